This design comes from an exercise in tuning for small area on the open sky130 flow, not from production work.
At most, simulation tests tie the RTL to the original design; equivalence was not proved.
The runs stand in the order in which they began. Some may have run side by side, so a run need not build on the results above it, and the first need not be the original design.
Not every run is shown, and edits may drop behaviour that the tests do not exercise.
The RTL of run 8 was laid out without a check of its function.
Power figures rest on the tool's default switching activity, not on a simulated workload.

==> design/flow/design.v <==
module dds_demod #(
    parameter int     SYMBOL_LEN = 300,
    parameter int     ACC_W      = 40,
    parameter longint ASK_THRESH = 268435456
) (
    input  logic               clk,
    input  logic               rst,
    input  logic               en,
    input  logic [3:0]         mode,
    input  logic               sym_start,
    input  logic               sample_valid,
    input  logic signed [11:0] wave,
    input  logic signed [11:0] ref_sin,
    input  logic signed [11:0] ref_cos,
    output logic [1:0]         data_out,
    output logic               data_valid,
    output logic               mode_err
);
    localparam int               CNT_W     = $clog2(SYMBOL_LEN);
    localparam logic [CNT_W-1:0] LAST_IDX  = CNT_W'(SYMBOL_LEN - 1);
    localparam logic [ACC_W-1:0] THRESH    = ACC_W'(ASK_THRESH);
    localparam logic [3:0]       MODE_ASK  = 4'b1000;
    localparam logic [3:0]       MODE_BPSK = 4'b1010;
    localparam logic [3:0]       MODE_QPSK = 4'b1100;
    typedef enum logic [1:0] {IDLE, INTEG, DUMP} state_t;
    state_t           state_reg, state_next;
    logic [CNT_W-1:0] cnt_reg, cnt_next;
    logic [3:0]       mode_q_reg, mode_q_next;
    logic             start, take, tag_first, tag_last;
    logic             s1_valid_reg, s1_first_reg, s1_last_reg;
    logic [3:0]       s1_mode_reg;
    logic             dump_reg;
    logic [3:0]       dump_mode_reg;
    logic [1:0]       data_out_reg;
    logic             data_valid_reg, mode_err_reg;
    logic signed [11:0]      carrier [2];
    logic signed [ACC_W-1:0] sum_w   [2];
    logic [ACC_W-2:0]        abs_w   [2];
    logic [ACC_W-1:0]        mag;
    logic [1:0]              dec_bits;
    logic                    dec_ok, dec_err;
    assign start = sym_start & sample_valid;
    always_comb begin
        state_next  = state_reg;
        cnt_next    = cnt_reg;
        mode_q_next = mode_q_reg;
        take        = 1'b0;
        tag_first   = 1'b0;
        tag_last    = 1'b0;
        case (state_reg)
            INTEG: begin
                if (start) begin
                    cnt_next    = CNT_W'(1);
                    mode_q_next = mode;
                    take        = 1'b1;
                    tag_first   = 1'b1;
                end else if (sample_valid) begin
                    take = 1'b1;
                    if (cnt_reg == LAST_IDX) begin
                        tag_last   = 1'b1;
                        cnt_next   = '0;
                        state_next = DUMP;
                    end else begin
                        cnt_next = cnt_reg + CNT_W'(1);
                    end
                end
            end
            default: begin
                state_next = IDLE;
                if (start) begin
                    state_next  = INTEG;
                    cnt_next    = CNT_W'(1);
                    mode_q_next = mode;
                    take        = 1'b1;
                    tag_first   = 1'b1;
                end
            end
        endcase
    end
    assign carrier[0] = ref_cos;
    assign carrier[1] = ref_sin;
    for (genvar gi = 0; gi < 2; gi++) begin : g_chan
        logic signed [23:0]      prod_reg;
        logic signed [ACC_W-1:0] acc_reg, sum_reg, prod_ext, total;
        logic [ACC_W-1:0]        neg;
        assign prod_ext = {{(ACC_W-24){prod_reg[23]}}, prod_reg};
        assign total    = (s1_first_reg ? '0 : acc_reg) + prod_ext;
        always_ff @(posedge clk or negedge rst) begin
            if (!rst) begin
                prod_reg <= '0;
                acc_reg  <= '0;
                sum_reg  <= '0;
            end else if (en) begin
                if (take)
                    prod_reg <= 24'(wave) * 24'(carrier[gi]);
                if (s1_valid_reg) begin
                    if (s1_last_reg) begin
                        sum_reg <= total;
                        acc_reg <= '0;
                    end else begin
                        acc_reg <= total;
                    end
                end
            end
        end
        assign neg        = -sum_reg;
        assign abs_w[gi]  = !sum_reg[ACC_W-1] ? sum_reg[ACC_W-2:0] :
                            (neg[ACC_W-1] ? '1 : neg[ACC_W-2:0]);
        assign sum_w[gi]  = sum_reg;
    end
    assign mag = {1'b0, abs_w[0]} + {1'b0, abs_w[1]};
    always_comb begin
        dec_bits = data_out_reg;
        dec_ok   = 1'b0;
        dec_err  = 1'b0;
        case (dump_mode_reg)
            MODE_ASK: begin
                dec_bits = {1'b0, mag >= THRESH};
                dec_ok   = 1'b1;
            end
            MODE_BPSK: begin
                dec_bits = {1'b0, sum_w[1][ACC_W-1]};
                dec_ok   = 1'b1;
            end
            MODE_QPSK: begin
                dec_bits = {sum_w[0][ACC_W-1], sum_w[1][ACC_W-1]};
                dec_ok   = 1'b1;
            end
            default: dec_err = 1'b1;
        endcase
    end
    always_ff @(posedge clk or negedge rst) begin
        if (!rst) begin
            state_reg      <= IDLE;
            cnt_reg        <= '0;
            mode_q_reg     <= '0;
            s1_valid_reg   <= 1'b0;
            s1_first_reg   <= 1'b0;
            s1_last_reg    <= 1'b0;
            s1_mode_reg    <= '0;
            dump_reg       <= 1'b0;
            dump_mode_reg  <= '0;
            data_out_reg   <= '0;
            data_valid_reg <= 1'b0;
            mode_err_reg   <= 1'b0;
        end else if (en) begin
            state_reg    <= state_next;
            cnt_reg      <= cnt_next;
            mode_q_reg   <= mode_q_next;
            s1_valid_reg <= take;
            s1_first_reg <= tag_first;
            s1_last_reg  <= tag_last;
            if (tag_last)
                s1_mode_reg <= mode_q_reg;
            dump_reg <= s1_valid_reg & s1_last_reg;
            if (s1_valid_reg & s1_last_reg)
                dump_mode_reg <= s1_mode_reg;
            data_valid_reg <= dump_reg & dec_ok;
            mode_err_reg   <= dump_reg & dec_err;
            if (dump_reg & dec_ok)
                data_out_reg <= dec_bits;
        end
    end
    assign data_out   = data_out_reg;
    assign data_valid = data_valid_reg & en;
    assign mode_err   = mode_err_reg & en;
endmodule
==> design/flow/run.sh <==
#!/bin/bash
# synth_recipe.tcl (not shown) runs the flow's synth.tcl, then flattens the netlist and writes it again
# the make line also repeats each setting of config.mk as NAME=value (left out here)
make -C /OpenROAD-flow-scripts/flow DESIGN_CONFIG=/design/flow/config.mk WORK_HOME=/design/flow/orfs CLKGATE_MAP_FILE= SYNTH_SCRIPT=/design/flow/synth_recipe.tcl finish
==> design/flow/config.mk <==
export PLATFORM = sky130hd
export DESIGN_NAME = dds_demod
export DESIGN_NICKNAME = dds_demod
export VERILOG_FILES = /design/flow/design.v
export SDC_FILE = /design/flow/constraint.sdc
export NUM_CORES = 4
export LEC_CHECK = 0
export CAP_MARGIN = 20
export CORE_MARGIN = 2
export CORE_UTILIZATION = 40
export SLEW_MARGIN = 20
==> design/flow/constraint.sdc <==
create_clock -name core_clock -period 10.0 [get_ports {clk}]
set_input_delay 2.0000 -clock core_clock [delete_from_list [all_inputs] [get_ports {clk}]]
set_output_delay 2.0000 -clock core_clock [all_outputs]
set_load 0.01 [all_outputs]
==> results of run 1 <==
==> cells in the final DEF, fill, tap and decap left out, types with 17 or more instances in the layout <==
master / instances
nand2_1: 553
inv_1: 334
o21ai_0: 281
fa_1: 279
dfrtp_1: 238
ha_1: 222
xor2_1: 125
a21oi_1: 118
and2_1: 111
nor2b_1: 96
nor2_1: 84
xnor2_1: 72
a21o_1: 66
clkdlybuf4s50_1: 47
nand2b_1: 42
o31ai_1: 40
nor3_1: 34
nand3_1: 31
clkbuf_16: 29
a31oi_1: 21
o21bai_1: 21
nand4_1: 20
mux2_2: 20
or3_1: 18
o21a_1: 17
==> critical path, stage by stage <==
cell,delay [ns]
clkdlybuf4s50_1,1.14
nand2_1,0.15
fa_1,0.53
inv_1,0.04
ha_1,0.27
inv_1,0.05
fa_1,0.53
fa_1,0.45
fa_1,0.55
inv_1,0.04
ha_1,0.32
a21oi_1,0.21
o21ai_0,0.13
a2111oi_0,0.61
o31ai_1,0.22
o21ai_0,0.27
o21ai_0,0.17
o41ai_1,0.35
xor2_1,0.18
o21ai_0,0.08
==> stage by stage <==
stage / power (mW) / util / area, µm² / std cells / hold slack [ns]
floorplan: 5.747 / - / 27270 / 3142 / 0.4407
global placement: 7.068 / 0.4225 / 28480 / 3952 / 0.4539
detailed placement: 7.104 / 0.4225 / 28480 / 3952 / 0.4627
CTS: 8.359 / 0.4388 / 29570 / 4006 / 0.4753
global route: 9.185 / 0.4388 / 29570 / 4006 / 0.4929
finish: 8.274 / 0.4388 / 29570 / 4006 / 0.4702
==> cell usage after synthesis (6+ instances only) <==
cell	number	share of area
o21bai_1	21	0.0058
clkbuf_1	113	0.016
o41ai_1	13	0.0042
o21ai_0	281	0.052
nand2_1	556	0.077
and2_1	111	0.025
or3_1	18	0.0041
xnor2_1	72	0.023
buf_1	6	0.00083
xor2_1	125	0.040
a31oi_1	21	0.0048
nand4_1	20	0.0046
ha_1	222	0.10
nor2_1	84	0.012
a21o_1	66	0.018
nand3_1	31	0.0057
or2_2	6	0.0014
o211ai_1	10	0.0028
fa_1	279	0.20
nor3_1	34	0.0062
o31ai_1	40	0.011
a211oi_1	12	0.0033
dfrtp_1	239	0.22
and3_1	15	0.0034
nand2b_1	42	0.0096
nor2b_1	96	0.022
a21boi_0	7	0.0019
a21oi_1	118	0.022
or4_1	9	0.0025
o21a_1	17	0.0047
mux2_2	20	0.0083
inv_1	334	0.046
==> logic make-up (layout without fill, tap and decap cells) <==
family	Yosys count	after routing
AOI/OAI and AO/OA	669	669
muxes	23	23
buffers and inverters	460	451
adders and majority gates	502	502
xor gates and xnor gates	198	198
and+or+nand+nor	1051	1051
DFF	239	239
==> final cells by class <==
| cell class | count | area share |
|---|---|---|
| inverter | 334 | 0.04240 |
| timing repair buffer | 63 | 0.02023 |
| clock buffer | 34 | 0.02619 |
| sequential | 239 | 0.2023 |
| multi-input combinational | 2443 | 0.6612 |
| clock inverter | 20 | 0.01079 |
| tap | 873 | 0.03694 |
==> report_power, final <==
part	internal, mW	total (mW)	switching [mW]
Sequential	1.21	1.39	0.178
Clock	0.761	1.20	0.436
Combinational	2.44	5.69	3.24
Total	4.42	8.27	3.86
==> worst paths after layout <==
kind	slack (ns)	to	depth (start not counted)
hold / removal	0.47	g_chan[1].acc_reg[28]$_DFFE_PN0P_	2
setup / recovery	2.10	g_chan[1].prod_reg[22]$_DFFE_PN0P_	20
max in group asynchronous	7.04	s1_first_reg$_DFFE_PN0P_	2
min in group asynchronous	1.52	g_chan[1].acc_reg[34]$_DFFE_PN0P_	1
hold reg to reg	0.47	g_chan[1].acc_reg[28]$_DFFE_PN0P_	2
setup reg to reg	4.50	data_out_reg[0]$_DFFE_PN0P_	19
==> metal layers <==
layer,vias up,routed length [µm]
met1,10365,30260
met2,330,30080
met5,-,0
met3,70,1957
met4,0,1038
li1,10346,-
==> out/qor.csv, run 1 <==
stage,metric,value,unit
power_and_ir_drop,VDD IR-drop max,0.0002304,V
floorplanning,Die Height,265.1,µm
detailed_routing,drt total wl,63340,µm
yosys,sequential-to-total area share from yosys stat,0.2193,
final_layout,Fill cells,6748,
detailed_routing,DRT antenna net count,0,
timing,setup clock skew after layout,0.03330,ns
placed_design,IO Port Bufs,48,
timing,RSZ-0062 raised after global routing,false,
timing,setup violators final,0,
yosys,simple-gate portion of the synthesized area,0.1843,
global_routing,GR met3 Demand/Resource,0.01435,
yosys,dominant synthesized flop cell,dfrtp_1,
timing,slew margin rel.,0.2683,
yosys,xor-xnor portion of the synthesized cell area,0.06409,
floorplanning,I/O pins,49,
power_and_ir_drop,Leakage,14.91,nW
global_routing,overflow left after global routing,0,
clock_network,root buffer cell,clkbuf_16,
yosys,post-synthesis mux area share,0.009358,
yosys,#FFs+latches synth,239,
worst_setup_path,R2R Path Start,g_chan[1].sum_reg[19]$_DFFE_PN0P_,
clock_network,Worst-Skew Late Latency,0.57,ns
worst_setup_path,startpoint types,primary input,
clock_network,# H-tree levels,1,
status,outcome,"complete, no violations",
yosys,Synth Warn #,4,
timing,Slew @ Worst Pin,1.094,ns
timing,Tmin final,7.896,ns
final_layout,Register Area,0.005982,mm²
timing,Final Max Slew Viols,0,
yosys,Synth Net Count,3688,
worst_setup_path,"Max FO, Critical Path",24,
min_path,Worst Hold Class,register to register,
worst_setup_path,Crit. End Element,register,
clock_network,clk slew on worst S/H paths,0.06,ns
global_routing,GR Util met2,0.3175,
yosys,adder and majority cell fraction of the synthesized area,0.3070,
placed_design,post-DP HPWL,48370,µm
final_layout,# diodes,0,
timing,fmax,0.1266,GHz
detailed_routing,drt initial violations,1208,
min_path,Hold Crit Start,g_chan[1].acc_reg[28]$_DFFE_PN0P_,
worst_setup_path,CP required,10.40,ns
global_routing,initial antenna violation count,0,
final_layout,Area Overhead vs Synth,8.418,%
final_layout,# nets final,3656,
placed_design,global placer's final weighted congestion,0.8695,
clock_network,CTS tree,done,
yosys,Syn Area/Cell,8.681,µm²
detailed_routing,DR pass1 iterations,5,
floorplanning,FP Rows,95,
global_routing,first-pass GRT wire length,108000,µm
clock_network,CTS Sinks,239,
yosys,post-synth cell types,82,
clock_network,postcts setup bufs,0,
yosys,Post-synth EDFFs,0,
run,max cap viols,0,
floorplanning,Die W,265.1,µm
floorplanning,DIE AREA,0.07029,mm²
timing,count of final hold-check violations,0,
power_and_ir_drop,pwr dens,279.8,mW/mm²
yosys,post-synthesis compound-gate area fraction,0.1515,
detailed_routing,vias,21111,
global_routing,vias in the first global route,21421,
detailed_routing,vias per inst,5.270,
final_layout,layout cell share with drive strength beyond 1,0.03830,
yosys,Post-Synthesis Cells,3142,
global_routing,pin count of the biggest net entering global routing,111,
yosys,largest family of logic cells by synthesized area,adder cells,
worst_setup_path,Setup crit start,wave[7],
clock_network,TritonCTS Buffers,29,
worst_setup_path,kind of critical path,primary input to register,
timing,final worst setup slack,2.104,ns
worst_setup_path,"Arr. time, crit path",8.30,ns
global_routing,total track usage,0.1848,
timing,period utilization,0.7896,
global_routing,met1 global-route usage,0.2567,
detailed_routing,DRC Markers,0,
clock_network,Longest Clk Path Bufs,3,
yosys,mapped cell area,0.02727,mm²
placed_design,Place WS,1.552,ns
final_layout,multi-input logic area,0.01955,mm²
floorplanning,Core Area,0.06740,mm²
yosys,asr flop ratio synth,1.000,
detailed_routing,drt wl/cell,15.81,µm
global_routing,grt peak-use layer,met2,
timing,total negative slack,0,ns
clock_network,# hold bufs at CTS,0,
floorplanning,initial core utilization,0.4047,
clock_network,post-CTS sizing,0,
--- run 2: outline of the changes from run 1 ---
design/flow/design.v: 167 -> 1022 lines; modules unchanged: 0
  dds_demod: edited, 167 -> 985 lines, shown in part
  dds_g_fa: new, 4 lines
  dds_g_xor2: new, 3 lines
  dds_g_xnor2: new, 3 lines
  dds_g_nand2: new, 3 lines
  dds_g_nor2: new, 3 lines
  dds_g_or2: new, 3 lines
  dds_g_and2: new, 3 lines
  dds_g_orn2: new, 3 lines
  dds_g_a21oi: new, 3 lines
  dds_g_o21bai: new, 3 lines
  dds_g_o22ai: new, 3 lines
  dds_g_a22o: new, 3 lines
==> module dds_demod, changes in run 2, first 41 of 1119 lines <==
@@ -1,7 +1,3 @@
-module dds_demod #(
-    parameter int     SYMBOL_LEN = 300,
-    parameter int     ACC_W      = 40,
-    parameter longint ASK_THRESH = 268435456
-) (
+module dds_demod (
     input  logic               clk,
     input  logic               rst,
@@ -17,151 +13,973 @@
     output logic               mode_err
 );
-    localparam int               CNT_W     = $clog2(SYMBOL_LEN);
-    localparam logic [CNT_W-1:0] LAST_IDX  = CNT_W'(SYMBOL_LEN - 1);
-    localparam logic [ACC_W-1:0] THRESH    = ACC_W'(ASK_THRESH);
-    localparam logic [3:0]       MODE_ASK  = 4'b1000;
-    localparam logic [3:0]       MODE_BPSK = 4'b1010;
-    localparam logic [3:0]       MODE_QPSK = 4'b1100;
-    typedef enum logic [1:0] {IDLE, INTEG, DUMP} state_t;
-    state_t           state_reg, state_next;
-    logic [CNT_W-1:0] cnt_reg, cnt_next;
-    logic [3:0]       mode_q_reg, mode_q_next;
-    logic             start, take, tag_first, tag_last;
-    logic             s1_valid_reg, s1_first_reg, s1_last_reg;
-    logic [3:0]       s1_mode_reg;
-    logic             dump_reg;
-    logic [3:0]       dump_mode_reg;
-    logic [1:0]       data_out_reg;
-    logic             data_valid_reg, mode_err_reg;
-    logic signed [11:0]      carrier [2];
-    logic signed [ACC_W-1:0] sum_w   [2];
-    logic [ACC_W-2:0]        abs_w   [2];
-    logic [ACC_W-1:0]        mag;
-    logic [1:0]              dec_bits;
-    logic                    dec_ok, dec_err;
+    localparam logic [31:0] KLOAD = 32'b10011100000001100100000000000000;
+    logic              active_reg, done_reg, pv_reg, pe_reg, dv_reg, me_reg;
+    logic [8:0]        cnt_reg;      
+    logic [1:0]        mq_reg;       
+    logic [1:0]        dec_reg, dout_reg;
+    logic [31:0]      ci_nacc, cq_nacc, ci_nsum, cq_nsum;
==> module dds_g_fa as of run 2 <==
module dds_g_fa (input logic a, b, c, output logic s, co);
    assign s = a ^ b ^ c;
    assign co = (a & b) | (a & c) | (b & c);
endmodule
==> module dds_g_xor2 as of run 2 <==
module dds_g_xor2 (input logic a, b, output logic y);
    assign y = a ^ b;
endmodule
==> module dds_g_xnor2 as of run 2 <==
module dds_g_xnor2 (input logic a, b, output logic y);
    assign y = ~(a ^ b);
endmodule
==> module dds_g_nand2 as of run 2 <==
module dds_g_nand2 (input logic a, b, output logic y);
    assign y = ~(a & b);
endmodule
==> module dds_g_nor2 as of run 2 <==
module dds_g_nor2 (input logic a, b, output logic y);
    assign y = ~(a | b);
endmodule
==> module dds_g_or2 as of run 2 <==
module dds_g_or2 (input logic a, b, output logic y);
    assign y = a | b;
endmodule
==> module dds_g_and2 as of run 2 <==
module dds_g_and2 (input logic a, b, output logic y);
    assign y = a & b;
endmodule
==> module dds_g_orn2 as of run 2 <==
module dds_g_orn2 (input logic a, b, output logic y);
    assign y = a | ~b;
endmodule
==> module dds_g_a21oi as of run 2 <==
module dds_g_a21oi (input logic a, b, c, output logic y);
    assign y = ~((a & b) | c);
endmodule
==> module dds_g_o21bai as of run 2 <==
module dds_g_o21bai (input logic a, b, c, output logic y);
    assign y = ~((a | b) & ~c);
endmodule
==> module dds_g_o22ai as of run 2 <==
module dds_g_o22ai (input logic a, b, c, d, output logic y);
    assign y = ~((a | b) & (c | d));
endmodule
==> module dds_g_a22o as of run 2 <==
module dds_g_a22o (input logic a, b, c, d, output logic y);
    assign y = (a & b) | (c & d);
endmodule
--- a/design/flow/config.mk
+++ b/design/flow/config.mk
@@ -6,6 +6,12 @@
 export NUM_CORES = 4
 export LEC_CHECK = 0
-export CAP_MARGIN = 20
+export CAP_MARGIN = 0
 export CORE_MARGIN = 2
-export CORE_UTILIZATION = 40
-export SLEW_MARGIN = 20
+export CORE_UTILIZATION = 65
+export CTS_BUF_LIST = sky130_fd_sc_hd__clkbuf_16
+export CTS_CLUSTER_DIAMETER = 150
+export CTS_CLUSTER_SIZE = 45
+export GPL_TIMING_DRIVEN = 0
+export SLEW_MARGIN = 0
+export SYNTH_HIERARCHICAL = 1
+export SYNTH_MINIMUM_KEEP_SIZE = 0
==> run 2 against run 1 <==
Still clean. Register-to-register slack lost 3.2 ns. Core utilization grew 33 points. Cell area shrank 59%. Critical path depth grew 11. Global-route usage grew 15 points. Die area shrank 75%. Area after synthesis shrank 61%. Worst hold slack gained 0.0088 ns. Via count shrank 59%. Total power shrank 57%. Highest routed layer unchanged.
==> out/qor.csv, run 2 <==
stage,metric,value,unit
status,outcome,"complete, no violations",
clock_network,CTS Sinks,85,
timing,Tmin final,9.473,ns
yosys,mapped cell area,0.01057,mm²
yosys,Synth Warn #,7,
clock_network,# hold bufs at CTS,0,
timing,count of final hold-check violations,0,
worst_setup_path,CP required,10.30,ns
placed_design,IO Port Bufs,48,
min_path,Min-Delay Path Depth,1,
detailed_routing,DR pass1 iterations,5,
worst_setup_path,kind of critical path,primary input to register,
detailed_routing,vias,8613,
min_path,Hold EP,dout_reg[0]$_DFFE_PN0P_,
floorplanning,FP Rows,46,
clock_network,CTS tree,done,
yosys,Synth Net Count,1275,
timing,setup violators final,0,
yosys,post-synth cell types,38,
worst_setup_path,CP peak stage delay,0.91,ns
yosys,top cell type by total area after synthesis,fa_1,
timing,fmax,0.1056,GHz
floorplanning,I/O pins,49,
global_routing,vias in the first global route,9120,
yosys,Post-synth EDFFs,13,
final_layout,layout cell share with drive strength beyond 1,0.09620,
clock_network,Longest Clk Path Bufs,2,
clock_network,# H-tree levels,3,
worst_setup_path,"Max stage delay cell, worst path",clkinvlp_2,
final_layout,multi-input logic area,0.008745,mm²
yosys,post-synth top area share,0.2575,
yosys,dominant synthesized flop cell,dfxtp_1,
global_routing,first-pass GRT wire length,46130,µm
power_and_ir_drop,total power,3.523,mW
yosys,asr flop ratio synth,0.09412,
worst_setup_path,R2R cell count,34,
power_and_ir_drop,Leakage,3.884,nW
power_and_ir_drop,pwr dens,290.1,mW/mm²
floorplanning,initial core utilization,0.6655,
clock_network,Worst-Skew Late Latency,0.37,ns
final_layout,"most common cell after layout, fill and taps aside",xnor2_1,
min_path,Hold Crit Start,dec_reg[0]$_DFFE_PP_,
timing,setup clock skew after layout,0.01129,ns
yosys,sequential-to-total area share from yosys stat,0.1771,
detailed_routing,DRC Markers,0,
final_layout,most frequent cells in the layout,"xnor2_1 (232), o22ai_1 (145), fa_1 (136)",
global_routing,total track usage,0.3357,
worst_setup_path,Crit. End Element,register,
run,max cap viols,0,
final_layout,Area Overhead vs Synth,14.87,%
global_routing,overflow left after global routing,0,
floorplanning,Die W,131.5,µm
worst_setup_path,R2R Path Start,cq_nacc[31]$_DFF_P_,
yosys,top-count cell post-synth,xnor2_1,
clock_network,root buffer cell,clkbuf_16,
placed_design,post-DP HPWL,18820,µm
worst_setup_path,Worst R2R End,dec_reg[0]$_DFFE_PP_,
timing,hold slack,0.4789,ns
timing,period utilization,0.9473,
floorplanning,Core Area,0.01589,mm²
yosys,Syn Area/Cell,9.681,µm²
floorplanning,DIE AREA,0.01730,mm²
min_path,Worst Hold Class,register to register,
final_layout,# nets final,1363,
worst_setup_path,r2r setup slk,1.30,ns
worst_setup_path,"Max FO, Critical Path",12,
detailed_routing,drt wl/cell,19.92,µm
floorplanning,Die Height,131.5,µm
power_and_ir_drop,VDD IR-drop max,0.0003077,V
yosys,#FFs+latches synth,85,
worst_setup_path,"Arr. time, crit path",9.77,ns
timing,final worst setup slack,0.5274,ns
timing,slew margin rel.,0.08792,
detailed_routing,DRT antenna net count,0,
timing,Slew @ Worst Pin,1.367,ns
clock_network,clk slew on worst S/H paths,0.08,ns
detailed_routing,vias per inst,6.143,
final_layout,Fill cells,1172,
detailed_routing,drt initial violations,776,
placed_design,global placer's final weighted congestion,0.8354,
yosys,Post-Synthesis Cells,1092,
timing,Final Max Slew Viols,0,
global_routing,initial antenna violation count,1,
detailed_routing,drt total wl,27930,µm
final_layout,Register Area,0.001872,mm²
worst_setup_path,startpoint types,primary input,
clock_network,TritonCTS Buffers,9,
yosys,synth top area cells,"fa_1 (26%), xnor2_1 (19%), dfxtp_1 (12%)",
placed_design,Place WS,-2.197,ns
yosys,"top cells by count, synth","xnor2_1 (232), o22ai_1 (146), fa_1 (136)",
global_routing,pin count of the biggest net entering global routing,53,
-- run 2: cell types whose count changed in the layout (fill, tap and decap cells not counted), sizes merged, moves of 96 or more --
cell / before / now
a21oi: 118 / 14
dfrtp: 239 / 8
fa: 279 / 136
ha: 222 / 2
inv: 336 / 39
nand2: 557 / 48
nor2b: 96 / 0
o21ai: 282 / 7
o22ai: 2 / 146
or2: 6 / 105
xnor2: 72 / 232
-- run 2: kinds of logic (layout without fill, tap and decap cells) --
| logic type | after synthesis | after routing | share of synthesized area |
|---|---|---|---|
| AO/OA/AOI/OAI | 216 | 216 | 0.1393 |
| XOR/XNOR | 305 | 305 | 0.2527 |
| adder cells (fa/ha/maj) | 138 | 138 | 0.2599 |
| buffers and inverters | 42 | 134 | 0.01574 |
| flip-flops | 85 | 85 | 0.1771 |
| multiplexers | 3 | 3 | 0.003195 |
| other | 0 | 1 | 0 |
| AND/OR/NAND/NOR | 303 | 304 | 0.1521 |
-- run 2: how the worst max path moves through the flow --
stage                            start                   to  slack (ns)  depth (start not counted)
after floorplan                     en  ci_nacc[31]$_DFF_P_        0.09                         37
after global placement    sample_valid  cq_nacc[31]$_DFF_P_       -2.01                         38
after detailed placement  sample_valid  cq_nacc[31]$_DFF_P_       -2.20                         38
after CTS                           en  ci_nacc[31]$_DFF_P_        0.02                         39
after global routing                en  cq_nacc[31]$_DFF_P_      -0.007                         38
final                               en  ci_nacc[31]$_DFF_P_        0.53                         31
-- run 2: final cells by class --
type,instances,share of cell area
Antenna cell,1,0.0002061
Multi-Input combinational cell,966,0.7201
Buffer,2,0.002061
Sequential cell,85,0.1541
Timing Repair inverter,5,0.002473
Timing Repair Buffer,71,0.05935
Tap cell,216,0.02226
Inverter,40,0.01453
Clock inverter,7,0.006285
Clock buffer,9,0.01855
-- run 2: worst max-delay path: cells and delay by family --
family / cells / cell delay (ns)
xor gates and xnor gates: 2 / 0.66
buffers and inverters: 2 / 1.38
and+or+nand+nor: 11 / 1.86
AOI/OAI and AO/OA: 12 / 1.84
adders and majority gates: 4 / 1.98
-- run 2: routing by layer --
| layer | global-route usage | routed length [µm] |
|---|---|---|
| met2 | 0.5384 | 13250 |
| met4 | 0.1304 | 854 |
| met5 | 0 | 0 |
| met3 | 0.06983 | 2370 |
| met1 | 0.4487 | 11450 |
-- run 2: where the power goes --
part / internal (mW) / switching [mW]
Combinational: 1.25 / 1.32
Sequential: 0.511 / 0.0899
Clock: 0.178 / 0.173
-- run 2: through the flow --
stage | area (µm²) | setup TNS (ns) | utilization | cells
2_1_floorplan | 10570 | 0 | - | 1092
3_3_place_gp | 11320 | -28.83 | 0.7127 | 1356
3_5_place_dp | 11420 | -33.00 | 0.7188 | 1361
4_1_cts | 11940 | 0 | 0.7518 | 1393
5_1_grt | 12140 | -0.007296 | 0.7643 | 1401
6_report | 12140 | 0 | 0.7644 | 1402
-- run 2: timing repair --
item,CTS,global route
gates cloned,5,1
endpoints found under the setup margin,24,10
pin swaps,1,1
resized for setup,27,30
setup buffers,11,7
-- run 2: Yosys stat by module (local to each module, per instance) --
module / flops+latches / copies in the design / cells inside / area, µm²
dds_demod: 85 / 1 / 215 / 2618
dds_g_a21oi: 0 / 14 / 1 / 8.758
dds_g_a22o: 0 / 28 / 1 / 8.758
dds_g_and2: 0 / 14 / 1 / 6.256
dds_g_fa: 0 / 136 / 1 / 20.02
dds_g_nand2: 0 / 28 / 1 / 3.754
dds_g_nor2: 0 / 82 / 1 / 3.754
dds_g_o21bai: 0 / 16 / 1 / 7.507
dds_g_o22ai: 0 / 144 / 1 / 6.256
dds_g_or2: 0 / 105 / 1 / 6.256
dds_g_orn2: 0 / 12 / 1 / 6.256
dds_g_xnor2: 0 / 230 / 1 / 8.758
dds_g_xor2: 0 / 68 / 1 / 8.758
==> run 3, diff against run 2 <==
--- a/design/flow/config.mk
+++ b/design/flow/config.mk
@@ -9,7 +9,5 @@
 export CORE_MARGIN = 2
 export CORE_UTILIZATION = 65
-export CTS_BUF_LIST = sky130_fd_sc_hd__clkbuf_16
-export CTS_CLUSTER_DIAMETER = 150
-export CTS_CLUSTER_SIZE = 45
+export CTS_BUF_LIST = sky130_fd_sc_hd__clkbuf_8
 export GPL_TIMING_DRIVEN = 0
 export SLEW_MARGIN = 0
==> run 3 against run 2 <==
Clock power decreased by 26%. Cell area decreased by 1.2%. Sequential cell count unchanged. Critical endpoint unchanged. Core utilization decreased by 0.95 points. Largest power group unchanged. Sequential power about the same. Area after synthesis unchanged. Register-to-register slack about the same. Clock skew increased by 0.0024 ns. Final cell count decreased by 0.14%. Combinational power about the same.
==> out/qor.csv, run 3 <==
stage,metric,value,unit
floorplanning,Die W,131.5,µm
clock_network,TritonCTS Buffers,9,
worst_setup_path,kind of critical path,primary input to register,
yosys,sequential-to-total area share from yosys stat,0.1771,
clock_network,root buffer cell,clkbuf_8,
global_routing,pin count of the biggest net entering global routing,53,
clock_network,Longest Clk Path Bufs,2,
yosys,mapped cell area,0.01057,mm²
worst_setup_path,Worst R2R End,dec_reg[0]$_DFFE_PP_,
yosys,Syn Area/Cell,9.681,µm²
floorplanning,I/O pins,49,
worst_setup_path,startpoint types,primary input,
power_and_ir_drop,Leakage,3.822,nW
final_layout,fin util,0.7550,
global_routing,initial antenna violation count,0,
final_layout,"most common cell after layout, fill and taps aside",xnor2_1,
min_path,Hold Crit Start,dec_reg[0]$_DFFE_PP_,
timing,setup violators final,0,
clock_network,CTS tree,done,
timing,period utilization,0.9494,
yosys,"top cells by count, synth","xnor2_1 (232), o22ai_1 (146), fa_1 (136)",
placed_design,post-DP HPWL,18820,µm
worst_setup_path,Crit. End Element,register,
power_and_ir_drop,VDD IR-drop max,0.0003076,V
timing,Slew @ Worst Pin,1.354,ns
yosys,Post-Synthesis Cells,1092,
detailed_routing,DRC Markers,0,
timing,Final Max Slew Viols,0,
detailed_routing,DRT antenna net count,0,
clock_network,# hold bufs at CTS,0,
worst_setup_path,"Max FO, Critical Path",52,
detailed_routing,drt total wl,27300,µm
min_path,Hold EP,dout_reg[0]$_DFFE_PN0P_,
yosys,top-count cell post-synth,xnor2_1,
yosys,synth top area cells,"fa_1 (26%), xnor2_1 (19%), dfxtp_1 (12%)",
global_routing,first-pass GRT wire length,45760,µm
clock_network,# H-tree levels,3,
timing,fmax,0.1053,GHz
detailed_routing,vias per inst,6.106,
timing,count of final hold-check violations,0,
placed_design,IO Port Bufs,48,
min_path,Min-Delay Path Depth,1,
min_path,Worst Hold Class,register to register,
detailed_routing,DR pass1 iterations,5,
yosys,#FFs+latches synth,85,
yosys,post-synth top area share,0.2575,
global_routing,total track usage,0.3315,
worst_setup_path,R2R cell count,34,
clock_network,CTS Sinks,85,
placed_design,global placer's final weighted congestion,0.8354,
global_routing,overflow left after global routing,0,
final_layout,most frequent cells in the layout,"xnor2_1 (232), o22ai_1 (146), fa_1 (136)",
clock_network,Worst-Skew Late Latency,0.40,ns
timing,Tmin final,9.494,ns
global_routing,vias in the first global route,9137,
status,outcome,"complete, no violations",
power_and_ir_drop,pwr dens,284.9,mW/mm²
worst_setup_path,CP required,10.33,ns
timing,setup clock skew after layout,0.01367,ns
floorplanning,Die Height,131.5,µm
detailed_routing,drt wl/cell,19.50,µm
detailed_routing,vias,8548,
floorplanning,Core Area,0.01589,mm²
run,max cap viols,0,
yosys,Synth Warn #,7,
timing,slew margin rel.,0.09640,
yosys,asr flop ratio synth,0.09412,
timing,total negative slack,0,ns
yosys,Post-synth EDFFs,13,
yosys,top cell type by total area after synthesis,fa_1,
floorplanning,FP Rows,46,
final_layout,Area Overhead vs Synth,13.45,%
yosys,post-synth cell types,38,
worst_setup_path,CP peak stage delay,0.48,ns
yosys,dominant synthesized flop cell,dfxtp_1,
clock_network,clk slew on worst S/H paths,0.10,ns
final_layout,layout cell share with drive strength beyond 1,0.09122,
worst_setup_path,R2R Path Start,cq_nacc[31]$_DFF_P_,
worst_setup_path,"Arr. time, crit path",9.83,ns
final_layout,# nets final,1362,
yosys,Synth Net Count,1275,
detailed_routing,drt initial violations,722,
floorplanning,DIE AREA,0.01730,mm²
final_layout,# diodes,0,
floorplanning,initial core utilization,0.6655,
worst_setup_path,"Max stage delay cell, worst path",fa_1,
worst_setup_path,r2r setup slk,1.30,ns
## run 3: cell count changes in the layout (fill, tap and decap cells not counted), moves of 2 or more
cell | before | now
nor2_2 | 5 | 2
buf_12 | 3 | 1
clkbuf_8 | 0 | 9
nor2_1 | 80 | 83
clkbuf_16 | 9 | 0
## run 3: worst max-delay path by stage
stage	start	endpoint	slack (ns)	cells past startpoint
floorplan	en	ci_nacc[31]$_DFF_P_	0.09	37
global placement	sample_valid	cq_nacc[31]$_DFF_P_	-2.01	38
detailed placement	sample_valid	cq_nacc[31]$_DFF_P_	-2.20	38
CTS	en	ci_nacc[31]$_DFF_P_	0.01	39
global route	en	cq_nacc[31]$_DFF_P_	-0.04	39
finish	en	ci_nacc[31]$_DFF_P_	0.51	39
## run 3: modules after synthesis (local to each module, per instance), a selection
module / cell area, µm² / flops+latches / times used
dds_demod: 2618 / 85 / 1
dds_g_fa: 20.02 / 0 / 136
dds_g_xor2: 8.758 / 0 / 68
dds_g_a22o: 8.758 / 0 / 28
dds_g_a21oi: 8.758 / 0 / 14
dds_g_xnor2: 8.758 / 0 / 230
dds_g_orn2: 6.256 / 0 / 12
dds_g_or2: 6.256 / 0 / 105
dds_g_nor2: 3.754 / 0 / 82
dds_g_nand2: 3.754 / 0 / 28
## run 3: where the power goes
group | total [mW] | internal (mW) | leakage (nW) | switching (mW)
Combinational | 2.56 | 1.24 | 2.96 | 1.31
Sequential | 0.601 | 0.511 | 0.756 | 0.0900
Clock | 0.261 | 0.0994 | 0.103 | 0.161
Total | 3.42 | 1.85 | 3.82 | 1.56
## run 3: worst max-delay path, delay by kind of cell
family / cells / cell delay (ns)
AOI/OAI and AO/OA: 15 / 2.34
xor gates and xnor gates: 1 / 0.14
adders and majority gates: 4 / 1.74
buffers and inverters: 3 / 0.84
and+or+nand+nor: 16 / 2.75
## run 3: logic make-up (layout without fill, tap and decap cells)
group	Yosys count	in the layout	share of synthesized area
AO/OA/AOI/OAI	216	216	0.1393
XOR/XNOR	305	305	0.2527
adder cells (fa/ha/maj)	138	138	0.2599
buffers and inverters	42	133	0.01574
flip-flops	85	85	0.1771
multiplexers	3	3	0.003195
AND/OR/NAND/NOR	303	304	0.1521
## run 3: per-layer routing
layer | GRT usage | wire length, µm | vias up
li1 | - | - | 3882
met1 | 0.4496 | 11250 | 4198
met2 | 0.5253 | 13010 | 403
met3 | 0.06134 | 2194 | 65
met4 | 0.1383 | 852 | 0
met5 | 0 | 0 | -
## run 3: timing repair
action / CTS / global route
endpoints found under the setup margin: 23 / 10
resized for setup: 24 / 28
cloned: 5 / 0
setup buffers: 12 / 6
pin swaps: 1 / 2
## run 3: area by class of cell
| class | instances | area [µm²] |
|---|---|---|
| buffer | 2 | 25.02 |
| clock buffer | 9 | 123.9 |
| clock inverter | 7 | 76.32 |
| fill | 1201 | 3892 |
| inverter | 40 | 173.9 |
| multi-input combinational | 966 | 8727 |
| sequential | 85 | 1872 |
| tap | 216 | 270.3 |
| timing repair buffer | 71 | 699.4 |
| timing repair inverter | 4 | 25.02 |
## run 3: through the flow
stage	hold WS (ns)	power, mW	worst slack [ns]	std cells	instance area (µm²)
3_3_place_gp	0.4569	2.958	-2.009	1356	11320
6_report	0.4856	3.417	0.5060	1400	11990
4_1_cts	0.4910	3.349	0.01319	1394	11820
3_5_place_dp	0.4656	3.031	-2.197	1361	11420
5_1_grt	0.5116	3.751	-0.03729	1400	11990
2_1_floorplan	0.4553	2.609	0.09096	1092	10570
==> run 4, diff against run 3 <==
==> design/flow/flow/run.sh (new file) <==
#!/bin/bash
# Standard layout, with a small buffer cell on the ports instead of the
# resizer's default pick.
set -e
export BUFFER_PORTS_ARGS="-buffer_cell sky130_fd_sc_hd__buf_2"
bash standard.sh > standard.log 2>&1
==> design/flow/standard.sh (new file) <==
#!/bin/bash
# synth_recipe.tcl (not shown) runs the flow's synth.tcl, then flattens the netlist and writes it again
# the make line also repeats each setting of config.mk as NAME=value (left out here)
make -C /OpenROAD-flow-scripts/flow DESIGN_CONFIG=/design/flow/config.mk WORK_HOME=/design/flow/orfs CLKGATE_MAP_FILE= SYNTH_SCRIPT=/design/flow/synth_recipe.tcl "${@:-finish}"
removed: design/flow/run.sh
==> run 4 against run 3 <==
Combinational power fell by 3%. Sequential share of layout area rose by 0.58 points. Global-route usage fell by 1.8 points. Largest power group unchanged.
==> out/qor.csv, run 4 <==
stage,metric,value,unit
timing,Slew @ Worst Pin,1.389,ns
clock_network,# H-tree levels,3,
clock_network,Longest Clk Path Bufs,2,
detailed_routing,vias per inst,6.045,
yosys,post-synth top area share,0.2575,
detailed_routing,DRT antenna net count,0,
global_routing,overflow left after global routing,0,
global_routing,vias in the first global route,8511,
timing,total negative slack,0,ns
placed_design,post-DP HPWL,18540,µm
floorplanning,Die W,131.5,µm
status,outcome,"complete, no violations",
yosys,Synth Warn #,7,
yosys,Post-synth EDFFs,13,
final_layout,layout cell share with drive strength beyond 1,0.1145,
timing,period utilization,0.9385,
placed_design,IO Port Bufs,48,
final_layout,"most common cell after layout, fill and taps aside",xnor2_1,
min_path,Worst Hold Class,register to register,
floorplanning,Die Height,131.5,µm
clock_network,CTS tree,done,
global_routing,pin count of the biggest net entering global routing,53,
timing,setup violators final,0,
yosys,#FFs+latches synth,85,
detailed_routing,drt total wl,26270,µm
clock_network,Worst-Skew Late Latency,0.40,ns
final_layout,Fill cells,1242,
floorplanning,DIE AREA,0.01730,mm²
yosys,synth top area cells,"fa_1 (26%), xnor2_1 (19%), dfxtp_1 (12%)",
yosys,xor-xnor portion of the synthesized cell area,0.2527,
timing,Final Max Slew Viols,0,
worst_setup_path,kind of critical path,primary input to register,
timing,fmax,0.1066,GHz
detailed_routing,DR pass1 iterations,8,
power_and_ir_drop,total power,3.353,mW
power_and_ir_drop,Leakage,3.714,nW
yosys,Post-Synthesis Cells,1092,
yosys,simple-gate portion of the synthesized area,0.1521,
yosys,mapped cell area,0.01057,mm²
yosys,Syn Area/Cell,9.681,µm²
worst_setup_path,CP peak stage delay,0.71,ns
yosys,asr flop ratio synth,0.09412,
global_routing,initial antenna violation count,1,
yosys,post-synthesis mux area share,0.003196,
final_layout,# nets final,1348,
worst_setup_path,startpoint types,primary input,
worst_setup_path,"Max FO, Critical Path",26,
floorplanning,FP Rows,46,
clock_network,CTS Sinks,85,
floorplanning,Core Area,0.01589,mm²
detailed_routing,DRC Markers,0,
final_layout,fin util,0.7279,
global_routing,total track usage,0.3137,
detailed_routing,vias,8378,
worst_setup_path,"Max stage delay cell, worst path",nand2_1,
yosys,post-synthesis compound-gate area fraction,0.1393,
floorplanning,I/O pins,49,
clock_network,# hold bufs at CTS,0,
yosys,"top cells by count, synth","xnor2_1 (232), o22ai_1 (146), fa_1 (136)",
timing,slew margin rel.,0.07305,
final_layout,Area Overhead vs Synth,9.386,%
run,max cap viols,0,
placed_design,global placer's final weighted congestion,0.8435,
clock_network,TritonCTS Buffers,9,
worst_setup_path,"Arr. time, crit path",9.71,ns
detailed_routing,drt initial violations,655,
worst_setup_path,Worst path most repeated cell,a21oi_2,
timing,Tmin final,9.385,ns
power_and_ir_drop,pwr dens,289.9,mW/mm²
yosys,Synth Net Count,1275,
yosys,sequential-to-total area share from yosys stat,0.1771,
yosys,adder and majority cell fraction of the synthesized area,0.2599,
worst_setup_path,CP required,10.32,ns
yosys,top-count cell post-synth,xnor2_1,
timing,setup clock skew after layout,0.01745,ns
yosys,post-synth cell types,38,
power_and_ir_drop,VDD IR-drop max,0.0002879,V
global_routing,first-pass GRT wire length,43210,µm
yosys,dominant synthesized flop cell,dfxtp_1,
final_layout,# diodes,0,
worst_setup_path,Crit. End Element,register,
clock_network,root buffer cell,clkbuf_8,
clock_network,clk slew on worst S/H paths,0.11,ns
timing,count of final hold-check violations,0,
yosys,largest family of logic cells by synthesized area,adder cells,
final_layout,most frequent cells in the layout,"xnor2_1 (232), o22ai_1 (146), fa_1 (136)",
yosys,top cell type by total area after synthesis,fa_1,
floorplanning,initial core utilization,0.6655,
detailed_routing,drt wl/cell,18.95,µm
==> run 4: cell counts after synthesis <==
No cell type changed its count.
==> run 4: area by class of cell <==
cell class / instances / area (µm²) / share of cell area
inverters: 40 / 172.7 / 0.01493
plain buffers: 2 / 16.27 / 0.001407
flip-flops and latches: 85 / 1872 / 0.1619
repair inverters: 4 / 25.02 / 0.002164
multi-input cells: 966 / 8662 / 0.7491
well taps: 216 / 270.3 / 0.02337
repair buffers: 57 / 345.3 / 0.02986
clock buffers: 9 / 123.9 / 0.01071
clock inverters: 7 / 76.32 / 0.006600
==> run 4: final timing paths <==
| path | startpoint | end | slack [ns] | cells after the start |
|---|---|---|---|---|
| min in group asynchronous | rst | pe_reg$_DFFE_PN0P_ | 1.42 | 1 |
| max reg2reg | cq_nacc[31]$_DFF_P_ | dec_reg[0]$_DFFE_PP_ | 1.29 | 34 |
| min reg2reg | dec_reg[0]$_DFFE_PP_ | dout_reg[0]$_DFFE_PN0P_ | 0.49 | 1 |
| min | dec_reg[0]$_DFFE_PP_ | dout_reg[0]$_DFFE_PN0P_ | 0.49 | 1 |
| max in group asynchronous | rst | active_reg$_DFFE_PN0P_ | 8.40 | 1 |
| max | sample_valid | ci_nacc[31]$_DFF_P_ | 0.62 | 33 |
==> run 4: per-module statistics from Yosys, one instance, submodules excluded, a selection <==
module | copies in the design | flip-flops and latches | cells | cell area (µm²)
dds_g_a22o | 28 | 0 | 1 | 8.758
dds_g_or2 | 105 | 0 | 1 | 6.256
dds_g_a21oi | 14 | 0 | 1 | 8.758
dds_g_and2 | 14 | 0 | 1 | 6.256
dds_g_o21bai | 16 | 0 | 1 | 7.507
dds_g_nor2 | 82 | 0 | 1 | 3.754
dds_g_nand2 | 28 | 0 | 1 | 3.754
dds_g_xnor2 | 230 | 0 | 1 | 8.758
dds_g_fa | 136 | 0 | 1 | 20.02
==> run 4: worst max-delay path: cells and delay by family <==
kind / cells / cell delay [ns]
adder cells (fa/ha/maj): 4 / 1.97
XOR/XNOR: 2 / 0.26
AO/OA/AOI/OAI: 13 / 2.37
buffers and inverters: 2 / 0.42
AND/OR/NAND/NOR: 12 / 2.68
==> run 4: timing repair <==
item | in CTS | in global routing
endpoints found under the setup margin | 19 | 10
gates cloned | 3 | 2
setup buffers | 4 | 0
resized for setup | 12 | 21
pin swaps | 0 | 1
==> run 4: through the flow <==
step | hold WS (ns) | instances | worst slack [ns] | area, µm²
floorplan | 0.4553 | 1092 | 0.09096 | 10570
CTS | 0.4913 | 1384 | 0.01248 | 11470
detailed placement | 0.4656 | 1361 | -1.828 | 11180
global route | 0.5119 | 1386 | -0.005715 | 11560
finish | 0.4866 | 1386 | 0.6155 | 11560
global placement | 0.4571 | 1356 | -1.615 | 11080
==> run 4: kinds of logic after synthesis <==
group                      after synthesis
adders and majority gates              138
DFF                                     85
and+or+nand+nor                        303
AOI/OAI and AO/OA                      216
buffers and inverters                   42
xor gates and xnor gates               305
muxes                                    3
==> run 4: report_power, final <==
| group | leakage [nW] | switching (mW) | internal (mW) |
|---|---|---|---|
| Clock | 0.103 | 0.159 | 0.0994 |
| Combinational | 2.86 | 1.28 | 1.22 |
| Sequential | 0.756 | 0.0894 | 0.511 |
==> run 4: routing by layer <==
layer	global-route usage	up-vias	part of all wire	wire [µm]
met1	0.4307	4108	0.42	11020
met2	0.5029	362	0.47	12340
met5	0	-	0.0024	64
met3	0.05787	47	0.083	2168
li1	-	3857	-	-
met4	0.1069	4	0.026	685
==> run 5: too many edits to list; what changed since run 4 <==
design/flow/design.v: 1022 -> 964 lines; modules unchanged: 10
  dds_demod: edited, 985 -> 927 lines, shown in part
  dds_g_o22a: new, 3 lines
  dds_g_inv: new, 3 lines
  removed: dds_g_o21bai, dds_g_a22o
==> module dds_demod as of run 5, first 25 of 927 lines <==
module dds_demod (
    input  logic               clk,
    input  logic               rst,
    input  logic               en,
    input  logic [3:0]         mode,
    input  logic               sym_start,
    input  logic               sample_valid,
    input  logic signed [11:0] wave,
    input  logic signed [11:0] ref_sin,
    input  logic signed [11:0] ref_cos,
    output logic [1:0]         data_out,
    output logic               data_valid,
    output logic               mode_err
);
    localparam logic [31:0] KLOAD = 32'b10011100000001100100000000000000;
    logic              active_reg, done_reg, pv_reg, pe_reg, dv_reg, me_reg;
    logic [8:0]        cnt_reg;      
    logic [1:0]        mq_reg;       
    logic [1:0]        dec_reg, dout_reg;
    logic [31:0]      ci_acc, cq_acc, ci_sum, cq_sum;
    logic              start, step, take, ntake, clr, last;
    logic [11:0]       wg, nref_cos, nref_sin;
    logic [5:0]        bnone, bntwo, bneg, bnneg, bnegx;
    logic [1:0]        mcls;
    logic              s_i, s_q, big_i, big_q, ask_t, ask_ne0, ask_nu0, ask_c28, ask, nclr;
==> module dds_g_o22a as of run 5 <==
module dds_g_o22a (input logic a, b, c, d, output logic y);
    assign y = (a | b) & (c | d);
endmodule
==> module dds_g_inv as of run 5 <==
module dds_g_inv (input logic a, output logic y);
    assign y = ~a;
endmodule
==> design/flow/flow/run.sh (replaced) <==
#!/bin/bash
# Standard layout (standard.sh), with two changes passed to ORFS through its
# environment: the port buffers use a small buffer cell, and clock tree
# synthesis adds no dummy loads.
set -e
export BUFFER_PORTS_ARGS="-buffer_cell sky130_fd_sc_hd__buf_2"
export CTS_ARGS="-sink_clustering_enable -repair_clock_nets -buf_list sky130_fd_sc_hd__clkbuf_8 -dont_use_dummy_load -sink_clustering_size 40 -sink_clustering_max_diameter 120"
bash standard.sh > standard.log 2>&1
==> run 5 against run 4 <==
Non-clock buffer count increased by 8. Still clean on timing, DRC and antenna. Final cell count decreased by 6.3%. Sequential cell count unchanged. Global-route usage increased by 1.4 points. Total power decreased by 12%. Count of clock-buffer cells in the layout unchanged. Register-to-register slack improved by 0.29 ns. Clock power decreased by 23%. Core utilization decreased by 0.12 points. Cell area decreased by 4.5%. Via count decreased by 5.0%. Combinational power decreased by 14%.
==> out/qor.csv, run 5 <==
stage,metric,value,unit
yosys,synth top area cells,"fa_1 (30%), xnor2_1 (14%), dfxtp_1 (13%)",
global_routing,first-pass GRT wire length,41960,µm
floorplanning,I/O pins,49,
worst_setup_path,CP required,10.26,ns
final_layout,# diodes,0,
detailed_routing,vias,7960,
worst_setup_path,"Max FO, Critical Path",18,
yosys,"top cells by count, synth","xnor2_1 (162), fa_1 (152), o22ai_1 (146)",
power_and_ir_drop,Leakage,3.742,nW
floorplanning,FP Rows,45,
yosys,mapped cell area,0.01009,mm²
timing,setup clock skew after layout,0.02339,ns
worst_setup_path,Crit. End Element,register,
yosys,post-synth cell types,35,
final_layout,most frequent cells in the layout,"xnor2_1 (162), fa_1 (152), o22ai_1 (146)",
detailed_routing,drt wl/cell,19.32,µm
detailed_routing,drt initial violations,607,
placed_design,post-DP HPWL,18060,µm
clock_network,root buffer cell,clkbuf_8,
clock_network,# H-tree levels,3,
timing,Final Max Slew Viols,0,
timing,final worst setup slack,0.5752,ns
power_and_ir_drop,sequential power share,0.205,
detailed_routing,drt total wl,25090,µm
yosys,Synth Warn #,7,
worst_setup_path,Top delay family on crit path,simple AND/OR/NAND/NOR gates,
global_routing,vias in the first global route,8347,
yosys,Post-synth EDFFs,13,
global_routing,pin count of the biggest net entering global routing,29,
timing,setup violators final,0,
worst_setup_path,kind of critical path,primary input to register,
timing,period utilization,0.9425,
floorplanning,initial core utilization,0.6640,
power_and_ir_drop,pwr dens,267.4,mW/mm²
placed_design,global placer's final weighted congestion,0.8557,
yosys,Post-Synthesis Cells,1033,
timing,slew margin rel.,0.2660,
clock_network,# hold bufs at CTS,0,
detailed_routing,DRC Markers,0,
final_layout,# nets final,1312,
yosys,top cell type by total area after synthesis,fa_1,
floorplanning,Die Height,128.6,µm
yosys,sequential-to-total area share from yosys stat,0.1854,
power_and_ir_drop,Psw,1.367,mW
yosys,post-synth top area share,0.3015,
final_layout,layout cell share with drive strength beyond 1,0.1062,
run,max cap viols,0,
power_and_ir_drop,total power,2.954,mW
power_and_ir_drop,Clock Power Share,0.068,
placed_design,IO Port Bufs,48,
placed_design,Place WS,-1.797,ns
timing,Tmin final,9.425,ns
floorplanning,Core Area,0.01520,mm²
power_and_ir_drop,Comb power frac,0.728,
yosys,#FFs+latches synth,85,
status,outcome,"complete, no violations",
clock_network,CTS tree,done,
detailed_routing,DR pass1 iterations,5,
worst_setup_path,"Arr. time, crit path",9.68,ns
power_and_ir_drop,P_int,1.587,mW
final_layout,Fill cells,1186,
detailed_routing,vias per inst,6.128,
yosys,dominant synthesized flop cell,dfxtp_1,
global_routing,initial antenna violation count,0,
worst_setup_path,Worst path most repeated cell,nor2_1,
final_layout,Register Area,0.001872,mm²
yosys,asr flop ratio synth,0.09412,
timing,fmax,0.1061,GHz
worst_setup_path,CP peak stage delay,0.47,ns
min_path,Worst Hold Class,register to register,
floorplanning,Die W,128.6,µm
global_routing,total track usage,0.3273,
global_routing,overflow left after global routing,0,
worst_setup_path,critical path buffer and inverter count,3,
detailed_routing,DRT antenna net count,0,
final_layout,multi-input logic area,0.008100,mm²
yosys,Synth Net Count,1232,
clock_network,Worst-Skew Late Latency,0.38,ns
clock_network,clk slew on worst S/H paths,0.07,ns
final_layout,"most common cell after layout, fill and taps aside",xnor2_1,
floorplanning,DIE AREA,0.01654,mm²
timing,Slew @ Worst Pin,1.098,ns
power_and_ir_drop,VDD IR-drop max,0.0002836,V
power_and_ir_drop,sw frac,0.4627,
clock_network,Longest Clk Path Bufs,2,
timing,count of final hold-check violations,0,
clock_network,CTS Sinks,85,
final_layout,Area Overhead vs Synth,9.458,%
worst_setup_path,startpoint types,primary input,
yosys,Syn Area/Cell,9.771,µm²
yosys,top-count cell post-synth,xnor2_1,
clock_network,TritonCTS Buffers,9,
worst_setup_path,"Max stage delay cell, worst path",fa_1,
==> run 5: final timing paths <==
check	endpoint	from	cells after the start	slack [ns]
setup / recovery	cq_acc[31]$_DFF_P_	sample_valid	38	0.58
hold / removal	dout_reg[0]$_DFFE_PN0P_	dec_reg[0]$_DFFE_PP_	1	0.49
setup reg to reg	dec_reg[0]$_DFFE_PP_	ci_acc[31]$_DFF_P_	36	1.58
hold reg to reg	dout_reg[0]$_DFFE_PN0P_	dec_reg[0]$_DFFE_PP_	1	0.49
max in group asynchronous	active_reg$_DFFE_PN0P_	rst	1	8.37
min in group asynchronous	done_reg$_DFFE_PN0P_	rst	1	1.45
==> run 5: power by group through the flow <==
stage / Combinational (mW) / Sequential (mW) / Clock [mW]
6_report: 2.15 / 0.605 / 0.199
5_1_grt: 2.44 / 0.618 / 0.221
4_1_cts: 2.16 / 0.604 / 0.207
3_5_place_dp: 2.13 / 0.610 / 0
3_3_place_gp: 2.07 / 0.610 / 0
2_1_floorplan: 1.77 / 0.577 / 0
==> run 5: kinds of logic (layout without fill, tap and decap cells) <==
| family | Yosys count | after routing | share of synthesized area |
|---|---|---|---|
| and+or+nand+nor | 278 | 278 | 0.1263 |
| xor gates and xnor gates | 263 | 263 | 0.2282 |
| AOI/OAI and AO/OA | 198 | 198 | 0.1326 |
| adders and majority gates | 154 | 154 | 0.3040 |
| DFF | 85 | 85 | 0.1854 |
| buffers and inverters | 51 | 129 | 0.01909 |
| muxes | 4 | 4 | 0.004338 |
==> run 5: stage by stage <==
step | cells | utilization | cell area, µm² | hold WS, ns | setup TNS (ns)
after detailed placement | 1275 | 0.7044 | 10710 | 0.4682 | -23.05
after global placement | 1269 | 0.6952 | 10570 | 0.4600 | -17.21
after CTS | 1287 | 0.7165 | 10890 | 0.4906 | 0
after global routing | 1299 | 0.7267 | 11050 | 0.4956 | -0.006240
after floorplan | 1033 | - | 10090 | 0.4553 | 0
final | 1299 | 0.7267 | 11050 | 0.4874 | 0
==> run 5: cell type report <==
class	count	area share
timing repair inverter	4	0.002265
buffer	2	0.001359
timing repair buffer	65	0.04326
inverter	49	0.01801
sequential	85	0.1694
multi-input combinational	897	0.7332
clock buffer	9	0.01121
tap	188	0.02129
==> run 5: repair_timing <==
action                                  CTS  global route
gates resized for setup                  13             9
pin swaps                                 0             1
gates cloned                              2             2
setup buffers                             1             8
endpoints found under the setup margin   20             9
==> run 5: modules after synthesis, one instance, submodules excluded, a selection <==
| module | cells inside | cell area (µm²) |
|---|---|---|
| dds_g_orn2 | 1 | 6.256 |
| dds_demod | 214 | 2587 |
| dds_g_a21oi | 1 | 8.758 |
| dds_g_xor2 | 1 | 8.758 |
| dds_g_o22ai | 1 | 6.256 |
| dds_g_inv | 1 | 3.754 |
| dds_g_xnor2 | 1 | 8.758 |
| dds_g_nand2 | 1 | 3.754 |
| dds_g_or2 | 1 | 6.256 |
| dds_g_o22a | 1 | 8.758 |
| dds_g_fa | 1 | 20.02 |
| dds_g_and2 | 1 | 6.256 |
==> run 5: metal layers <==
layer  GRT usage  wire length [µm]  vias to the layer above
met4      0.1215               742                        0
met2      0.5476             12400                      334
met5           0                 0                        -
met3     0.07193              2115                       63
li1            -                 -                     3664
met1      0.4220              9831                     3899
==> run 6, diff against run 5 <==
==> design/flow/flow/run.sh (replaced) <==
#!/bin/bash
# Standard layout (standard.sh), with two changes passed to ORFS through its
# environment: the port buffers use a small buffer cell, and clock tree
# synthesis adds no dummy loads.
set -e
export BUFFER_PORTS_ARGS="-buffer_cell sky130_fd_sc_hd__buf_2"
export CTS_ARGS="-sink_clustering_enable -repair_clock_nets -buf_list sky130_fd_sc_hd__clkbuf_8 -dont_use_dummy_load"
bash standard.sh > standard.log 2>&1
==> run 6 against run 5 <==
Still clean. Clock skew stayed put. Via count stayed put. Sequential cell count stayed put. Non-clock buffer count stayed put. Worst hold slack stayed put. Critical path depth stayed put. Area after synthesis stayed put. Setup slack stayed put. Die area stayed put. Total power stayed put. Register-to-register slack hardly changed. Global-route usage stayed put. Critical endpoint unchanged. Highest routed layer unchanged.
==> out/qor.csv, run 6 <==
stage,metric,value,unit
status,outcome,"complete, no violations",
timing,fmax,0.1061,GHz
yosys,Post-synth EDFFs,13,
placed_design,IO Port Bufs,48,
floorplanning,DIE AREA,0.01654,mm²
yosys,Post-Synthesis Cells,1033,
yosys,asr flop ratio synth,0.09412,
timing,setup violators final,0,
worst_setup_path,R2R Path Start,ci_acc[31]$_DFF_P_,
yosys,sequential-to-total area share from yosys stat,0.1854,
detailed_routing,DRC Markers,0,
worst_setup_path,CP required,10.26,ns
clock_network,TritonCTS Buffers,9,
worst_setup_path,r2r setup slk,1.58,ns
worst_setup_path,Worst R2R End,dec_reg[0]$_DFFE_PP_,
yosys,#FFs+latches synth,85,
global_routing,first-pass GRT wire length,41960,µm
final_layout,# nets final,1312,
min_path,Min-Delay Path Depth,1,
min_path,Hold EP,dout_reg[0]$_DFFE_PN0P_,
final_layout,"most common cell after layout, fill and taps aside",xnor2_1,
timing,setup clock skew after layout,0.02339,ns
detailed_routing,drt wl/cell,19.32,µm
run,max cap viols,0,
worst_setup_path,CP peak stage delay,0.47,ns
global_routing,initial antenna violation count,0,
floorplanning,Die Height,128.6,µm
global_routing,overflow left after global routing,0,
clock_network,clk slew on worst S/H paths,0.07,ns
timing,Tmin final,9.425,ns
clock_network,Longest Clk Path Bufs,2,
worst_setup_path,"Arr. time, crit path",9.68,ns
worst_setup_path,startpoint types,primary input,
timing,total negative slack,0,ns
timing,count of final hold-check violations,0,
timing,final worst setup slack,0.5752,ns
min_path,Worst Hold Class,register to register,
placed_design,global placer's final weighted congestion,0.8557,
global_routing,pin count of the biggest net entering global routing,29,
yosys,post-synth top area share,0.3015,
yosys,Synth Net Count,1232,
floorplanning,Die W,128.6,µm
timing,Final Max Slew Viols,0,
final_layout,Fill cells,1186,
placed_design,Place WS,-1.797,ns
detailed_routing,DRT antenna net count,0,
detailed_routing,drt initial violations,607,
power_and_ir_drop,Leakage,3.742,nW
worst_setup_path,"Max stage delay cell, worst path",fa_1,
yosys,top cell type by total area after synthesis,fa_1,
detailed_routing,DR pass1 iterations,5,
worst_setup_path,"Max FO, Critical Path",18,
yosys,mapped cell area,0.01009,mm²
yosys,top-count cell post-synth,xnor2_1,
detailed_routing,vias,7960,
floorplanning,FP Rows,45,
global_routing,total track usage,0.3273,
final_layout,most frequent cells in the layout,"xnor2_1 (162), fa_1 (152), o22ai_1 (146)",
yosys,"top cells by count, synth","xnor2_1 (162), fa_1 (152), o22ai_1 (146)",
power_and_ir_drop,VDD IR-drop max,0.0002836,V
yosys,post-synth cell types,35,
power_and_ir_drop,pwr dens,267.4,mW/mm²
floorplanning,I/O pins,49,
final_layout,# diodes,0,
placed_design,DP Cell Count,1275,
clock_network,Worst-Skew Late Latency,0.38,ns
clock_network,# hold bufs at CTS,0,
worst_setup_path,kind of critical path,primary input to register,
global_routing,vias in the first global route,8347,
clock_network,# H-tree levels,3,
floorplanning,Core Area,0.01520,mm²
yosys,dominant synthesized flop cell,dfxtp_1,
clock_network,CTS Sinks,85,
worst_setup_path,Crit. End Element,register,
worst_setup_path,R2R cell count,36,
worst_setup_path,Worst path most repeated cell,nor2_1,
yosys,synth top area cells,"fa_1 (30%), xnor2_1 (14%), dfxtp_1 (13%)",
detailed_routing,vias per inst,6.128,
floorplanning,initial core utilization,0.6640,
final_layout,Area Overhead vs Synth,9.458,%
min_path,Hold Crit Start,dec_reg[0]$_DFFE_PP_,
clock_network,CTS tree,done,
clock_network,root buffer cell,clkbuf_8,
final_layout,layout cell share with drive strength beyond 1,0.1062,
yosys,Synth Warn #,7,
timing,period utilization,0.9425,
placed_design,post-DP HPWL,18060,µm
detailed_routing,drt total wl,25090,µm
timing,Slew @ Worst Pin,1.098,ns
worst_setup_path,Setup crit start,sample_valid,
final_layout,Final Non-Filler Cells,1299,
yosys,Syn Area/Cell,9.771,µm²
timing,slew margin rel.,0.2660,
[run 6: cell counts after synthesis]
Identical to the previous run, type by type.
[run 6: layout make-up]
class | instances | area [µm²] | share of cell area
repair buffers | 65 | 478.0 | 0.04326
flip-flops and latches | 85 | 1872 | 0.1694
clock buffers | 9 | 123.9 | 0.01121
multi-input cells | 897 | 8100 | 0.7332
inverters | 49 | 198.9 | 0.01801
plain buffers | 2 | 15.01 | 0.001359
repair inverters | 4 | 25.02 | 0.002265
well taps | 188 | 235.2 | 0.02129
[run 6: cells by family after synthesis]
group / after synthesis / share of synthesized area
AO/OA/AOI/OAI: 198 / 0.1326
flip-flops: 85 / 0.1854
adder cells (fa/ha/maj): 154 / 0.3040
buffers and inverters: 51 / 0.01909
multiplexers: 4 / 0.004338
AND/OR/NAND/NOR: 278 / 0.1263
XOR/XNOR: 263 / 0.2282
[run 6: modules after synthesis, one instance, submodules excluded]
module	cell area (µm²)	cells	flip-flops and latches	times used
dds_g_inv	3.754	1	0	10
dds_g_o22ai	6.256	1	0	144
dds_g_xor2	8.758	1	0	96
dds_g_nand2	3.754	1	0	78
dds_g_and2	6.256	1	0	27
dds_g_or2	6.256	1	0	6
dds_g_xnor2	8.758	1	0	160
dds_g_fa	20.02	1	0	152
dds_g_orn2	6.256	1	0	10
dds_g_a21oi	8.758	1	0	14
dds_g_nor2	3.754	1	0	94
dds_demod	2587	214	85	1
dds_g_o22a	8.758	1	0	28
[run 6: through the flow]
step | hold WS, ns | cell area, µm² | total power [mW] | utilization
after floorplan | 0.4553 | 10090 | 2.349 | -
after global placement | 0.4600 | 10570 | 2.675 | 0.6952
after detailed placement | 0.4682 | 10710 | 2.744 | 0.7044
after CTS | 0.4906 | 10890 | 2.970 | 0.7165
after global routing | 0.4956 | 11050 | 3.280 | 0.7267
final | 0.4874 | 11050 | 2.954 | 0.7267
[run 6: power by group]
group / switching (mW) / leakage [nW] / internal, mW
Sequential: 0.0967 / 0.757 / 0.508
Clock: 0.119 / 0.0647 / 0.0807
Combinational: 1.15 / 2.92 / 0.999
Total: 1.37 / 3.74 / 1.59
[run 6: repair_timing]
action                     in CTS  in global routing
pin swaps                       0                  1
resized for setup              13                  9
setup buffers                   1                  8
setup endpoints to repair      20                  9
cloned                          2                  2
[run 6: routing by layer]
layer / GRT usage / share of wire
met3: 0.07193 / 0.084
met5: 0 / 0
met2: 0.5476 / 0.49
met4: 0.1215 / 0.030
met1: 0.4220 / 0.39
[run 6: worst max path at each step]
stage,depth (start not counted),to
2_1_floorplan,37,ci_acc[31]$_DFF_P_
3_3_place_gp,38,cq_acc[31]$_DFF_P_
3_5_place_dp,38,cq_acc[31]$_DFF_P_
4_1_cts,33,cq_acc[31]$_DFF_P_
5_1_grt,36,ci_acc[31]$_DFF_P_
6_report,38,cq_acc[31]$_DFF_P_
[run 6: critical path: cells and delay by family]
family	cells	cell delay (ns)
xor gates and xnor gates	3	0.52
and+or+nand+nor	18	3.36
buffers and inverters	3	0.60
adders and majority gates	5	2.11
AOI/OAI and AO/OA	9	1.09
==> run 7, diff against run 6 <==
==> design/flow/flow/run.sh (replaced) <==
#!/bin/bash
# Standard layout (standard.sh), with two changes passed to ORFS through its
# environment: the port buffers use a small buffer cell, and clock tree
# synthesis adds no dummy loads.
set -e
export BUFFER_PORTS_ARGS="-buffer_cell sky130_fd_sc_hd__buf_2"
export CTS_ARGS="-sink_clustering_enable -repair_clock_nets -root_buf sky130_fd_sc_hd__clkbuf_8 -buf_list sky130_fd_sc_hd__clkbuf_4 -dont_use_dummy_load"
bash standard.sh > standard.log 2>&1
==> run 7 against run 6 <==
Still clean on timing, DRC and antenna. Final cell count stayed put. Core utilization stayed put. Register-to-register slack hardly changed. First-iteration DRC count stayed put. Setup slack stayed put. Critical path type unchanged. Critical endpoint unchanged. Largest cell class unchanged.
==> out/qor.csv, run 7 <==
stage,metric,value,unit
timing,fmax,0.1061,GHz
worst_setup_path,"Max stage delay cell, worst path",fa_1,
timing,setup clock skew after layout,0.02339,ns
global_routing,first-pass GRT wire length,41960,µm
final_layout,# diodes,0,
floorplanning,FP Rows,45,
final_layout,Area Overhead vs Synth,9.458,%
placed_design,global placer's final weighted congestion,0.8557,
yosys,Post-Synthesis Cells,1033,
final_layout,Fill cells,1186,
timing,Final Max Slew Viols,0,
power_and_ir_drop,Leakage,3.742,nW
power_and_ir_drop,Psw,1.367,mW
power_and_ir_drop,sequential power share,0.205,
final_layout,Final Non-Filler Cells,1299,
yosys,post-synth cell types,35,
timing,Tmin final,9.425,ns
final_layout,most frequent cells in the layout,"xnor2_1 (162), fa_1 (152), o22ai_1 (146)",
worst_setup_path,"Max FO, Critical Path",18,
clock_network,# H-tree levels,3,
floorplanning,I/O pins,49,
global_routing,total track usage,0.3273,
clock_network,root buffer cell,clkbuf_8,
floorplanning,Die W,128.6,µm
yosys,dominant synthesized flop cell,dfxtp_1,
status,outcome,"complete, no violations",
clock_network,Longest Clk Path Bufs,2,
detailed_routing,routed metal-1 wirelength,9831,µm
placed_design,DP Cell Count,1275,
worst_setup_path,"Arr. time, crit path",9.68,ns
power_and_ir_drop,sw frac,0.4627,
detailed_routing,DR pass1 iterations,5,
placed_design,IO Port Bufs,48,
detailed_routing,Top Metal Used,met4,
worst_setup_path,CP peak stage delay,0.47,ns
yosys,synth top area cells,"fa_1 (30%), xnor2_1 (14%), dfxtp_1 (13%)",
final_layout,layout cell share with drive strength beyond 1,0.1062,
global_routing,vias in the first global route,8347,
worst_setup_path,Worst path most repeated cell,nor2_1,
yosys,post-synth top area share,0.3015,
timing,slew margin rel.,0.2660,
min_path,Min-Delay Path Depth,1,
yosys,Post-synth EDFFs,13,
detailed_routing,drt wl/cell,19.32,µm
yosys,Synth Net Count,1232,
timing,setup violators final,0,
final_layout,"most common cell after layout, fill and taps aside",xnor2_1,
timing,count of final hold-check violations,0,
floorplanning,Die Height,128.6,µm
yosys,"top cells by count, synth","xnor2_1 (162), fa_1 (152), o22ai_1 (146)",
yosys,sequential-to-total area share from yosys stat,0.1854,
power_and_ir_drop,Clock Power Share,0.068,
yosys,asr flop ratio synth,0.09412,
power_and_ir_drop,P_int,1.587,mW
worst_setup_path,startpoint types,primary input,
power_and_ir_drop,pwr dens,267.4,mW/mm²
detailed_routing,DRC Markers,0,
clock_network,Worst-Skew Late Latency,0.38,ns
detailed_routing,DRT antenna net count,0,
placed_design,post-DP HPWL,18060,µm
detailed_routing,vias,7960,
clock_network,clk slew on worst S/H paths,0.07,ns
worst_setup_path,kind of critical path,primary input to register,
worst_setup_path,Crit. End Element,register,
yosys,Syn Area/Cell,9.771,µm²
global_routing,initial antenna violation count,0,
detailed_routing,drt initial violations,607,
timing,Slew @ Worst Pin,1.098,ns
worst_setup_path,CP required,10.26,ns
timing,period utilization,0.9425,
clock_network,CTS tree,done,
yosys,Synth Warn #,7,
yosys,top-count cell post-synth,xnor2_1,
run,max cap viols,0,
clock_network,TritonCTS Buffers,9,
final_layout,# nets final,1312,
detailed_routing,drt total wl,25090,µm
detailed_routing,Met2 Wirelength,12400,µm
timing,hold slack,0.4874,ns
power_and_ir_drop,VDD IR-drop max,0.0002836,V
power_and_ir_drop,Comb power frac,0.728,
floorplanning,DIE AREA,0.01654,mm²
detailed_routing,wire length on met3,2115,µm
yosys,mapped cell area,0.01009,mm²
min_path,Worst Hold Class,register to register,
power_and_ir_drop,total power,2.954,mW
detailed_routing,vias per inst,6.128,
floorplanning,Core Area,0.01520,mm²
floorplanning,initial core utilization,0.6640,
clock_network,CTS Sinks,85,
worst_setup_path,R2R cell count,36,
global_routing,overflow left after global routing,0,
clock_network,# hold bufs at CTS,0,
timing,total negative slack,0,ns
yosys,#FFs+latches synth,85,
yosys,top cell type by total area after synthesis,fa_1,
global_routing,pin count of the biggest net entering global routing,29,
-- run 7: final cells by class --
| class | instances | area (µm²) | share of cell area |
|---|---|---|---|
| sequential | 85 | 1872 | 0.1694 |
| inverter | 49 | 198.9 | 0.01801 |
| buffer | 2 | 15.01 | 0.001359 |
| tap | 188 | 235.2 | 0.02129 |
| timing repair buffer | 65 | 478.0 | 0.04326 |
| clock buffer | 9 | 123.9 | 0.01121 |
| timing repair inverter | 4 | 25.02 | 0.002265 |
| multi-input combinational | 897 | 8100 | 0.7332 |
-- run 7: final timing paths --
path / to / from / slack [ns]
hold / removal: dout_reg[0]$_DFFE_PN0P_ / dec_reg[0]$_DFFE_PP_ / 0.49
setup reg to reg: dec_reg[0]$_DFFE_PP_ / ci_acc[31]$_DFF_P_ / 1.58
max in group asynchronous: active_reg$_DFFE_PN0P_ / rst / 8.37
hold reg to reg: dout_reg[0]$_DFFE_PN0P_ / dec_reg[0]$_DFFE_PP_ / 0.49
min in group asynchronous: done_reg$_DFFE_PN0P_ / rst / 1.45
setup / recovery: cq_acc[31]$_DFF_P_ / sample_valid / 0.58
-- run 7: cells by family (layout without fill, tap and decap cells) --
logic type / after synthesis / count (layout) / share of synthesized area
adder cells (fa/ha/maj): 154 / 154 / 0.3040
XOR/XNOR: 263 / 263 / 0.2282
multiplexers: 4 / 4 / 0.004338
AND/OR/NAND/NOR: 278 / 278 / 0.1263
flip-flops: 85 / 85 / 0.1854
buffers and inverters: 51 / 129 / 0.01909
AO/OA/AOI/OAI: 198 / 198 / 0.1326
-- run 7: worst max-delay path, delay by kind of cell --
kind | cells | cell delay [ns]
buffers and inverters | 3 | 0.60
AND/OR/NAND/NOR | 18 | 3.36
AO/OA/AOI/OAI | 9 | 1.09
adder cells (fa/ha/maj) | 5 | 2.11
XOR/XNOR | 3 | 0.52
-- run 7: Yosys stat by module (local to each module, per instance), excerpt --
module / flops+latches / copies in the design / cells / area, µm²
dds_g_o22a: 0 / 28 / 1 / 8.758
dds_g_fa: 0 / 152 / 1 / 20.02
dds_g_and2: 0 / 27 / 1 / 6.256
dds_demod: 85 / 1 / 214 / 2587
dds_g_xor2: 0 / 96 / 1 / 8.758
dds_g_inv: 0 / 10 / 1 / 3.754
dds_g_nor2: 0 / 94 / 1 / 3.754
dds_g_xnor2: 0 / 160 / 1 / 8.758
dds_g_a21oi: 0 / 14 / 1 / 8.758
dds_g_or2: 0 / 6 / 1 / 6.256
dds_g_nand2: 0 / 78 / 1 / 3.754
-- run 7: repair_timing --
action                     CTS  global route
resized for setup           13             9
pin swaps                    0             1
setup buffers                1             8
cloned                       2             2
setup endpoints to repair   20             9
-- run 7: power groups by stage --
| stage | sequential, mW | clock (mW) | combinational (mW) |
|---|---|---|---|
| 4_1_cts | 0.604 | 0.207 | 2.16 |
| 6_report | 0.605 | 0.199 | 2.15 |
| 3_3_place_gp | 0.610 | 0 | 2.07 |
| 5_1_grt | 0.618 | 0.221 | 2.44 |
| 2_1_floorplan | 0.577 | 0 | 1.77 |
| 3_5_place_dp | 0.610 | 0 | 2.13 |
-- run 7: through the flow --
stage                 util  instance area [µm²]  worst slack (ns)
global route        0.7267                11050         -0.006240
global placement    0.6952                10570            -1.494
detailed placement  0.7044                10710            -1.797
floorplan                -                10090            0.1230
CTS                 0.7165                10890           0.02181
finish              0.7267                11050            0.5752
-- run 7: per-layer routing --
metal  global-route usage  vias up
met3              0.07193       63
li1                     -     3664
met4               0.1215        0
met2               0.5476      334
met5                    0        -
met1               0.4220     3899
## Run 8: large edit since run 7, in outline
design/flow/design.v: 964 -> 1014 lines; modules unchanged: 12
  dds_demod: edited, 927 -> 974 lines, shown in part
  dds_g_and3: new, 3 lines
==> module dds_demod as of run 8, first 26 of 974 lines <==
module dds_demod (
    input  logic               clk,
    input  logic               rst,
    input  logic               en,
    input  logic [3:0]         mode,
    input  logic               sym_start,
    input  logic               sample_valid,
    input  logic signed [11:0] wave,
    input  logic signed [11:0] ref_sin,
    input  logic signed [11:0] ref_cos,
    output logic [1:0]         data_out,
    output logic               data_valid,
    output logic               mode_err
);
    localparam logic [31:0] KLOAD = 32'b10011100000001100100000000000000;
    logic              active_reg, done_reg, pv_reg, pe_reg, dv_reg, me_reg;
    logic [8:0]        cnt_reg;      
    logic [1:0]        mq_reg;       
    logic [1:0]        dec_reg, dout_reg;
    logic [31:0]      ci_acc, cq_acc, ci_sum, cq_sum;
    logic              start, step, take, ntake, clr, last;
    logic [11:0]       wg, nref_cos, nref_sin;
    logic [5:0]        bx1, bx2, bnneg, bnegx;
    logic              take_ci, take_cq, clr_ci, clr_cq, tk;
    logic [1:0]        mcls;
    logic              s_i, s_q, big_i, big_q, ask_t, ask_ne0, ask_nu0, ask_c28, ask, nclr;
==> module dds_g_and3 as of run 8 <==
module dds_g_and3 (input logic a, b, c, output logic y);
    assign y = a & b & c;
endmodule
==> design/flow/flow/run.sh (replaced) <==
#!/bin/bash
# Standard layout (standard.sh), with two changes passed to ORFS through its
# environment: the port buffers use a small buffer cell, and clock tree
# synthesis adds no dummy loads.
set -e
export BUFFER_PORTS_ARGS="-buffer_cell sky130_fd_sc_hd__buf_2"
export CTS_ARGS="-sink_clustering_enable -repair_clock_nets -buf_list sky130_fd_sc_hd__clkbuf_8 -dont_use_dummy_load"
bash standard.sh > standard.log 2>&1
==> run 8 against run 7 <==
First-iteration DRC count grew 12%. Highest routed layer unchanged. Critical path depth down 6. Routed wire length decreased by 1.9%. Non-clock buffer count down 16. Sequential share of layout area grew 0.19 points. Critical path type unchanged. Cell area down 1.1%.
==> out/qor.csv, run 8 <==
stage,metric,value,unit
clock_network,root buffer cell,clkbuf_8,
final_layout,Area Overhead vs Synth,6.747,%
worst_setup_path,kind of critical path,primary input to register,
global_routing,initial antenna violation count,0,
yosys,synth top area cells,"fa_1 (30%), xnor2_1 (14%), dfxtp_1 (13%)",
power_and_ir_drop,VDD IR-drop max,0.0001732,V
yosys,Post-Synthesis Cells,1065,
yosys,sequential-to-total area share from yosys stat,0.1829,
yosys,Synth Net Count,1264,
clock_network,# H-tree levels,3,
yosys,post-synth cell types,34,
worst_setup_path,Crit. End Element,register,
timing,setup violators final,0,
power_and_ir_drop,total power,2.924,mW
timing,Slew @ Worst Pin,0.8564,ns
worst_setup_path,startpoint types,primary input,
detailed_routing,drt total wl,24600,µm
yosys,Post-synth EDFFs,13,
clock_network,Longest Clk Path Bufs,2,
min_path,Worst Hold Class,register to register,
timing,slew margin rel.,0.4291,
detailed_routing,DRC Markers,0,
yosys,"top cells by count, synth","xnor2_1 (162), fa_1 (152), o22ai_1 (145)",
final_layout,"most common cell after layout, fill and taps aside",xnor2_1,
floorplanning,Die Height,129.5,µm
clock_network,TritonCTS Buffers,9,
final_layout,# diodes,0,
placed_design,global placer's final weighted congestion,0.9374,
global_routing,GR met3 Demand/Resource,0.05615,
detailed_routing,DRT antenna net count,0,
clock_network,Worst-Skew Late Latency,0.38,ns
detailed_routing,DR pass1 iterations,5,
global_routing,vias in the first global route,8173,
placed_design,post-DP HPWL,19010,µm
detailed_routing,drt initial violations,679,
timing,hold slack,0.4826,ns
detailed_routing,drt wl/cell,18.44,µm
placed_design,IO Port Bufs,48,
global_routing,met1 global-route usage,0.4363,
worst_setup_path,"Max FO, Critical Path",18,
worst_setup_path,Worst path most repeated cell,nor2_1,
placed_design,Place WS,-0.1411,ns
global_routing,overflow left after global routing,0,
floorplanning,I/O pins,49,
status,outcome,"complete, no violations",
timing,Final Max Slew Viols,0,
final_layout,most frequent cells in the layout,"xnor2_1 (162), fa_1 (152), o22ai_1 (145)",
power_and_ir_drop,Leakage,3.656,nW
timing,fmax,0.1058,GHz
yosys,#FFs+latches synth,85,
global_routing,GR Util met2,0.5118,
detailed_routing,vias,8006,
timing,period utilization,0.9448,
power_and_ir_drop,pwr dens,267.6,mW/mm²
floorplanning,initial core utilization,0.6684,
yosys,top cell type by total area after synthesis,fa_1,
floorplanning,FP Rows,45,
worst_setup_path,R2R cell count,37,
yosys,top-count cell post-synth,xnor2_1,
clock_network,CTS Sinks,85,
timing,final worst setup slack,0.5520,ns
final_layout,# nets final,1324,
worst_setup_path,"Max stage delay cell, worst path",and2_1,
worst_setup_path,"Arr. time, crit path",9.75,ns
yosys,Synth Warn #,7,
yosys,Syn Area/Cell,9.611,µm²
worst_setup_path,CP required,10.30,ns
floorplanning,DIE AREA,0.01677,mm²
timing,count of final hold-check violations,0,
global_routing,pin count of the biggest net entering global routing,29,
yosys,dominant synthesized flop cell,dfxtp_1,
timing,Tmin final,9.448,ns
timing,setup clock skew after layout,0.02608,ns
yosys,mapped cell area,0.01024,mm²
yosys,asr flop ratio synth,0.09412,
final_layout,fin util,0.7135,
worst_setup_path,r2r setup slk,1.65,ns
floorplanning,Die W,129.5,µm
final_layout,layout cell share with drive strength beyond 1,0.08370,
clock_network,clk slew on worst S/H paths,0.10,ns
global_routing,grt peak-use layer,met2,
global_routing,first-pass GRT wire length,41080,µm
clock_network,CTS tree,done,
min_path,Min-Delay Path Depth,1,
run,max cap viols,0,
global_routing,total track usage,0.3181,
detailed_routing,vias per inst,6.001,
yosys,post-synth top area share,0.2973,
worst_setup_path,CP peak stage delay,0.76,ns
floorplanning,Core Area,0.01531,mm²
timing,RSZ-0062 raised after global routing,true,
## run 8: cell types whose count changed in the layout (fill, tap and decap cells not counted), sizes merged, moves of 6 or more
| cell | change |
|---|---|
| or3 | -6 |
| buf | -16 |
| nand2 | +21 |
| nand2b | +10 |
| and2 | +12 |
| clkinvlp | -8 |
## run 8: final timing paths
kind / to / startpoint
setup / recovery: cq_acc[31]$_DFF_P_ / sym_start
hold / removal: dout_reg[1]$_DFFE_PN0P_ / dec_reg[1]$_DFFE_PP_
setup reg to reg: dec_reg[0]$_DFFE_PP_ / ci_acc[31]$_DFF_P_
hold reg to reg: dout_reg[1]$_DFFE_PN0P_ / dec_reg[1]$_DFFE_PP_
max in group asynchronous: pe_reg$_DFFE_PN0P_ / rst
min in group asynchronous: dout_reg[1]$_DFFE_PN0P_ / rst
## run 8: per-module statistics from Yosys (local to each module, per instance)
module       cell area, µm²  flip-flops and latches
dds_g_fa              20.02                       0
dds_g_inv             3.754                       0
dds_g_and2            6.256                       0
dds_demod              2537                      85
dds_g_nand2           3.754                       0
dds_g_o22ai           6.256                       0
dds_g_xnor2           8.758                       0
dds_g_a21oi           8.758                       0
dds_g_and3            6.256                       0
dds_g_nor2            3.754                       0
dds_g_orn2            6.256                       0
dds_g_or2             6.256                       0
dds_g_xor2            8.758                       0
dds_g_o22a            8.758                       0
## run 8: final cells by class
cell class	count	area, µm²
Tap cell	211	264.0
Fill cell	1274	4388
Inverter	45	168.9
Sequential cell	85	1872
Timing Repair Buffer	49	267.8
Multi-Input combinational cell	933	8222
Buffer	2	8.758
Clock buffer	9	123.9
## run 8: cells by family after synthesis
group / after synthesis / synth area share
simple gates: 314 / 0.1398
xor+xnor: 263 / 0.2250
compound gates: 198 / 0.1309
fa+ha+maj: 154 / 0.2997
flops: 85 / 0.1829
buf+inv: 47 / 0.01736
mux: 4 / 0.004278
## run 8: report_power, final
part,internal [mW],switching (mW)
clock network,0.0807,0.116
logic,0.988,1.13
registers,0.508,0.0995
## run 8: routing by layer
layer,part of all wire,up-vias
met4,0.032,0
met5,0,-
met2,0.47,308
met1,0.43,3921
met3,0.069,51
li1,-,3726
## run 8: per-stage QoR
| step | TNS, ns | area (µm²) | cells |
|---|---|---|---|
| after floorplan | 0 | 10240 | 1065 |
| after global placement | -0.02908 | 10740 | 1324 |
| after detailed placement | -0.4032 | 10740 | 1324 |
| after CTS | 0 | 10860 | 1333 |
| after global routing | -0.002577 | 10930 | 1334 |
| final | 0 | 10930 | 1334 |
## run 8: repair_timing
item	4_1_cts	5_1_grt
endpoints found under the hold margin	0	0
setup endpoints to repair	0	8
resized for setup	0	18
hold buffers	0	0
setup buffers	0	0
## run 8: critical path, delay by kind of cell
family	cells	cell delay, ns
buffers and inverters	1	0.11
adders and majority gates	6	2.58
xor gates and xnor gates	3	0.60
and+or+nand+nor	16	3.81
AOI/OAI and AO/OA	6	0.62
==> run 9, diff against run 8 <==
--- a/design/flow/design.v
+++ b/design/flow/design.v
@@ -24,6 +24,6 @@
     logic              take_ci, take_cq, clr_ci, clr_cq, tk;
     logic [1:0]        mcls;
-    logic              s_i, s_q, big_i, big_q, ask_t, ask_ne0, ask_nu0, ask_c28, ask, nclr;
-    logic ci_e1, ci_e2, ci_e3, ci_e4, ci_e5, ci_e6, ci_e7, ci_e8, ci_e9, ci_e10, ci_e11, ci_e12, ci_e13, ci_e14, ci_e15, ci_e16, ci_e17, ci_e18, ci_e19, ci_q20, ci_p21, ci_q22, ci_p23, ci_q24, ci_p25, ci_q26, ci_p27, ci_q28, ci_p29, ci_q30, ci_p31, ci_q32, ci_p33, ci_q34, ci_p35, ci_q36, ci_p37, ci_q38, ci_p39, ci_q40, ci_p41, ci_q42, ci_p43, ci_q44, ci_p45, ci_q46, ci_p47, ci_q48, ci_p49, ci_q50, ci_p51, ci_q52, ci_p53, ci_q54, ci_p55, ci_q56, ci_p57, ci_q58, ci_p59, ci_q60, ci_p61, ci_q62, ci_p63, ci_q64, ci_p65, ci_q66, ci_p67, ci_q68, ci_p69, ci_q70, ci_p71, ci_q72, ci_p73, ci_q74, ci_p75, ci_q76, ci_p77, ci_q78, ci_p79, ci_q80, ci_p81, ci_q82, ci_p83, ci_q84, ci_p85, ci_q86, ci_p87, ci_q88, ci_p89, ci_q90, ci_p91, ci_q92, ci_p93, ci_q94, ci_p95, ci_q96, ci_p97, ci_q98, ci_p99, ci_q100, ci_p101, ci_q102, ci_p103, ci_q104, ci_p105, ci_q106, ci_p107, ci_q108, ci_p109, ci_q110, ci_p111, ci_q112, ci_p113, ci_q114, ci_p115, ci_q116, ci_p117, ci_q118, ci_p119, ci_q120, ci_p121, ci_q122, ci_p123, ci_q124, ci_p125, ci_q126, ci_p127, ci_q128, ci_p129, ci_q130, ci_p131, ci_q132, ci_p133, ci_q134, ci_p135, ci_q136, ci_p137, ci_q138, ci_p139, ci_q140, ci_p141, ci_q142, ci_p143, ci_q144, ci_p145, ci_q146, ci_p147, ci_q148, ci_p149, ci_q150, ci_p151, ci_q152, ci_p153, ci_q154, ci_p155, ci_q156, ci_p157, ci_q158, ci_p159, ci_q160, ci_p161, ci_q162, ci_p163, ci_q164, ci_p165, ci_q166, ci_p167, ci_q168, ci_p169, ci_q170, ci_p171, ci_q172, ci_p173, ci_q174, ci_p175, ci_e176, ci_e177, ci_x178, ci_x179, ci_x180, ci_x181, ci_x182, ci_x183, ci_x184, ci_x185, ci_x186, ci_x187, ci_x188, ci_x189, ci_x190, ci_x191, ci_x192, ci_x193, ci_x194, ci_x195, ci_x196, ci_x197, ci_x198, ci_x199, ci_x200, ci_x201, ci_x202, ci_x203, ci_x204, ci_x205, ci_x206, ci_x207, ci_x208, ci_x209, ci_210, ci_211, ci_212, ci_213, ci_214, ci_215, ci_216, ci_217, ci_218, ci_219, ci_220, ci_221, ci_222, ci_223, ci_224, ci_225, ci_226, ci_227, ci_228, ci_229, ci_230, ci_231, ci_232, ci_233, ci_234, ci_235, ci_236, ci_237, ci_238, ci_239, ci_240, ci_241, ci_242, ci_243, ci_244, ci_245, ci_246, ci_247, ci_248, ci_249, ci_250, ci_251, ci_252, ci_253, ci_254, ci_255, ci_256, ci_257, ci_258, ci_259, ci_260, ci_261, ci_262, ci_263, ci_264, ci_265, ci_266, ci_267, ci_268, ci_269, ci_270, ci_271, ci_272, ci_273, ci_274, ci_275, ci_276, ci_277, ci_278, ci_279, ci_280, ci_281, ci_282, ci_283, ci_284, ci_285, ci_286, ci_287, ci_288, ci_289, ci_290, ci_291, ci_292, ci_293, ci_294, ci_295, ci_296, ci_297, ci_298, ci_299, ci_300, ci_301, ci_302, ci_303, ci_304, ci_305, ci_306, ci_307, ci_308, ci_309, ci_310, ci_311, ci_312, ci_313, ci_314, ci_315, ci_316, ci_317, ci_318, ci_319, ci_320, ci_321, ci_322, ci_323, ci_324, ci_325, ci_326, ci_327, ci_328, ci_329, ci_330, ci_331, ci_332, ci_333, ci_334, ci_335, ci_336, ci_337, ci_338, ci_339, ci_340, ci_341, ci_342, ci_343, ci_344, ci_345, ci_346, ci_347, ci_348, ci_349, ci_350, ci_351, ci_352, ci_353, ci_354, ci_355, ci_356, ci_357, ci_358, ci_359, ci_360, ci_361, ci_362, ci_363, ci_364, ci_365, ci_366, ci_367, ci_368, ci_369, ci_370, ci_371, ci_372, ci_373, ci_374, ci_375, ci_376, ci_377, ci_378, ci_379, ci_380, ci_381, ci_382, ci_383, ci_384, ci_385, ci_386, ci_387, ci_388, ci_389, ci_390, ci_391, ci_392, ci_393, ci_394, ci_395, ci_396, ci_397, ci_398, ci_399, ci_400, ci_401, ci_402, ci_403, ci_404, ci_405, ci_406, ci_407, ci_408, ci_409, ci_410, ci_411, ci_412, ci_413, ci_414, ci_415, ci_416, ci_417, ci_418, ci_419, ci_420, ci_421, ci_422, ci_423, ci_424, ci_425, ci_426, ci_427, ci_428, ci_429, ci_430, ci_431, ci_432, ci_433, ci_434, ci_435, ci_436, ci_437, cq_e438, cq_e439, cq_e440, cq_e441, cq_e442, cq_e443, cq_e444, cq_e445, cq_e446, cq_e447, cq_e448, cq_e449, cq_e450, cq_e451, cq_e452, cq_e453, cq_e454, cq_e455, cq_e456, cq_q457, cq_p458, cq_q459, cq_p460, cq_q461, cq_p462, cq_q463, cq_p464, cq_q465, cq_p466, cq_q467, cq_p468, cq_q469, cq_p470, cq_q471, cq_p472, cq_q473, cq_p474, cq_q475, cq_p476, cq_q477, cq_p478, cq_q479, cq_p480, cq_q481, cq_p482, cq_q483, cq_p484, cq_q485, cq_p486, cq_q487, cq_p488, cq_q489, cq_p490, cq_q491, cq_p492, cq_q493, cq_p494, cq_q495, cq_p496, cq_q497, cq_p498, cq_q499, cq_p500, cq_q501, cq_p502, cq_q503, cq_p504, cq_q505, cq_p506, cq_q507, cq_p508, cq_q509, cq_p510, cq_q511, cq_p512, cq_q513, cq_p514, cq_q515, cq_p516, cq_q517, cq_p518, cq_q519, cq_p520, cq_q521, cq_p522, cq_q523, cq_p524, cq_q525, cq_p526, cq_q527, cq_p528, cq_q529, cq_p530, cq_q531, cq_p532, cq_q533, cq_p534, cq_q535, cq_p536, cq_q537, cq_p538, cq_q539, cq_p540, cq_q541, cq_p542, cq_q543, cq_p544, cq_q545, cq_p546, cq_q547, cq_p548, cq_q549, cq_p550, cq_q551, cq_p552, cq_q553, cq_p554, cq_q555, cq_p556, cq_q557, cq_p558, cq_q559, cq_p560, cq_q561, cq_p562, cq_q563, cq_p564, cq_q565, cq_p566, cq_q567, cq_p568, cq_q569, cq_p570, cq_q571, cq_p572, cq_q573, cq_p574, cq_q575, cq_p576, cq_q577, cq_p578, cq_q579, cq_p580, cq_q581, cq_p582, cq_q583, cq_p584, cq_q585, cq_p586, cq_q587, cq_p588, cq_q589, cq_p590, cq_q591, cq_p592, cq_q593, cq_p594, cq_q595, cq_p596, cq_q597, cq_p598, cq_q599, cq_p600, cq_q601, cq_p602, cq_q603, cq_p604, cq_q605, cq_p606, cq_q607, cq_p608, cq_q609, cq_p610, cq_q611, cq_p612, cq_e613, cq_e614, cq_x615, cq_x616, cq_x617, cq_x618, cq_x619, cq_x620, cq_x621, cq_x622, cq_x623, cq_x624, cq_x625, cq_x626, cq_x627, cq_x628, cq_x629, cq_x630, cq_x631, cq_x632, cq_x633, cq_x634, cq_x635, cq_x636, cq_x637, cq_x638, cq_x639, cq_x640, cq_x641, cq_x642, cq_x643, cq_x644, cq_x645, cq_x646, cq_647, cq_648, cq_649, cq_650, cq_651, cq_652, cq_653, cq_654, cq_655, cq_656, cq_657, cq_658, cq_659, cq_660, cq_661, cq_662, cq_663, cq_664, cq_665, cq_666, cq_667, cq_668, cq_669, cq_670, cq_671, cq_672, cq_673, cq_674, cq_675, cq_676, cq_677, cq_678, cq_679, cq_680, cq_681, cq_682, cq_683, cq_684, cq_685, cq_686, cq_687, cq_688, cq_689, cq_690, cq_691, cq_692, cq_693, cq_694, cq_695, cq_696, cq_697, cq_698, cq_699, cq_700, cq_701, cq_702, cq_703, cq_704, cq_705, cq_706, cq_707, cq_708, cq_709, cq_710, cq_711, cq_712, cq_713, cq_714, cq_715, cq_716, cq_717, cq_718, cq_719, cq_720, cq_721, cq_722, cq_723, cq_724, cq_725, cq_726, cq_727, cq_728, cq_729, cq_730, cq_731, cq_732, cq_733, cq_734, cq_735, cq_736, cq_737, cq_738, cq_739, cq_740, cq_741, cq_742, cq_743, cq_744, cq_745, cq_746, cq_747, cq_748, cq_749, cq_750, cq_751, cq_752, cq_753, cq_754, cq_755, cq_756, cq_757, cq_758, cq_759, cq_760, cq_761, cq_762, cq_763, cq_764, cq_765, cq_766, cq_767, cq_768, cq_769, cq_770, cq_771, cq_772, cq_773, cq_774, cq_775, cq_776, cq_777, cq_778, cq_779, cq_780, cq_781, cq_782, cq_783, cq_784, cq_785, cq_786, cq_787, cq_788, cq_789, cq_790, cq_791, cq_792, cq_793, cq_794, cq_795, cq_796, cq_797, cq_798, cq_799, cq_800, cq_801, cq_802, cq_803, cq_804, cq_805, cq_806, cq_807, cq_808, cq_809, cq_810, cq_811, cq_812, cq_813, cq_814, cq_815, cq_816, cq_817, cq_818, cq_819, cq_820, cq_821, cq_822, cq_823, cq_824, cq_825, cq_826, cq_827, cq_828, cq_829, cq_830, cq_831, cq_832, cq_833, cq_834, cq_835, cq_836, cq_837, cq_838, cq_839, cq_840, cq_841, cq_842, cq_843, cq_844, cq_845, cq_846, cq_847, cq_848, cq_849, cq_850, cq_851, cq_852, cq_853, cq_854, cq_855, cq_856, cq_857, cq_858, cq_859, cq_860, cq_861, cq_862, cq_863, cq_864, cq_865, cq_866, cq_867, cq_868, cq_869, cq_870, cq_871, cq_872, cq_873, cq_874, ask_b875, ask_g876, ask_p877, ask_e878, ask_u879, ask_b880, ask_g881, ask_p882, ask_e883, ask_u884, ask_b885, ask_g886, ask_p887, ask_e888, ask_u889, ask_b890, ask_g891, ask_p892, ask_e893, ask_u894, ask_b895, ask_g896, ask_p897, ask_e898, ask_u899, ask_b900, ask_g901, ask_p902, ask_e903, ask_u904, ask_b905, ask_g906, ask_p907, ask_e908, ask_u909, ask_b910, ask_g911, ask_p912, ask_e913, ask_u914, ask_b915, ask_g916, ask_p917, ask_e918, ask_u919, ask_b920, ask_g921, ask_p922, ask_e923, ask_u924, ask_b925, ask_g926, ask_p927, ask_e928, ask_u929, ask_b930, ask_g931, ask_p932, ask_e933, ask_u934, ask_b935, ask_g936, ask_p937, ask_e938, ask_u939, ask_b940, ask_g941, ask_p942, ask_e943, ask_u944, ask_b945, ask_g946, ask_p947, ask_e948, ask_u949, ask_b950, ask_g951, ask_p952, ask_e953, ask_u954, ask_b955, ask_g956, ask_p957, ask_e958, ask_u959, ask_b960, ask_g961, ask_p962, ask_e963, ask_u964, ask_b965, ask_g966, ask_p967, ask_e968, ask_u969, ask_b970, ask_g971, ask_p972, ask_e973, ask_u974, ask_b975, ask_g976, ask_p977, ask_e978, ask_u979, ask_b980, ask_g981, ask_p982, ask_e983, ask_u984, ask_b985, ask_g986, ask_p987, ask_e988, ask_u989, ask_b990, ask_g991, ask_p992, ask_e993, ask_u994, ask_b995, ask_g996, ask_p997, ask_e998, ask_u999, ask_b1000, ask_g1001, ask_p1002, ask_e1003, ask_u1004, ask_b1005, ask_g1006, ask_p1007, ask_e1008, ask_u1009, ask_b1010, ask_g1011, ask_p1012, ask_e1013;
+    logic              s_i, s_q, big_i, big_q, ask_ne0, ask_nu0, ask_c28, ask, nclr;
+    logic ci_e1, ci_e2, ci_e3, ci_e4, ci_e5, ci_e6, ci_e7, ci_e8, ci_e9, ci_e10, ci_e11, ci_e12, ci_e13, ci_e14, ci_e15, ci_e16, ci_e17, ci_e18, ci_e19, ci_q20, ci_p21, ci_q22, ci_p23, ci_q24, ci_p25, ci_q26, ci_p27, ci_q28, ci_p29, ci_q30, ci_p31, ci_q32, ci_p33, ci_q34, ci_p35, ci_q36, ci_p37, ci_q38, ci_p39, ci_q40, ci_p41, ci_q42, ci_p43, ci_q44, ci_p45, ci_q46, ci_p47, ci_q48, ci_p49, ci_q50, ci_p51, ci_q52, ci_p53, ci_q54, ci_p55, ci_q56, ci_p57, ci_q58, ci_p59, ci_q60, ci_p61, ci_q62, ci_p63, ci_q64, ci_p65, ci_q66, ci_p67, ci_q68, ci_p69, ci_q70, ci_p71, ci_q72, ci_p73, ci_q74, ci_p75, ci_q76, ci_p77, ci_q78, ci_p79, ci_q80, ci_p81, ci_q82, ci_p83, ci_q84, ci_p85, ci_q86, ci_p87, ci_q88, ci_p89, ci_q90, ci_p91, ci_q92, ci_p93, ci_q94, ci_p95, ci_q96, ci_p97, ci_q98, ci_p99, ci_q100, ci_p101, ci_q102, ci_p103, ci_q104, ci_p105, ci_q106, ci_p107, ci_q108, ci_p109, ci_q110, ci_p111, ci_q112, ci_p113, ci_q114, ci_p115, ci_q116, ci_p117, ci_q118, ci_p119, ci_q120, ci_p121, ci_q122, ci_p123, ci_q124, ci_p125, ci_q126, ci_p127, ci_q128, ci_p129, ci_q130, ci_p131, ci_q132, ci_p133, ci_q134, ci_p135, ci_q136, ci_p137, ci_q138, ci_p139, ci_q140, ci_p141, ci_q142, ci_p143, ci_q144, ci_p145, ci_q146, ci_p147, ci_q148, ci_p149, ci_q150, ci_p151, ci_q152, ci_p153, ci_q154, ci_p155, ci_q156, ci_p157, ci_q158, ci_p159, ci_q160, ci_p161, ci_q162, ci_p163, ci_q164, ci_p165, ci_q166, ci_p167, ci_q168, ci_p169, ci_q170, ci_p171, ci_q172, ci_p173, ci_q174, ci_p175, ci_e176, ci_e177, ci_x178, ci_x179, ci_x180, ci_x181, ci_x182, ci_x183, ci_x184, ci_x185, ci_x186, ci_x187, ci_x188, ci_x189, ci_x190, ci_x191, ci_x192, ci_x193, ci_x194, ci_x195, ci_x196, ci_x197, ci_x198, ci_x199, ci_x200, ci_x201, ci_x202, ci_x203, ci_x204, ci_x205, ci_x206, ci_x207, ci_x208, ci_x209, ci_210, ci_211, ci_212, ci_213, ci_214, ci_215, ci_216, ci_217, ci_218, ci_219, ci_220, ci_221, ci_222, ci_223, ci_224, ci_225, ci_226, ci_227, ci_228, ci_229, ci_230, ci_231, ci_232, ci_233, ci_234, ci_235, ci_236, ci_237, ci_238, ci_239, ci_240, ci_241, ci_242, ci_243, ci_244, ci_245, ci_246, ci_247, ci_248, ci_249, ci_250, ci_251, ci_252, ci_253, ci_254, ci_255, ci_256, ci_257, ci_258, ci_259, ci_260, ci_261, ci_262, ci_263, ci_264, ci_265, ci_266, ci_267, ci_268, ci_269, ci_270, ci_271, ci_272, ci_273, ci_274, ci_275, ci_276, ci_277, ci_278, ci_279, ci_280, ci_281, ci_282, ci_283, ci_284, ci_285, ci_286, ci_287, ci_288, ci_289, ci_290, ci_291, ci_292, ci_293, ci_294, ci_295, ci_296, ci_297, ci_298, ci_299, ci_300, ci_301, ci_302, ci_303, ci_304, ci_305, ci_306, ci_307, ci_308, ci_309, ci_310, ci_311, ci_312, ci_313, ci_314, ci_315, ci_316, ci_317, ci_318, ci_319, ci_320, ci_321, ci_322, ci_323, ci_324, ci_325, ci_326, ci_327, ci_328, ci_329, ci_330, ci_331, ci_332, ci_333, ci_334, ci_335, ci_336, ci_337, ci_338, ci_339, ci_340, ci_341, ci_342, ci_343, ci_344, ci_345, ci_346, ci_347, ci_348, ci_349, ci_350, ci_351, ci_352, ci_353, ci_354, ci_355, ci_356, ci_357, ci_358, ci_359, ci_360, ci_361, ci_362, ci_363, ci_364, ci_365, ci_366, ci_367, ci_368, ci_369, ci_370, ci_371, ci_372, ci_373, ci_374, ci_375, ci_376, ci_377, ci_378, ci_379, ci_380, ci_381, ci_382, ci_383, ci_384, ci_385, ci_386, ci_387, ci_388, ci_389, ci_390, ci_391, ci_392, ci_393, ci_394, ci_395, ci_396, ci_397, ci_398, ci_399, ci_400, ci_401, ci_402, ci_403, ci_404, ci_405, ci_406, ci_407, ci_408, ci_409, ci_410, ci_411, ci_412, ci_413, ci_414, ci_415, ci_416, ci_417, ci_418, ci_419, ci_420, ci_421, ci_422, ci_423, ci_424, ci_425, ci_426, ci_427, ci_428, ci_429, ci_430, ci_431, ci_432, ci_433, ci_434, ci_435, ci_436, ci_437, cq_e438, cq_e439, cq_e440, cq_e441, cq_e442, cq_e443, cq_e444, cq_e445, cq_e446, cq_e447, cq_e448, cq_e449, cq_e450, cq_e451, cq_e452, cq_e453, cq_e454, cq_e455, cq_e456, cq_q457, cq_p458, cq_q459, cq_p460, cq_q461, cq_p462, cq_q463, cq_p464, cq_q465, cq_p466, cq_q467, cq_p468, cq_q469, cq_p470, cq_q471, cq_p472, cq_q473, cq_p474, cq_q475, cq_p476, cq_q477, cq_p478, cq_q479, cq_p480, cq_q481, cq_p482, cq_q483, cq_p484, cq_q485, cq_p486, cq_q487, cq_p488, cq_q489, cq_p490, cq_q491, cq_p492, cq_q493, cq_p494, cq_q495, cq_p496, cq_q497, cq_p498, cq_q499, cq_p500, cq_q501, cq_p502, cq_q503, cq_p504, cq_q505, cq_p506, cq_q507, cq_p508, cq_q509, cq_p510, cq_q511, cq_p512, cq_q513, cq_p514, cq_q515, cq_p516, cq_q517, cq_p518, cq_q519, cq_p520, cq_q521, cq_p522, cq_q523, cq_p524, cq_q525, cq_p526, cq_q527, cq_p528, cq_q529, cq_p530, cq_q531, cq_p532, cq_q533, cq_p534, cq_q535, cq_p536, cq_q537, cq_p538, cq_q539, cq_p540, cq_q541, cq_p542, cq_q543, cq_p544, cq_q545, cq_p546, cq_q547, cq_p548, cq_q549, cq_p550, cq_q551, cq_p552, cq_q553, cq_p554, cq_q555, cq_p556, cq_q557, cq_p558, cq_q559, cq_p560, cq_q561, cq_p562, cq_q563, cq_p564, cq_q565, cq_p566, cq_q567, cq_p568, cq_q569, cq_p570, cq_q571, cq_p572, cq_q573, cq_p574, cq_q575, cq_p576, cq_q577, cq_p578, cq_q579, cq_p580, cq_q581, cq_p582, cq_q583, cq_p584, cq_q585, cq_p586, cq_q587, cq_p588, cq_q589, cq_p590, cq_q591, cq_p592, cq_q593, cq_p594, cq_q595, cq_p596, cq_q597, cq_p598, cq_q599, cq_p600, cq_q601, cq_p602, cq_q603, cq_p604, cq_q605, cq_p606, cq_q607, cq_p608, cq_q609, cq_p610, cq_q611, cq_p612, cq_e613, cq_e614, cq_x615, cq_x616, cq_x617, cq_x618, cq_x619, cq_x620, cq_x621, cq_x622, cq_x623, cq_x624, cq_x625, cq_x626, cq_x627, cq_x628, cq_x629, cq_x630, cq_x631, cq_x632, cq_x633, cq_x634, cq_x635, cq_x636, cq_x637, cq_x638, cq_x639, cq_x640, cq_x641, cq_x642, cq_x643, cq_x644, cq_x645, cq_x646, cq_647, cq_648, cq_649, cq_650, cq_651, cq_652, cq_653, cq_654, cq_655, cq_656, cq_657, cq_658, cq_659, cq_660, cq_661, cq_662, cq_663, cq_664, cq_665, cq_666, cq_667, cq_668, cq_669, cq_670, cq_671, cq_672, cq_673, cq_674, cq_675, cq_676, cq_677, cq_678, cq_679, cq_680, cq_681, cq_682, cq_683, cq_684, cq_685, cq_686, cq_687, cq_688, cq_689, cq_690, cq_691, cq_692, cq_693, cq_694, cq_695, cq_696, cq_697, cq_698, cq_699, cq_700, cq_701, cq_702, cq_703, cq_704, cq_705, cq_706, cq_707, cq_708, cq_709, cq_710, cq_711, cq_712, cq_713, cq_714, cq_715, cq_716, cq_717, cq_718, cq_719, cq_720, cq_721, cq_722, cq_723, cq_724, cq_725, cq_726, cq_727, cq_728, cq_729, cq_730, cq_731, cq_732, cq_733, cq_734, cq_735, cq_736, cq_737, cq_738, cq_739, cq_740, cq_741, cq_742, cq_743, cq_744, cq_745, cq_746, cq_747, cq_748, cq_749, cq_750, cq_751, cq_752, cq_753, cq_754, cq_755, cq_756, cq_757, cq_758, cq_759, cq_760, cq_761, cq_762, cq_763, cq_764, cq_765, cq_766, cq_767, cq_768, cq_769, cq_770, cq_771, cq_772, cq_773, cq_774, cq_775, cq_776, cq_777, cq_778, cq_779, cq_780, cq_781, cq_782, cq_783, cq_784, cq_785, cq_786, cq_787, cq_788, cq_789, cq_790, cq_791, cq_792, cq_793, cq_794, cq_795, cq_796, cq_797, cq_798, cq_799, cq_800, cq_801, cq_802, cq_803, cq_804, cq_805, cq_806, cq_807, cq_808, cq_809, cq_810, cq_811, cq_812, cq_813, cq_814, cq_815, cq_816, cq_817, cq_818, cq_819, cq_820, cq_821, cq_822, cq_823, cq_824, cq_825, cq_826, cq_827, cq_828, cq_829, cq_830, cq_831, cq_832, cq_833, cq_834, cq_835, cq_836, cq_837, cq_838, cq_839, cq_840, cq_841, cq_842, cq_843, cq_844, cq_845, cq_846, cq_847, cq_848, cq_849, cq_850, cq_851, cq_852, cq_853, cq_854, cq_855, cq_856, cq_857, cq_858, cq_859, cq_860, cq_861, cq_862, cq_863, cq_864, cq_865, cq_866, cq_867, cq_868, cq_869, cq_870, cq_871, cq_872, cq_873, cq_874, ask_t875, ask_t876, ask_b877, ask_g878, ask_p879, ask_e880, ask_u881, ask_b882, ask_g883, ask_p884, ask_e885, ask_u886, ask_b887, ask_g888, ask_p889, ask_e890, ask_u891, ask_b892, ask_g893, ask_p894, ask_e895, ask_u896, ask_b897, ask_g898, ask_p899, ask_e900, ask_u901, ask_b902, ask_g903, ask_p904, ask_e905, ask_u906, ask_b907, ask_g908, ask_p909, ask_e910, ask_u911, ask_b912, ask_g913, ask_p914, ask_e915, ask_u916, ask_b917, ask_g918, ask_p919, ask_e920, ask_u921, ask_b922, ask_g923, ask_p924, ask_e925, ask_u926, ask_b927, ask_g928, ask_p929, ask_e930, ask_u931, ask_b932, ask_g933, ask_p934, ask_e935, ask_u936, ask_b937, ask_g938, ask_p939, ask_e940, ask_u941, ask_b942, ask_g943, ask_p944, ask_e945, ask_u946, ask_b947, ask_g948, ask_p949, ask_e950, ask_u951, ask_b952, ask_g953, ask_p954, ask_e955, ask_u956, ask_b957, ask_g958, ask_p959, ask_e960, ask_u961, ask_b962, ask_g963, ask_p964, ask_e965, ask_u966, ask_b967, ask_g968, ask_p969, ask_e970, ask_u971, ask_b972, ask_g973, ask_p974, ask_e975, ask_u976, ask_b977, ask_g978, ask_p979, ask_e980, ask_u981, ask_b982, ask_g983, ask_p984, ask_e985, ask_u986, ask_b987, ask_g988, ask_p989, ask_e990, ask_u991, ask_b992, ask_g993, ask_p994, ask_e995, ask_u996, ask_b997, ask_g998, ask_p999, ask_e1000, ask_u1001, ask_b1002, ask_g1003, ask_p1004, ask_e1005, ask_u1006, ask_b1007, ask_g1008, ask_p1009, ask_e1010, ask_u1011, ask_b1012, ask_g1013, ask_p1014, ask_e1015;
     assign start = sym_start & sample_valid;
     assign step  = active_reg & sample_valid;
@@ -55,5 +55,4 @@
     assign big_i  = ~(&ci_acc[31:28] | ~|ci_acc[31:28]);
     assign big_q  = ~(&cq_acc[31:28] | ~|cq_acc[31:28]);
-    assign ask_t  = s_i ^ s_q;
     assign ask_ne0 = ~(~s_i & s_q);
     assign ask_nu0 = s_i & s_q;
@@ -787,144 +786,146 @@
     dds_g_xnor2 u_cq_874 (.a(cq_x646), .b(cq_873), .y(cq_874));
     assign cq_sum = {cq_874, cq_872, cq_870, cq_868, cq_866, cq_864, cq_862, cq_860, cq_858, cq_854, cq_852, cq_848, cq_846, cq_842, cq_840, cq_836, cq_834, cq_830, cq_828, cq_824, cq_822, cq_820, cq_818, cq_814, cq_812, cq_810, cq_808, cq_807, cq_806, cq_805, cq_804, cq_803};
-    dds_g_xor2 u_ask_b875 (.a(cq_acc[0]), .b(ask_t), .y(ask_b875));
-    dds_g_nand2 u_ask_g876 (.a(ci_acc[0]), .b(ask_b875), .y(ask_g876));
-    dds_g_nor2 u_ask_p877 (.a(ci_acc[0]), .b(ask_b875), .y(ask_p877));
-    dds_g_o22a u_ask_e878 (.a(ask_p877), .b(ask_ne0), .c(ask_g876), .d(ask_nu0), .y(ask_e878));
-    dds_g_and2 u_ask_u879 (.a(ask_nu0), .b(ask_p877), .y(ask_u879));
-    dds_g_xor2 u_ask_b880 (.a(cq_acc[1]), .b(ask_t), .y(ask_b880));
-    dds_g_nand2 u_ask_g881 (.a(ci_acc[1]), .b(ask_b880), .y(ask_g881));
-    dds_g_nor2 u_ask_p882 (.a(ci_acc[1]), .b(ask_b880), .y(ask_p882));
-    dds_g_o22a u_ask_e883 (.a(ask_p882), .b(ask_e878), .c(ask_g881), .d(ask_u879), .y(ask_e883));
-    dds_g_and2 u_ask_u884 (.a(ask_u879), .b(ask_p882), .y(ask_u884));
-    dds_g_xor2 u_ask_b885 (.a(cq_acc[2]), .b(ask_t), .y(ask_b885));
-    dds_g_nand2 u_ask_g886 (.a(ci_acc[2]), .b(ask_b885), .y(ask_g886));
-    dds_g_nor2 u_ask_p887 (.a(ci_acc[2]), .b(ask_b885), .y(ask_p887));
-    dds_g_o22a u_ask_e888 (.a(ask_p887), .b(ask_e883), .c(ask_g886), .d(ask_u884), .y(ask_e888));
-    dds_g_and2 u_ask_u889 (.a(ask_u884), .b(ask_p887), .y(ask_u889));
-    dds_g_xor2 u_ask_b890 (.a(cq_acc[3]), .b(ask_t), .y(ask_b890));
-    dds_g_nand2 u_ask_g891 (.a(ci_acc[3]), .b(ask_b890), .y(ask_g891));
-    dds_g_nor2 u_ask_p892 (.a(ci_acc[3]), .b(ask_b890), .y(ask_p892));
-    dds_g_o22a u_ask_e893 (.a(ask_p892), .b(ask_e888), .c(ask_g891), .d(ask_u889), .y(ask_e893));
-    dds_g_and2 u_ask_u894 (.a(ask_u889), .b(ask_p892), .y(ask_u894));
-    dds_g_xor2 u_ask_b895 (.a(cq_acc[4]), .b(ask_t), .y(ask_b895));
-    dds_g_nand2 u_ask_g896 (.a(ci_acc[4]), .b(ask_b895), .y(ask_g896));
-    dds_g_nor2 u_ask_p897 (.a(ci_acc[4]), .b(ask_b895), .y(ask_p897));
-    dds_g_o22a u_ask_e898 (.a(ask_p897), .b(ask_e893), .c(ask_g896), .d(ask_u894), .y(ask_e898));
-    dds_g_and2 u_ask_u899 (.a(ask_u894), .b(ask_p897), .y(ask_u899));
-    dds_g_xor2 u_ask_b900 (.a(cq_acc[5]), .b(ask_t), .y(ask_b900));
-    dds_g_nand2 u_ask_g901 (.a(ci_acc[5]), .b(ask_b900), .y(ask_g901));
-    dds_g_nor2 u_ask_p902 (.a(ci_acc[5]), .b(ask_b900), .y(ask_p902));
-    dds_g_o22a u_ask_e903 (.a(ask_p902), .b(ask_e898), .c(ask_g901), .d(ask_u899), .y(ask_e903));
-    dds_g_and2 u_ask_u904 (.a(ask_u899), .b(ask_p902), .y(ask_u904));
-    dds_g_xor2 u_ask_b905 (.a(cq_acc[6]), .b(ask_t), .y(ask_b905));
-    dds_g_nand2 u_ask_g906 (.a(ci_acc[6]), .b(ask_b905), .y(ask_g906));
-    dds_g_nor2 u_ask_p907 (.a(ci_acc[6]), .b(ask_b905), .y(ask_p907));
-    dds_g_o22a u_ask_e908 (.a(ask_p907), .b(ask_e903), .c(ask_g906), .d(ask_u904), .y(ask_e908));
-    dds_g_and2 u_ask_u909 (.a(ask_u904), .b(ask_p907), .y(ask_u909));
-    dds_g_xor2 u_ask_b910 (.a(cq_acc[7]), .b(ask_t), .y(ask_b910));
-    dds_g_nand2 u_ask_g911 (.a(ci_acc[7]), .b(ask_b910), .y(ask_g911));
-    dds_g_nor2 u_ask_p912 (.a(ci_acc[7]), .b(ask_b910), .y(ask_p912));
-    dds_g_o22a u_ask_e913 (.a(ask_p912), .b(ask_e908), .c(ask_g911), .d(ask_u909), .y(ask_e913));
-    dds_g_and2 u_ask_u914 (.a(ask_u909), .b(ask_p912), .y(ask_u914));
-    dds_g_xor2 u_ask_b915 (.a(cq_acc[8]), .b(ask_t), .y(ask_b915));
-    dds_g_nand2 u_ask_g916 (.a(ci_acc[8]), .b(ask_b915), .y(ask_g916));
-    dds_g_nor2 u_ask_p917 (.a(ci_acc[8]), .b(ask_b915), .y(ask_p917));
-    dds_g_o22a u_ask_e918 (.a(ask_p917), .b(ask_e913), .c(ask_g916), .d(ask_u914), .y(ask_e918));
-    dds_g_and2 u_ask_u919 (.a(ask_u914), .b(ask_p917), .y(ask_u919));
-    dds_g_xor2 u_ask_b920 (.a(cq_acc[9]), .b(ask_t), .y(ask_b920));
-    dds_g_nand2 u_ask_g921 (.a(ci_acc[9]), .b(ask_b920), .y(ask_g921));
-    dds_g_nor2 u_ask_p922 (.a(ci_acc[9]), .b(ask_b920), .y(ask_p922));
-    dds_g_o22a u_ask_e923 (.a(ask_p922), .b(ask_e918), .c(ask_g921), .d(ask_u919), .y(ask_e923));
-    dds_g_and2 u_ask_u924 (.a(ask_u919), .b(ask_p922), .y(ask_u924));
-    dds_g_xor2 u_ask_b925 (.a(cq_acc[10]), .b(ask_t), .y(ask_b925));
-    dds_g_nand2 u_ask_g926 (.a(ci_acc[10]), .b(ask_b925), .y(ask_g926));
-    dds_g_nor2 u_ask_p927 (.a(ci_acc[10]), .b(ask_b925), .y(ask_p927));
-    dds_g_o22a u_ask_e928 (.a(ask_p927), .b(ask_e923), .c(ask_g926), .d(ask_u924), .y(ask_e928));
-    dds_g_and2 u_ask_u929 (.a(ask_u924), .b(ask_p927), .y(ask_u929));
-    dds_g_xor2 u_ask_b930 (.a(cq_acc[11]), .b(ask_t), .y(ask_b930));
-    dds_g_nand2 u_ask_g931 (.a(ci_acc[11]), .b(ask_b930), .y(ask_g931));
-    dds_g_nor2 u_ask_p932 (.a(ci_acc[11]), .b(ask_b930), .y(ask_p932));
-    dds_g_o22a u_ask_e933 (.a(ask_p932), .b(ask_e928), .c(ask_g931), .d(ask_u929), .y(ask_e933));
-    dds_g_and2 u_ask_u934 (.a(ask_u929), .b(ask_p932), .y(ask_u934));
-    dds_g_xor2 u_ask_b935 (.a(cq_acc[12]), .b(ask_t), .y(ask_b935));
-    dds_g_nand2 u_ask_g936 (.a(ci_acc[12]), .b(ask_b935), .y(ask_g936));
-    dds_g_nor2 u_ask_p937 (.a(ci_acc[12]), .b(ask_b935), .y(ask_p937));
-    dds_g_o22a u_ask_e938 (.a(ask_p937), .b(ask_e933), .c(ask_g936), .d(ask_u934), .y(ask_e938));
-    dds_g_and2 u_ask_u939 (.a(ask_u934), .b(ask_p937), .y(ask_u939));
-    dds_g_xor2 u_ask_b940 (.a(cq_acc[13]), .b(ask_t), .y(ask_b940));
-    dds_g_nand2 u_ask_g941 (.a(ci_acc[13]), .b(ask_b940), .y(ask_g941));
-    dds_g_nor2 u_ask_p942 (.a(ci_acc[13]), .b(ask_b940), .y(ask_p942));
-    dds_g_o22a u_ask_e943 (.a(ask_p942), .b(ask_e938), .c(ask_g941), .d(ask_u939), .y(ask_e943));
-    dds_g_and2 u_ask_u944 (.a(ask_u939), .b(ask_p942), .y(ask_u944));
-    dds_g_xor2 u_ask_b945 (.a(cq_acc[14]), .b(ask_t), .y(ask_b945));
-    dds_g_nand2 u_ask_g946 (.a(ci_acc[14]), .b(ask_b945), .y(ask_g946));
-    dds_g_nor2 u_ask_p947 (.a(ci_acc[14]), .b(ask_b945), .y(ask_p947));
-    dds_g_o22a u_ask_e948 (.a(ask_p947), .b(ask_e943), .c(ask_g946), .d(ask_u944), .y(ask_e948));
-    dds_g_and2 u_ask_u949 (.a(ask_u944), .b(ask_p947), .y(ask_u949));
-    dds_g_xor2 u_ask_b950 (.a(cq_acc[15]), .b(ask_t), .y(ask_b950));
-    dds_g_nand2 u_ask_g951 (.a(ci_acc[15]), .b(ask_b950), .y(ask_g951));
-    dds_g_nor2 u_ask_p952 (.a(ci_acc[15]), .b(ask_b950), .y(ask_p952));
-    dds_g_o22a u_ask_e953 (.a(ask_p952), .b(ask_e948), .c(ask_g951), .d(ask_u949), .y(ask_e953));
-    dds_g_and2 u_ask_u954 (.a(ask_u949), .b(ask_p952), .y(ask_u954));
-    dds_g_xor2 u_ask_b955 (.a(cq_acc[16]), .b(ask_t), .y(ask_b955));
-    dds_g_nand2 u_ask_g956 (.a(ci_acc[16]), .b(ask_b955), .y(ask_g956));
-    dds_g_nor2 u_ask_p957 (.a(ci_acc[16]), .b(ask_b955), .y(ask_p957));
-    dds_g_o22a u_ask_e958 (.a(ask_p957), .b(ask_e953), .c(ask_g956), .d(ask_u954), .y(ask_e958));
-    dds_g_and2 u_ask_u959 (.a(ask_u954), .b(ask_p957), .y(ask_u959));
-    dds_g_xor2 u_ask_b960 (.a(cq_acc[17]), .b(ask_t), .y(ask_b960));
-    dds_g_nand2 u_ask_g961 (.a(ci_acc[17]), .b(ask_b960), .y(ask_g961));
-    dds_g_nor2 u_ask_p962 (.a(ci_acc[17]), .b(ask_b960), .y(ask_p962));
-    dds_g_o22a u_ask_e963 (.a(ask_p962), .b(ask_e958), .c(ask_g961), .d(ask_u959), .y(ask_e963));
-    dds_g_and2 u_ask_u964 (.a(ask_u959), .b(ask_p962), .y(ask_u964));
-    dds_g_xor2 u_ask_b965 (.a(cq_acc[18]), .b(ask_t), .y(ask_b965));
-    dds_g_nand2 u_ask_g966 (.a(ci_acc[18]), .b(ask_b965), .y(ask_g966));
-    dds_g_nor2 u_ask_p967 (.a(ci_acc[18]), .b(ask_b965), .y(ask_p967));
-    dds_g_o22a u_ask_e968 (.a(ask_p967), .b(ask_e963), .c(ask_g966), .d(ask_u964), .y(ask_e968));
-    dds_g_and2 u_ask_u969 (.a(ask_u964), .b(ask_p967), .y(ask_u969));
-    dds_g_xor2 u_ask_b970 (.a(cq_acc[19]), .b(ask_t), .y(ask_b970));
-    dds_g_nand2 u_ask_g971 (.a(ci_acc[19]), .b(ask_b970), .y(ask_g971));
-    dds_g_nor2 u_ask_p972 (.a(ci_acc[19]), .b(ask_b970), .y(ask_p972));
-    dds_g_o22a u_ask_e973 (.a(ask_p972), .b(ask_e968), .c(ask_g971), .d(ask_u969), .y(ask_e973));
-    dds_g_and2 u_ask_u974 (.a(ask_u969), .b(ask_p972), .y(ask_u974));
-    dds_g_xor2 u_ask_b975 (.a(cq_acc[20]), .b(ask_t), .y(ask_b975));
-    dds_g_nand2 u_ask_g976 (.a(ci_acc[20]), .b(ask_b975), .y(ask_g976));
-    dds_g_nor2 u_ask_p977 (.a(ci_acc[20]), .b(ask_b975), .y(ask_p977));
-    dds_g_o22a u_ask_e978 (.a(ask_p977), .b(ask_e973), .c(ask_g976), .d(ask_u974), .y(ask_e978));
-    dds_g_and2 u_ask_u979 (.a(ask_u974), .b(ask_p977), .y(ask_u979));
-    dds_g_xor2 u_ask_b980 (.a(cq_acc[21]), .b(ask_t), .y(ask_b980));
-    dds_g_nand2 u_ask_g981 (.a(ci_acc[21]), .b(ask_b980), .y(ask_g981));
-    dds_g_nor2 u_ask_p982 (.a(ci_acc[21]), .b(ask_b980), .y(ask_p982));
-    dds_g_o22a u_ask_e983 (.a(ask_p982), .b(ask_e978), .c(ask_g981), .d(ask_u979), .y(ask_e983));
-    dds_g_and2 u_ask_u984 (.a(ask_u979), .b(ask_p982), .y(ask_u984));
-    dds_g_xor2 u_ask_b985 (.a(cq_acc[22]), .b(ask_t), .y(ask_b985));
-    dds_g_nand2 u_ask_g986 (.a(ci_acc[22]), .b(ask_b985), .y(ask_g986));
-    dds_g_nor2 u_ask_p987 (.a(ci_acc[22]), .b(ask_b985), .y(ask_p987));
-    dds_g_o22a u_ask_e988 (.a(ask_p987), .b(ask_e983), .c(ask_g986), .d(ask_u984), .y(ask_e988));
-    dds_g_and2 u_ask_u989 (.a(ask_u984), .b(ask_p987), .y(ask_u989));
-    dds_g_xor2 u_ask_b990 (.a(cq_acc[23]), .b(ask_t), .y(ask_b990));
-    dds_g_nand2 u_ask_g991 (.a(ci_acc[23]), .b(ask_b990), .y(ask_g991));
-    dds_g_nor2 u_ask_p992 (.a(ci_acc[23]), .b(ask_b990), .y(ask_p992));
-    dds_g_o22a u_ask_e993 (.a(ask_p992), .b(ask_e988), .c(ask_g991), .d(ask_u989), .y(ask_e993));
-    dds_g_and2 u_ask_u994 (.a(ask_u989), .b(ask_p992), .y(ask_u994));
-    dds_g_xor2 u_ask_b995 (.a(cq_acc[24]), .b(ask_t), .y(ask_b995));
-    dds_g_nand2 u_ask_g996 (.a(ci_acc[24]), .b(ask_b995), .y(ask_g996));
-    dds_g_nor2 u_ask_p997 (.a(ci_acc[24]), .b(ask_b995), .y(ask_p997));
-    dds_g_o22a u_ask_e998 (.a(ask_p997), .b(ask_e993), .c(ask_g996), .d(ask_u994), .y(ask_e998));
-    dds_g_and2 u_ask_u999 (.a(ask_u994), .b(ask_p997), .y(ask_u999));
-    dds_g_xor2 u_ask_b1000 (.a(cq_acc[25]), .b(ask_t), .y(ask_b1000));
-    dds_g_nand2 u_ask_g1001 (.a(ci_acc[25]), .b(ask_b1000), .y(ask_g1001));
-    dds_g_nor2 u_ask_p1002 (.a(ci_acc[25]), .b(ask_b1000), .y(ask_p1002));
-    dds_g_o22a u_ask_e1003 (.a(ask_p1002), .b(ask_e998), .c(ask_g1001), .d(ask_u999), .y(ask_e1003));
-    dds_g_and2 u_ask_u1004 (.a(ask_u999), .b(ask_p1002), .y(ask_u1004));
-    dds_g_xor2 u_ask_b1005 (.a(cq_acc[26]), .b(ask_t), .y(ask_b1005));
-    dds_g_nand2 u_ask_g1006 (.a(ci_acc[26]), .b(ask_b1005), .y(ask_g1006));
-    dds_g_nor2 u_ask_p1007 (.a(ci_acc[26]), .b(ask_b1005), .y(ask_p1007));
-    dds_g_o22a u_ask_e1008 (.a(ask_p1007), .b(ask_e1003), .c(ask_g1006), .d(ask_u1004), .y(ask_e1008));
-    dds_g_and2 u_ask_u1009 (.a(ask_u1004), .b(ask_p1007), .y(ask_u1009));
-    dds_g_xor2 u_ask_b1010 (.a(cq_acc[27]), .b(ask_t), .y(ask_b1010));
-    dds_g_nand2 u_ask_g1011 (.a(ci_acc[27]), .b(ask_b1010), .y(ask_g1011));
-    dds_g_nor2 u_ask_p1012 (.a(ci_acc[27]), .b(ask_b1010), .y(ask_p1012));
-    dds_g_o22a u_ask_e1013 (.a(ask_p1012), .b(ask_e1008), .c(ask_g1011), .d(ask_u1009), .y(ask_e1013));
-    assign ask_c28 = ~ask_e1013;
+    dds_g_xor2 u_ask_t875 (.a(s_i), .b(s_q), .y(ask_t875));
+    dds_g_xor2 u_ask_t876 (.a(s_i), .b(s_q), .y(ask_t876));
+    dds_g_xor2 u_ask_b877 (.a(cq_acc[0]), .b(ask_t875), .y(ask_b877));
+    dds_g_nand2 u_ask_g878 (.a(ci_acc[0]), .b(ask_b877), .y(ask_g878));
+    dds_g_nor2 u_ask_p879 (.a(ci_acc[0]), .b(ask_b877), .y(ask_p879));
+    dds_g_o22a u_ask_e880 (.a(ask_p879), .b(ask_ne0), .c(ask_g878), .d(ask_nu0), .y(ask_e880));
+    dds_g_and2 u_ask_u881 (.a(ask_nu0), .b(ask_p879), .y(ask_u881));
+    dds_g_xor2 u_ask_b882 (.a(cq_acc[1]), .b(ask_t875), .y(ask_b882));
+    dds_g_nand2 u_ask_g883 (.a(ci_acc[1]), .b(ask_b882), .y(ask_g883));
+    dds_g_nor2 u_ask_p884 (.a(ci_acc[1]), .b(ask_b882), .y(ask_p884));
+    dds_g_o22a u_ask_e885 (.a(ask_p884), .b(ask_e880), .c(ask_g883), .d(ask_u881), .y(ask_e885));
+    dds_g_and2 u_ask_u886 (.a(ask_u881), .b(ask_p884), .y(ask_u886));
+    dds_g_xor2 u_ask_b887 (.a(cq_acc[2]), .b(ask_t875), .y(ask_b887));
+    dds_g_nand2 u_ask_g888 (.a(ci_acc[2]), .b(ask_b887), .y(ask_g888));
+    dds_g_nor2 u_ask_p889 (.a(ci_acc[2]), .b(ask_b887), .y(ask_p889));
+    dds_g_o22a u_ask_e890 (.a(ask_p889), .b(ask_e885), .c(ask_g888), .d(ask_u886), .y(ask_e890));
+    dds_g_and2 u_ask_u891 (.a(ask_u886), .b(ask_p889), .y(ask_u891));
+    dds_g_xor2 u_ask_b892 (.a(cq_acc[3]), .b(ask_t875), .y(ask_b892));
+    dds_g_nand2 u_ask_g893 (.a(ci_acc[3]), .b(ask_b892), .y(ask_g893));
+    dds_g_nor2 u_ask_p894 (.a(ci_acc[3]), .b(ask_b892), .y(ask_p894));
+    dds_g_o22a u_ask_e895 (.a(ask_p894), .b(ask_e890), .c(ask_g893), .d(ask_u891), .y(ask_e895));
+    dds_g_and2 u_ask_u896 (.a(ask_u891), .b(ask_p894), .y(ask_u896));
+    dds_g_xor2 u_ask_b897 (.a(cq_acc[4]), .b(ask_t875), .y(ask_b897));
+    dds_g_nand2 u_ask_g898 (.a(ci_acc[4]), .b(ask_b897), .y(ask_g898));
+    dds_g_nor2 u_ask_p899 (.a(ci_acc[4]), .b(ask_b897), .y(ask_p899));
+    dds_g_o22a u_ask_e900 (.a(ask_p899), .b(ask_e895), .c(ask_g898), .d(ask_u896), .y(ask_e900));
+    dds_g_and2 u_ask_u901 (.a(ask_u896), .b(ask_p899), .y(ask_u901));
+    dds_g_xor2 u_ask_b902 (.a(cq_acc[5]), .b(ask_t875), .y(ask_b902));
+    dds_g_nand2 u_ask_g903 (.a(ci_acc[5]), .b(ask_b902), .y(ask_g903));
+    dds_g_nor2 u_ask_p904 (.a(ci_acc[5]), .b(ask_b902), .y(ask_p904));
+    dds_g_o22a u_ask_e905 (.a(ask_p904), .b(ask_e900), .c(ask_g903), .d(ask_u901), .y(ask_e905));
+    dds_g_and2 u_ask_u906 (.a(ask_u901), .b(ask_p904), .y(ask_u906));
+    dds_g_xor2 u_ask_b907 (.a(cq_acc[6]), .b(ask_t875), .y(ask_b907));
+    dds_g_nand2 u_ask_g908 (.a(ci_acc[6]), .b(ask_b907), .y(ask_g908));
+    dds_g_nor2 u_ask_p909 (.a(ci_acc[6]), .b(ask_b907), .y(ask_p909));
+    dds_g_o22a u_ask_e910 (.a(ask_p909), .b(ask_e905), .c(ask_g908), .d(ask_u906), .y(ask_e910));
+    dds_g_and2 u_ask_u911 (.a(ask_u906), .b(ask_p909), .y(ask_u911));
+    dds_g_xor2 u_ask_b912 (.a(cq_acc[7]), .b(ask_t875), .y(ask_b912));
+    dds_g_nand2 u_ask_g913 (.a(ci_acc[7]), .b(ask_b912), .y(ask_g913));
+    dds_g_nor2 u_ask_p914 (.a(ci_acc[7]), .b(ask_b912), .y(ask_p914));
+    dds_g_o22a u_ask_e915 (.a(ask_p914), .b(ask_e910), .c(ask_g913), .d(ask_u911), .y(ask_e915));
+    dds_g_and2 u_ask_u916 (.a(ask_u911), .b(ask_p914), .y(ask_u916));
+    dds_g_xor2 u_ask_b917 (.a(cq_acc[8]), .b(ask_t875), .y(ask_b917));
+    dds_g_nand2 u_ask_g918 (.a(ci_acc[8]), .b(ask_b917), .y(ask_g918));
+    dds_g_nor2 u_ask_p919 (.a(ci_acc[8]), .b(ask_b917), .y(ask_p919));
+    dds_g_o22a u_ask_e920 (.a(ask_p919), .b(ask_e915), .c(ask_g918), .d(ask_u916), .y(ask_e920));
+    dds_g_and2 u_ask_u921 (.a(ask_u916), .b(ask_p919), .y(ask_u921));
+    dds_g_xor2 u_ask_b922 (.a(cq_acc[9]), .b(ask_t875), .y(ask_b922));
+    dds_g_nand2 u_ask_g923 (.a(ci_acc[9]), .b(ask_b922), .y(ask_g923));
+    dds_g_nor2 u_ask_p924 (.a(ci_acc[9]), .b(ask_b922), .y(ask_p924));
+    dds_g_o22a u_ask_e925 (.a(ask_p924), .b(ask_e920), .c(ask_g923), .d(ask_u921), .y(ask_e925));
+    dds_g_and2 u_ask_u926 (.a(ask_u921), .b(ask_p924), .y(ask_u926));
+    dds_g_xor2 u_ask_b927 (.a(cq_acc[10]), .b(ask_t875), .y(ask_b927));
+    dds_g_nand2 u_ask_g928 (.a(ci_acc[10]), .b(ask_b927), .y(ask_g928));
+    dds_g_nor2 u_ask_p929 (.a(ci_acc[10]), .b(ask_b927), .y(ask_p929));
+    dds_g_o22a u_ask_e930 (.a(ask_p929), .b(ask_e925), .c(ask_g928), .d(ask_u926), .y(ask_e930));
+    dds_g_and2 u_ask_u931 (.a(ask_u926), .b(ask_p929), .y(ask_u931));
+    dds_g_xor2 u_ask_b932 (.a(cq_acc[11]), .b(ask_t875), .y(ask_b932));
+    dds_g_nand2 u_ask_g933 (.a(ci_acc[11]), .b(ask_b932), .y(ask_g933));
+    dds_g_nor2 u_ask_p934 (.a(ci_acc[11]), .b(ask_b932), .y(ask_p934));
+    dds_g_o22a u_ask_e935 (.a(ask_p934), .b(ask_e930), .c(ask_g933), .d(ask_u931), .y(ask_e935));
+    dds_g_and2 u_ask_u936 (.a(ask_u931), .b(ask_p934), .y(ask_u936));
+    dds_g_xor2 u_ask_b937 (.a(cq_acc[12]), .b(ask_t875), .y(ask_b937));
+    dds_g_nand2 u_ask_g938 (.a(ci_acc[12]), .b(ask_b937), .y(ask_g938));
+    dds_g_nor2 u_ask_p939 (.a(ci_acc[12]), .b(ask_b937), .y(ask_p939));
+    dds_g_o22a u_ask_e940 (.a(ask_p939), .b(ask_e935), .c(ask_g938), .d(ask_u936), .y(ask_e940));
+    dds_g_and2 u_ask_u941 (.a(ask_u936), .b(ask_p939), .y(ask_u941));
+    dds_g_xor2 u_ask_b942 (.a(cq_acc[13]), .b(ask_t875), .y(ask_b942));
+    dds_g_nand2 u_ask_g943 (.a(ci_acc[13]), .b(ask_b942), .y(ask_g943));
+    dds_g_nor2 u_ask_p944 (.a(ci_acc[13]), .b(ask_b942), .y(ask_p944));
+    dds_g_o22a u_ask_e945 (.a(ask_p944), .b(ask_e940), .c(ask_g943), .d(ask_u941), .y(ask_e945));
+    dds_g_and2 u_ask_u946 (.a(ask_u941), .b(ask_p944), .y(ask_u946));
+    dds_g_xor2 u_ask_b947 (.a(cq_acc[14]), .b(ask_t876), .y(ask_b947));
+    dds_g_nand2 u_ask_g948 (.a(ci_acc[14]), .b(ask_b947), .y(ask_g948));
+    dds_g_nor2 u_ask_p949 (.a(ci_acc[14]), .b(ask_b947), .y(ask_p949));
+    dds_g_o22a u_ask_e950 (.a(ask_p949), .b(ask_e945), .c(ask_g948), .d(ask_u946), .y(ask_e950));
+    dds_g_and2 u_ask_u951 (.a(ask_u946), .b(ask_p949), .y(ask_u951));
+    dds_g_xor2 u_ask_b952 (.a(cq_acc[15]), .b(ask_t876), .y(ask_b952));
+    dds_g_nand2 u_ask_g953 (.a(ci_acc[15]), .b(ask_b952), .y(ask_g953));
+    dds_g_nor2 u_ask_p954 (.a(ci_acc[15]), .b(ask_b952), .y(ask_p954));
+    dds_g_o22a u_ask_e955 (.a(ask_p954), .b(ask_e950), .c(ask_g953), .d(ask_u951), .y(ask_e955));
+    dds_g_and2 u_ask_u956 (.a(ask_u951), .b(ask_p954), .y(ask_u956));
+    dds_g_xor2 u_ask_b957 (.a(cq_acc[16]), .b(ask_t876), .y(ask_b957));
+    dds_g_nand2 u_ask_g958 (.a(ci_acc[16]), .b(ask_b957), .y(ask_g958));
+    dds_g_nor2 u_ask_p959 (.a(ci_acc[16]), .b(ask_b957), .y(ask_p959));
+    dds_g_o22a u_ask_e960 (.a(ask_p959), .b(ask_e955), .c(ask_g958), .d(ask_u956), .y(ask_e960));
+    dds_g_and2 u_ask_u961 (.a(ask_u956), .b(ask_p959), .y(ask_u961));
+    dds_g_xor2 u_ask_b962 (.a(cq_acc[17]), .b(ask_t876), .y(ask_b962));
+    dds_g_nand2 u_ask_g963 (.a(ci_acc[17]), .b(ask_b962), .y(ask_g963));
+    dds_g_nor2 u_ask_p964 (.a(ci_acc[17]), .b(ask_b962), .y(ask_p964));
+    dds_g_o22a u_ask_e965 (.a(ask_p964), .b(ask_e960), .c(ask_g963), .d(ask_u961), .y(ask_e965));
+    dds_g_and2 u_ask_u966 (.a(ask_u961), .b(ask_p964), .y(ask_u966));
+    dds_g_xor2 u_ask_b967 (.a(cq_acc[18]), .b(ask_t876), .y(ask_b967));
+    dds_g_nand2 u_ask_g968 (.a(ci_acc[18]), .b(ask_b967), .y(ask_g968));
+    dds_g_nor2 u_ask_p969 (.a(ci_acc[18]), .b(ask_b967), .y(ask_p969));
+    dds_g_o22a u_ask_e970 (.a(ask_p969), .b(ask_e965), .c(ask_g968), .d(ask_u966), .y(ask_e970));
+    dds_g_and2 u_ask_u971 (.a(ask_u966), .b(ask_p969), .y(ask_u971));
+    dds_g_xor2 u_ask_b972 (.a(cq_acc[19]), .b(ask_t876), .y(ask_b972));
+    dds_g_nand2 u_ask_g973 (.a(ci_acc[19]), .b(ask_b972), .y(ask_g973));
+    dds_g_nor2 u_ask_p974 (.a(ci_acc[19]), .b(ask_b972), .y(ask_p974));
+    dds_g_o22a u_ask_e975 (.a(ask_p974), .b(ask_e970), .c(ask_g973), .d(ask_u971), .y(ask_e975));
+    dds_g_and2 u_ask_u976 (.a(ask_u971), .b(ask_p974), .y(ask_u976));
+    dds_g_xor2 u_ask_b977 (.a(cq_acc[20]), .b(ask_t876), .y(ask_b977));
+    dds_g_nand2 u_ask_g978 (.a(ci_acc[20]), .b(ask_b977), .y(ask_g978));
+    dds_g_nor2 u_ask_p979 (.a(ci_acc[20]), .b(ask_b977), .y(ask_p979));
+    dds_g_o22a u_ask_e980 (.a(ask_p979), .b(ask_e975), .c(ask_g978), .d(ask_u976), .y(ask_e980));
+    dds_g_and2 u_ask_u981 (.a(ask_u976), .b(ask_p979), .y(ask_u981));
+    dds_g_xor2 u_ask_b982 (.a(cq_acc[21]), .b(ask_t876), .y(ask_b982));
+    dds_g_nand2 u_ask_g983 (.a(ci_acc[21]), .b(ask_b982), .y(ask_g983));
+    dds_g_nor2 u_ask_p984 (.a(ci_acc[21]), .b(ask_b982), .y(ask_p984));
+    dds_g_o22a u_ask_e985 (.a(ask_p984), .b(ask_e980), .c(ask_g983), .d(ask_u981), .y(ask_e985));
+    dds_g_and2 u_ask_u986 (.a(ask_u981), .b(ask_p984), .y(ask_u986));
+    dds_g_xor2 u_ask_b987 (.a(cq_acc[22]), .b(ask_t876), .y(ask_b987));
+    dds_g_nand2 u_ask_g988 (.a(ci_acc[22]), .b(ask_b987), .y(ask_g988));
+    dds_g_nor2 u_ask_p989 (.a(ci_acc[22]), .b(ask_b987), .y(ask_p989));
+    dds_g_o22a u_ask_e990 (.a(ask_p989), .b(ask_e985), .c(ask_g988), .d(ask_u986), .y(ask_e990));
+    dds_g_and2 u_ask_u991 (.a(ask_u986), .b(ask_p989), .y(ask_u991));
+    dds_g_xor2 u_ask_b992 (.a(cq_acc[23]), .b(ask_t876), .y(ask_b992));
+    dds_g_nand2 u_ask_g993 (.a(ci_acc[23]), .b(ask_b992), .y(ask_g993));
+    dds_g_nor2 u_ask_p994 (.a(ci_acc[23]), .b(ask_b992), .y(ask_p994));
+    dds_g_o22a u_ask_e995 (.a(ask_p994), .b(ask_e990), .c(ask_g993), .d(ask_u991), .y(ask_e995));
+    dds_g_and2 u_ask_u996 (.a(ask_u991), .b(ask_p994), .y(ask_u996));
+    dds_g_xor2 u_ask_b997 (.a(cq_acc[24]), .b(ask_t876), .y(ask_b997));
+    dds_g_nand2 u_ask_g998 (.a(ci_acc[24]), .b(ask_b997), .y(ask_g998));
+    dds_g_nor2 u_ask_p999 (.a(ci_acc[24]), .b(ask_b997), .y(ask_p999));
+    dds_g_o22a u_ask_e1000 (.a(ask_p999), .b(ask_e995), .c(ask_g998), .d(ask_u996), .y(ask_e1000));
+    dds_g_and2 u_ask_u1001 (.a(ask_u996), .b(ask_p999), .y(ask_u1001));
+    dds_g_xor2 u_ask_b1002 (.a(cq_acc[25]), .b(ask_t876), .y(ask_b1002));
+    dds_g_nand2 u_ask_g1003 (.a(ci_acc[25]), .b(ask_b1002), .y(ask_g1003));
+    dds_g_nor2 u_ask_p1004 (.a(ci_acc[25]), .b(ask_b1002), .y(ask_p1004));
+    dds_g_o22a u_ask_e1005 (.a(ask_p1004), .b(ask_e1000), .c(ask_g1003), .d(ask_u1001), .y(ask_e1005));
+    dds_g_and2 u_ask_u1006 (.a(ask_u1001), .b(ask_p1004), .y(ask_u1006));
+    dds_g_xor2 u_ask_b1007 (.a(cq_acc[26]), .b(ask_t876), .y(ask_b1007));
+    dds_g_nand2 u_ask_g1008 (.a(ci_acc[26]), .b(ask_b1007), .y(ask_g1008));
+    dds_g_nor2 u_ask_p1009 (.a(ci_acc[26]), .b(ask_b1007), .y(ask_p1009));
+    dds_g_o22a u_ask_e1010 (.a(ask_p1009), .b(ask_e1005), .c(ask_g1008), .d(ask_u1006), .y(ask_e1010));
+    dds_g_and2 u_ask_u1011 (.a(ask_u1006), .b(ask_p1009), .y(ask_u1011));
+    dds_g_xor2 u_ask_b1012 (.a(cq_acc[27]), .b(ask_t876), .y(ask_b1012));
+    dds_g_nand2 u_ask_g1013 (.a(ci_acc[27]), .b(ask_b1012), .y(ask_g1013));
+    dds_g_nor2 u_ask_p1014 (.a(ci_acc[27]), .b(ask_b1012), .y(ask_p1014));
+    dds_g_o22a u_ask_e1015 (.a(ask_p1014), .b(ask_e1010), .c(ask_g1013), .d(ask_u1011), .y(ask_e1015));
+    assign ask_c28 = ~ask_e1015;
     always_comb begin
         case (mode)
--- a/design/flow/config.mk
+++ b/design/flow/config.mk
@@ -8,5 +8,5 @@
 export CAP_MARGIN = 0
 export CORE_MARGIN = 2
-export CORE_UTILIZATION = 65
+export CORE_UTILIZATION = 80
 export CTS_BUF_LIST = sky130_fd_sc_hd__clkbuf_8
 export GPL_TIMING_DRIVEN = 0
==> run 9 against run 8 <==
Still clean on timing, DRC and antenna. Sequential power about the same. Via count is 4.2% higher. Clock power barely moved.
==> out/qor.csv, run 9 <==
stage,metric,value,unit
clock_network,Worst-Skew Late Latency,0.40,ns
global_routing,total track usage,0.4019,
worst_setup_path,CP Depth,32,
global_routing,first-pass GRT wire length,41710,µm
yosys,dominant synthesized flop cell,dfxtp_1,
yosys,sequential-to-total area share from yosys stat,0.1830,
timing,period utilization,0.9477,
worst_setup_path,kind of critical path,primary input to register,
yosys,"top cells by count, synth","xnor2_1 (162), fa_1 (152), o22ai_1 (145)",
final_layout,"most common cell after layout, fill and taps aside",xnor2_1,
worst_setup_path,r2r setup slk,1.60,ns
clock_network,TritonCTS Buffers,9,
worst_setup_path,"Arr. time, crit path",9.79,ns
timing,final worst setup slack,0.5228,ns
floorplanning,DIE AREA,0.01371,mm²
clock_network,Longest Clk Path Bufs,2,
timing,slew margin rel.,0.3583,
worst_setup_path,Crit. End Element,register,
power_and_ir_drop,total power,2.998,mW
clock_network,root buffer cell,clkbuf_8,
worst_setup_path,R2R Path Start,cq_acc[31]$_DFF_P_,
yosys,#FFs+latches synth,85,
worst_setup_path,"Max FO, Critical Path",18,
final_layout,# nets final,1320,
detailed_routing,DR pass1 iterations,6,
yosys,Synth Warn #,7,
yosys,Synth Net Count,1261,
placed_design,Placed Area,0.01070,mm²
power_and_ir_drop,pwr dens,275.7,mW/mm²
placed_design,Place WS,-0.2837,ns
worst_setup_path,Worst Setup EP,cq_acc[31]$_DFF_P_,
detailed_routing,DRC Markers,0,
worst_setup_path,CP required,10.31,ns
clock_network,clk slew on worst S/H paths,0.11,ns
yosys,top-count cell post-synth,xnor2_1,
global_routing,overflow left after global routing,0,
worst_setup_path,R2R cell count,34,
clock_network,# H-tree levels,3,
detailed_routing,DRT antenna net count,0,
yosys,post-synth top area share,0.2974,
global_routing,vias in the first global route,8588,
yosys,Post-synth EDFFs,13,
placed_design,global placer's final weighted congestion,0.9838,
power_and_ir_drop,VDD IR-drop max,0.0002317,V
timing,Slew @ Worst Pin,0.9618,ns
detailed_routing,vias,8341,
placed_design,IO Port Bufs,48,
floorplanning,initial core utilization,0.8140,
final_layout,# diodes,0,
floorplanning,Core Area,0.01257,mm²
worst_setup_path,Top delay family on crit path,simple AND/OR/NAND/NOR gates,
yosys,Post-Synthesis Cells,1064,
detailed_routing,drt initial violations,891,
final_layout,post-route cell area,0.01087,mm²
detailed_routing,drt total wl,25570,µm
detailed_routing,vias per inst,6.451,
floorplanning,Die Height,117.1,µm
timing,setup clock skew after layout,0.04228,ns
worst_setup_path,startpoint types,primary input,
timing,fmax,0.1055,GHz
global_routing,initial antenna violation count,0,
timing,RSZ-0062 raised after global routing,false,
final_layout,layout cell share with drive strength beyond 1,0.08653,
floorplanning,FP Rows,41,
worst_setup_path,critical path buffer and inverter count,1,
clock_network,CTS tree,done,
min_path,Worst Hold Class,register to register,
clock_network,postcts setup bufs,0,
yosys,top cell type by total area after synthesis,fa_1,
clock_network,CTS Sinks,85,
final_layout,Area Overhead vs Synth,6.286,%
detailed_routing,drt wl/cell,19.78,µm
global_routing,pin count of the biggest net entering global routing,19,
floorplanning,Die W,117.1,µm
timing,setup violators final,0,
floorplanning,I/O pins,49,
worst_setup_path,"Max stage delay cell, worst path",and2_1,
placed_design,post-DP HPWL,19850,µm
timing,count of final hold-check violations,0,
timing,Tmin final,9.477,ns
status,outcome,"complete, no violations",
yosys,Syn Area/Cell,9.616,µm²
worst_setup_path,Worst path most repeated cell,nor2_1,
power_and_ir_drop,Leakage,3.631,nW
timing,Final Max Slew Viols,0,
worst_setup_path,Setup crit start,sym_start,
yosys,post-synth cell types,33,
yosys,asr flop ratio synth,0.09412,
run,max cap viols,0,
worst_setup_path,CP peak stage delay,0.72,ns
yosys,synth top area cells,"fa_1 (30%), xnor2_1 (14%), dfxtp_1 (13%)",
final_layout,Fill cells,714,
final_layout,most frequent cells in the layout,"xnor2_1 (162), fa_1 (152), o22ai_1 (145)",
worst_setup_path,Worst R2R End,dec_reg[0]$_DFFE_PP_,
yosys,mapped cell area,0.01023,mm²
==> run 9: changes by cell type after synthesis, sizes merged <==
cell and change:
inv -3, ha -2, xor2 +2, and2 +1, nand2b +1
==> run 9: where the power goes <==
| group | total [mW] | leakage [nW] | internal (mW) | switching (mW) |
|---|---|---|---|---|
| Sequential | 0.610 | 0.757 | 0.508 | 0.102 |
| Combinational | 2.19 | 2.81 | 0.999 | 1.19 |
| Clock | 0.198 | 0.0647 | 0.0807 | 0.118 |
| Total | 3.00 | 3.63 | 1.59 | 1.41 |
==> run 9: Yosys stat by module (local to each module, per instance), excerpt <==
module       flops+latches  cells  copies in the design
dds_g_fa                 0      1                   152
dds_g_o22a               0      1                    28
dds_g_xor2               0      1                    98
dds_g_and2               0      1                    39
dds_g_o22ai              0      1                   144
dds_g_orn2               0      1                    10
dds_g_nand2              0      1                   106
dds_g_inv                0      1                    10
dds_g_nor2               0      1                    94
==> run 9: worst min path at each step <==
stage | to | depth (start not counted) | start
after CTS | dout_reg[0]$_DFFE_PN0P_ | 1 | dec_reg[0]$_DFFE_PP_
after global routing | me_reg$_DFFE_PN0P_ | 1 | me_reg$_DFFE_PN0P_
after global placement | dout_reg[0]$_DFFE_PN0P_ | 1 | dec_reg[0]$_DFFE_PP_
after detailed placement | dout_reg[0]$_DFFE_PN0P_ | 1 | dec_reg[0]$_DFFE_PP_
after floorplan | dout_reg[0]$_DFFE_PN0P_ | 1 | dec_reg[0]$_DFFE_PP_
final | dout_reg[0]$_DFFE_PN0P_ | 1 | dec_reg[0]$_DFFE_PP_
==> run 9: logic make-up (layout without fill, tap and decap cells) <==
family | Yosys count | count (layout) | synth area share
AO/OA/AOI/OAI | 198 | 198 | 0.1310
XOR/XNOR | 265 | 265 | 0.2269
adder cells (fa/ha/maj) | 152 | 152 | 0.2974
buffers and inverters | 44 | 101 | 0.01626
flip-flops | 85 | 85 | 0.1830
multiplexers | 4 | 4 | 0.004280
AND/OR/NAND/NOR | 316 | 316 | 0.1413
==> run 9: final cells by class <==
class	instances	area, µm²	area share
clock buffer	9	123.9	0.01139
buffer	2	11.26	0.001036
inverter	42	157.7	0.01450
tap	172	215.2	0.01979
sequential	85	1872	0.1721
multi-input combinational	935	8254	0.7591
timing repair buffer	48	240.2	0.02209
==> run 9: metal layers <==
layer  up-vias  share of wire  GRT usage
li1       3729              -          -
met1      3961           0.38     0.5069
met2       524           0.47     0.6428
met3       127          0.096    0.09578
met4         0          0.060     0.2251
met5         -              0          0
==> run 9: stage by stage <==
stage               std cells  hold slack (ns)  setup TNS (ns)    util
floorplan                1064           0.4553               0       -
CTS                      1293           0.5047               0  0.8613
global route             1293           0.5298               0  0.8652
global placement         1284           0.4615               0  0.8503
detailed placement       1284           0.4818         -0.8692  0.8515
finish                   1293           0.5020               0  0.8652
==> run 9: worst register-to-register path: cells and delay by family, from the launching register on <==
kind             cells  cell delay, ns
AO/OA/AOI/OAI       30            6.18
XOR/XNOR             2            1.04
AND/OR/NAND/NOR      1            0.08
multiplexers         1            0.22
flip-flops           1            0.67
==> run 9: timing repair <==
| action | in CTS | in global routing |
|---|---|---|
| resized for setup | 0 | 23 |
| hold buffers | 0 | 0 |
| endpoints found under the hold margin | 0 | 0 |
| setup endpoints to repair | 0 | 8 |
==> run 10, diff against run 9 <==
--- a/design/flow/flow/run.sh
+++ b/design/flow/flow/run.sh
@@ -4,5 +4,5 @@
 # synthesis adds no dummy loads.
 set -e
-export BUFFER_PORTS_ARGS="-buffer_cell sky130_fd_sc_hd__buf_2"
+export BUFFER_PORTS_ARGS="-buffer_cell sky130_fd_sc_hd__buf_1"
 export CTS_ARGS="-sink_clustering_enable -repair_clock_nets -buf_list sky130_fd_sc_hd__clkbuf_8 -dont_use_dummy_load"
 bash standard.sh > standard.log 2>&1
--- a/design/flow/config.mk
+++ b/design/flow/config.mk
@@ -8,5 +8,5 @@
 export CAP_MARGIN = 0
 export CORE_MARGIN = 2
-export CORE_UTILIZATION = 80
+export CORE_UTILIZATION = 65
 export CTS_BUF_LIST = sky130_fd_sc_hd__clkbuf_8
 export GPL_TIMING_DRIVEN = 0
==> run 10 against run 9 <==
Via count is 4.6% lower. Synthesized cell count did not move. Critical path depth grew 2. Combinational power is 3% lower. Area after synthesis did not move. Non-clock buffer count did not move. Die area up 22%. Highest routed layer unchanged. Sequential cell count unchanged. Largest cell class unchanged. Sequential share of layout area about the same.
==> out/qor.csv, run 10 <==
stage,metric,value,unit
timing,slew margin rel.,0.3464,
power_and_ir_drop,total power,2.927,mW
floorplanning,I/O pins,49,
detailed_routing,vias per inst,5.971,
run,max cap viols,0,
timing,hold slack,0.4906,ns
final_layout,multi-input logic area,0.008253,mm²
timing,Tmin final,9.363,ns
timing,RSZ-0062 raised after global routing,false,
yosys,"top cells by count, synth","xnor2_1 (162), fa_1 (152), o22ai_1 (145)",
yosys,#FFs+latches synth,85,
placed_design,global placer's final weighted congestion,0.8703,
final_layout,"most common cell after layout, fill and taps aside",xnor2_1,
timing,Final Max Slew Viols,0,
timing,setup clock skew after layout,0.03720,ns
yosys,post-synth top area share,0.2974,
floorplanning,FP Rows,45,
detailed_routing,drt total wl,24380,µm
floorplanning,DIE AREA,0.01676,mm²
floorplanning,initial core utilization,0.6681,
yosys,Syn Area/Cell,9.616,µm²
worst_setup_path,Crit. End Element,register,
clock_network,postcts setup bufs,0,
final_layout,Fill cells,1300,
worst_setup_path,"Max FO, Critical Path",18,
clock_network,Worst-Skew Late Latency,0.39,ns
detailed_routing,drt wl/cell,18.30,µm
detailed_routing,DR pass1 iterations,5,
clock_network,CTS tree,done,
worst_setup_path,CP required,10.30,ns
global_routing,first-pass GRT wire length,40680,µm
placed_design,Placed Area,0.01069,mm²
final_layout,# nets final,1320,
final_layout,most frequent cells in the layout,"xnor2_1 (162), fa_1 (152), o22ai_1 (145)",
final_layout,layout cell share with drive strength beyond 1,0.04550,
placed_design,DP Cell Count,1323,
final_layout,Final Non-Filler Cells,1332,
yosys,top cell type by total area after synthesis,fa_1,
worst_setup_path,"Arr. time, crit path",9.67,ns
min_path,Worst Hold Class,register to register,
floorplanning,Die Height,129.5,µm
worst_setup_path,"Max stage delay cell, worst path",and2_1,
final_layout,Register Area,0.001872,mm²
clock_network,CTS Sinks,85,
timing,Slew @ Worst Pin,0.9796,ns
worst_setup_path,kind of critical path,primary input to register,
timing,fmax,0.1068,GHz
yosys,simple-gate portion of the synthesized area,0.1412,
global_routing,overflow left after global routing,0,
power_and_ir_drop,Leakage,3.496,nW
clock_network,clk slew on worst S/H paths,0.10,ns
yosys,synth top area cells,"fa_1 (30%), xnor2_1 (14%), dfxtp_1 (13%)",
yosys,Post-Synthesis Cells,1064,
yosys,xor-xnor portion of the synthesized cell area,0.2269,
yosys,Synth Warn #,7,
timing,count of final hold-check violations,0,
final_layout,Area Overhead vs Synth,6.176,%
yosys,post-synth cell types,33,
timing,total negative slack,0,ns
status,outcome,"complete, no violations",
yosys,mapped cell area,0.01023,mm²
yosys,Synth Net Count,1261,
timing,period utilization,0.9363,
yosys,largest family of logic cells by synthesized area,adder cells,
clock_network,TritonCTS Buffers,9,
final_layout,# diodes,0,
power_and_ir_drop,VDD IR-drop max,0.0001747,V
floorplanning,Core Area,0.01531,mm²
floorplanning,Die W,129.5,µm
clock_network,# hold bufs at CTS,0,
timing,setup violators final,0,
global_routing,vias in the first global route,8053,
final_layout,post-route cell area,0.01086,mm²
yosys,asr flop ratio synth,0.09412,
detailed_routing,vias,7954,
yosys,top-count cell post-synth,xnor2_1,
detailed_routing,drt initial violations,551,
yosys,adder and majority cell fraction of the synthesized area,0.2974,
worst_setup_path,startpoint types,primary input,
placed_design,IO Port Bufs,48,
yosys,Post-synth EDFFs,13,
yosys,dominant synthesized flop cell,dfxtp_1,
clock_network,root buffer cell,clkbuf_8,
clock_network,# H-tree levels,3,
worst_setup_path,Worst path most repeated cell,nor2_1,
global_routing,initial antenna violation count,0,
power_and_ir_drop,pwr dens,269.5,mW/mm²
worst_setup_path,CP peak stage delay,0.65,ns
global_routing,total track usage,0.3139,
detailed_routing,DRC Markers,0,
global_routing,pin count of the biggest net entering global routing,19,
yosys,post-synthesis mux area share,0.004280,
clock_network,Longest Clk Path Bufs,2,
yosys,sequential-to-total area share from yosys stat,0.1830,
yosys,post-synthesis compound-gate area fraction,0.1310,
placed_design,post-DP HPWL,19120,µm
detailed_routing,DRT antenna net count,0,
run 10: cell counts after synthesis:
No cell type changed its count.
run 10: critical path: cells and delay by family:
family | cells | cell delay (ns)
and+or+nand+nor | 18 | 3.88
adders and majority gates | 5 | 2.25
xor gates and xnor gates | 3 | 0.61
AOI/OAI and AO/OA | 7 | 0.72
buffers and inverters | 1 | 0.16
run 10: worst paths after layout:
| check | depth (start not counted) | end | slack, ns | from |
|---|---|---|---|---|
| min in group asynchronous | 1 | me_reg$_DFFE_PN0P_ | 1.49 | rst |
| worst max-delay path | 34 | ci_acc[31]$_DFF_P_ | 0.64 | sym_start |
| max in group asynchronous | 1 | pv_reg$_DFFE_PN0P_ | 8.23 | rst |
| worst max register to register | 34 | dec_reg[0]$_DFFE_PP_ | 1.60 | cq_acc[31]$_DFF_P_ |
| worst min-delay path | 1 | dout_reg[0]$_DFFE_PN0P_ | 0.49 | dec_reg[0]$_DFFE_PP_ |
| worst min register to register | 1 | dout_reg[0]$_DFFE_PN0P_ | 0.49 | dec_reg[0]$_DFFE_PP_ |
run 10: Yosys stat by module (local to each module, per instance), a selection:
module       flops+latches  times used  cell area (µm²)  cells inside
dds_demod               85           1             2515           201
dds_g_fa                 0         152            20.02             1
dds_g_o22a               0          28            8.758             1
dds_g_xnor2              0         160            8.758             1
dds_g_xor2               0          98            8.758             1
dds_g_and2               0          39            6.256             1
dds_g_o22ai              0         144            6.256             1
dds_g_or2                0           6            6.256             1
dds_g_orn2               0          10            6.256             1
dds_g_nand2              0         106            3.754             1
run 10: cells by family (layout without fill, tap and decap cells):
family	Yosys count	in the layout
buffers and inverters	44	101
flip-flops	85	85
XOR/XNOR	265	265
AND/OR/NAND/NOR	316	316
AO/OA/AOI/OAI	198	198
adder cells (fa/ha/maj)	152	152
multiplexers	4	4
run 10: through the flow:
| step | setup slack, ns | util |
|---|---|---|
| floorplan | 1.147 | - |
| global placement | -0.1212 | 0.6971 |
| detailed placement | -0.2678 | 0.6980 |
| CTS | 0.09360 | 0.7061 |
| global route | 0.0002309 | 0.7093 |
| finish | 0.6373 | 0.7093 |
run 10: report_power, final:
group	total (mW)	internal, mW	switching, mW
registers	0.616	0.508	0.108
logic	2.12	0.987	1.13
clock network	0.196	0.0806	0.115
run 10: timing repair:
item / in CTS / in global routing
endpoints found under the setup margin: 0 / 8
gates resized for setup: 0 / 24
hold endpoints to repair: 0 / 0
run 10: per-layer routing:
layer  vias up  global-route usage  part of all wire
met4         0              0.1044             0.027
met5         -                   0                 0
met1      3890              0.4359              0.43
li1       3716                   -                 -
met2       306              0.5050              0.47
met3        42             0.05491             0.070
run 10: cell type report:
cell class / instances / area share
inverters: 42 / 0.01451
flip-flops and latches: 85 / 0.1723
multi-input cells: 935 / 0.7597
plain buffers: 2 / 0.001037
repair buffers: 48 / 0.01670
clock buffers: 9 / 0.01140
well taps: 211 / 0.02430
==> run 11: too many edits to list; what changed since run 10 <==
design/flow/design.v: 1015 -> 1023 lines; modules unchanged: 13
  dds_demod: edited, 975 -> 977 lines, shown in part
  dds_g_o21bai: new, 3 lines
  dds_g_o21ai: new, 3 lines
==> module dds_demod as of run 11, first 26 of 977 lines <==
module dds_demod (
    input  logic               clk,
    input  logic               rst,
    input  logic               en,
    input  logic [3:0]         mode,
    input  logic               sym_start,
    input  logic               sample_valid,
    input  logic signed [11:0] wave,
    input  logic signed [11:0] ref_sin,
    input  logic signed [11:0] ref_cos,
    output logic [1:0]         data_out,
    output logic               data_valid,
    output logic               mode_err
);
    localparam logic [31:0] KLOAD = 32'b10011100000001100100000000000000;
    logic              active_reg, done_reg, pv_reg, pe_reg, dv_reg, me_reg;
    logic [8:0]        cnt_reg;      
    logic [1:0]        mq_reg;       
    logic [1:0]        dec_reg, dout_reg;
    logic [31:0]      ci_acc, cq_acc, ci_sum, cq_sum;
    logic              start, step, take, ntake, clr, last;
    logic [11:0]       wg, nref_cos, nref_sin;
    logic [5:0]        bx1, bx2, bnneg, bnegx;
    logic              take_ci, take_cq, clr_ci, clr_cq, tk;
    logic [1:0]        mcls;
    logic              s_i, s_q, big_i, big_q, ask_ne0, ask_nu0, ask_c28, ask, nclr;
==> module dds_g_o21bai as of run 11 <==
module dds_g_o21bai (input logic a, b, c, output logic y);
    assign y = ~((a | b) & ~c);
endmodule
==> module dds_g_o21ai as of run 11 <==
module dds_g_o21ai (input logic a, b, c, output logic y);
    assign y = ~((a | b) & c);
endmodule
==> run 11 against run 10 <==
Cell area shrank 0.61%. Critical path depth increased by 3. Global-route usage rose by 0.33 points. First-iteration DRC count grew 2.0%. Total power fell by 2.5%. Register-to-register slack better by 0.12 ns. Core utilization decreased by 0.17 points. Area after synthesis fell by 0.44%. Critical endpoint unchanged.
==> out/qor.csv, run 11 <==
stage,metric,value,unit
final_layout,# nets final,1313,
global_routing,vias in the first global route,8192,
clock_network,Worst-Skew Late Latency,0.39,ns
yosys,Post-Synthesis Cells,1060,
worst_setup_path,"Arr. time, crit path",9.65,ns
yosys,synth top area cells,"fa_1 (29%), xnor2_1 (13%), dfxtp_1 (13%)",
global_routing,overflow left after global routing,0,
run,max cap viols,0,
detailed_routing,drt initial violations,562,
floorplanning,DIE AREA,0.01669,mm²
final_layout,"most common cell after layout, fill and taps aside",xnor2_1,
power_and_ir_drop,VDD IR-drop max,0.0001873,V
timing,setup violators final,0,
floorplanning,Die Height,129.2,µm
min_path,Min-Delay Path Depth,1,
detailed_routing,drt wl/cell,18.40,µm
timing,count of final hold-check violations,0,
power_and_ir_drop,Leakage,3.408,nW
yosys,dominant synthesized flop cell,dfxtp_1,
clock_network,postcts setup bufs,0,
worst_setup_path,"Max stage delay cell, worst path",and2_1,
status,outcome,"complete, no violations",
worst_setup_path,"Max FO, Critical Path",18,
clock_network,# H-tree levels,3,
final_layout,Area Overhead vs Synth,5.994,%
yosys,sequential-to-total area share from yosys stat,0.1838,
detailed_routing,routed metal-1 wirelength,10160,µm
timing,final worst setup slack,0.6814,ns
global_routing,first-pass GRT wire length,40820,µm
final_layout,post-route cell area,0.01080,mm²
yosys,Synth Net Count,1253,
timing,setup clock skew after layout,0.03437,ns
global_routing,pin count of the biggest net entering global routing,19,
detailed_routing,vias per inst,5.962,
timing,Slew @ Worst Pin,0.8890,ns
clock_network,clk slew on worst S/H paths,0.10,ns
min_path,Worst Hold Class,register to register,
global_routing,total track usage,0.3172,
global_routing,initial antenna violation count,0,
worst_setup_path,startpoint types,primary input,
yosys,#FFs+latches synth,85,
worst_setup_path,Worst path most repeated cell,nor2_1,
timing,slew margin rel.,0.4068,
timing,fmax,0.1073,GHz
final_layout,Fill cells,1274,
worst_setup_path,CP peak stage delay,0.56,ns
clock_network,# hold bufs at CTS,0,
detailed_routing,DRT antenna net count,0,
yosys,post-synth cell types,35,
clock_network,TritonCTS Buffers,9,
placed_design,Placed Area,0.01066,mm²
clock_network,CTS tree,done,
floorplanning,I/O pins,49,
floorplanning,FP Rows,45,
worst_setup_path,Crit. End Element,register,
floorplanning,Die W,129.2,µm
yosys,asr flop ratio synth,0.09412,
detailed_routing,DRC Markers,0,
yosys,"top cells by count, synth","xnor2_1 (154), fa_1 (148), o22ai_1 (145)",
yosys,mapped cell area,0.01019,mm²
timing,Tmin final,9.319,ns
detailed_routing,Met2 Wirelength,12320,µm
yosys,top-count cell post-synth,xnor2_1,
power_and_ir_drop,total power,2.854,mW
worst_setup_path,CP required,10.33,ns
timing,period utilization,0.9319,
final_layout,Final Non-Filler Cells,1329,
clock_network,Longest Clk Path Bufs,2,
detailed_routing,wire length on met3,1319,µm
final_layout,layout cell share with drive strength beyond 1,0.02952,
clock_network,CTS Sinks,85,
timing,RSZ-0062 raised after global routing,false,
placed_design,Place WS,-0.2150,ns
final_layout,most frequent cells in the layout,"xnor2_1 (154), fa_1 (148), o22ai_1 (145)",
detailed_routing,vias,7923,
worst_setup_path,R2R cell count,34,
yosys,post-synth top area share,0.2909,
yosys,Post-synth EDFFs,13,
placed_design,post-DP HPWL,18800,µm
clock_network,root buffer cell,clkbuf_8,
detailed_routing,Top Metal Used,met4,
placed_design,DP Cell Count,1320,
placed_design,global placer's final weighted congestion,0.8352,
final_layout,# diodes,0,
detailed_routing,DR pass1 iterations,5,
placed_design,IO Port Bufs,48,
yosys,top cell type by total area after synthesis,fa_1,
detailed_routing,drt total wl,24450,µm
yosys,Synth Warn #,7,
yosys,Syn Area/Cell,9.609,µm²
clock_network,post-CTS sizing,0,
timing,Final Max Slew Viols,0,
worst_setup_path,kind of critical path,primary input to register,
power_and_ir_drop,pwr dens,264.4,mW/mm²
floorplanning,initial core utilization,0.6676,
floorplanning,Core Area,0.01526,mm²
[run 11: cell count changes after synthesis, moves of 4 or more]
cell,change
fa_1,-4
inv_1,-5
nand2_1,-6
nand2b_1,-4
nor2_1,-14
o21ai_1,+14
o21bai_1,+6
or2_1,+20
xnor2_1,-8
[run 11: layout make-up]
class	instances	area (µm²)	share of cell area
multi-input combinational	937	8198	0.7593
inverter	37	138.9	0.01286
sequential	85	1872	0.1734
timing repair buffer	49	196.4	0.01819
clock buffer	9	123.9	0.01147
buffer	1	3.754	0.0003477
tap	211	264.0	0.02445
[run 11: logic make-up after synthesis]
| group | after synthesis | synth area share |
|---|---|---|
| multiplexers | 4 | 0.004299 |
| AND/OR/NAND/NOR | 312 | 0.1442 |
| buffers and inverters | 38 | 0.01400 |
| XOR/XNOR | 259 | 0.2227 |
| AO/OA/AOI/OAI | 214 | 0.1402 |
| adder cells (fa/ha/maj) | 148 | 0.2909 |
| flip-flops | 85 | 0.1838 |
[run 11: worst paths after layout]
path                                          endpoint  slack [ns]                    from
worst max-delay path                ci_acc[31]$_DFF_P_        0.68               sym_start
max in group asynchronous           dv_reg$_DFFE_PN0P_        8.19                     rst
worst min-delay path            active_reg$_DFFE_PN0P_        0.50  active_reg$_DFFE_PN0P_
min in group asynchronous           pe_reg$_DFFE_PN0P_        1.50                     rst
worst min register to register  active_reg$_DFFE_PN0P_        0.50  active_reg$_DFFE_PN0P_
worst max register to register    dec_reg[0]$_DFFE_PP_        1.72      cq_acc[31]$_DFF_P_
[run 11: metrics by stage]
stage          TNS [ns]  hold WS [ns]  utilization
2_1_floorplan         0        0.4553            -
6_report              0        0.5002       0.7076
5_1_grt               0        0.5232       0.7076
3_3_place_gp   -0.06892        0.4700       0.6967
3_5_place_dp    -0.6071        0.4778       0.6986
4_1_cts               0        0.4998       0.7068
[run 11: Yosys stat by module (local to each module, per instance)]
module        flops+latches  cell area (µm²)  times used  cells
dds_demod                85             2490           1    195
dds_g_fa                  0            20.02         148      1
dds_g_a21oi               0            8.758          12      1
dds_g_o22a                0            8.758          28      1
dds_g_xnor2               0            8.758         152      1
dds_g_xor2                0            8.758         100      1
dds_g_o21bai              0            7.507           6      1
dds_g_and2                0            6.256          39      1
dds_g_and3                0            6.256           2      1
dds_g_o22ai               0            6.256         144      1
dds_g_or2                 0            6.256          20      1
dds_g_orn2                0            6.256          12      1
dds_g_o21ai               0            5.005          12      1
dds_g_inv                 0            3.754           4      1
dds_g_nand2               0            3.754         106      1
dds_g_nor2                0            3.754          80      1
[run 11: power breakdown]
group | internal (mW) | switching [mW] | total [mW] | leakage, nW
clock network | 0.0808 | 0.120 | 0.201 | 0.0647
registers | 0.501 | 0.0984 | 0.600 | 0.757
logic | 0.962 | 1.09 | 2.05 | 2.59
[run 11: critical path, delay by kind of cell]
| family | cells | cell delay [ns] |
|---|---|---|
| xor gates and xnor gates | 1 | 0.12 |
| adders and majority gates | 3 | 1.33 |
| buffers and inverters | 1 | 0.13 |
| and+or+nand+nor | 22 | 4.55 |
| AOI/OAI and AO/OA | 10 | 1.54 |
[run 11: layer usage]
| metal | vias up | GRT usage |
|---|---|---|
| met2 | 262 | 0.5433 |
| met3 | 57 | 0.05491 |
| li1 | 3718 | - |
| met1 | 3886 | 0.4174 |
| met4 | 0 | 0.09079 |
| met5 | - | 0 |
==> run 12, diff against run 11 <==
==> design/flow/flow/run.sh (replaced) <==
#!/bin/bash
# Standard layout (standard.sh), with two changes passed to ORFS through its
# environment: the port buffers use a small buffer cell, and clock tree
# synthesis adds no dummy loads.
set -e
export BUFFER_PORTS_ARGS="-buffer_cell sky130_fd_sc_hd__buf_1"
export CTS_ARGS="-repair_clock_nets -root_buf sky130_fd_sc_hd__clkbuf_16 -buf_list sky130_fd_sc_hd__clkbuf_4 -dont_use_dummy_load"
bash standard.sh > standard.log 2>&1
==> run 12 against run 11 <==
Combinational power hardly changed. Clock power is 43% higher. Sequential cell count stayed put. Routed wire length is 0.76% higher. First-iteration DRC count is 3.4% higher. Total power is 3.0% higher. Critical path depth stayed put. Cell area is 0.99% higher. Critical endpoint unchanged. Largest cell class unchanged.
==> out/qor.csv, run 12 <==
stage,metric,value,unit
status,outcome,"complete, no violations",
detailed_routing,drt initial violations,581,
clock_network,Longest Clk Path Bufs,2,
yosys,Post-synth EDFFs,13,
clock_network,Worst-Skew Late Latency,0.36,ns
yosys,asr flop ratio synth,0.09412,
clock_network,CTS tree,done,
power_and_ir_drop,VDD IR-drop max,0.0001325,V
worst_setup_path,"Arr. time, crit path",9.64,ns
detailed_routing,vias per inst,5.964,
worst_setup_path,"Max stage delay cell, worst path",and2_1,
worst_setup_path,Crit. End Element,register,
worst_setup_path,"Max FO, Critical Path",18,
yosys,Post-Synthesis Cells,1060,
yosys,"top cells by count, synth","xnor2_1 (154), fa_1 (148), o22ai_1 (145)",
final_layout,Fill cells,1252,
clock_network,clk slew on worst S/H paths,0.07,ns
detailed_routing,DR pass1 iterations,5,
timing,slew margin rel.,0.4094,
worst_setup_path,CP peak stage delay,0.56,ns
global_routing,initial antenna violation count,0,
final_layout,"most common cell after layout, fill and taps aside",xnor2_1,
clock_network,TritonCTS Buffers,9,
detailed_routing,vias,7926,
floorplanning,initial core utilization,0.6676,
timing,Tmin final,9.345,ns
yosys,#FFs+latches synth,85,
timing,setup clock skew after layout,0.02353,ns
yosys,top-count cell post-synth,xnor2_1,
clock_network,# H-tree levels,3,
clock_network,post-CTS sizing,0,
worst_setup_path,CP required,10.29,ns
detailed_routing,drt total wl,24640,µm
floorplanning,Die W,129.2,µm
floorplanning,Core Area,0.01526,mm²
global_routing,overflow left after global routing,0,
worst_setup_path,startpoint types,primary input,
power_and_ir_drop,pwr dens,269.8,mW/mm²
clock_network,postcts setup bufs,0,
worst_setup_path,kind of critical path,primary input to register,
global_routing,vias in the first global route,8241,
yosys,Syn Area/Cell,9.609,µm²
yosys,Synth Net Count,1253,
timing,RSZ-0062 raised after global routing,false,
final_layout,layout cell share with drive strength beyond 1,0.03131,
final_layout,fin util,0.7146,
floorplanning,Die Height,129.2,µm
placed_design,IO Port Bufs,48,
timing,Slew @ Worst Pin,0.8852,ns
final_layout,# nets final,1313,
floorplanning,FP Rows,45,
yosys,post-synth top area share,0.2909,
final_layout,most frequent cells in the layout,"xnor2_1 (154), fa_1 (148), o22ai_1 (145)",
global_routing,pin count of the biggest net entering global routing,19,
yosys,synth top area cells,"fa_1 (29%), xnor2_1 (13%), dfxtp_1 (13%)",
timing,Final Max Slew Viols,0,
yosys,top cell type by total area after synthesis,fa_1,
detailed_routing,drt wl/cell,18.54,µm
floorplanning,I/O pins,49,
global_routing,first-pass GRT wire length,41210,µm
detailed_routing,DRT antenna net count,0,
clock_network,# hold bufs at CTS,0,
yosys,sequential-to-total area share from yosys stat,0.1838,
clock_network,CTS Sinks,85,
timing,fmax,0.1070,GHz
placed_design,global placer's final weighted congestion,0.8352,
yosys,Synth Warn #,7,
power_and_ir_drop,Leakage,3.455,nW
floorplanning,DIE AREA,0.01669,mm²
yosys,mapped cell area,0.01019,mm²
power_and_ir_drop,total power,2.941,mW
timing,period utilization,0.9345,
placed_design,post-DP HPWL,18800,µm
final_layout,# diodes,0,
run,max cap viols,0,
timing,setup violators final,0,
clock_network,root buffer cell,clkbuf_16,
yosys,post-synth cell types,35,
timing,count of final hold-check violations,0,
worst_setup_path,Worst path most repeated cell,nor2_1,
final_layout,Area Overhead vs Synth,7.039,%
detailed_routing,DRC Markers,0,
yosys,dominant synthesized flop cell,dfxtp_1,
global_routing,total track usage,0.3198,
min_path,Worst Hold Class,register to register,
-- run 12: metal layers --
| layer | share of wire | vias to the layer above | track usage |
|---|---|---|---|
| met5 | 0 | - | 0 |
| met4 | 0.020 | 0 | 0.08824 |
| met3 | 0.058 | 35 | 0.05491 |
| met2 | 0.51 | 251 | 0.5539 |
| met1 | 0.41 | 3922 | 0.4171 |
| li1 | - | 3718 | - |
-- run 12: where the power goes --
part	switching [mW]	internal [mW]	leakage (nW)
sequential	0.0979	0.502	0.757
combinational	1.09	0.962	2.59
clock	0.129	0.158	0.111
total	1.32	1.62	3.46
-- run 12: critical path, delay by kind of cell --
family / cells / cell delay, ns
xor+xnor: 1 / 0.12
fa+ha+maj: 3 / 1.33
buf+inv: 1 / 0.13
compound gates: 10 / 1.53
simple gates: 22 / 4.55
-- run 12: area by class of cell --
cell class	instances	area, µm²	area share
Buffer	1	3.754	0.0003443
Multi-Input combinational cell	937	8203	0.7523
Timing Repair Buffer	49	196.4	0.01802
Tap cell	211	264.0	0.02421
Clock buffer	9	225.2	0.02066
Inverter	37	138.9	0.01274
Sequential cell	85	1872	0.1717
-- run 12: final timing paths --
kind	startpoint	end	slack, ns	depth (start not counted)
setup / recovery	sym_start	ci_acc[31]$_DFF_P_	0.65	37
hold / removal	active_reg$_DFFE_PN0P_	active_reg$_DFFE_PN0P_	0.49	1
setup reg to reg	ci_acc[31]$_DFF_P_	dec_reg[0]$_DFFE_PP_	1.72	34
hold reg to reg	active_reg$_DFFE_PN0P_	active_reg$_DFFE_PN0P_	0.49	1
max in group asynchronous	rst	dv_reg$_DFFE_PN0P_	8.14	1
min in group asynchronous	rst	pe_reg$_DFFE_PN0P_	1.54	1
-- run 12: logic make-up (layout without fill, tap and decap cells) --
| kind of cell | Yosys count | in the layout | synth area share |
|---|---|---|---|
| xor+xnor | 259 | 259 | 0.2227 |
| simple gates | 312 | 312 | 0.1442 |
| buf+inv | 38 | 96 | 0.01400 |
| fa+ha+maj | 148 | 148 | 0.2909 |
| mux | 4 | 4 | 0.004299 |
| compound gates | 214 | 214 | 0.1402 |
| flops | 85 | 85 | 0.1838 |
-- run 12: metrics by stage --
| step | setup slack [ns] | hold WS [ns] | std cells | setup TNS (ns) | instance area (µm²) |
|---|---|---|---|---|---|
| floorplan | 1.212 | 0.4553 | 1060 | 0 | 10190 |
| global placement | -0.05178 | 0.4700 | 1319 | -0.06892 | 10630 |
| finish | 0.6547 | 0.4920 | 1329 | 0 | 10900 |
| detailed placement | -0.2150 | 0.4778 | 1320 | -0.6071 | 10660 |
| CTS | 0.1553 | 0.4940 | 1329 | 0 | 10890 |
| global route | 0.03717 | 0.5164 | 1329 | 0 | 10900 |
-- run 12: modules after synthesis, one instance, submodules excluded, a selection --
module	cell area, µm²	flops+latches	cells	copies in the design
dds_g_o22a	8.758	0	1	28
dds_g_inv	3.754	0	1	4
dds_g_xor2	8.758	0	1	100
dds_g_and2	6.256	0	1	39
dds_g_orn2	6.256	0	1	12
dds_g_a21oi	8.758	0	1	12
==> run 13, diff against run 12 <==
--- a/design/flow/design.v
+++ b/design/flow/design.v
@@ -19,7 +19,7 @@
     logic [1:0]        dec_reg, dout_reg;
     logic [31:0]      ci_acc, cq_acc, ci_sum, cq_sum;
-    logic              start, step, take, ntake, clr, last;
-    logic [11:0]       wg, nref_cos, nref_sin;
-    logic [5:0]        bx1, bx2, bnneg, bnegx;
+    logic              start, step, take, clr, last;
+    logic [11:0]       nref_cos, nref_sin;
+    logic [5:0]        bx1, bx2, bnegx;
     logic              take_ci, take_cq, clr_ci, clr_cq, tk;
     logic [1:0]        mcls;
@@ -30,9 +30,7 @@
     assign take  = en & (start | step);
     assign tk    = sym_start | active_reg;
-    assign ntake = ~take;
     assign clr   = en & start;
     assign nclr  = ~clr;
     assign last  = step & ~sym_start & (cnt_reg == 9'd314);   
-    assign wg    = take ? wave : 12'd0;
     assign nref_cos = ~ref_cos;
     assign nref_sin = ~ref_sin;
@@ -48,5 +46,4 @@
         assign bx1[r]   = b1 ^ b0;
         assign bx2[r]   = (b2 & ~b1 & ~b0) | (~b2 & b1 & b0);
-        assign bnneg[r] = ~(take & b2);
         assign bnegx[r] = b2 | ~take;
     end
==> design/flow/flow/run.sh (replaced) <==
#!/bin/bash
# Standard layout (standard.sh), with two changes passed to ORFS through its
# environment: the port buffers use a small buffer cell, and clock tree
# synthesis adds no dummy loads.
set -e
export BUFFER_PORTS_ARGS="-buffer_cell sky130_fd_sc_hd__buf_1"
export CTS_ARGS="-sink_clustering_enable -repair_clock_nets -buf_list sky130_fd_sc_hd__clkbuf_8 -dont_use_dummy_load"
bash standard.sh > standard.log 2>&1
==> run 13 against run 12 <==
Critical path depth is 1 higher. Worst hold slack worse by 0.0081 ns. Setup slack barely moved. Synthesized cell count is the same. Core utilization fell by 0.67 points. Via count shrank 0.30%. Combinational power about the same. Final cell count unchanged. Still clean. Sequential cell count unchanged. Highest routed layer unchanged. Largest power group unchanged. Clock skew grew 0.017 ns.
==> out/qor.csv, run 13 <==
stage,metric,value,unit
timing,Final Max Slew Viols,0,
floorplanning,Core Area,0.01526,mm²
placed_design,Place WS,-0.2463,ns
yosys,sequential-to-total area share from yosys stat,0.1838,
floorplanning,Die Height,129.2,µm
clock_network,postcts setup bufs,0,
worst_setup_path,"Max stage delay cell, worst path",fa_1,
yosys,mapped cell area,0.01019,mm²
timing,Tmin final,9.346,ns
floorplanning,I/O pins,49,
worst_setup_path,Worst path most repeated cell,nor2_1,
global_routing,first-pass GRT wire length,40190,µm
detailed_routing,DRC Markers,0,
placed_design,DP Cell Count,1320,
worst_setup_path,CP peak stage delay,0.46,ns
final_layout,"most common cell after layout, fill and taps aside",xnor2_1,
timing,slew margin rel.,0.3650,
power_and_ir_drop,VDD IR-drop max,0.0001423,V
yosys,asr flop ratio synth,0.09412,
clock_network,TritonCTS Buffers,9,
yosys,Synth Warn #,7,
run,max cap viols,0,
detailed_routing,drt wl/cell,18.13,µm
status,outcome,"complete, no violations",
clock_network,clk slew on worst S/H paths,0.11,ns
yosys,post-synth cell types,35,
yosys,synth top area cells,"fa_1 (29%), xnor2_1 (13%), dfxtp_1 (13%)",
final_layout,# nets final,1313,
yosys,post-synth top area share,0.2909,
worst_setup_path,CP required,10.34,ns
detailed_routing,drt initial violations,636,
placed_design,IO Port Bufs,48,
timing,hold slack,0.4839,ns
power_and_ir_drop,pwr dens,263.8,mW/mm²
timing,RSZ-0062 raised after global routing,false,
power_and_ir_drop,total power,2.849,mW
clock_network,Longest Clk Path Bufs,2,
timing,Slew @ Worst Pin,0.9516,ns
yosys,Post-Synthesis Cells,1060,
min_path,Worst Hold Class,register to register,
worst_setup_path,kind of critical path,primary input to register,
timing,fmax,0.1070,GHz
yosys,Post-synth EDFFs,13,
global_routing,overflow left after global routing,0,
detailed_routing,DR pass1 iterations,5,
clock_network,CTS Sinks,85,
global_routing,vias in the first global route,8134,
detailed_routing,vias,7902,
final_layout,Area Overhead vs Synth,6.032,%
yosys,top cell type by total area after synthesis,fa_1,
floorplanning,initial core utilization,0.6676,
power_and_ir_drop,Leakage,3.409,nW
floorplanning,FP Rows,45,
yosys,#FFs+latches synth,85,
yosys,"top cells by count, synth","xnor2_1 (154), fa_1 (148), o22ai_1 (145)",
yosys,Syn Area/Cell,9.609,µm²
yosys,dominant synthesized flop cell,dfxtp_1,
timing,count of final hold-check violations,0,
global_routing,total track usage,0.3118,
yosys,Synth Net Count,1253,
final_layout,layout cell share with drive strength beyond 1,0.03131,
detailed_routing,DRT antenna net count,0,
clock_network,CTS tree,done,
detailed_routing,drt total wl,24090,µm
global_routing,initial antenna violation count,0,
final_layout,# diodes,0,
final_layout,most frequent cells in the layout,"xnor2_1 (154), fa_1 (148), o22ai_1 (145)",
clock_network,Worst-Skew Late Latency,0.40,ns
placed_design,post-DP HPWL,18480,µm
placed_design,global placer's final weighted congestion,0.8394,
timing,setup clock skew after layout,0.04023,ns
final_layout,fin util,0.7078,
clock_network,root buffer cell,clkbuf_8,
floorplanning,Die W,129.2,µm
detailed_routing,vias per inst,5.946,
worst_setup_path,Crit. End Element,register,
timing,period utilization,0.9346,
clock_network,# hold bufs at CTS,0,
global_routing,pin count of the biggest net entering global routing,19,
floorplanning,DIE AREA,0.01669,mm²
worst_setup_path,"Arr. time, crit path",9.68,ns
timing,final worst setup slack,0.6544,ns
clock_network,post-CTS sizing,0,
yosys,top-count cell post-synth,xnor2_1,
worst_setup_path,startpoint types,primary input,
final_layout,Final Non-Filler Cells,1329,
clock_network,# H-tree levels,3,
timing,setup violators final,0,
worst_setup_path,"Max FO, Critical Path",18,
run 13: cell counts after synthesis:
No cell type changed its count.
run 13: path summary, 6_finish.rpt:
kind                                 startpoint                 endpoint  slack [ns]  cells past startpoint
max                                   sym_start       ci_acc[31]$_DFF_P_        0.65                     38
min                        dec_reg[0]$_DFFE_PP_  dout_reg[0]$_DFFE_PN0P_        0.48                      1
max reg2reg                  ci_acc[31]$_DFF_P_     dec_reg[0]$_DFFE_PP_        1.65                     34
min reg2reg                dec_reg[0]$_DFFE_PP_  dout_reg[0]$_DFFE_PN0P_        0.48                      1
max in group asynchronous                   rst       dv_reg$_DFFE_PN0P_        8.18                      1
min in group asynchronous                   rst  dout_reg[0]$_DFFE_PN0P_        1.50                      1
run 13: kinds of logic (layout without fill, tap and decap cells):
logic type	after synthesis	in the layout	synth area share
AND/OR/NAND/NOR	312	312	0.1442
flip-flops	85	85	0.1838
AO/OA/AOI/OAI	214	214	0.1402
XOR/XNOR	259	259	0.2227
buffers and inverters	38	96	0.01400
multiplexers	4	4	0.004299
adder cells (fa/ha/maj)	148	148	0.2909
run 13: metal layers:
metal | GRT usage | vias up | wire length, µm
li1 | - | 3719 | -
met1 | 0.4041 | 3908 | 9834
met2 | 0.5381 | 236 | 12340
met3 | 0.05161 | 39 | 1410
met4 | 0.09974 | 0 | 509
met5 | 0 | - | 0
run 13: final cells by class:
cell class,count,area [µm²]
buffer,1,3.754
clock buffer,9,123.9
fill,1244,4458
inverter,37,138.9
multi-input combinational,937,8202
sequential,85,1872
tap,211,264.0
timing repair buffer,49,196.4
run 13: worst max-delay path, delay by kind of cell:
family	cells	cell delay (ns)
buf+inv	1	0.14
fa+ha+maj	3	1.28
compound gates	10	1.63
xor+xnor	2	0.29
simple gates	22	4.34
run 13: report_power, final:
part	switching (mW)	leakage (nW)	total, mW	internal, mW
clock	0.120	0.0647	0.201	0.0807
sequential	0.0976	0.757	0.599	0.502
combinational	1.09	2.59	2.05	0.960
total	1.31	3.41	2.85	1.54
run 13: Yosys stat by module, one instance, submodules excluded, a selection:
| module | times used | cells inside | cell area [µm²] | flops+latches |
|---|---|---|---|---|
| dds_g_fa | 148 | 1 | 20.02 | 0 |
| dds_g_a21oi | 12 | 1 | 8.758 | 0 |
| dds_g_o21bai | 6 | 1 | 7.507 | 0 |
| dds_g_and2 | 39 | 1 | 6.256 | 0 |
| dds_g_or2 | 20 | 1 | 6.256 | 0 |
| dds_g_nor2 | 80 | 1 | 3.754 | 0 |
run 13: metrics by stage:
stage                      TNS, ns  area [µm²]
after detailed placement   -0.7490       10660
after CTS                        0       10780
after global placement    -0.06811       10630
final                            0       10800
after global routing             0       10800
after floorplan                  0       10190

[port drivers added, routing unchanged]
The results above use ideal ports. As a check the final layouts listed here were re-extracted and re-timed, cells and wires unchanged. Step 1 (the two cells are an assumption about what drives the block):
set clk [get_ports {clk}]
set_driving_cell -lib_cell sky130_fd_sc_hd__clkbuf_16 $clk
set_driving_cell -lib_cell sky130_fd_sc_hd__buf_2 [delete_from_list [all_inputs] $clk]
Step 2 times the ports against the registers' clock, not the clock port: input delays grow and output delays shrink by t, the midpoint of the rising clock arrivals with the driver on. a / b / c = ideal / step 1 / step 2; a / b = the first two.
run	t, ns	slack for setup (ns)	worst slew at a driven data input, ns
run 1	0.607	2.104 / 2.135 / 1.527	0.05
run 2	0.407	0.527 / 0.549 / 0.142	0.05
run 3	0.434	0.506 / 0.525 / 0.091	0.05
run 4	0.428	0.615 / 0.631 / 0.203	0.04
run 5	0.410	0.575 / 0.594 / 0.184	0.05
run 6	0.410	0.575 / 0.594 / 0.184	0.05
run 7	0.410	0.575 / 0.594 / 0.184	0.05
run 8	0.406	0.552 / 0.565 / 0.159	0.03
run 9	0.418	0.523 / 0.543 / 0.125	0.03
run 10	0.412	0.637 / 0.654 / 0.242	0.03
run 11	0.419	0.681 / 0.705 / 0.285	0.06
run 12	0.396	0.655 / 0.682 / 0.286	0.06
run 13	0.421	0.654 / 0.675 / 0.254	0.05
After both steps setup and hold are still met in every run listed. For run 1, which loses most, drivers alone change the setup slack by +0.031 ns; drivers and shift together by -0.577 ns.
